Background: an optimization exercise with open tools, aiming at small area, a short achievable clock period and few clock cycles per item. Do not read the settings as production practice. At most, simulation tests tie the RTL to the original design; equivalence was not proved. Runs are listed by start time; runs that overlapped did not see each other's results, and the first one shown may already differ from the original design. Not every run is shown, and edits may drop behaviour that the tests do not exercise. Only the layout flow was run in run 3; the RTL was not checked for function there. Power is estimated from default activity; no workload was simulated.

[design/flow/config.mk]
export PLATFORM = sky130hd
export DESIGN_NAME = matvec_top
export DESIGN_NICKNAME = matvec_top
export VERILOG_FILES = /design/flow/design.v
export SDC_FILE = /design/flow/constraint.sdc
export NUM_CORES = 4
export LEC_CHECK = 0
export CAP_MARGIN = 20
export CORE_MARGIN = 2
export CORE_UTILIZATION = 40
export SLEW_MARGIN = 20
[design/flow/constraint.sdc]
create_clock -name core_clock -period 7.0 [get_ports {clk}]
set_input_delay 1.4000 -clock core_clock [delete_from_list [all_inputs] [get_ports {clk}]]
set_output_delay 1.4000 -clock core_clock [all_outputs]
set_load 0.01 [all_outputs]
[design/flow/design.v]
package matvec_pkg;
    localparam int lanes = 8;
    localparam int rows = 8;
    localparam int fifo_depth = 16;
    typedef logic signed [13:0] data_t;
    typedef logic signed [27:0] result_t;
    typedef logic [2:0] row_t;
    typedef logic [7:0] lane_mask_t;
    typedef logic [5:0] word_count_t;
    typedef logic [4:0] slot_count_t;
    typedef enum logic [1:0] {
        load_matrix,
        load_vector,
        wait_space,
        compute
    } seq_state_t;
endpackage
`timescale 1ns/1ps
import matvec_pkg::*;
module load_sequencer (
    input  logic                    clk,
    input  logic                    reset,
    input  logic                    input_valid,
    input  logic                    new_matrix,
    input  matvec_pkg::data_t       input_data,
    output logic                    input_ready,
    input  matvec_pkg::slot_count_t free_slots,
    output matvec_pkg::data_t       wr_data,
    output matvec_pkg::row_t        wr_row,
    output matvec_pkg::lane_mask_t  wr_matrix_we,
    output matvec_pkg::lane_mask_t  wr_vector_we,
    output logic                    issue,
    output matvec_pkg::row_t        issue_row,
    output logic                    reserve
);
    matvec_pkg::seq_state_t  state;
    matvec_pkg::word_count_t count;
    logic        started;
    logic        first_word;
    logic        accept;
    logic        matrix_phase;
    logic        room;
    assign input_ready = started && (state == load_matrix || state == load_vector);
    assign accept = input_valid && input_ready;
    assign matrix_phase = (state == load_matrix) ||
                          (state == load_vector && first_word && new_matrix);
    assign room = free_slots >= matvec_pkg::slot_count_t'(rows);
    assign wr_data = input_data;
    assign wr_row = count[5:3];
    assign wr_matrix_we = (accept && matrix_phase) ? (matvec_pkg::lane_mask_t'(1) << count[2:0]) : '0;
    assign wr_vector_we = (accept && !matrix_phase) ? (matvec_pkg::lane_mask_t'(1) << count[2:0]) : '0;
    assign issue = (state == compute);
    assign issue_row = count[2:0];
    assign reserve = (state == compute) && (count == '0);
    always_ff @(posedge clk) begin
        if (reset) begin
            state <= load_vector;
            count <= '0;
            started <= 1'b0;
            first_word <= 1'b1;
        end else begin
            started <= 1'b1;
            case (state)
                load_matrix: begin
                    if (accept) begin
                        if (count == matvec_pkg::word_count_t'(lanes * rows - 1)) begin
                            state <= load_vector;
                            count <= '0;
                        end else begin
                            count <= count + 1'b1;
                        end
                    end
                end
                load_vector: begin
                    if (accept) begin
                        first_word <= 1'b0;
                        if (matrix_phase) begin
                            state <= load_matrix;
                            count <= count + 1'b1;
                        end else if (count == matvec_pkg::word_count_t'(lanes - 1)) begin
                            count <= '0;
                            state <= room ? compute : wait_space;
                        end else begin
                            count <= count + 1'b1;
                        end
                    end
                end
                wait_space: begin
                    if (room) begin
                        state <= compute;
                    end
                end
                compute: begin
                    if (count == matvec_pkg::word_count_t'(rows - 1)) begin
                        state <= load_vector;
                        count <= '0;
                        first_word <= 1'b1;
                    end else begin
                        count <= count + 1'b1;
                    end
                end
                default: begin
                    state <= load_vector;
                end
            endcase
        end
    end
endmodule
`timescale 1ns/1ps
import matvec_pkg::*;
module operand_banks (
    input  logic              clk,
    input  matvec_pkg::data_t       wr_data,
    input  matvec_pkg::row_t        wr_row,
    input  matvec_pkg::lane_mask_t  wr_matrix_we,
    input  matvec_pkg::lane_mask_t  wr_vector_we,
    input  logic              issue,
    input  matvec_pkg::row_t  issue_row,
    output logic              operands_valid,
    output logic [matvec_pkg::lanes*14-1:0] matrix_row,
    output logic [matvec_pkg::lanes*14-1:0] vector
);
    matvec_pkg::data_t column_bank [lanes][rows];
    matvec_pkg::data_t vector_reg [lanes];
    for (genvar l = 0; l < lanes; l++) begin : g_lane
        always_ff @(posedge clk) begin
            if (wr_matrix_we[l]) begin
                column_bank[l][wr_row] <= wr_data;
            end
            if (wr_vector_we[l]) begin
                vector_reg[l] <= wr_data;
            end
        end
    end
    always_ff @(posedge clk) begin
        operands_valid <= issue;
    end
    always_ff @(posedge clk) begin
        if (issue) begin
            for (int l = 0; l < lanes; l++) begin
                matrix_row[14*l +: 14] <= column_bank[l][issue_row];
                vector[14*l +: 14] <= vector_reg[l];
            end
        end
    end
endmodule
`timescale 1ns/1ps
import matvec_pkg::*;
module dot_product_pipeline (
    input  logic                clk,
    input  logic                reset,
    input  logic                operands_valid,
    input  logic [matvec_pkg::lanes*14-1:0] matrix_row,
    input  logic [matvec_pkg::lanes*14-1:0] vector,
    output logic                sum_valid,
    output matvec_pkg::result_t sum
);
    matvec_pkg::result_t product [lanes];
    matvec_pkg::result_t partial4 [lanes / 2];
    matvec_pkg::result_t partial2 [lanes / 4];
    logic [2:0] stage_valid;
    always_ff @(posedge clk) begin
        if (reset) begin
            stage_valid <= '0;
            sum_valid <= 1'b0;
        end else begin
            stage_valid <= {stage_valid[1:0], operands_valid};
            sum_valid <= stage_valid[2];
        end
    end
    always_ff @(posedge clk) begin
        for (int i = 0; i < lanes; i++) begin
            product[i] <= $signed(matrix_row[14*i +: 14]) * $signed(vector[14*i +: 14]);
        end
        for (int i = 0; i < lanes / 2; i++) begin
            partial4[i] <= product[2 * i] + product[2 * i + 1];
        end
        for (int i = 0; i < lanes / 4; i++) begin
            partial2[i] <= partial4[2 * i] + partial4[2 * i + 1];
        end
        sum <= partial2[0] + partial2[1];
    end
endmodule
`timescale 1ns/1ps
import matvec_pkg::*;
module result_fifo (
    input  logic                    clk,
    input  logic                    reset,
    input  logic                    reserve,
    input  logic                    sum_valid,
    input  matvec_pkg::result_t     sum,
    input  logic                    output_ready,
    output logic                    output_valid,
    output matvec_pkg::result_t     output_data,
    output matvec_pkg::slot_count_t free_slots
);
    matvec_pkg::result_t entries [fifo_depth];
    logic [$clog2(fifo_depth)-1:0] wr_ptr;
    logic [$clog2(fifo_depth)-1:0] rd_ptr;
    matvec_pkg::slot_count_t fill;
    logic pop;
    assign output_valid = (fill != '0);
    assign output_data = entries[rd_ptr];
    assign pop = output_valid && output_ready;
    always_ff @(posedge clk) begin
        if (sum_valid) begin
            entries[wr_ptr] <= sum;
        end
    end
    always_ff @(posedge clk) begin
        if (reset) begin
            wr_ptr <= '0;
            rd_ptr <= '0;
            fill <= '0;
            free_slots <= matvec_pkg::slot_count_t'(fifo_depth);
        end else begin
            if (sum_valid) begin
                wr_ptr <= wr_ptr + 1'b1;
            end
            if (pop) begin
                rd_ptr <= rd_ptr + 1'b1;
            end
            case ({sum_valid, pop})
                2'b10: fill <= fill + 1'b1;
                2'b01: fill <= fill - 1'b1;
                default: fill <= fill;
            endcase
            case ({reserve, pop})
                2'b10: free_slots <= free_slots - matvec_pkg::slot_count_t'(rows);
                2'b01: free_slots <= free_slots + 1'b1;
                2'b11: free_slots <= free_slots - matvec_pkg::slot_count_t'(rows - 1);
                default: free_slots <= free_slots;
            endcase
        end
    end
endmodule
`timescale 1ns/1ps
import matvec_pkg::*;
module matvec_top (
    input  logic                clk,
    input  logic                reset,
    input  logic                input_valid,
    output logic                input_ready,
    input  matvec_pkg::data_t   input_data,
    input  logic                new_matrix,
    output logic                output_valid,
    input  logic                output_ready,
    output matvec_pkg::result_t output_data
);
    logic        issue;
    matvec_pkg::row_t        issue_row;
    logic        reserve;
    matvec_pkg::slot_count_t free_slots;
    logic        operands_valid;
    logic [lanes*14-1:0] matrix_row;
    logic [lanes*14-1:0] vector;
    logic        sum_valid;
    matvec_pkg::result_t     sum;
    matvec_pkg::data_t       wr_data;
    matvec_pkg::row_t        wr_row;
    matvec_pkg::lane_mask_t  wr_matrix_we;
    matvec_pkg::lane_mask_t  wr_vector_we;
    load_sequencer load_sequencer_i (
        .clk         (clk),
        .reset       (reset),
        .input_valid (input_valid),
        .new_matrix  (new_matrix),
        .input_data  (input_data),
        .input_ready (input_ready),
        .free_slots  (free_slots),
        .wr_data      (wr_data),
        .wr_row       (wr_row),
        .wr_matrix_we (wr_matrix_we),
        .wr_vector_we (wr_vector_we),
        .issue       (issue),
        .issue_row   (issue_row),
        .reserve     (reserve)
    );
    operand_banks operand_banks_i (
        .clk            (clk),
        .wr_data        (wr_data),
        .wr_row         (wr_row),
        .wr_matrix_we   (wr_matrix_we),
        .wr_vector_we   (wr_vector_we),
        .issue          (issue),
        .issue_row      (issue_row),
        .operands_valid (operands_valid),
        .matrix_row     (matrix_row),
        .vector         (vector)
    );
    dot_product_pipeline dot_product_pipeline_i (
        .clk            (clk),
        .reset          (reset),
        .operands_valid (operands_valid),
        .matrix_row     (matrix_row),
        .vector         (vector),
        .sum_valid      (sum_valid),
        .sum            (sum)
    );
    result_fifo result_fifo_i (
        .clk          (clk),
        .reset        (reset),
        .reserve      (reserve),
        .sum_valid    (sum_valid),
        .sum          (sum),
        .output_ready (output_ready),
        .output_valid (output_valid),
        .output_data  (output_data),
        .free_slots   (free_slots)
    );
endmodule
[design/flow/run.sh]
#!/bin/bash
# synth_recipe.tcl (not shown) runs the flow's synth.tcl, then flattens the netlist and writes it again
# the make line also repeats each setting of config.mk as NAME=value (left out here)
make -C /OpenROAD-flow-scripts/flow DESIGN_CONFIG=/design/flow/config.mk WORK_HOME=/design/flow/orfs CLKGATE_MAP_FILE= SYNTH_SCRIPT=/design/flow/synth_recipe.tcl finish
==> results of run 1 <==
-- worst register-to-register path, cell delays in order, from the launching register on --
cell      delay [ns]
edfxtp_1        0.61
and2_1          0.25
ha_1            0.40
inv_1           0.10
fa_1            0.74
inv_1           0.20
fa_1            0.49
fa_1            0.45
fa_1            0.51
inv_1           0.05
fa_1            0.50
inv_1           0.04
ha_1            0.33
a21o_1          0.17
a21oi_1         0.25
or4b_2          0.61
o21ai_1         0.31
o211ai_1        0.19
mux2i_1         0.21
nand2_1         0.07
-- kinds of logic after synthesis --
| family | share of synthesized area |
|---|---|
| simple gates | 0.09548 |
| fa+ha+maj | 0.2910 |
| buf+inv | 0.06039 |
| flops | 0.4257 |
| compound gates | 0.04160 |
| xor+xnor | 0.02709 |
| mux | 0.05877 |
-- placed cells by master, fill, tap and decap left out, drive strengths merged, types with 18 or more instances in the layout --
cell type      netlist  routed
a31oi               32      32
buf                 53     184
nand4               28      28
nor3                83      83
nand2b              67      67
fa                1568    1568
xnor2              334     334
a211oi              47      47
clkdlybuf4s50        0      33
o21bai              62      62
nor2               381     381
nand3               63      63
ha                 747     747
and2               865     865
dfxtp              457     457
clkinv               1      74
a21o               118     118
inv               1893    1907
mux4               364     364
and3                39      39
a21oi              273     273
nand2             1126    1126
xor2                99      99
or3                 18      18
clkbuf             305     303
o21ai              175     175
edfxtp            1680    1680
nor2b               42      42
o21a                59      59
-- timing repair --
item,4_1_cts,5_1_grt
setup buffers,0,5
setup endpoints to repair,0,9
gates resized for setup,0,5
-- worst max path at each step --
stage,start,to,slack (ns),depth (start not counted)
final,operand_banks_i.vector[29]$_DFFE_PP_,dot_product_pipeline_i.product[2][25]$_DFF_P_,0.37,19
after global routing,operand_banks_i.vector[28]$_DFFE_PP_,dot_product_pipeline_i.product[2][25]$_DFF_P_,0.003,20
after CTS,operand_banks_i.vector[0]$_DFFE_PP_,dot_product_pipeline_i.product[0][27]$_DFF_P_,0.29,22
after detailed placement,operand_banks_i.vector[0]$_DFFE_PP_,dot_product_pipeline_i.product[0][27]$_DFF_P_,0.33,21
after global placement,operand_banks_i.vector[70]$_DFFE_PP_,dot_product_pipeline_i.product[5][27]$_DFF_P_,0.47,23
after floorplan,operand_banks_i.matrix_row[20]$_DFFE_PP_,dot_product_pipeline_i.product[1][26]$_DFF_P_,0.81,24
-- per-layer routing --
metal / up-vias / global-route usage / part of all wire
met2: 2266 / 0.3262 / 0.48
met4: 24 / 0.04939 / 0.026
met1: 42460 / 0.2630 / 0.44
li1: 36820 / - / -
met3: 471 / 0.02817 / 0.058
met5: - / 0 / 0.00043
-- layout make-up --
cell class | count | area, µm² | share of cell area
multi-input cells | 6776 | 72010 | 0.4685
flip-flops and latches | 2137 | 59620 | 0.3879
inverters | 1894 | 7111 | 0.04627
clock buffers | 303 | 6327 | 0.04117
well taps | 4599 | 5754 | 0.03744
repair buffers | 217 | 1784 | 0.01161
clock inverters | 109 | 1060 | 0.006895
diodes | 11 | 27.53 | 0.0001791
-- metrics by stage --
stage / std cells / util / worst slack (ns) / instance area (µm²)
floorplan: 11170 / - / 0.8079 / 140000
global placement: 15620 / 0.4190 / 0.4660 / 146200
finish: 16050 / 0.4405 / 0.3693 / 153700
global route: 16040 / 0.4404 / 0.003179 / 153700
detailed placement: 15620 / 0.4190 / 0.3282 / 146200
CTS: 16030 / 0.4401 / 0.2935 / 153600
==> qor.csv, run 1 <==
metric,value,unit
number of enable flip-flop cells after synthesis,1680,
maximum number of pins on one net before global-route repair,137,
GRT overflow,0,
top flop regs,"operand_banks_i.column_bank (896), result_fifo_i.entries (448)",
vias in the first global route,88740,
post-DR vias/cell,5.113,
result of the run,finished clean,
Seq cells post-synth,2137,
placed wire-length estimate,248.8,mm
start point of the worst min-delay path,operand_banks_i.vector_reg[5][1]$_DFFE_PP_,
Setup CP Type,register to register,
setup slack of the worst register-to-register path,0.37,ns
biggest area consumer among synthesized cells,edfxtp_1,
final routed wirelength across all metal layers,341.1,mm
final layout net count,13590,
ordered cell list for the critical path,"and2_1, ha_1, inv_1, fa_1, inv_1, fa_1, fa_1, fa_1, inv_1, fa_1, inv_1, ha_1, a21o_1, a21oi_1, or4b_2, o21ai_1, o211ai_1, mux2i_1, nand2_1",
clock tree from TritonCTS,built,
Final Setup Violations,0,
"antenna viol nets, final",0,
ratio of cells with drive above 1 in the final layout,0.08298,
DIE HEIGHT,595.6,µm
share of synthesized registers carrying an async set or reset,0,
ratio of final minimum period to clock period,0.9472,
maximum fanout along the worst path,14,
top register by number of flip-flops,operand_banks_i.column_bank,
actual slew at the worst max-slew pin,1.126,ns
remaining design rule violation count,0,
count of buffers from port buffering,48,
fraction of synthesized cell area taken by the top area cell type,0.3603,
final worst path period need,6.631,ns
endpoint class of the critical path,register,
number of antenna violations at the first check in global routing,47,
initial standard-cell utilization of the core,0.4013,
library cell with the highest instance count after synthesis,inv_1,
largest stage delay on the critical path,0.74,ns
max-slew violation count,0,
count of fill cells added during filler insertion,31410,
endpoint of the lowest-slack register-to-register path,dot_product_pipeline_i.product[2][25]$_DFF_P_,
die width,595.6,µm
Syn Inst Count,11170,
Hold Path Sink,operand_banks_i.vector[71]$_DFFE_PP_,
final hold violation count,0,
clock buffer count from CTS,226,
H-tree Lvls,4,
Syn-to-layout area delta,9.780,%
final clock skew,0.07225,ns
worst hold-check path type,register to register,
unrepaired setup endpoints after global routing,no,
clk root buf,clkbuf_16,
share of the yosys chip area belonging to registers,0.4257,
path depth of the worst reg2reg path,19,
Core Box Area,348900,µm²
distinct cell type count of the synthesized netlist,87,
std cell rows,217,
count of hold-fix buffers inserted at cts,0,
worst path buffer plus inverter count,4,
count of boundary I/O pins,49,
number of max-capacitance violations reported,0,
vias after detailed routing,82040,
number of DRC violations after detailed-routing iteration 0,6251,
mean cell area of the mapped netlist,12.54,µm²
highest-delay cell along the critical path,fa_1,
maximum clock insertion buffer count,4,
reg-to-reg startpoint,operand_banks_i.vector[29]$_DFFE_PP_,
Sinks on Clock Net,2137,
Wirelength per Cell,21.26,µm
overall track demand over capacity in global routing,0.1937,
weighted congestion reported at the end of routability-driven placement,0.9089,
prevailing post-synth register cell,edfxtp_1,
most frequent cells after synthesis,"1892 x inv_1, 1680 x edfxtp_1, 1568 x fa_1",
CTS clock-pin slew for the worst setup and hold paths,0.07,ns
CP most frequent cell,fa_1,
family with the most delay on the worst path,adder cells,
kind of start point of the critical path,register,
global-route wire length before repair,529.8,mm
"Clk Latency, worst-skew pair",0.91,ns
worst-case hold slack,0.3859,ns
worst path arrival time,7.39,ns
max reg flops,896,
required time of the critical path,7.76,ns
combined area of all synthesized cells,140000,µm²
number of cells traversed by the worst hold path,0,
Die Footprint,354700,µm²
headroom to the max-slew limit,0.2493,
setup total negative slack,0,ns
timing-limited maximum frequency,150.8,MHz
Synth area leaders,"edfxtp_1 36%, fa_1 22%, ha_1 6.7%, dfxtp_1 6.5%, mux4_2 5.9%",
number of synthesis warnings,8,
number of iterations in the first detailed-routing pass,8,
Testbench counts, summed over its fixed seeds: cycles 12,344, items 4,096.
Power of run 1 is left out: the tool's default activity adds up to more than one toggle a clock period on the data nets, which glitch-free logic cannot reach.
==> inputs of run 2 (changes only) <==
==> design/flow/design.v (replaced) <==
`timescale 1ns/1ps
module operand_banks (
    input  logic                clk,
    input  logic [13:0]         in_q,
    input  logic [7:0]          mwr,     
    input  logic                vwr,     
    output logic [14*8*8-1:0]   rings,   
    output logic [13:0]         vhead
);
    logic [13:0] mring [8][8];
    logic [13:0] vring [8];
    always_ff @(posedge clk) begin
        for (int r = 0; r < 8; r++) begin
            mring[r][0] <= mwr[r] ? in_q : mring[r][7];
            for (int p = 1; p < 8; p++) mring[r][p] <= mring[r][p - 1];
        end
        vring[0] <= vwr ? in_q : vring[7];
        for (int p = 1; p < 8; p++) vring[p] <= vring[p - 1];
    end
    always_comb begin
        for (int r = 0; r < 8; r++)
            for (int p = 0; p < 8; p++)
                rings[112 * r + 14 * p +: 14] = mring[r][p];
    end
    assign vhead = vring[0];
endmodule
`timescale 1ns/1ps
module mac_row (
    input  logic        clk,
    input  logic [6:0]  one,
    input  logic [6:0]  two,
    input  logic [6:0]  neg,
    input  logic [13:0] m,
    input  logic        first,
    output logic [27:0] acc_s,
    output logic [27:0] acc_c
);
    logic [14:0] me;
    logic [14:0] mx;
    logic [14:0] pp0, pp1, pp2, pp3, pp4, pp5, pp6;
    logic [27:0] as_g, ac_g;
    logic [27:0] ns, nc;
    assign me = {m[13], m};
    assign mx = {m, 1'b0};
    assign pp0 = (({15{one[0]}} & me) | ({15{two[0]}} & mx)) ^ {15{neg[0]}};
    assign pp1 = (({15{one[1]}} & me) | ({15{two[1]}} & mx)) ^ {15{neg[1]}};
    assign pp2 = (({15{one[2]}} & me) | ({15{two[2]}} & mx)) ^ {15{neg[2]}};
    assign pp3 = (({15{one[3]}} & me) | ({15{two[3]}} & mx)) ^ {15{neg[3]}};
    assign pp4 = (({15{one[4]}} & me) | ({15{two[4]}} & mx)) ^ {15{neg[4]}};
    assign pp5 = (({15{one[5]}} & me) | ({15{two[5]}} & mx)) ^ {15{neg[5]}};
    assign pp6 = (({15{one[6]}} & me) | ({15{two[6]}} & mx)) ^ {15{neg[6]}};
    assign as_g = acc_s & {28{~first}};
    assign ac_g = acc_c & {28{~first}};
    logic s0;
    logic c0;
    logic s1;
    logic c1;
    logic s2;
    logic c2;
    logic s3;
    logic c3;
    logic s4;
    logic c4;
    logic s5;
    logic c5;
    logic s6;
    logic c6;
    logic s7;
    logic c7;
    logic s8;
    logic c8;
    logic s9;
    logic c9;
    logic s10;
    logic c10;
    logic s11;
    logic c11;
    logic s12;
    logic c12;
    logic s13;
    logic c13;
    logic s14;
    logic c14;
    logic s15;
    logic c15;
    logic s16;
    logic c16;
    logic s17;
    logic c17;
    logic s18;
    logic c18;
    logic s19;
    logic c19;
    logic s20;
    logic c20;
    logic s21;
    logic c21;
    logic s22;
    logic c22;
    logic s23;
    logic c23;
    logic s24;
    logic c24;
    logic s25;
    logic c25;
    logic s26;
    logic c26;
    logic s27;
    logic c27;
    logic s28;
    logic c28;
    logic s29;
    logic c29;
    logic s30;
    logic c30;
    logic s31;
    logic c31;
    logic s32;
    logic c32;
    logic s33;
    logic c33;
    logic s34;
    logic c34;
    logic s35;
    logic c35;
    logic s36;
    logic c36;
    logic s37;
    logic c37;
    logic s38;
    logic c38;
    logic s39;
    logic c39;
    logic s40;
    logic c40;
    logic s41;
    logic c41;
    logic s42;
    logic c42;
    logic s43;
    logic c43;
    logic s44;
    logic c44;
    logic s45;
    logic c45;
    logic s46;
    logic c46;
    logic s47;
    logic c47;
    logic s48;
    logic c48;
    logic s49;
    logic c49;
    logic s50;
    logic c50;
    logic s51;
    logic c51;
    logic s52;
    logic c52;
    logic s53;
    logic c53;
    logic s54;
    logic c54;
    logic s55;
    logic c55;
    logic s56;
    logic c56;
    logic s57;
    logic c57;
    logic s58;
    logic c58;
    logic s59;
    logic c59;
    logic s60;
    logic c60;
    logic s61;
    logic c61;
    logic s62;
    logic c62;
    logic s63;
    logic c63;
    logic s64;
    logic c64;
    logic s65;
    logic c65;
    logic s66;
    logic c66;
    logic s67;
    logic c67;
    logic s68;
    logic c68;
    logic s69;
    logic c69;
    logic s70;
    logic c70;
    logic s71;
    logic c71;
    logic s72;
    logic c72;
    logic s73;
    logic c73;
    logic s74;
    logic c74;
    logic s75;
    logic c75;
    logic s76;
    logic c76;
    logic s77;
    logic c77;
    logic s78;
    logic c78;
    logic s79;
    logic c79;
    logic s80;
    logic c80;
    logic s81;
    logic c81;
    logic s82;
    logic c82;
    logic s83;
    logic c83;
    logic s84;
    logic c84;
    logic s85;
    logic c85;
    logic s86;
    logic c86;
    logic s87;
    logic c87;
    logic s88;
    logic c88;
    logic s89;
    logic c89;
    logic s90;
    logic c90;
    logic s91;
    logic c91;
    logic s92;
    logic c92;
    logic s93;
    logic c93;
    logic s94;
    logic c94;
    logic s95;
    logic c95;
    logic s96;
    logic c96;
    logic s97;
    logic c97;
    logic s98;
    logic c98;
    logic s99;
    logic c99;
    logic s100;
    logic c100;
    logic s101;
    logic c101;
    logic s102;
    logic c102;
    logic s103;
    logic c103;
    logic s104;
    logic c104;
    logic s105;
    logic c105;
    logic s106;
    logic c106;
    logic s107;
    logic c107;
    logic s108;
    logic c108;
    logic s109;
    logic c109;
    logic s110;
    logic c110;
    logic s111;
    logic c111;
    logic s112;
    logic c112;
    logic s113;
    logic c113;
    logic s114;
    logic c114;
    logic s115;
    logic c115;
    logic s116;
    logic c116;
    logic s117;
    logic c117;
    logic s118;
    logic c118;
    logic s119;
    logic c119;
    logic s120;
    logic c120;
    logic s121;
    logic c121;
    logic s122;
    logic c122;
    logic s123;
    logic c123;
    logic s124;
    logic s125;
    assign s0 = neg[0] ^ as_g[0] ^ pp0[0];
    assign c0 = (neg[0] & as_g[0]) | (pp0[0] & (neg[0] ^ as_g[0]));
    assign s1 = as_g[1] ^ ac_g[1] ^ pp0[1];
    assign c1 = (as_g[1] & ac_g[1]) | (pp0[1] & (as_g[1] ^ ac_g[1]));
    assign s2 = neg[1] ^ as_g[2] ^ ac_g[2];
    assign c2 = (neg[1] & as_g[2]) | (ac_g[2] & (neg[1] ^ as_g[2]));
    assign s3 = pp0[2] ^ pp1[0] ^ s2;
    assign c3 = (pp0[2] & pp1[0]) | (s2 & (pp0[2] ^ pp1[0]));
    assign s4 = as_g[3] ^ ac_g[3] ^ c2;
    assign c4 = (as_g[3] & ac_g[3]) | (c2 & (as_g[3] ^ ac_g[3]));
    assign s5 = pp0[3] ^ pp1[1] ^ c3;
    assign c5 = (pp0[3] & pp1[1]) | (c3 & (pp0[3] ^ pp1[1]));
    assign s6 = neg[2] ^ as_g[4] ^ ac_g[4];
    assign c6 = (neg[2] & as_g[4]) | (ac_g[4] & (neg[2] ^ as_g[4]));
    assign s7 = pp0[4] ^ pp1[2] ^ pp2[0];
    assign c7 = (pp0[4] & pp1[2]) | (pp2[0] & (pp0[4] ^ pp1[2]));
    assign s8 = s6 ^ c4 ^ s7;
    assign c8 = (s6 & c4) | (s7 & (s6 ^ c4));
    assign s9 = as_g[5] ^ ac_g[5] ^ c6;
    assign c9 = (as_g[5] & ac_g[5]) | (c6 & (as_g[5] ^ ac_g[5]));
    assign s10 = pp0[5] ^ pp1[3] ^ pp2[1];
    assign c10 = (pp0[5] & pp1[3]) | (pp2[1] & (pp0[5] ^ pp1[3]));
    assign s11 = c7 ^ s9 ^ s10;
    assign c11 = (c7 & s9) | (s10 & (c7 ^ s9));
    assign s12 = neg[3] ^ as_g[6] ^ ac_g[6];
    assign c12 = (neg[3] & as_g[6]) | (ac_g[6] & (neg[3] ^ as_g[6]));
    assign s13 = pp0[6] ^ pp1[4] ^ pp2[2];
    assign c13 = (pp0[6] & pp1[4]) | (pp2[2] & (pp0[6] ^ pp1[4]));
    assign s14 = pp3[0] ^ s12 ^ c9;
    assign c14 = (pp3[0] & s12) | (c9 & (pp3[0] ^ s12));
    assign s15 = c10 ^ s13 ^ s14;
    assign c15 = (c10 & s13) | (s14 & (c10 ^ s13));
    assign s16 = as_g[7] ^ ac_g[7] ^ c12;
    assign c16 = (as_g[7] & ac_g[7]) | (c12 & (as_g[7] ^ ac_g[7]));
    assign s17 = pp0[7] ^ pp1[5] ^ pp2[3];
    assign c17 = (pp0[7] & pp1[5]) | (pp2[3] & (pp0[7] ^ pp1[5]));
    assign s18 = pp3[1] ^ c13 ^ s16;
    assign c18 = (pp3[1] & c13) | (s16 & (pp3[1] ^ c13));
    assign s19 = s17 ^ c14 ^ s18;
    assign c19 = (s17 & c14) | (s18 & (s17 ^ c14));
    assign s20 = neg[4] ^ as_g[8] ^ ac_g[8];
    assign c20 = (neg[4] & as_g[8]) | (ac_g[8] & (neg[4] ^ as_g[8]));
    assign s21 = pp0[8] ^ pp1[6] ^ pp2[4];
    assign c21 = (pp0[8] & pp1[6]) | (pp2[4] & (pp0[8] ^ pp1[6]));
    assign s22 = pp3[2] ^ pp4[0] ^ s20;
    assign c22 = (pp3[2] & pp4[0]) | (s20 & (pp3[2] ^ pp4[0]));
    assign s23 = c16 ^ c17 ^ s21;
    assign c23 = (c16 & c17) | (s21 & (c16 ^ c17));
    assign s24 = s22 ^ c18 ^ s23;
    assign c24 = (s22 & c18) | (s23 & (s22 ^ c18));
    assign s25 = as_g[9] ^ ac_g[9] ^ c20;
    assign c25 = (as_g[9] & ac_g[9]) | (c20 & (as_g[9] ^ ac_g[9]));
    assign s26 = pp0[9] ^ pp1[7] ^ pp2[5];
    assign c26 = (pp0[9] & pp1[7]) | (pp2[5] & (pp0[9] ^ pp1[7]));
    assign s27 = pp3[3] ^ pp4[1] ^ c21;
    assign c27 = (pp3[3] & pp4[1]) | (c21 & (pp3[3] ^ pp4[1]));
    assign s28 = c22 ^ s25 ^ s26;
    assign c28 = (c22 & s25) | (s26 & (c22 ^ s25));
    assign s29 = c23 ^ s27 ^ s28;
    assign c29 = (c23 & s27) | (s28 & (c23 ^ s27));
    assign s30 = neg[5] ^ as_g[10] ^ ac_g[10];
    assign c30 = (neg[5] & as_g[10]) | (ac_g[10] & (neg[5] ^ as_g[10]));
    assign s31 = pp0[10] ^ pp1[8] ^ pp2[6];
    assign c31 = (pp0[10] & pp1[8]) | (pp2[6] & (pp0[10] ^ pp1[8]));
    assign s32 = pp3[4] ^ pp4[2] ^ pp5[0];
    assign c32 = (pp3[4] & pp4[2]) | (pp5[0] & (pp3[4] ^ pp4[2]));
    assign s33 = s30 ^ c25 ^ c26;
    assign c33 = (s30 & c25) | (c26 & (s30 ^ c25));
    assign s34 = s31 ^ s32 ^ c27;
    assign c34 = (s31 & s32) | (c27 & (s31 ^ s32));
    assign s35 = c28 ^ s33 ^ s34;
    assign c35 = (c28 & s33) | (s34 & (c28 ^ s33));
    assign s36 = as_g[11] ^ ac_g[11] ^ c30;
    assign c36 = (as_g[11] & ac_g[11]) | (c30 & (as_g[11] ^ ac_g[11]));
    assign s37 = pp0[11] ^ pp1[9] ^ pp2[7];
    assign c37 = (pp0[11] & pp1[9]) | (pp2[7] & (pp0[11] ^ pp1[9]));
    assign s38 = pp3[5] ^ pp4[3] ^ pp5[1];
    assign c38 = (pp3[5] & pp4[3]) | (pp5[1] & (pp3[5] ^ pp4[3]));
    assign s39 = c31 ^ c32 ^ s36;
    assign c39 = (c31 & c32) | (s36 & (c31 ^ c32));
    assign s40 = s37 ^ s38 ^ c33;
    assign c40 = (s37 & s38) | (c33 & (s37 ^ s38));
    assign s41 = s39 ^ c34 ^ s40;
    assign c41 = (s39 & c34) | (s40 & (s39 ^ c34));
    assign s42 = neg[6] ^ as_g[12] ^ ac_g[12];
    assign c42 = (neg[6] & as_g[12]) | (ac_g[12] & (neg[6] ^ as_g[12]));
    assign s43 = pp0[12] ^ pp1[10] ^ pp2[8];
    assign c43 = (pp0[12] & pp1[10]) | (pp2[8] & (pp0[12] ^ pp1[10]));
    assign s44 = pp3[6] ^ pp4[4] ^ pp5[2];
    assign c44 = (pp3[6] & pp4[4]) | (pp5[2] & (pp3[6] ^ pp4[4]));
    assign s45 = pp6[0] ^ s42 ^ c36;
    assign c45 = (pp6[0] & s42) | (c36 & (pp6[0] ^ s42));
    assign s46 = c37 ^ c38 ^ s43;
    assign c46 = (c37 & c38) | (s43 & (c37 ^ c38));
    assign s47 = s44 ^ c39 ^ s45;
    assign c47 = (s44 & c39) | (s45 & (s44 ^ c39));
    assign s48 = s46 ^ c40 ^ s47;
    assign c48 = (s46 & c40) | (s47 & (s46 ^ c40));
    assign s49 = as_g[13] ^ ac_g[13] ^ c42;
    assign c49 = (as_g[13] & ac_g[13]) | (c42 & (as_g[13] ^ ac_g[13]));
    assign s50 = pp0[13] ^ pp1[11] ^ pp2[9];
    assign c50 = (pp0[13] & pp1[11]) | (pp2[9] & (pp0[13] ^ pp1[11]));
    assign s51 = pp3[7] ^ pp4[5] ^ pp5[3];
    assign c51 = (pp3[7] & pp4[5]) | (pp5[3] & (pp3[7] ^ pp4[5]));
    assign s52 = pp6[1] ^ c43 ^ c44;
    assign c52 = (pp6[1] & c43) | (c44 & (pp6[1] ^ c43));
    assign s53 = s49 ^ s50 ^ s51;
    assign c53 = (s49 & s50) | (s51 & (s49 ^ s50));
    assign s54 = c45 ^ c46 ^ s52;
    assign c54 = (c45 & c46) | (s52 & (c45 ^ c46));
    assign s55 = s53 ^ c47 ^ s54;
    assign c55 = (s53 & c47) | (s54 & (s53 ^ c47));
    assign s56 = 1'b1 ^ as_g[14] ^ ac_g[14];
    assign c56 = (1'b1 & as_g[14]) | (ac_g[14] & (1'b1 ^ as_g[14]));
    assign s57 = ~pp0[14] ^ pp1[12] ^ pp2[10];
    assign c57 = (~pp0[14] & pp1[12]) | (pp2[10] & (~pp0[14] ^ pp1[12]));
    assign s58 = pp3[8] ^ pp4[6] ^ pp5[4];
    assign c58 = (pp3[8] & pp4[6]) | (pp5[4] & (pp3[8] ^ pp4[6]));
    assign s59 = pp6[2] ^ s56 ^ c49;
    assign c59 = (pp6[2] & s56) | (c49 & (pp6[2] ^ s56));
    assign s60 = c50 ^ c51 ^ s57;
    assign c60 = (c50 & c51) | (s57 & (c50 ^ c51));
    assign s61 = s58 ^ c52 ^ s59;
    assign c61 = (s58 & c52) | (s59 & (s58 ^ c52));
    assign s62 = c53 ^ s60 ^ c54;
    assign c62 = (c53 & s60) | (c54 & (c53 ^ s60));
    assign s63 = s61 ^ c55 ^ s62;
    assign c63 = (s61 & c55) | (s62 & (s61 ^ c55));
    assign s64 = 1'b1 ^ as_g[15] ^ ac_g[15];
    assign c64 = (1'b1 & as_g[15]) | (ac_g[15] & (1'b1 ^ as_g[15]));
    assign s65 = c56 ^ pp1[13] ^ pp2[11];
    assign c65 = (c56 & pp1[13]) | (pp2[11] & (c56 ^ pp1[13]));
    assign s66 = pp3[9] ^ pp4[7] ^ pp5[5];
    assign c66 = (pp3[9] & pp4[7]) | (pp5[5] & (pp3[9] ^ pp4[7]));
    assign s67 = pp6[3] ^ s64 ^ c57;
    assign c67 = (pp6[3] & s64) | (c57 & (pp6[3] ^ s64));
    assign s68 = c58 ^ s65 ^ s66;
    assign c68 = (c58 & s65) | (s66 & (c58 ^ s65));
    assign s69 = c59 ^ c60 ^ s67;
    assign c69 = (c59 & c60) | (s67 & (c59 ^ c60));
    assign s70 = s68 ^ c61 ^ s69;
    assign c70 = (s68 & c61) | (s69 & (s68 ^ c61));
    assign s71 = c62 ^ s70 ^ c63;
    assign c71 = (c62 & s70) | (c63 & (c62 ^ s70));
    assign s72 = as_g[16] ^ ac_g[16] ^ c64;
    assign c72 = (as_g[16] & ac_g[16]) | (c64 & (as_g[16] ^ ac_g[16]));
    assign s73 = ~pp1[14] ^ pp2[12] ^ pp3[10];
    assign c73 = (~pp1[14] & pp2[12]) | (pp3[10] & (~pp1[14] ^ pp2[12]));
    assign s74 = pp4[8] ^ pp5[6] ^ pp6[4];
    assign c74 = (pp4[8] & pp5[6]) | (pp6[4] & (pp4[8] ^ pp5[6]));
    assign s75 = c65 ^ c66 ^ s72;
    assign c75 = (c65 & c66) | (s72 & (c65 ^ c66));
    assign s76 = s73 ^ s74 ^ c67;
    assign c76 = (s73 & s74) | (c67 & (s73 ^ s74));
    assign s77 = c68 ^ s75 ^ c69;
    assign c77 = (c68 & s75) | (c69 & (c68 ^ s75));
    assign s78 = s76 ^ c70 ^ s77;
    assign c78 = (s76 & c70) | (s77 & (s76 ^ c70));
    assign s79 = 1'b1 ^ as_g[17] ^ ac_g[17];
    assign c79 = (1'b1 & as_g[17]) | (ac_g[17] & (1'b1 ^ as_g[17]));
    assign s80 = pp2[13] ^ pp3[11] ^ pp4[9];
    assign c80 = (pp2[13] & pp3[11]) | (pp4[9] & (pp2[13] ^ pp3[11]));
    assign s81 = pp5[7] ^ pp6[5] ^ s79;
    assign c81 = (pp5[7] & pp6[5]) | (s79 & (pp5[7] ^ pp6[5]));
    assign s82 = c72 ^ c73 ^ c74;
    assign c82 = (c72 & c73) | (c74 & (c72 ^ c73));
    assign s83 = s80 ^ s81 ^ c75;
    assign c83 = (s80 & s81) | (c75 & (s80 ^ s81));
    assign s84 = s82 ^ c76 ^ s83;
    assign c84 = (s82 & c76) | (s83 & (s82 ^ c76));
    assign s85 = c77 ^ s84 ^ c78;
    assign c85 = (c77 & s84) | (c78 & (c77 ^ s84));
    assign s86 = as_g[18] ^ ac_g[18] ^ c79;
    assign c86 = (as_g[18] & ac_g[18]) | (c79 & (as_g[18] ^ ac_g[18]));
    assign s87 = ~pp2[14] ^ pp3[12] ^ pp4[10];
    assign c87 = (~pp2[14] & pp3[12]) | (pp4[10] & (~pp2[14] ^ pp3[12]));
    assign s88 = pp5[8] ^ pp6[6] ^ c80;
    assign c88 = (pp5[8] & pp6[6]) | (c80 & (pp5[8] ^ pp6[6]));
    assign s89 = c81 ^ s86 ^ s87;
    assign c89 = (c81 & s86) | (s87 & (c81 ^ s86));
    assign s90 = c82 ^ s88 ^ s89;
    assign c90 = (c82 & s88) | (s89 & (c82 ^ s88));
    assign s91 = c83 ^ s90 ^ c84;
    assign c91 = (c83 & s90) | (c84 & (c83 ^ s90));
    assign s92 = 1'b1 ^ as_g[19] ^ ac_g[19];
    assign c92 = (1'b1 & as_g[19]) | (ac_g[19] & (1'b1 ^ as_g[19]));
    assign s93 = pp3[13] ^ pp4[11] ^ pp5[9];
    assign c93 = (pp3[13] & pp4[11]) | (pp5[9] & (pp3[13] ^ pp4[11]));
    assign s94 = pp6[7] ^ s92 ^ c86;
    assign c94 = (pp6[7] & s92) | (c86 & (pp6[7] ^ s92));
    assign s95 = c87 ^ s93 ^ c88;
    assign c95 = (c87 & s93) | (c88 & (c87 ^ s93));
    assign s96 = s94 ^ c89 ^ s95;
    assign c96 = (s94 & c89) | (s95 & (s94 ^ c89));
    assign s97 = c90 ^ s96 ^ c91;
    assign c97 = (c90 & s96) | (c91 & (c90 ^ s96));
    assign s98 = as_g[20] ^ ac_g[20] ^ c92;
    assign c98 = (as_g[20] & ac_g[20]) | (c92 & (as_g[20] ^ ac_g[20]));
    assign s99 = ~pp3[14] ^ pp4[12] ^ pp5[10];
    assign c99 = (~pp3[14] & pp4[12]) | (pp5[10] & (~pp3[14] ^ pp4[12]));
    assign s100 = pp6[8] ^ c93 ^ s98;
    assign c100 = (pp6[8] & c93) | (s98 & (pp6[8] ^ c93));
    assign s101 = s99 ^ c94 ^ s100;
    assign c101 = (s99 & c94) | (s100 & (s99 ^ c94));
    assign s102 = c95 ^ s101 ^ c96;
    assign c102 = (c95 & s101) | (c96 & (c95 ^ s101));
    assign s103 = 1'b1 ^ as_g[21] ^ ac_g[21];
    assign c103 = (1'b1 & as_g[21]) | (ac_g[21] & (1'b1 ^ as_g[21]));
    assign s104 = pp4[13] ^ pp5[11] ^ pp6[9];
    assign c104 = (pp4[13] & pp5[11]) | (pp6[9] & (pp4[13] ^ pp5[11]));
    assign s105 = s103 ^ c98 ^ c99;
    assign c105 = (s103 & c98) | (c99 & (s103 ^ c98));
    assign s106 = s104 ^ c100 ^ s105;
    assign c106 = (s104 & c100) | (s105 & (s104 ^ c100));
    assign s107 = c101 ^ s106 ^ c102;
    assign c107 = (c101 & s106) | (c102 & (c101 ^ s106));
    assign s108 = as_g[22] ^ ac_g[22] ^ c103;
    assign c108 = (as_g[22] & ac_g[22]) | (c103 & (as_g[22] ^ ac_g[22]));
    assign s109 = ~pp4[14] ^ pp5[12] ^ pp6[10];
    assign c109 = (~pp4[14] & pp5[12]) | (pp6[10] & (~pp4[14] ^ pp5[12]));
    assign s110 = c104 ^ s108 ^ s109;
    assign c110 = (c104 & s108) | (s109 & (c104 ^ s108));
    assign s111 = c105 ^ s110 ^ c106;
    assign c111 = (c105 & s110) | (c106 & (c105 ^ s110));
    assign s112 = 1'b1 ^ as_g[23] ^ ac_g[23];
    assign c112 = (1'b1 & as_g[23]) | (ac_g[23] & (1'b1 ^ as_g[23]));
    assign s113 = pp5[13] ^ pp6[11] ^ s112;
    assign c113 = (pp5[13] & pp6[11]) | (s112 & (pp5[13] ^ pp6[11]));
    assign s114 = c108 ^ c109 ^ s113;
    assign c114 = (c108 & c109) | (s113 & (c108 ^ c109));
    assign s115 = c110 ^ s114 ^ c111;
    assign c115 = (c110 & s114) | (c111 & (c110 ^ s114));
    assign s116 = as_g[24] ^ ac_g[24] ^ c112;
    assign c116 = (as_g[24] & ac_g[24]) | (c112 & (as_g[24] ^ ac_g[24]));
    assign s117 = ~pp5[14] ^ pp6[12] ^ c113;
    assign c117 = (~pp5[14] & pp6[12]) | (c113 & (~pp5[14] ^ pp6[12]));
    assign s118 = s116 ^ c114 ^ s117;
    assign c118 = (s116 & c114) | (s117 & (s116 ^ c114));
    assign s119 = 1'b1 ^ as_g[25] ^ ac_g[25];
    assign c119 = (1'b1 & as_g[25]) | (ac_g[25] & (1'b1 ^ as_g[25]));
    assign s120 = pp6[13] ^ s119 ^ c116;
    assign c120 = (pp6[13] & s119) | (c116 & (pp6[13] ^ s119));
    assign s121 = c117 ^ s120 ^ c118;
    assign c121 = (c117 & s120) | (c118 & (c117 ^ s120));
    assign s122 = as_g[26] ^ ac_g[26] ^ c119;
    assign c122 = (as_g[26] & ac_g[26]) | (c119 & (as_g[26] ^ ac_g[26]));
    assign s123 = ~pp6[14] ^ s122 ^ c120;
    assign c123 = (~pp6[14] & s122) | (c120 & (~pp6[14] ^ s122));
    assign s124 = 1'b1 ^ as_g[27] ^ ac_g[27];
    assign s125 = s124 ^ c122 ^ c123;
    assign ns[0] = s0;
    assign ns[1] = c0;
    assign ns[2] = c1;
    assign ns[3] = s4;
    assign ns[4] = c5;
    assign ns[5] = c8;
    assign ns[6] = c11;
    assign ns[7] = c15;
    assign ns[8] = c19;
    assign ns[9] = c24;
    assign ns[10] = c29;
    assign ns[11] = c35;
    assign ns[12] = c41;
    assign ns[13] = c48;
    assign ns[14] = s63;
    assign ns[15] = s71;
    assign ns[16] = c71;
    assign ns[17] = s85;
    assign ns[18] = c85;
    assign ns[19] = s97;
    assign ns[20] = c97;
    assign ns[21] = s107;
    assign ns[22] = c107;
    assign ns[23] = s115;
    assign ns[24] = c115;
    assign ns[25] = s121;
    assign ns[26] = c121;
    assign ns[27] = s125;
    assign nc[0] = 1'b0;
    assign nc[1] = s1;
    assign nc[2] = s3;
    assign nc[3] = s5;
    assign nc[4] = s8;
    assign nc[5] = s11;
    assign nc[6] = s15;
    assign nc[7] = s19;
    assign nc[8] = s24;
    assign nc[9] = s29;
    assign nc[10] = s35;
    assign nc[11] = s41;
    assign nc[12] = s48;
    assign nc[13] = s55;
    assign nc[14] = 1'b0;
    assign nc[15] = 1'b0;
    assign nc[16] = s78;
    assign nc[17] = 1'b0;
    assign nc[18] = s91;
    assign nc[19] = 1'b0;
    assign nc[20] = s102;
    assign nc[21] = 1'b0;
    assign nc[22] = s111;
    assign nc[23] = 1'b0;
    assign nc[24] = s118;
    assign nc[25] = 1'b0;
    assign nc[26] = s123;
    assign nc[27] = 1'b0;
    logic cr1;
    logic cr2;
    logic cr3;
    logic cr4;
    logic cr5;
    logic cr6;
    logic cr7;
    logic cr8;
    logic cr9;
    logic cr10;
    logic cr11;
    logic cr12;
    logic cr13;
    logic cr14;
    logic cr15;
    logic cr16;
    logic cr17;
    logic cr18;
    logic cr19;
    logic cr20;
    logic cr21;
    logic cr22;
    logic cr23;
    logic cr24;
    logic cr25;
    logic cr26;
    logic cr27;
    assign acc_c = {cr27, cr26, cr25, cr24, cr23, cr22, cr21, cr20, cr19, cr18, cr17, cr16, cr15, cr14, cr13, cr12, cr11, cr10, cr9, cr8, cr7, cr6, cr5, cr4, cr3, cr2, cr1, 1'b0};
    always_ff @(posedge clk) begin
        acc_s <= ns;
        cr1 <= nc[1];
        cr2 <= nc[2];
        cr3 <= nc[3];
        cr4 <= nc[4];
        cr5 <= nc[5];
        cr6 <= nc[6];
        cr7 <= nc[7];
        cr8 <= nc[8];
        cr9 <= nc[9];
        cr10 <= nc[10];
        cr11 <= nc[11];
        cr12 <= nc[12];
        cr13 <= nc[13];
        cr14 <= nc[14];
        cr15 <= nc[15];
        cr16 <= nc[16];
        cr17 <= nc[17];
        cr18 <= nc[18];
        cr19 <= nc[19];
        cr20 <= nc[20];
        cr21 <= nc[21];
        cr22 <= nc[22];
        cr23 <= nc[23];
        cr24 <= nc[24];
        cr25 <= nc[25];
        cr26 <= nc[26];
        cr27 <= nc[27];
    end
endmodule
`timescale 1ns/1ps
module result_fifo (
    input  logic        clk,
    input  logic        reset,
    input  logic        in_valid,
    input  logic [27:0] in_data,
    input  logic        output_ready,
    output logic        output_valid,
    output logic [27:0] output_data,
    output logic        empty
);
    localparam int N = 10;
    logic [27:0] q [N];
    logic [3:0]  cnt;
    logic [3:0]  old_pos;      
    logic        o_v;
    logic [27:0] o_d;
    logic        o_free, take, bypass, wr;
    assign o_free = !o_v || output_ready;
    assign take   = o_free && (cnt != 4'd0) && (old_pos == 4'(N - 1));
    assign bypass = in_valid && (cnt == 4'd0) && o_free;
    assign wr     = in_valid && !bypass;
    assign output_valid = o_v;
    assign output_data  = o_d;
    assign empty        = (cnt == 4'd0);
    always_ff @(posedge clk) begin
        q[0] <= wr ? in_data : q[N - 1];
        for (int i = 1; i < N; i++) q[i] <= q[i - 1];
        if (take)
            o_d <= q[N - 1];
        else if (bypass)
            o_d <= in_data;
        if (reset) begin
            o_v     <= 1'b0;
            cnt     <= 4'd0;
            old_pos <= 4'd0;
        end else begin
            o_v <= take || bypass || (o_v && !output_ready);
            cnt <= cnt + {3'd0, wr} - {3'd0, take};
            if (take)
                old_pos <= (cnt > 4'd1) ? 4'(N - 1) : 4'd0;
            else if (cnt == 4'd0 || old_pos == 4'(N - 1))
                old_pos <= 4'd0;
            else
                old_pos <= old_pos + 4'd1;
        end
    end
endmodule
`timescale 1ns/1ps
module matvec_top (
    input  logic        clk,
    input  logic        reset,
    input  logic        input_valid,
    output logic        input_ready,
    input  logic [13:0] input_data,
    input  logic        new_matrix,
    output logic        output_valid,
    input  logic        output_ready,
    output logic [27:0] output_data
);
    logic [2:0] ph;
    always_ff @(posedge clk) begin
        if (reset) ph <= 3'd0;
        else       ph <= ph + 3'd1;
    end
    logic        rdy_q;
    logic        acc_in;
    logic        ld_open, ld_mat;
    logic [5:0]  wcnt;
    logic        guar;
    logic        ld_open_n, ld_mat_n, guar_n, rdy_n;
    logic [5:0]  wcnt_n;
    logic        is_mword, is_vword;
    logic [13:0] in_q;
    logic [7:0]  mwr_q;
    logic        vwr_q;
    logic        win_run;    
    assign input_ready = rdy_q;
    assign acc_in = input_valid & rdy_q;
    always_comb begin
        ld_open_n = ld_open;
        ld_mat_n  = ld_mat;
        wcnt_n    = wcnt;
        is_mword  = 1'b0;
        is_vword  = 1'b0;
        if (acc_in) begin
            if (ld_open ? new_matrix : ld_mat) begin
                is_mword  = 1'b1;
                ld_open_n = 1'b0;
                ld_mat_n  = (wcnt != 6'd63);
                wcnt_n    = wcnt + 6'd1;
            end else begin
                is_vword  = 1'b1;
                ld_open_n = (wcnt[2:0] == 3'd7);
                ld_mat_n  = 1'b0;
                wcnt_n    = {3'd0, wcnt[2:0] + 3'd1};
            end
        end
        guar_n = (acc_in && ld_open) ? 1'b0 : (guar | (ld_open_n & win_run));
        rdy_n = ((ph + 3'd1) == wcnt_n[2:0]) && (!ld_open_n || guar_n);
    end
    always_ff @(posedge clk) begin
        if (reset) begin
            ld_open <= 1'b1;
            ld_mat  <= 1'b0;
            wcnt    <= 6'd0;
            guar    <= 1'b1;
            rdy_q   <= 1'b1;
            mwr_q   <= 8'd0;
            vwr_q   <= 1'b0;
        end else begin
            ld_open <= ld_open_n;
            ld_mat  <= ld_mat_n;
            wcnt    <= wcnt_n;
            guar    <= guar_n;
            rdy_q   <= rdy_n;
            mwr_q   <= is_mword ? (8'd1 << wcnt[5:3]) : 8'd0;
            vwr_q   <= is_vword;
        end
        in_q <= input_data;
    end
    logic [14*8*8-1:0] taps;    
    logic [13:0]       vhead;
    operand_banks operand_banks_i (
        .clk   (clk),
        .in_q  (in_q),
        .mwr   (mwr_q),
        .vwr   (vwr_q),
        .rings (taps),
        .vhead (vhead)
    );
    logic [2:0] col;
    logic       win_start;
    logic [3:0] vcount;         
    logic       run_q, good_q;
    logic       run_now, good_now, col_ok, done;
    logic       commit;
    logic       pend_final;     
    logic       ring_empty;
    assign col       = ph - 3'd2;
    assign win_start = (col == 3'd0);
    assign commit    = ring_empty;
    assign run_now   = win_start ? (commit && vcount != 4'd0) : run_q;
    assign good_now  = win_start ? 1'b1 : good_q;
    assign col_ok    = run_now && good_now && (vcount > {1'b0, col});
    assign done      = col_ok && (col == 3'd7);
    assign win_run   = run_now;
    always_ff @(posedge clk) begin
        if (reset) begin
            vcount     <= 4'd0;
            run_q      <= 1'b0;
            good_q     <= 1'b0;
            pend_final <= 1'b0;
        end else begin
            vcount     <= (done ? 4'd0 : vcount) + {3'd0, vwr_q};
            run_q      <= run_now;
            good_q     <= good_now && (vcount > {1'b0, col});
            if (done)
                pend_final <= 1'b1;
            else if (win_start && commit)
                pend_final <= 1'b0;
        end
    end
    logic [20:0] enc_n;
    logic [20:0] enc [8];
    logic [7:0]  first_d, mv_d;
    always_comb begin
        for (int k = 0; k < 7; k++) begin
            logic b2, b1, b0;
            b2 = vhead[2 * k + 1];
            b1 = vhead[2 * k];
            b0 = (k == 0) ? 1'b0 : vhead[2 * k - 1];
            enc_n[k]      = b1 ^ b0;                                   
            enc_n[7 + k]  = (b2 & ~b1 & ~b0) | (~b2 & b1 & b0);        
            enc_n[14 + k] = b2 & ~(b1 & b0);                           
        end
        if (!col_ok) enc_n = '0;
    end
    always_ff @(posedge clk) begin
        enc[0] <= enc_n;
        for (int r = 1; r < 8; r++) enc[r] <= enc[r - 1];
        if (reset) begin
            first_d <= 8'd0;
            mv_d    <= 8'd0;
        end else begin
            first_d <= {first_d[6:0], win_start && commit};
            mv_d    <= {mv_d[6:0], win_start && commit && pend_final};
        end
    end
    logic [27:0] acc_s [8];
    logic [27:0] acc_c [8];
    for (genvar r = 0; r < 8; r++) begin : g_row
        mac_row mac_i (
            .clk   (clk),
            .one   (enc[r][6:0]),
            .two   (enc[r][13:7]),
            .neg   (enc[r][20:14]),
            .m     (taps[112 * r + 14 * ((r + 1) % 8) +: 14]),
            .first (first_d[r]),
            .acc_s (acc_s[r]),
            .acc_c (acc_c[r])
        );
    end
    logic [27:0] f_s, f_c;
    logic        f_v;
    logic [27:0] sel_s, sel_c;
    always_comb begin
        sel_s = '0;
        sel_c = '0;
        for (int r = 0; r < 8; r++) begin
            sel_s = sel_s | (acc_s[r] & {28{mv_d[r]}});
            sel_c = sel_c | (acc_c[r] & {28{mv_d[r]}});
        end
    end
    always_ff @(posedge clk) begin
        f_s <= sel_s;
        f_c <= sel_c;
        if (reset) f_v <= 1'b0;
        else       f_v <= |mv_d;
    end
    result_fifo result_fifo_i (
        .clk          (clk),
        .reset        (reset),
        .in_valid     (f_v),
        .in_data      (f_s + f_c),
        .output_ready (output_ready),
        .output_valid (output_valid),
        .output_data  (output_data),
        .empty        (ring_empty)
    );
endmodule
==> run 2 against run 1 <==
Against the previous run: die area decreased by 38%; synthesized cell count fell by 35%; still clean on timing, DRC and antenna; worst hold slack got worse by 0.086 ns; clock skew fell by 0.025 ns; via count down 36%; non-clock buffer count is 87 lower; critical endpoint is now g_row[4].mac_i.acc_s[19]$_DFF_P_; maximum frequency grew 43%; cell count is 37% lower; flip-flop and latch count is 161 lower.
==> qor.csv, run 2 <==
metric,value,unit
result of the run,finished clean,
fraction of synthesized cell area taken by the top area cell type,0.4534,
highest-delay cell along the critical path,clkinv_1,
std cell rows,170,
die width,467.7,µm
distinct cell type count of the synthesized netlist,75,
Syn-to-layout area delta,11.24,%
clk root buf,clkbuf_16,
endpoint class of the critical path,register,
Post-CTS Resized,0,
Sinks on Clock Net,1976,
count of buffers from port buffering,48,
final layout net count,8145,
vias after detailed routing,52540,
maximum clock insertion buffer count,3,
biggest area consumer among synthesized cells,dfxtp_1,
number of DRC violations after detailed-routing iteration 0,5505,
final worst path period need,4.634,ns
combined area of all synthesized cells,86000,µm²
number of synthesis warnings,11,
count of hold-fix buffers inserted at cts,0,
DIE HEIGHT,467.7,µm
number of max-capacitance violations reported,0,
Synth area leaders,"dfxtp_1 45%, fa_1 22%, a22oi_1 8.0%, xnor2_1 5.3%, inv_1 4.2%",
count of boundary I/O pins,49,
number of enable flip-flop cells after synthesis,28,
ratio of cells with drive above 1 in the final layout,0.08262,
setup total negative slack,0,ns
max reg flops,896,
CP most frequent cell,fa_1,
clock tree from TritonCTS,built,
share of synthesized registers carrying an async set or reset,0,
post-DR vias/cell,5.167,
weighted congestion reported at the end of routability-driven placement,0.9961,
pwr/cell area,309.8,nW/µm²
ratio of final minimum period to clock period,0.6621,
Wirelength per Cell,25.08,µm
required time of the critical path,7.72,ns
Seq cells post-synth,1976,
number of iterations in the first detailed-routing pass,6,
"antenna viol nets, final",0,
Sw Ratio,0.3035,
final clock skew,0.04750,ns
maximum number of pins on one net before global-route repair,57,
initial standard-cell utilization of the core,0.4015,
internal cell power,20650,µW
GRT overflow,0,
post-route total power,29640,µW
worst hold-check path type,register to register,
final routed wirelength across all metal layers,255.1,mm
headroom to the max-slew limit,0.2386,
Die Footprint,218700,µm²
leak pwr,0.03832,µW
register share of total power,0.453,
largest stage delay on the critical path,0.72,ns
Final Setup Violations,0,
top register by number of flip-flops,operand_banks_i.mring,
overall track demand over capacity in global routing,0.2354,
vias in the first global route,54330,
portion of total power attributed to the clock network,0.358,
"most common cell after layout, fill and taps aside",dfxtp_1,
unrepaired setup endpoints after global routing,no,
library cell with the highest instance count after synthesis,dfxtp_1,
H-tree Lvls,4,
top flop regs,"operand_banks_i.mring (896), result_fifo_i.q (280), g_row.mac_i.acc_s (224)",
Switching Power,8997,µW
count of fill cells added during filler insertion,19520,
placed wire-length estimate,183.1,mm
global-route wire length before repair,376.6,mm
ordered cell list for the critical path,"clkinv_1, xnor2_1, fa_1, fa_1, inv_1, fa_1, fa_1, fa_1, fa_1",
mean cell area of the mapped netlist,11.85,µm²
maximum fanout along the worst path,13,
"commonest non-fill, non-tap cells in the layout","1925 x dfxtp_1, 969 x inv_1, 930 x fa_1",
worst path arrival time,5.36,ns
timing-limited maximum frequency,215.8,MHz
Setup CP Type,register to register,
setup fix buffers added after clock tree synthesis,0,
clock buffer count from CTS,193,
CTS clock-pin slew for the worst setup and hold paths,0.06,ns
final hold violation count,0,
kind of start point of the critical path,register,
share of the yosys chip area belonging to registers,0.4632,
prevailing post-synth register cell,dfxtp_1,
Core Box Area,214200,µm²
max-slew violation count,0,
Gate power share,0.189,
most frequent cells after synthesis,"1948 x dfxtp_1, 969 x inv_1, 930 x fa_1",
remaining design rule violation count,0,
"Clk Latency, worst-skew pair",0.85,ns
actual slew at the worst max-slew pin,1.140,ns
Syn Inst Count,7259,
worst ir drop on vdd,0.0002671,V
number of antenna violations at the first check in global routing,35,
## run 2: through the flow
stage	instance area [µm²]	utilization	std cells	hold WS [ns]	setup WS (ns)
floorplan	86010	-	7259	0.3096	2.888
global placement	89010	0.4156	9794	0.3095	2.424
detailed placement	89060	0.4158	9796	0.3121	2.419
CTS	95620	0.4464	10150	0.3025	2.414
global route	95660	0.4466	10160	0.3154	2.242
finish	95670	0.4467	10170	0.3001	2.366
## run 2: logic make-up after synthesis
kind of cell               Yosys count  share of synthesized area
AOI/OAI and AO/OA                 1133                    0.09496
xor gates and xnor gates           890                    0.09072
adders and majority gates          973                     0.2227
buffers and inverters             1418                    0.06237
DFF                               1976                     0.4632
muxes                              140                    0.01837
and+or+nand+nor                    729                    0.04764
## run 2: routing by layer
| layer | GRT usage | up-vias | share of wire |
|---|---|---|---|
| met2 | 0.3424 | 2317 | 0.42 |
| met1 | 0.3247 | 26730 | 0.43 |
| met5 | 0 | - | 0.00025 |
| li1 | - | 22930 | - |
| met4 | 0.1239 | 10 | 0.061 |
| met3 | 0.05577 | 559 | 0.090 |
## run 2: path summary, 6_finish.rpt
check | slack [ns] | end | depth (start not counted) | startpoint
setup reg to reg | 2.37 | g_row[4].mac_i.acc_s[19]$_DFF_P_ | 9 | enc[4][19]$_DFF_P_
hold reg to reg | 0.30 | operand_banks_i.mring[28][2]$_DFF_P_ | 0 | operand_banks_i.mring[27][2]$_DFF_P_
hold / removal | 0.30 | operand_banks_i.mring[28][2]$_DFF_P_ | 0 | operand_banks_i.mring[27][2]$_DFF_P_
setup / recovery | 2.37 | g_row[4].mac_i.acc_s[19]$_DFF_P_ | 9 | enc[4][19]$_DFF_P_
## run 2: power by group through the flow
stage          clock, µW  sequential [µW]  combinational [µW]
4_1_cts            10800            13400                5720
3_3_place_gp           0            13600                5420
6_report           10600            13400                5610
5_1_grt            11300            13400                6720
2_1_floorplan          0            12700                4230
3_5_place_dp           0            13600                5640
## run 2: cell type report
type	count	area (µm²)	area share
multi-input combinational	3865	40810	0.4266
sequential	1976	39870	0.4167
clock buffer	253	5398	0.05642
inverter	987	3705	0.03872
tap	2838	3551	0.03712
clock inverter	100	1165	0.01218
timing repair buffer	130	1124	0.01174
antenna	20	50.05	0.0005231
## run 2: worst max-delay path, delay by kind of cell (launching register included)
kind	cells	cell delay, ns
buffers and inverters	2	0.83
xor gates and xnor gates	1	0.39
adders and majority gates	6	2.74
DFF	1	0.53
Testbench counts for the RTL of run 2, summed over its fixed seeds: cycles 8,296, items 4,096.
==> inputs of run 3 (changes only) <==
==> design/flow/design.v (replaced) <==
`timescale 1ns/1ps
module operand_banks (
    input  logic                clk,
    input  logic [13:0]         in_q,
    input  logic [7:0]          mwr,     
    input  logic                vwr,     
    output logic [14*8*8-1:0]   rings,   
    output logic [13:0]         vhead
);
    logic [13:0] mring [8][8];
    logic [13:0] vring [8];
    always_ff @(posedge clk) begin
        for (int r = 0; r < 8; r++) begin
            mring[r][0] <= mwr[r] ? in_q : mring[r][7];
            for (int p = 1; p < 8; p++) mring[r][p] <= mring[r][p - 1];
        end
        vring[0] <= vwr ? in_q : vring[7];
        for (int p = 1; p < 8; p++) vring[p] <= vring[p - 1];
    end
    always_comb begin
        for (int r = 0; r < 8; r++)
            for (int p = 0; p < 8; p++)
                rings[112 * r + 14 * p +: 14] = mring[r][p];
    end
    assign vhead = vring[0];
endmodule
`timescale 1ns/1ps
module mac_row (
    input  logic        clk,
    input  logic [6:0]  one,
    input  logic [6:0]  two,
    input  logic [6:0]  neg,
    input  logic [13:0] m,
    input  logic        first,
    output logic [27:0] acc_s,
    output logic [27:0] acc_c
);
    logic [14:0] me;
    logic [14:0] mx;
    logic [14:0] pp0, pp1, pp2, pp3, pp4, pp5, pp6;
    logic        first_b;
    assign me = {m[13], m};
    assign mx = {m, 1'b0};
    assign pp0 = (({15{one[0]}} & me) | ({15{two[0]}} & mx)) ^ {15{neg[0]}};
    assign pp1 = (({15{one[1]}} & me) | ({15{two[1]}} & mx)) ^ {15{neg[1]}};
    assign pp2 = (({15{one[2]}} & me) | ({15{two[2]}} & mx)) ^ {15{neg[2]}};
    assign pp3 = (({15{one[3]}} & me) | ({15{two[3]}} & mx)) ^ {15{neg[3]}};
    assign pp4 = (({15{one[4]}} & me) | ({15{two[4]}} & mx)) ^ {15{neg[4]}};
    assign pp5 = (({15{one[5]}} & me) | ({15{two[5]}} & mx)) ^ {15{neg[5]}};
    assign pp6 = (({15{one[6]}} & me) | ({15{two[6]}} & mx)) ^ {15{neg[6]}};
    logic ah0;
    logic ak0;
    logic ah1;
    logic ak1;
    logic as2;
    logic ac2;
    logic ah3;
    logic ak3;
    logic as4;
    logic ac4;
    logic ah5;
    logic ak5;
    logic as6;
    logic ac6;
    logic as7;
    logic ac7;
    logic as8;
    logic ac8;
    logic ah9;
    logic ak9;
    logic as10;
    logic ac10;
    logic ah11;
    logic ak11;
    logic ah12;
    logic ak12;
    logic ah13;
    logic ak13;
    logic as14;
    logic ac14;
    logic ah15;
    logic ak15;
    logic as16;
    logic ac16;
    logic ah17;
    logic ak17;
    logic as18;
    logic ac18;
    logic as19;
    logic ac19;
    logic as20;
    logic ac20;
    logic as21;
    logic ac21;
    logic as22;
    logic ac22;
    logic as23;
    logic ac23;
    logic as24;
    logic ac24;
    logic as25;
    logic ac25;
    logic as26;
    logic ac26;
    logic as27;
    logic ac27;
    logic as28;
    logic ac28;
    logic as29;
    logic ac29;
    logic as30;
    logic ac30;
    logic as31;
    logic ac31;
    logic as32;
    logic ac32;
    logic as33;
    logic ac33;
    logic as34;
    logic ac34;
    logic as35;
    logic ac35;
    logic as36;
    logic ac36;
    logic ah37;
    logic ak37;
    logic as38;
    logic ac38;
    logic ah39;
    logic ak39;
    logic ah40;
    logic ak40;
    logic ah41;
    logic ak41;
    logic as42;
    logic ac42;
    logic as43;
    logic ac43;
    logic as44;
    logic ac44;
    logic as45;
    logic ac45;
    logic as46;
    logic ac46;
    logic as47;
    logic ac47;
    logic as48;
    logic ac48;
    logic as49;
    logic ac49;
    logic as50;
    logic ac50;
    logic as51;
    logic ac51;
    logic as52;
    logic ac52;
    logic as53;
    logic ac53;
    logic as54;
    logic ac54;
    logic as55;
    logic ac55;
    logic as56;
    logic ac56;
    logic as57;
    logic ac57;
    logic as58;
    logic ac58;
    logic ah59;
    logic ak59;
    ha aha0 (.a(neg[5]), .b(pp0[10]), .s(ah0), .co(ak0));
    ha aha1 (.a(pp0[11]), .b(pp1[9]), .s(ah1), .co(ak1));
    fa afa2 (.a(neg[6]), .b(pp0[12]), .c(pp1[10]), .s(as2), .co(ac2));
    ha aha3 (.a(pp2[8]), .b(pp3[6]), .s(ah3), .co(ak3));
    fa afa4 (.a(pp0[13]), .b(pp1[11]), .c(pp2[9]), .s(as4), .co(ac4));
    ha aha5 (.a(pp3[7]), .b(pp4[5]), .s(ah5), .co(ak5));
    assign as6 = 1'b1 ^ ~pp0[14] ^ pp1[12];
    assign ac6 = (1'b1 & ~pp0[14]) | (pp1[12] & (1'b1 ^ ~pp0[14]));
    fa afa7 (.a(pp2[10]), .b(pp3[8]), .c(pp4[6]), .s(as7), .co(ac7));
    assign as8 = 1'b1 ^ pp1[13] ^ pp2[11];
    assign ac8 = (1'b1 & pp1[13]) | (pp2[11] & (1'b1 ^ pp1[13]));
    ha aha9 (.a(pp3[9]), .b(pp4[7]), .s(ah9), .co(ak9));
    fa afa10 (.a(~pp1[14]), .b(pp2[12]), .c(pp3[10]), .s(as10), .co(ac10));
    assign ah11 = 1'b1 ^ pp2[13];
    assign ak11 = 1'b1 & pp2[13];
    ha aha12 (.a(neg[3]), .b(pp0[6]), .s(ah12), .co(ak12));
    ha aha13 (.a(pp0[7]), .b(pp1[5]), .s(ah13), .co(ak13));
    fa afa14 (.a(neg[4]), .b(pp0[8]), .c(pp1[6]), .s(as14), .co(ac14));
    ha aha15 (.a(pp2[4]), .b(pp3[2]), .s(ah15), .co(ak15));
    fa afa16 (.a(pp0[9]), .b(pp1[7]), .c(pp2[5]), .s(as16), .co(ac16));
    ha aha17 (.a(pp3[3]), .b(pp4[1]), .s(ah17), .co(ak17));
    fa afa18 (.a(pp1[8]), .b(pp2[6]), .c(pp3[4]), .s(as18), .co(ac18));
    fa afa19 (.a(pp4[2]), .b(pp5[0]), .c(ah0), .s(as19), .co(ac19));
    fa afa20 (.a(pp2[7]), .b(pp3[5]), .c(pp4[3]), .s(as20), .co(ac20));
    fa afa21 (.a(pp5[1]), .b(ak0), .c(ah1), .s(as21), .co(ac21));
    fa afa22 (.a(pp4[4]), .b(pp5[2]), .c(pp6[0]), .s(as22), .co(ac22));
    fa afa23 (.a(ak1), .b(as2), .c(ah3), .s(as23), .co(ac23));
    fa afa24 (.a(pp5[3]), .b(pp6[1]), .c(ac2), .s(as24), .co(ac24));
    fa afa25 (.a(ak3), .b(as4), .c(ah5), .s(as25), .co(ac25));
    fa afa26 (.a(pp5[4]), .b(pp6[2]), .c(ac4), .s(as26), .co(ac26));
    fa afa27 (.a(ak5), .b(as6), .c(as7), .s(as27), .co(ac27));
    fa afa28 (.a(pp5[5]), .b(pp6[3]), .c(ac6), .s(as28), .co(ac28));
    fa afa29 (.a(ac7), .b(as8), .c(ah9), .s(as29), .co(ac29));
    fa afa30 (.a(pp4[8]), .b(pp5[6]), .c(pp6[4]), .s(as30), .co(ac30));
    fa afa31 (.a(ac8), .b(ak9), .c(as10), .s(as31), .co(ac31));
    fa afa32 (.a(pp3[11]), .b(pp4[9]), .c(pp5[7]), .s(as32), .co(ac32));
    fa afa33 (.a(pp6[5]), .b(ac10), .c(ah11), .s(as33), .co(ac33));
    fa afa34 (.a(~pp2[14]), .b(pp3[12]), .c(pp4[10]), .s(as34), .co(ac34));
    fa afa35 (.a(pp5[8]), .b(pp6[6]), .c(ak11), .s(as35), .co(ac35));
    assign as36 = 1'b1 ^ pp3[13] ^ pp4[11];
    assign ac36 = (1'b1 & pp3[13]) | (pp4[11] & (1'b1 ^ pp3[13]));
    ha aha37 (.a(pp5[9]), .b(pp6[7]), .s(ah37), .co(ak37));
    fa afa38 (.a(~pp3[14]), .b(pp4[12]), .c(pp5[10]), .s(as38), .co(ac38));
    assign ah39 = 1'b1 ^ pp4[13];
    assign ak39 = 1'b1 & pp4[13];
    ha aha40 (.a(neg[2]), .b(pp0[4]), .s(ah40), .co(ak40));
    ha aha41 (.a(pp0[5]), .b(pp1[3]), .s(ah41), .co(ak41));
    fa afa42 (.a(pp1[4]), .b(pp2[2]), .c(pp3[0]), .s(as42), .co(ac42));
    fa afa43 (.a(pp2[3]), .b(pp3[1]), .c(ak12), .s(as43), .co(ac43));
    fa afa44 (.a(pp4[0]), .b(ak13), .c(as14), .s(as44), .co(ac44));
    fa afa45 (.a(ac14), .b(ak15), .c(as16), .s(as45), .co(ac45));
    fa afa46 (.a(ac16), .b(ak17), .c(as18), .s(as46), .co(ac46));
    fa afa47 (.a(ac18), .b(as20), .c(ac19), .s(as47), .co(ac47));
    fa afa48 (.a(ac20), .b(as22), .c(ac21), .s(as48), .co(ac48));
    fa afa49 (.a(ac22), .b(as24), .c(ac23), .s(as49), .co(ac49));
    fa afa50 (.a(ac24), .b(as26), .c(ac25), .s(as50), .co(ac50));
    fa afa51 (.a(ac26), .b(as28), .c(ac27), .s(as51), .co(ac51));
    fa afa52 (.a(as30), .b(ac28), .c(ac29), .s(as52), .co(ac52));
    fa afa53 (.a(ac30), .b(as32), .c(ac31), .s(as53), .co(ac53));
    fa afa54 (.a(ac32), .b(as34), .c(as35), .s(as54), .co(ac54));
    fa afa55 (.a(ac34), .b(as36), .c(ah37), .s(as55), .co(ac55));
    fa afa56 (.a(pp6[8]), .b(ac36), .c(ak37), .s(as56), .co(ac56));
    fa afa57 (.a(pp5[11]), .b(pp6[9]), .c(ac38), .s(as57), .co(ac57));
    fa afa58 (.a(~pp4[14]), .b(pp5[12]), .c(pp6[10]), .s(as58), .co(ac58));
    assign ah59 = 1'b1 ^ pp5[13];
    assign ak59 = 1'b1 & pp5[13];
    logic pa0_0;
    logic pa0_1;
    logic pa1_0;
    logic pa2_0;
    logic pa2_1;
    logic pa2_2;
    logic pa3_0;
    logic pa3_1;
    logic pa4_0;
    logic pa4_1;
    logic pa4_2;
    logic pa5_0;
    logic pa5_1;
    logic pa5_2;
    logic pa6_0;
    logic pa6_1;
    logic pa6_2;
    logic pa7_0;
    logic pa7_1;
    logic pa7_2;
    logic pa8_0;
    logic pa8_1;
    logic pa8_2;
    logic pa9_0;
    logic pa9_1;
    logic pa9_2;
    logic pa10_0;
    logic pa10_1;
    logic pa10_2;
    logic pa11_0;
    logic pa11_1;
    logic pa11_2;
    logic pa12_0;
    logic pa12_1;
    logic pa12_2;
    logic pa13_0;
    logic pa13_1;
    logic pa13_2;
    logic pa14_0;
    logic pa14_1;
    logic pa14_2;
    logic pa15_0;
    logic pa15_1;
    logic pa15_2;
    logic pa16_0;
    logic pa16_1;
    logic pa16_2;
    logic pa17_0;
    logic pa17_1;
    logic pa17_2;
    logic pa18_0;
    logic pa18_1;
    logic pa18_2;
    logic pa19_0;
    logic pa19_1;
    logic pa19_2;
    logic pa20_0;
    logic pa20_1;
    logic pa20_2;
    logic pa21_0;
    logic pa21_1;
    logic pa21_2;
    logic pa22_0;
    logic pa22_1;
    logic pa22_2;
    logic pa23_0;
    logic pa23_1;
    logic pa23_2;
    logic pa24_0;
    logic pa24_1;
    logic pa24_2;
    logic pa25_0;
    logic pa25_1;
    logic pa26_0;
    logic pa27_0;
    logic ar0_0, ag0_0;
    assign ag0_0 = ar0_0 & ~first_b;
    logic ar0_1, ag0_1;
    assign ag0_1 = ar0_1 & ~first_b;
    logic ar1_0, ag1_0;
    assign ag1_0 = ar1_0 & ~first_b;
    logic ar1_1, ag1_1;
    assign ag1_1 = ar1_1 & ~first_b;
    logic ar2_0, ag2_0;
    assign ag2_0 = ar2_0 & ~first_b;
    logic ar2_1, ag2_1;
    assign ag2_1 = ar2_1 & ~first_b;
    logic ar3_0, ag3_0;
    assign ag3_0 = ar3_0 & ~first_b;
    logic ar3_1, ag3_1;
    assign ag3_1 = ar3_1 & ~first_b;
    logic ar4_0, ag4_0;
    assign ag4_0 = ar4_0 & ~first_b;
    logic ar4_1, ag4_1;
    assign ag4_1 = ar4_1 & ~first_b;
    logic ar5_0, ag5_0;
    assign ag5_0 = ar5_0 & ~first_b;
    logic ar5_1, ag5_1;
    assign ag5_1 = ar5_1 & ~first_b;
    logic ar6_0, ag6_0;
    assign ag6_0 = ar6_0 & ~first_b;
    logic ar6_1, ag6_1;
    assign ag6_1 = ar6_1 & ~first_b;
    logic ar7_0, ag7_0;
    assign ag7_0 = ar7_0 & ~first_b;
    logic ar7_1, ag7_1;
    assign ag7_1 = ar7_1 & ~first_b;
    logic ar8_0, ag8_0;
    assign ag8_0 = ar8_0 & ~first_b;
    logic ar8_1, ag8_1;
    assign ag8_1 = ar8_1 & ~first_b;
    logic ar9_0, ag9_0;
    assign ag9_0 = ar9_0 & ~first_b;
    logic ar9_1, ag9_1;
    assign ag9_1 = ar9_1 & ~first_b;
    logic ar10_0, ag10_0;
    assign ag10_0 = ar10_0 & ~first_b;
    logic ar10_1, ag10_1;
    assign ag10_1 = ar10_1 & ~first_b;
    logic ar11_0, ag11_0;
    assign ag11_0 = ar11_0 & ~first_b;
    logic ar11_1, ag11_1;
    assign ag11_1 = ar11_1 & ~first_b;
    logic ar12_0, ag12_0;
    assign ag12_0 = ar12_0 & ~first_b;
    logic ar12_1, ag12_1;
    assign ag12_1 = ar12_1 & ~first_b;
    logic ar13_0, ag13_0;
    assign ag13_0 = ar13_0 & ~first_b;
    logic ar13_1, ag13_1;
    assign ag13_1 = ar13_1 & ~first_b;
    logic ar14_0, ag14_0;
    assign ag14_0 = ar14_0 & ~first_b;
    logic ar14_1, ag14_1;
    assign ag14_1 = ar14_1 & ~first_b;
    logic ar15_0, ag15_0;
    assign ag15_0 = ar15_0 & ~first_b;
    logic ar15_1, ag15_1;
    assign ag15_1 = ar15_1 & ~first_b;
    logic ar16_0, ag16_0;
    assign ag16_0 = ar16_0 & ~first_b;
    logic ar16_1, ag16_1;
    assign ag16_1 = ar16_1 & ~first_b;
    logic ar17_0, ag17_0;
    assign ag17_0 = ar17_0 & ~first_b;
    logic ar17_1, ag17_1;
    assign ag17_1 = ar17_1 & ~first_b;
    logic ar18_0, ag18_0;
    assign ag18_0 = ar18_0 & ~first_b;
    logic ar18_1, ag18_1;
    assign ag18_1 = ar18_1 & ~first_b;
    logic ar19_0, ag19_0;
    assign ag19_0 = ar19_0 & ~first_b;
    logic ar19_1, ag19_1;
    assign ag19_1 = ar19_1 & ~first_b;
    logic ar20_0, ag20_0;
    assign ag20_0 = ar20_0 & ~first_b;
    logic ar20_1, ag20_1;
    assign ag20_1 = ar20_1 & ~first_b;
    logic ar21_0, ag21_0;
    assign ag21_0 = ar21_0 & ~first_b;
    logic ar21_1, ag21_1;
    assign ag21_1 = ar21_1 & ~first_b;
    logic ar22_0, ag22_0;
    assign ag22_0 = ar22_0 & ~first_b;
    logic ar22_1, ag22_1;
    assign ag22_1 = ar22_1 & ~first_b;
    logic ar23_0, ag23_0;
    assign ag23_0 = ar23_0 & ~first_b;
    logic ar23_1, ag23_1;
    assign ag23_1 = ar23_1 & ~first_b;
    logic ar24_0, ag24_0;
    assign ag24_0 = ar24_0 & ~first_b;
    logic ar24_1, ag24_1;
    assign ag24_1 = ar24_1 & ~first_b;
    logic ar25_0, ag25_0;
    assign ag25_0 = ar25_0 & ~first_b;
    logic ar25_1, ag25_1;
    assign ag25_1 = ar25_1 & ~first_b;
    logic ar26_0, ag26_0;
    assign ag26_0 = ar26_0 & ~first_b;
    logic ar26_1, ag26_1;
    assign ag26_1 = ar26_1 & ~first_b;
    logic ar27_0, ag27_0;
    assign ag27_0 = ar27_0 & ~first_b;
    logic ar27_1, ag27_1;
    assign ag27_1 = ar27_1 & ~first_b;
    logic bh0;
    logic bk0;
    logic bh1;
    logic bk1;
    logic bs2;
    logic bc2;
    logic bs3;
    logic bc3;
    logic bs4;
    logic bc4;
    logic bs5;
    logic bc5;
    logic bs6;
    logic bc6;
    logic bs7;
    logic bc7;
    logic bs8;
    logic bc8;
    logic bs9;
    logic bc9;
    logic bs10;
    logic bc10;
    logic bs11;
    logic bc11;
    logic bs12;
    logic bc12;
    logic bs13;
    logic bc13;
    logic bs14;
    logic bc14;
    logic bs15;
    logic bc15;
    logic bs16;
    logic bc16;
    logic bs17;
    logic bc17;
    logic bs18;
    logic bc18;
    logic bs19;
    logic bc19;
    logic bs20;
    logic bc20;
    logic bs21;
    logic bc21;
    logic bs22;
    logic bc22;
    logic bh23;
    logic bk23;
    logic bh24;
    logic bk24;
    logic bh25;
    logic bk25;
    logic bs26;
    logic bc26;
    logic bs27;
    logic bc27;
    logic bs28;
    logic bc28;
    logic bs29;
    logic bc29;
    logic bs30;
    logic bc30;
    logic bs31;
    logic bc31;
    logic bs32;
    logic bc32;
    logic bs33;
    logic bc33;
    logic bs34;
    logic bc34;
    logic bs35;
    logic bc35;
    logic bs36;
    logic bc36;
    logic bs37;
    logic bc37;
    logic bs38;
    logic bc38;
    logic bs39;
    logic bc39;
    logic bs40;
    logic bc40;
    logic bs41;
    logic bc41;
    logic bs42;
    logic bc42;
    logic bs43;
    logic bc43;
    logic bs44;
    logic bc44;
    logic bs45;
    logic bc45;
    logic bs46;
    logic bc46;
    logic bs47;
    logic bc47;
    logic bs48;
    logic bc48;
    logic bs49;
    logic bc49;
    logic bs50;
    logic bc50;
    logic bh51;
    logic bk51;
    logic bh52;
    logic bk52;
    logic bs53;
    logic bc53;
    logic bs54;
    logic bc54;
    logic bs55;
    logic bc55;
    logic bs56;
    logic bc56;
    logic bs57;
    logic bc57;
    logic bs58;
    logic bc58;
    logic bs59;
    logic bc59;
    logic bs60;
    logic bc60;
    logic bs61;
    logic bc61;
    logic bs62;
    logic bc62;
    logic bs63;
    logic bc63;
    logic bs64;
    logic bc64;
    logic bs65;
    logic bc65;
    logic bs66;
    logic bc66;
    logic bs67;
    logic bc67;
    logic bs68;
    logic bc68;
    logic bs69;
    logic bc69;
    logic bs70;
    logic bc70;
    logic bs71;
    logic bc71;
    logic bs72;
    logic bc72;
    logic bs73;
    logic bc73;
    logic bs74;
    logic bc74;
    logic bs75;
    logic bc75;
    logic bs76;
    logic bc76;
    logic bs77;
    logic bc77;
    logic bs78;
    logic bc78;
    logic bs79;
    logic bc79;
    ha bha0 (.a(pa2_0), .b(pa2_1), .s(bh0), .co(bk0));
    ha bha1 (.a(pa3_0), .b(pa3_1), .s(bh1), .co(bk1));
    fa bfa2 (.a(pa4_0), .b(pa4_1), .c(pa4_2), .s(bs2), .co(bc2));
    fa bfa3 (.a(pa5_0), .b(pa5_1), .c(pa5_2), .s(bs3), .co(bc3));
    fa bfa4 (.a(pa6_0), .b(pa6_1), .c(pa6_2), .s(bs4), .co(bc4));
    fa bfa5 (.a(pa7_0), .b(pa7_1), .c(pa7_2), .s(bs5), .co(bc5));
    fa bfa6 (.a(pa8_0), .b(pa8_1), .c(pa8_2), .s(bs6), .co(bc6));
    fa bfa7 (.a(pa9_0), .b(pa9_1), .c(pa9_2), .s(bs7), .co(bc7));
    fa bfa8 (.a(pa10_0), .b(pa10_1), .c(pa10_2), .s(bs8), .co(bc8));
    fa bfa9 (.a(pa11_0), .b(pa11_1), .c(pa11_2), .s(bs9), .co(bc9));
    fa bfa10 (.a(pa12_0), .b(pa12_1), .c(pa12_2), .s(bs10), .co(bc10));
    fa bfa11 (.a(pa13_0), .b(pa13_1), .c(pa13_2), .s(bs11), .co(bc11));
    fa bfa12 (.a(pa14_0), .b(pa14_1), .c(pa14_2), .s(bs12), .co(bc12));
    fa bfa13 (.a(pa15_0), .b(pa15_1), .c(pa15_2), .s(bs13), .co(bc13));
    fa bfa14 (.a(pa16_0), .b(pa16_1), .c(pa16_2), .s(bs14), .co(bc14));
    fa bfa15 (.a(pa17_0), .b(pa17_1), .c(pa17_2), .s(bs15), .co(bc15));
    fa bfa16 (.a(pa18_0), .b(pa18_1), .c(pa18_2), .s(bs16), .co(bc16));
    fa bfa17 (.a(pa19_0), .b(pa19_1), .c(pa19_2), .s(bs17), .co(bc17));
    fa bfa18 (.a(pa20_0), .b(pa20_1), .c(pa20_2), .s(bs18), .co(bc18));
    fa bfa19 (.a(pa21_0), .b(pa21_1), .c(pa21_2), .s(bs19), .co(bc19));
    fa bfa20 (.a(pa22_0), .b(pa22_1), .c(pa22_2), .s(bs20), .co(bc20));
    fa bfa21 (.a(pa23_0), .b(pa23_1), .c(pa23_2), .s(bs21), .co(bc21));
    fa bfa22 (.a(pa24_0), .b(pa24_1), .c(pa24_2), .s(bs22), .co(bc22));
    ha bha23 (.a(pa25_0), .b(pa25_1), .s(bh23), .co(bk23));
    ha bha24 (.a(pa0_0), .b(pa0_1), .s(bh24), .co(bk24));
    ha bha25 (.a(pa1_0), .b(ag1_0), .s(bh25), .co(bk25));
    fa bfa26 (.a(pa2_2), .b(ag2_0), .c(ag2_1), .s(bs26), .co(bc26));
    fa bfa27 (.a(ag3_0), .b(ag3_1), .c(bk0), .s(bs27), .co(bc27));
    fa bfa28 (.a(ag4_0), .b(ag4_1), .c(bk1), .s(bs28), .co(bc28));
    fa bfa29 (.a(ag5_0), .b(ag5_1), .c(bc2), .s(bs29), .co(bc29));
    fa bfa30 (.a(ag6_0), .b(ag6_1), .c(bc3), .s(bs30), .co(bc30));
    fa bfa31 (.a(ag7_0), .b(ag7_1), .c(bc4), .s(bs31), .co(bc31));
    fa bfa32 (.a(ag8_0), .b(ag8_1), .c(bc5), .s(bs32), .co(bc32));
    fa bfa33 (.a(ag9_0), .b(ag9_1), .c(bc6), .s(bs33), .co(bc33));
    fa bfa34 (.a(ag10_0), .b(ag10_1), .c(bc7), .s(bs34), .co(bc34));
    fa bfa35 (.a(ag11_0), .b(ag11_1), .c(bc8), .s(bs35), .co(bc35));
    fa bfa36 (.a(ag12_0), .b(ag12_1), .c(bc9), .s(bs36), .co(bc36));
    fa bfa37 (.a(ag13_0), .b(ag13_1), .c(bc10), .s(bs37), .co(bc37));
    fa bfa38 (.a(ag14_0), .b(ag14_1), .c(bc11), .s(bs38), .co(bc38));
    fa bfa39 (.a(ag15_0), .b(ag15_1), .c(bc12), .s(bs39), .co(bc39));
    fa bfa40 (.a(ag16_0), .b(ag16_1), .c(bc13), .s(bs40), .co(bc40));
    fa bfa41 (.a(ag17_0), .b(ag17_1), .c(bc14), .s(bs41), .co(bc41));
    fa bfa42 (.a(ag18_0), .b(ag18_1), .c(bc15), .s(bs42), .co(bc42));
    fa bfa43 (.a(ag19_0), .b(ag19_1), .c(bc16), .s(bs43), .co(bc43));
    fa bfa44 (.a(ag20_0), .b(ag20_1), .c(bc17), .s(bs44), .co(bc44));
    fa bfa45 (.a(ag21_0), .b(ag21_1), .c(bc18), .s(bs45), .co(bc45));
    fa bfa46 (.a(ag22_0), .b(ag22_1), .c(bc19), .s(bs46), .co(bc46));
    fa bfa47 (.a(ag23_0), .b(ag23_1), .c(bc20), .s(bs47), .co(bc47));
    fa bfa48 (.a(ag24_0), .b(ag24_1), .c(bc21), .s(bs48), .co(bc48));
    fa bfa49 (.a(ag25_0), .b(ag25_1), .c(bc22), .s(bs49), .co(bc49));
    fa bfa50 (.a(pa26_0), .b(ag26_0), .c(ag26_1), .s(bs50), .co(bc50));
    ha bha51 (.a(pa27_0), .b(ag27_0), .s(bh51), .co(bk51));
    ha bha52 (.a(ag0_0), .b(ag0_1), .s(bh52), .co(bk52));
    fa bfa53 (.a(ag1_1), .b(bk24), .c(bh25), .s(bs53), .co(bc53));
    fa bfa54 (.a(bk25), .b(bs26), .c(bh0), .s(bs54), .co(bc54));
    fa bfa55 (.a(bc26), .b(bh1), .c(bs27), .s(bs55), .co(bc55));
    fa bfa56 (.a(bs2), .b(bc27), .c(bs28), .s(bs56), .co(bc56));
    fa bfa57 (.a(bs3), .b(bc28), .c(bs29), .s(bs57), .co(bc57));
    fa bfa58 (.a(bs4), .b(bc29), .c(bs30), .s(bs58), .co(bc58));
    fa bfa59 (.a(bs5), .b(bc30), .c(bs31), .s(bs59), .co(bc59));
    fa bfa60 (.a(bs6), .b(bc31), .c(bs32), .s(bs60), .co(bc60));
    fa bfa61 (.a(bs7), .b(bc32), .c(bs33), .s(bs61), .co(bc61));
    fa bfa62 (.a(bs8), .b(bc33), .c(bs34), .s(bs62), .co(bc62));
    fa bfa63 (.a(bs9), .b(bc34), .c(bs35), .s(bs63), .co(bc63));
    fa bfa64 (.a(bs10), .b(bc35), .c(bs36), .s(bs64), .co(bc64));
    fa bfa65 (.a(bs11), .b(bc36), .c(bs37), .s(bs65), .co(bc65));
    fa bfa66 (.a(bs12), .b(bc37), .c(bs38), .s(bs66), .co(bc66));
    fa bfa67 (.a(bs13), .b(bc38), .c(bs39), .s(bs67), .co(bc67));
    fa bfa68 (.a(bs14), .b(bc39), .c(bs40), .s(bs68), .co(bc68));
    fa bfa69 (.a(bs15), .b(bc40), .c(bs41), .s(bs69), .co(bc69));
    fa bfa70 (.a(bs16), .b(bc41), .c(bs42), .s(bs70), .co(bc70));
    fa bfa71 (.a(bs17), .b(bc42), .c(bs43), .s(bs71), .co(bc71));
    fa bfa72 (.a(bs18), .b(bc43), .c(bs44), .s(bs72), .co(bc72));
    fa bfa73 (.a(bs19), .b(bc44), .c(bs45), .s(bs73), .co(bc73));
    fa bfa74 (.a(bs20), .b(bc45), .c(bs46), .s(bs74), .co(bc74));
    fa bfa75 (.a(bs21), .b(bc46), .c(bs47), .s(bs75), .co(bc75));
    fa bfa76 (.a(bs22), .b(bc47), .c(bs48), .s(bs76), .co(bc76));
    fa bfa77 (.a(bh23), .b(bc48), .c(bs49), .s(bs77), .co(bc77));
    fa bfa78 (.a(bk23), .b(bs50), .c(bc49), .s(bs78), .co(bc78));
    fa bfa79 (.a(ag27_1), .b(bc50), .c(bh51), .s(bs79), .co(bc79));
    assign acc_s = {ar27_0, ar26_0, ar25_0, ar24_0, ar23_0, ar22_0, ar21_0, ar20_0, ar19_0, ar18_0, ar17_0, ar16_0, ar15_0, ar14_0, ar13_0, ar12_0, ar11_0, ar10_0, ar9_0, ar8_0, ar7_0, ar6_0, ar5_0, ar4_0, ar3_0, ar2_0, ar1_0, ar0_0};
    assign acc_c = {ar27_1, ar26_1, ar25_1, ar24_1, ar23_1, ar22_1, ar21_1, ar20_1, ar19_1, ar18_1, ar17_1, ar16_1, ar15_1, ar14_1, ar13_1, ar12_1, ar11_1, ar10_1, ar9_1, ar8_1, ar7_1, ar6_1, ar5_1, ar4_1, ar3_1, ar2_1, ar1_1, ar0_1};
    always_ff @(posedge clk) begin
        first_b <= first;
        pa0_0 <= neg[0];
        pa0_1 <= pp0[0];
        pa1_0 <= pp0[1];
        pa2_0 <= neg[1];
        pa2_1 <= pp0[2];
        pa2_2 <= pp1[0];
        pa3_0 <= pp0[3];
        pa3_1 <= pp1[1];
        pa4_0 <= ah40;
        pa4_1 <= pp1[2];
        pa4_2 <= pp2[0];
        pa5_0 <= ah41;
        pa5_1 <= pp2[1];
        pa5_2 <= ak40;
        pa6_0 <= as42;
        pa6_1 <= ah12;
        pa6_2 <= ak41;
        pa7_0 <= as43;
        pa7_1 <= ah13;
        pa7_2 <= ac42;
        pa8_0 <= as44;
        pa8_1 <= ah15;
        pa8_2 <= ac43;
        pa9_0 <= as45;
        pa9_1 <= ah17;
        pa9_2 <= ac44;
        pa10_0 <= as46;
        pa10_1 <= as19;
        pa10_2 <= ac45;
        pa11_0 <= as47;
        pa11_1 <= as21;
        pa11_2 <= ac46;
        pa12_0 <= as48;
        pa12_1 <= as23;
        pa12_2 <= ac47;
        pa13_0 <= as49;
        pa13_1 <= as25;
        pa13_2 <= ac48;
        pa14_0 <= as50;
        pa14_1 <= as27;
        pa14_2 <= ac49;
        pa15_0 <= as51;
        pa15_1 <= as29;
        pa15_2 <= ac50;
        pa16_0 <= as52;
        pa16_1 <= as31;
        pa16_2 <= ac51;
        pa17_0 <= as53;
        pa17_1 <= as33;
        pa17_2 <= ac52;
        pa18_0 <= as54;
        pa18_1 <= ac33;
        pa18_2 <= ac53;
        pa19_0 <= as55;
        pa19_1 <= ac35;
        pa19_2 <= ac54;
        pa20_0 <= as56;
        pa20_1 <= as38;
        pa20_2 <= ac55;
        pa21_0 <= as57;
        pa21_1 <= ah39;
        pa21_2 <= ac56;
        pa22_0 <= as58;
        pa22_1 <= ak39;
        pa22_2 <= ac57;
        pa23_0 <= ah59;
        pa23_1 <= pp6[11];
        pa23_2 <= ac58;
        pa24_0 <= ~pp5[14];
        pa24_1 <= pp6[12];
        pa24_2 <= ak59;
        pa25_0 <= 1'b1;
        pa25_1 <= pp6[13];
        pa26_0 <= ~pp6[14];
        pa27_0 <= 1'b1;
        ar0_0 <= bh52;
        ar0_1 <= bh24;
        ar1_0 <= bs53;
        ar1_1 <= bk52;
        ar2_0 <= bs54;
        ar2_1 <= bc53;
        ar3_0 <= bs55;
        ar3_1 <= bc54;
        ar4_0 <= bs56;
        ar4_1 <= bc55;
        ar5_0 <= bs57;
        ar5_1 <= bc56;
        ar6_0 <= bs58;
        ar6_1 <= bc57;
        ar7_0 <= bs59;
        ar7_1 <= bc58;
        ar8_0 <= bs60;
        ar8_1 <= bc59;
        ar9_0 <= bs61;
        ar9_1 <= bc60;
        ar10_0 <= bs62;
        ar10_1 <= bc61;
        ar11_0 <= bs63;
        ar11_1 <= bc62;
        ar12_0 <= bs64;
        ar12_1 <= bc63;
        ar13_0 <= bs65;
        ar13_1 <= bc64;
        ar14_0 <= bs66;
        ar14_1 <= bc65;
        ar15_0 <= bs67;
        ar15_1 <= bc66;
        ar16_0 <= bs68;
        ar16_1 <= bc67;
        ar17_0 <= bs69;
        ar17_1 <= bc68;
        ar18_0 <= bs70;
        ar18_1 <= bc69;
        ar19_0 <= bs71;
        ar19_1 <= bc70;
        ar20_0 <= bs72;
        ar20_1 <= bc71;
        ar21_0 <= bs73;
        ar21_1 <= bc72;
        ar22_0 <= bs74;
        ar22_1 <= bc73;
        ar23_0 <= bs75;
        ar23_1 <= bc74;
        ar24_0 <= bs76;
        ar24_1 <= bc75;
        ar25_0 <= bs77;
        ar25_1 <= bc76;
        ar26_0 <= bs78;
        ar26_1 <= bc77;
        ar27_0 <= bs79;
        ar27_1 <= bc78;
    end
endmodule
module fa (
    input  logic a,
    input  logic b,
    input  logic c,
    output logic s,
    output logic co
);
    assign s  = a ^ b ^ c;
    assign co = (a & b) | (c & (a ^ b));
endmodule
module ha (
    input  logic a,
    input  logic b,
    output logic s,
    output logic co
);
    assign s  = a ^ b;
    assign co = a & b;
endmodule
`timescale 1ns/1ps
module result_fifo (
    input  logic        clk,
    input  logic        reset,
    input  logic        in_valid,
    input  logic [27:0] in_data,
    input  logic        output_ready,
    output logic        output_valid,
    output logic [27:0] output_data,
    output logic        empty
);
    localparam int N = 11;
    logic [27:0] q [N];
    logic [3:0]  cnt;
    logic [3:0]  old_pos;      
    logic        o_v;
    logic [27:0] o_d;
    logic        o_free, take, bypass, wr;
    assign o_free = !o_v || output_ready;
    assign take   = o_free && (cnt != 4'd0) && (old_pos == 4'(N - 1));
    assign bypass = in_valid && (cnt == 4'd0) && o_free;
    assign wr     = in_valid && !bypass;
    assign output_valid = o_v;
    assign output_data  = o_d;
    assign empty        = (cnt == 4'd0);
    always_ff @(posedge clk) begin
        q[0] <= wr ? in_data : q[N - 1];
        for (int i = 1; i < N; i++) q[i] <= q[i - 1];
        if (take)
            o_d <= q[N - 1];
        else if (bypass)
            o_d <= in_data;
        if (reset) begin
            o_v     <= 1'b0;
            cnt     <= 4'd0;
            old_pos <= 4'd0;
        end else begin
            o_v <= take || bypass || (o_v && !output_ready);
            cnt <= cnt + {3'd0, wr} - {3'd0, take};
            if (take)
                old_pos <= (cnt > 4'd1) ? 4'(N - 1) : 4'd0;
            else if (cnt == 4'd0 || old_pos == 4'(N - 1))
                old_pos <= 4'd0;
            else
                old_pos <= old_pos + 4'd1;
        end
    end
endmodule
`timescale 1ns/1ps
module matvec_top (
    input  logic        clk,
    input  logic        reset,
    input  logic        input_valid,
    output logic        input_ready,
    input  logic [13:0] input_data,
    input  logic        new_matrix,
    output logic        output_valid,
    input  logic        output_ready,
    output logic [27:0] output_data
);
    logic [2:0] ph;
    always_ff @(posedge clk) begin
        if (reset) ph <= 3'd0;
        else       ph <= ph + 3'd1;
    end
    logic        rdy_q;
    logic        acc_in;
    logic        ld_open, ld_mat;
    logic [5:0]  wcnt;
    logic        guar;
    logic        ld_open_n, ld_mat_n, guar_n, rdy_n;
    logic [5:0]  wcnt_n;
    logic        is_mword, is_vword;
    logic [13:0] in_q;
    logic [7:0]  mwr_q;
    logic        vwr_q;
    logic        win_run;    
    assign input_ready = rdy_q;
    assign acc_in = input_valid & rdy_q;
    always_comb begin
        ld_open_n = ld_open;
        ld_mat_n  = ld_mat;
        wcnt_n    = wcnt;
        is_mword  = 1'b0;
        is_vword  = 1'b0;
        if (acc_in) begin
            if (ld_open ? new_matrix : ld_mat) begin
                is_mword  = 1'b1;
                ld_open_n = 1'b0;
                ld_mat_n  = (wcnt != 6'd63);
                wcnt_n    = wcnt + 6'd1;
            end else begin
                is_vword  = 1'b1;
                ld_open_n = (wcnt[2:0] == 3'd7);
                ld_mat_n  = 1'b0;
                wcnt_n    = {3'd0, wcnt[2:0] + 3'd1};
            end
        end
        guar_n = (acc_in && ld_open) ? 1'b0 : (guar | (ld_open_n & win_run));
        rdy_n = ((ph + 3'd1) == wcnt_n[2:0]) && (!ld_open_n || guar_n);
    end
    always_ff @(posedge clk) begin
        if (reset) begin
            ld_open <= 1'b1;
            ld_mat  <= 1'b0;
            wcnt    <= 6'd0;
            guar    <= 1'b1;
            rdy_q   <= 1'b1;
            mwr_q   <= 8'd0;
            vwr_q   <= 1'b0;
        end else begin
            ld_open <= ld_open_n;
            ld_mat  <= ld_mat_n;
            wcnt    <= wcnt_n;
            guar    <= guar_n;
            rdy_q   <= rdy_n;
            mwr_q   <= is_mword ? (8'd1 << wcnt[5:3]) : 8'd0;
            vwr_q   <= is_vword;
        end
        in_q <= input_data;
    end
    logic [14*8*8-1:0] taps;    
    logic [13:0]       vhead;
    operand_banks operand_banks_i (
        .clk   (clk),
        .in_q  (in_q),
        .mwr   (mwr_q),
        .vwr   (vwr_q),
        .rings (taps),
        .vhead (vhead)
    );
    logic [2:0] col;
    logic       win_start;
    logic [3:0] vcount;         
    logic       run_q, good_q;
    logic       run_now, good_now, col_ok, done;
    logic       commit;
    logic       pend_final;     
    logic       ring_empty;
    assign col       = ph - 3'd2;
    assign win_start = (col == 3'd0);
    assign commit    = ring_empty;
    assign run_now   = win_start ? (commit && vcount != 4'd0) : run_q;
    assign good_now  = win_start ? 1'b1 : good_q;
    assign col_ok    = run_now && good_now && (vcount > {1'b0, col});
    assign done      = col_ok && (col == 3'd7);
    assign win_run   = run_now;
    always_ff @(posedge clk) begin
        if (reset) begin
            vcount     <= 4'd0;
            run_q      <= 1'b0;
            good_q     <= 1'b0;
            pend_final <= 1'b0;
        end else begin
            vcount     <= (done ? 4'd0 : vcount) + {3'd0, vwr_q};
            run_q      <= run_now;
            good_q     <= good_now && (vcount > {1'b0, col});
            if (done)
                pend_final <= 1'b1;
            else if (win_start && commit)
                pend_final <= 1'b0;
        end
    end
    logic [20:0] enc_n;
    logic [20:0] enc [8];
    logic [7:0]  first_d;
    logic [8:0]  mv_d;         
    always_comb begin
        for (int k = 0; k < 7; k++) begin
            logic b2, b1, b0;
            b2 = vhead[2 * k + 1];
            b1 = vhead[2 * k];
            b0 = (k == 0) ? 1'b0 : vhead[2 * k - 1];
            enc_n[k]      = b1 ^ b0;                                   
            enc_n[7 + k]  = (b2 & ~b1 & ~b0) | (~b2 & b1 & b0);        
            enc_n[14 + k] = b2 & ~(b1 & b0);                           
        end
        if (!col_ok) enc_n = '0;
    end
    always_ff @(posedge clk) begin
        enc[0] <= enc_n;
        for (int r = 1; r < 8; r++) enc[r] <= enc[r - 1];
        if (reset) begin
            first_d <= 8'd0;
            mv_d    <= 9'd0;
        end else begin
            first_d <= {first_d[6:0], win_start && commit};
            mv_d    <= {mv_d[7:0], win_start && commit && pend_final};
        end
    end
    logic [27:0] acc_s [8];
    logic [27:0] acc_c [8];
    for (genvar r = 0; r < 8; r++) begin : g_row
        mac_row mac_i (
            .clk   (clk),
            .one   (enc[r][6:0]),
            .two   (enc[r][13:7]),
            .neg   (enc[r][20:14]),
            .m     (taps[112 * r + 14 * ((r + 1) % 8) +: 14]),
            .first (first_d[r]),
            .acc_s (acc_s[r]),
            .acc_c (acc_c[r])
        );
    end
    logic [27:0] f_s, f_c;
    logic        f_v;
    logic [27:0] sel_s, sel_c;
    always_comb begin
        sel_s = '0;
        sel_c = '0;
        for (int r = 0; r < 8; r++) begin
            sel_s = sel_s | (acc_s[r] & {28{mv_d[r + 1]}});
            sel_c = sel_c | (acc_c[r] & {28{mv_d[r + 1]}});
        end
    end
    always_ff @(posedge clk) begin
        f_s <= sel_s;
        f_c <= sel_c;
        if (reset) f_v <= 1'b0;
        else       f_v <= |mv_d[8:1];
    end
    result_fifo result_fifo_i (
        .clk          (clk),
        .reset        (reset),
        .in_valid     (f_v),
        .in_data      (f_s + f_c),
        .output_ready (output_ready),
        .output_valid (output_valid),
        .output_data  (output_data),
        .empty        (ring_empty)
    );
endmodule
--- a/design/flow/config.mk
+++ b/design/flow/config.mk
@@ -9,3 +9,5 @@
 export CORE_MARGIN = 2
 export CORE_UTILIZATION = 40
+export SETUP_SLACK_MARGIN = 4.2
 export SLEW_MARGIN = 20
+export SYNTH_HIERARCHICAL = 1
==> run 3 against run 2 <==
Against the previous run: sequential share of layout area up 5.9 points; wire length up 11%; critical path depth down 8; worst hold slack worse by 0.031 ns; register-to-register slack better by 1.8 ns; synthesized cell count up 7.3%; via count up 8.6%; global-route usage down 2.1 points.
==> qor.csv, run 3 <==
metric,value,unit
"antenna viol nets, final",0,
prevailing post-synth register cell,dfxtp_1,
Switching Power,7967,µW
endpoint class of the critical path,output port,
initial standard-cell utilization of the core,0.4025,
worst-case hold slack,0.2688,ns
number of iterations in the first detailed-routing pass,7,
largest family of logic cells by synthesized area,adder cells,
die width,515.5,µm
routed length on met2,121.9,mm
mean cell area of the mapped netlist,13.43,µm²
Wirelength per Cell,25.73,µm
vias in the first global route,59580,
pwr/cell area,300.8,nW/µm²
setup total negative slack,0,ns
max reg flops,896,
Setup CP Type,register to output port,
top flop regs,"operand_banks_i.mring (896), result_fifo_i.q (308), enc (168)",
DIE HEIGHT,515.5,µm
clock buffer count from CTS,283,
remaining design rule violation count,0,
fraction of synthesized cell area taken by the top area cell type,0.5070,
amount of wire on met3 after detailed routing,28.56,mm
vias after detailed routing,57030,
worst ir drop on vdd,0.0002718,V
final worst path period need,2.949,ns
endpoint of the lowest-slack register-to-register path,vcount[2]$_SDFF_PP0_,
top register by number of flip-flops,operand_banks_i.mring,
share of the yosys chip area belonging to registers,0.5150,
Sw Ratio,0.2331,
library cell with the highest instance count after synthesis,dfxtp_1,
non-filler instance count after layout,11030,
register share of total power,0.494,
path depth of the worst reg2reg path,11,
Syn Inst Count,7790,
Metal-1 WL,120.7,mm
Crit path depth,1,
maximum number of pins on one net before global-route repair,59,
number of synthesis warnings,17,
final layout net count,8494,
number of enable flip-flop cells after synthesis,28,
post-route total power,34180,µW
final hold violation count,0,
number of DRC violations after detailed-routing iteration 0,6420,
portion of total power attributed to the clock network,0.446,
synthesized-area fraction occupied by adder cells,0.2034,
family with the most delay on the worst path,flip-flops,
std cell rows,187,
internal cell power,26210,µW
post-DR vias/cell,5.169,
number of max-capacitance violations reported,0,
ratio of final minimum period to clock period,0.4213,
most frequent cells after synthesis,"2650 x dfxtp_1, 953 x a22oi_1, 922 x fa_1",
H-tree Lvls,5,
timing-limited maximum frequency,339.1,MHz
maximum clock insertion buffer count,4,
share of synthesized registers carrying an async set or reset,0,
biggest area consumer among synthesized cells,dfxtp_1,
count of buffers from port buffering,48,
Worst setup endpoint,output_data[10],
final core utilization,0.4371,
number of antenna violations at the first check in global routing,43,
kind of start point of the critical path,register,
overall track demand over capacity in global routing,0.2140,
Final Setup Violations,0,
distinct cell type count of the synthesized netlist,72,
final routed wirelength across all metal layers,283.9,mm
worst path buffer plus inverter count,1,
maximum fanout along the worst path,1,
max-slew violation count,0,
xor/xnor share of the synthesized area,0.07532,
GRT overflow,0,
"commonest non-fill, non-tap cells in the layout","2522 x dfxtp_1, 953 x a22oi_1, 921 x fa_1",
Sinks on Clock Net,2678,
largest stage delay on the critical path,0.43,ns
Core Box Area,259900,µm²
global-route wire length before repair,415.3,mm
weighted congestion reported at the end of routability-driven placement,0.9504,
ordered cell list for the critical path,buf_2,
Die Footprint,265700,µm²
"Clk Latency, worst-skew pair",0.97,ns
ratio of cells with drive above 1 in the final layout,0.1191,
count of boundary I/O pins,49,
"most common cell after layout, fill and taps aside",dfxtp_1,
setup slack of the worst register-to-register path,4.13,ns
placed cells,10530,
leak pwr,0.04568,µW
compound-gate portion of the synthesized area,0.07923,
Synth area leaders,"dfxtp_1 51%, fa_1 18%, a22oi_1 6.8%, xnor2_1 6.4%, buf_4 3.8%",
clock tree from TritonCTS,built,
placed wire-length estimate,200.1,mm
startpoint of the worst setup timing path,result_fifo_i.o_d[10]$_DFFE_PP_,
combined area of all synthesized cells,104600,µm²
top routing layer in use,met5,
Syn-to-layout area delta,8.578,%
headroom to the max-slew limit,0.2398,
CTS clock-pin slew for the worst setup and hold paths,0.06,ns
worst path arrival time,1.55,ns
worst hold-check path type,register to register,
actual slew at the worst max-slew pin,1.139,ns
unrepaired setup endpoints after global routing,yes,
Gate power share,0.060,
Seq cells post-synth,2678,
clk root buf,clkbuf_16,
required time of the critical path,5.60,ns
post-synthesis mux area share,0.02040,
highest-delay cell along the critical path,edfxtp_1,
final clock skew,0.07016,ns
result of the run,finished clean,
fraction of the mapped netlist area in simple logic gates,0.04173,
reg-to-reg startpoint,ph[2]$_SDFF_PP0_,
run 3: area by class of cell:
class                           count  area, µm²
Antenna cell                       13      32.53
Clock buffer                      377       8129
Clock inverter                    106       1334
Fill cell                       23370     146300
Inverter                           78      305.3
Multi-Input combinational cell   4128      44160
Sequential cell                  2678      54060
Tap cell                         3496       4374
Timing Repair Buffer              157       1212
Timing Repair inverter              1      8.758
run 3: per-layer routing:
metal  global-route usage  up-vias
met1               0.2969    29080
li1                     -    24580
met3              0.05787      634
met5                    0        -
met2               0.3130     2734
met4              0.09100       10
run 3: timing repair:
| item | CTS | global route |
|---|---|---|
| setup endpoints to repair | 81 | 91 |
| cloned | 2 | 0 |
| hold buffers | 0 | 0 |
| gates resized for setup | 165 | 75 |
| hold endpoints to repair | 0 | 0 |
| setup buffers | 8 | 3 |
| pin swaps | 3 | 7 |
run 3: power by group through the flow:
stage               clock network (µW)  registers, µW  logic [µW]
floorplan                            0          16600        2150
detailed placement                   0          17200        2000
finish                           15200          16900        2040
CTS                              15500          16900        2070
global route                     16200          16900        2370
global placement                     0          17200        1850
run 3: through the flow:
stage / instance area, µm² / setup WS, ns
after CTS: 113400 / 4.008
after detailed placement: 103900 / 2.723
after global routing: 113600 / 3.995
final: 113600 / 4.051
after floorplan: 104700 / 3.748
after global placement: 103900 / 2.690
run 3: cell families (layout without fill, tap and decap cells):
logic type	count (synthesis)	in the layout
buf+inv	992	719
flops	2678	2678
compound gates	1132	1132
other cells	8	29
fa+ha+maj	1148	1148
mux	190	190
xor+xnor	899	899
simple gates	743	743
run 3: worst min path at each step:
stage,startpoint,end,slack (ns),depth (start not counted)
6_report,operand_banks_i.mring[36][1]$_DFF_P_,operand_banks_i.mring[37][1]$_DFF_P_,0.27,0
5_1_grt,operand_banks_i.mring[36][1]$_DFF_P_,operand_banks_i.mring[37][1]$_DFF_P_,0.26,0
4_1_cts,operand_banks_i.mring[36][1]$_DFF_P_,operand_banks_i.mring[37][1]$_DFF_P_,0.26,0
3_5_place_dp,first_d[7]$_SDFF_PP0_,g_row[7].mac_i.first_b$_DFF_P_,0.31,0
3_3_place_gp,operand_banks_i.mring[33][9]$_DFF_P_,operand_banks_i.mring[34][9]$_DFF_P_,0.31,0
2_1_floorplan,first_d[7]$_SDFF_PP0_,g_row[7].mac_i.first_b$_DFF_P_,0.31,0
run 3: Yosys stat by module (local to each module, per instance):
module,flip-flops and latches,cells inside,times used
fa,0,1,920
ha,0,1,152
mac_row,130,513,8
matvec_top,285,1017,1
operand_banks,1008,1143,1
result_fifo,345,454,1
==> inputs of run 4 (changes only) <==
--- a/design/flow/design.v
+++ b/design/flow/design.v
@@ -169,4 +169,28 @@
     logic ah59;
     logic ak59;
+    logic as60;
+    logic ac60;
+    logic as61;
+    logic ac61;
+    logic as62;
+    logic ac62;
+    logic as63;
+    logic ac63;
+    logic as64;
+    logic ac64;
+    logic as65;
+    logic ac65;
+    logic as66;
+    logic ac66;
+    logic as67;
+    logic ac67;
+    logic as68;
+    logic ac68;
+    logic as69;
+    logic ac69;
+    logic as70;
+    logic ac70;
+    logic as71;
+    logic ac71;
     ha aha0 (.a(neg[5]), .b(pp0[10]), .s(ah0), .co(ak0));
     ha aha1 (.a(pp0[11]), .b(pp1[9]), .s(ah1), .co(ak1));
@@ -235,27 +259,34 @@
     assign ah59 = 1'b1 ^ pp5[13];
     assign ak59 = 1'b1 & pp5[13];
+    fa afa60 (.a(neg[1]), .b(pp0[2]), .c(pp1[0]), .s(as60), .co(ac60));
+    fa afa61 (.a(pp0[3]), .b(pp1[1]), .c(ac60), .s(as61), .co(ac61));
+    fa afa62 (.a(pp1[2]), .b(pp2[0]), .c(ah40), .s(as62), .co(ac62));
+    fa afa63 (.a(pp2[1]), .b(ak40), .c(ah41), .s(as63), .co(ac63));
+    fa afa64 (.a(ak41), .b(as42), .c(ah12), .s(as64), .co(ac64));
+    fa afa65 (.a(ac42), .b(ah13), .c(as43), .s(as65), .co(ac65));
+    fa afa66 (.a(as38), .b(as56), .c(ac55), .s(as66), .co(ac66));
+    fa afa67 (.a(ah39), .b(ac56), .c(as57), .s(as67), .co(ac67));
+    fa afa68 (.a(ak39), .b(as58), .c(ac57), .s(as68), .co(ac68));
+    fa afa69 (.a(pp6[11]), .b(ac58), .c(ah59), .s(as69), .co(ac69));
+    fa afa70 (.a(~pp5[14]), .b(pp6[12]), .c(ak59), .s(as70), .co(ac70));
+    assign as71 = 1'b1 ^ pp6[13] ^ ac70;
+    assign ac71 = (1'b1 & pp6[13]) | (ac70 & (1'b1 ^ pp6[13]));
     logic pa0_0;
     logic pa0_1;
     logic pa1_0;
     logic pa2_0;
-    logic pa2_1;
-    logic pa2_2;
     logic pa3_0;
-    logic pa3_1;
     logic pa4_0;
     logic pa4_1;
-    logic pa4_2;
     logic pa5_0;
     logic pa5_1;
-    logic pa5_2;
     logic pa6_0;
     logic pa6_1;
-    logic pa6_2;
     logic pa7_0;
     logic pa7_1;
-    logic pa7_2;
     logic pa8_0;
     logic pa8_1;
     logic pa8_2;
+    logic pa8_3;
     logic pa9_0;
     logic pa9_1;
@@ -292,21 +323,15 @@
     logic pa19_2;
     logic pa20_0;
-    logic pa20_1;
-    logic pa20_2;
     logic pa21_0;
     logic pa21_1;
-    logic pa21_2;
     logic pa22_0;
     logic pa22_1;
-    logic pa22_2;
     logic pa23_0;
     logic pa23_1;
-    logic pa23_2;
     logic pa24_0;
     logic pa24_1;
-    logic pa24_2;
     logic pa25_0;
-    logic pa25_1;
     logic pa26_0;
+    logic pa26_1;
     logic pa27_0;
     logic ar0_0, ag0_0;
@@ -422,8 +447,8 @@
     logic ar27_1, ag27_1;
     assign ag27_1 = ar27_1 & ~first_b;
-    logic bh0;
-    logic bk0;
-    logic bh1;
-    logic bk1;
+    logic bs0;
+    logic bc0;
+    logic bs1;
+    logic bc1;
     logic bs2;
     logic bc2;
@@ -446,12 +471,12 @@
     logic bs11;
     logic bc11;
-    logic bs12;
-    logic bc12;
-    logic bs13;
-    logic bc13;
-    logic bs14;
-    logic bc14;
-    logic bs15;
-    logic bc15;
+    logic bh12;
+    logic bk12;
+    logic bh13;
+    logic bk13;
+    logic bh14;
+    logic bk14;
+    logic bh15;
+    logic bk15;
     logic bs16;
     logic bc16;
@@ -468,10 +493,10 @@
     logic bs22;
     logic bc22;
-    logic bh23;
-    logic bk23;
-    logic bh24;
-    logic bk24;
-    logic bh25;
-    logic bk25;
+    logic bs23;
+    logic bc23;
+    logic bs24;
+    logic bc24;
+    logic bs25;
+    logic bc25;
     logic bs26;
     logic bc26;
@@ -496,12 +521,12 @@
     logic bs36;
     logic bc36;
-    logic bs37;
-    logic bc37;
+    logic bh37;
+    logic bk37;
     logic bs38;
     logic bc38;
-    logic bs39;
-    logic bc39;
-    logic bs40;
-    logic bc40;
+    logic bh39;
+    logic bk39;
+    logic bh40;
+    logic bk40;
     logic bs41;
     logic bc41;
@@ -524,8 +549,8 @@
     logic bs50;
     logic bc50;
-    logic bh51;
-    logic bk51;
-    logic bh52;
-    logic bk52;
+    logic bs51;
+    logic bc51;
+    logic bs52;
+    logic bc52;
     logic bs53;
     logic bc53;
@@ -558,108 +583,72 @@
     logic bs67;
     logic bc67;
-    logic bs68;
-    logic bc68;
-    logic bs69;
-    logic bc69;
-    logic bs70;
-    logic bc70;
-    logic bs71;
-    logic bc71;
-    logic bs72;
-    logic bc72;
-    logic bs73;
-    logic bc73;
-    logic bs74;
-    logic bc74;
-    logic bs75;
-    logic bc75;
-    logic bs76;
-    logic bc76;
-    logic bs77;
-    logic bc77;
-    logic bs78;
-    logic bc78;
-    logic bs79;
-    logic bc79;
-    ha bha0 (.a(pa2_0), .b(pa2_1), .s(bh0), .co(bk0));
-    ha bha1 (.a(pa3_0), .b(pa3_1), .s(bh1), .co(bk1));
-    fa bfa2 (.a(pa4_0), .b(pa4_1), .c(pa4_2), .s(bs2), .co(bc2));
-    fa bfa3 (.a(pa5_0), .b(pa5_1), .c(pa5_2), .s(bs3), .co(bc3));
-    fa bfa4 (.a(pa6_0), .b(pa6_1), .c(pa6_2), .s(bs4), .co(bc4));
-    fa bfa5 (.a(pa7_0), .b(pa7_1), .c(pa7_2), .s(bs5), .co(bc5));
-    fa bfa6 (.a(pa8_0), .b(pa8_1), .c(pa8_2), .s(bs6), .co(bc6));
-    fa bfa7 (.a(pa9_0), .b(pa9_1), .c(pa9_2), .s(bs7), .co(bc7));
-    fa bfa8 (.a(pa10_0), .b(pa10_1), .c(pa10_2), .s(bs8), .co(bc8));
-    fa bfa9 (.a(pa11_0), .b(pa11_1), .c(pa11_2), .s(bs9), .co(bc9));
-    fa bfa10 (.a(pa12_0), .b(pa12_1), .c(pa12_2), .s(bs10), .co(bc10));
-    fa bfa11 (.a(pa13_0), .b(pa13_1), .c(pa13_2), .s(bs11), .co(bc11));
-    fa bfa12 (.a(pa14_0), .b(pa14_1), .c(pa14_2), .s(bs12), .co(bc12));
-    fa bfa13 (.a(pa15_0), .b(pa15_1), .c(pa15_2), .s(bs13), .co(bc13));
-    fa bfa14 (.a(pa16_0), .b(pa16_1), .c(pa16_2), .s(bs14), .co(bc14));
-    fa bfa15 (.a(pa17_0), .b(pa17_1), .c(pa17_2), .s(bs15), .co(bc15));
-    fa bfa16 (.a(pa18_0), .b(pa18_1), .c(pa18_2), .s(bs16), .co(bc16));
-    fa bfa17 (.a(pa19_0), .b(pa19_1), .c(pa19_2), .s(bs17), .co(bc17));
-    fa bfa18 (.a(pa20_0), .b(pa20_1), .c(pa20_2), .s(bs18), .co(bc18));
-    fa bfa19 (.a(pa21_0), .b(pa21_1), .c(pa21_2), .s(bs19), .co(bc19));
-    fa bfa20 (.a(pa22_0), .b(pa22_1), .c(pa22_2), .s(bs20), .co(bc20));
-    fa bfa21 (.a(pa23_0), .b(pa23_1), .c(pa23_2), .s(bs21), .co(bc21));
-    fa bfa22 (.a(pa24_0), .b(pa24_1), .c(pa24_2), .s(bs22), .co(bc22));
-    ha bha23 (.a(pa25_0), .b(pa25_1), .s(bh23), .co(bk23));
-    ha bha24 (.a(pa0_0), .b(pa0_1), .s(bh24), .co(bk24));
-    ha bha25 (.a(pa1_0), .b(ag1_0), .s(bh25), .co(bk25));
-    fa bfa26 (.a(pa2_2), .b(ag2_0), .c(ag2_1), .s(bs26), .co(bc26));
-    fa bfa27 (.a(ag3_0), .b(ag3_1), .c(bk0), .s(bs27), .co(bc27));
-    fa bfa28 (.a(ag4_0), .b(ag4_1), .c(bk1), .s(bs28), .co(bc28));
-    fa bfa29 (.a(ag5_0), .b(ag5_1), .c(bc2), .s(bs29), .co(bc29));
-    fa bfa30 (.a(ag6_0), .b(ag6_1), .c(bc3), .s(bs30), .co(bc30));
-    fa bfa31 (.a(ag7_0), .b(ag7_1), .c(bc4), .s(bs31), .co(bc31));
-    fa bfa32 (.a(ag8_0), .b(ag8_1), .c(bc5), .s(bs32), .co(bc32));
-    fa bfa33 (.a(ag9_0), .b(ag9_1), .c(bc6), .s(bs33), .co(bc33));
-    fa bfa34 (.a(ag10_0), .b(ag10_1), .c(bc7), .s(bs34), .co(bc34));
-    fa bfa35 (.a(ag11_0), .b(ag11_1), .c(bc8), .s(bs35), .co(bc35));
-    fa bfa36 (.a(ag12_0), .b(ag12_1), .c(bc9), .s(bs36), .co(bc36));
-    fa bfa37 (.a(ag13_0), .b(ag13_1), .c(bc10), .s(bs37), .co(bc37));
-    fa bfa38 (.a(ag14_0), .b(ag14_1), .c(bc11), .s(bs38), .co(bc38));
-    fa bfa39 (.a(ag15_0), .b(ag15_1), .c(bc12), .s(bs39), .co(bc39));
-    fa bfa40 (.a(ag16_0), .b(ag16_1), .c(bc13), .s(bs40), .co(bc40));
-    fa bfa41 (.a(ag17_0), .b(ag17_1), .c(bc14), .s(bs41), .co(bc41));
-    fa bfa42 (.a(ag18_0), .b(ag18_1), .c(bc15), .s(bs42), .co(bc42));
-    fa bfa43 (.a(ag19_0), .b(ag19_1), .c(bc16), .s(bs43), .co(bc43));
-    fa bfa44 (.a(ag20_0), .b(ag20_1), .c(bc17), .s(bs44), .co(bc44));
-    fa bfa45 (.a(ag21_0), .b(ag21_1), .c(bc18), .s(bs45), .co(bc45));
-    fa bfa46 (.a(ag22_0), .b(ag22_1), .c(bc19), .s(bs46), .co(bc46));
-    fa bfa47 (.a(ag23_0), .b(ag23_1), .c(bc20), .s(bs47), .co(bc47));
-    fa bfa48 (.a(ag24_0), .b(ag24_1), .c(bc21), .s(bs48), .co(bc48));
-    fa bfa49 (.a(ag25_0), .b(ag25_1), .c(bc22), .s(bs49), .co(bc49));
-    fa bfa50 (.a(pa26_0), .b(ag26_0), .c(ag26_1), .s(bs50), .co(bc50));
-    ha bha51 (.a(pa27_0), .b(ag27_0), .s(bh51), .co(bk51));
-    ha bha52 (.a(ag0_0), .b(ag0_1), .s(bh52), .co(bk52));
-    fa bfa53 (.a(ag1_1), .b(bk24), .c(bh25), .s(bs53), .co(bc53));
-    fa bfa54 (.a(bk25), .b(bs26), .c(bh0), .s(bs54), .co(bc54));
-    fa bfa55 (.a(bc26), .b(bh1), .c(bs27), .s(bs55), .co(bc55));
-    fa bfa56 (.a(bs2), .b(bc27), .c(bs28), .s(bs56), .co(bc56));
-    fa bfa57 (.a(bs3), .b(bc28), .c(bs29), .s(bs57), .co(bc57));
-    fa bfa58 (.a(bs4), .b(bc29), .c(bs30), .s(bs58), .co(bc58));
-    fa bfa59 (.a(bs5), .b(bc30), .c(bs31), .s(bs59), .co(bc59));
-    fa bfa60 (.a(bs6), .b(bc31), .c(bs32), .s(bs60), .co(bc60));
-    fa bfa61 (.a(bs7), .b(bc32), .c(bs33), .s(bs61), .co(bc61));
-    fa bfa62 (.a(bs8), .b(bc33), .c(bs34), .s(bs62), .co(bc62));
-    fa bfa63 (.a(bs9), .b(bc34), .c(bs35), .s(bs63), .co(bc63));
-    fa bfa64 (.a(bs10), .b(bc35), .c(bs36), .s(bs64), .co(bc64));
-    fa bfa65 (.a(bs11), .b(bc36), .c(bs37), .s(bs65), .co(bc65));
-    fa bfa66 (.a(bs12), .b(bc37), .c(bs38), .s(bs66), .co(bc66));
-    fa bfa67 (.a(bs13), .b(bc38), .c(bs39), .s(bs67), .co(bc67));
-    fa bfa68 (.a(bs14), .b(bc39), .c(bs40), .s(bs68), .co(bc68));
-    fa bfa69 (.a(bs15), .b(bc40), .c(bs41), .s(bs69), .co(bc69));
-    fa bfa70 (.a(bs16), .b(bc41), .c(bs42), .s(bs70), .co(bc70));
-    fa bfa71 (.a(bs17), .b(bc42), .c(bs43), .s(bs71), .co(bc71));
-    fa bfa72 (.a(bs18), .b(bc43), .c(bs44), .s(bs72), .co(bc72));
-    fa bfa73 (.a(bs19), .b(bc44), .c(bs45), .s(bs73), .co(bc73));
-    fa bfa74 (.a(bs20), .b(bc45), .c(bs46), .s(bs74), .co(bc74));
-    fa bfa75 (.a(bs21), .b(bc46), .c(bs47), .s(bs75), .co(bc75));
-    fa bfa76 (.a(bs22), .b(bc47), .c(bs48), .s(bs76), .co(bc76));
-    fa bfa77 (.a(bh23), .b(bc48), .c(bs49), .s(bs77), .co(bc77));
-    fa bfa78 (.a(bk23), .b(bs50), .c(bc49), .s(bs78), .co(bc78));
-    fa bfa79 (.a(ag27_1), .b(bc50), .c(bh51), .s(bs79), .co(bc79));
+    fa bfa0 (.a(pa8_0), .b(pa8_1), .c(pa8_2), .s(bs0), .co(bc0));
+    fa bfa1 (.a(pa9_0), .b(pa9_1), .c(pa9_2), .s(bs1), .co(bc1));
+    fa bfa2 (.a(pa10_0), .b(pa10_1), .c(pa10_2), .s(bs2), .co(bc2));
+    fa bfa3 (.a(pa11_0), .b(pa11_1), .c(pa11_2), .s(bs3), .co(bc3));
+    fa bfa4 (.a(pa12_0), .b(pa12_1), .c(pa12_2), .s(bs4), .co(bc4));
+    fa bfa5 (.a(pa13_0), .b(pa13_1), .c(pa13_2), .s(bs5), .co(bc5));
+    fa bfa6 (.a(pa14_0), .b(pa14_1), .c(pa14_2), .s(bs6), .co(bc6));
+    fa bfa7 (.a(pa15_0), .b(pa15_1), .c(pa15_2), .s(bs7), .co(bc7));
+    fa bfa8 (.a(pa16_0), .b(pa16_1), .c(pa16_2), .s(bs8), .co(bc8));
+    fa bfa9 (.a(pa17_0), .b(pa17_1), .c(pa17_2), .s(bs9), .co(bc9));
+    fa bfa10 (.a(pa18_0), .b(pa18_1), .c(pa18_2), .s(bs10), .co(bc10));
+    fa bfa11 (.a(pa19_0), .b(pa19_1), .c(pa19_2), .s(bs11), .co(bc11));
+    ha bha12 (.a(pa0_0), .b(pa0_1), .s(bh12), .co(bk12));
+    ha bha13 (.a(pa1_0), .b(ag1_0), .s(bh13), .co(bk13));
+    ha bha14 (.a(pa2_0), .b(ag2_0), .s(bh14), .co(bk14));
+    ha bha15 (.a(pa3_0), .b(ag3_0), .s(bh15), .co(bk15));
+    fa bfa16 (.a(pa4_0), .b(pa4_1), .c(ag4_0), .s(bs16), .co(bc16));
+    fa bfa17 (.a(pa5_0), .b(pa5_1), .c(ag5_0), .s(bs17), .co(bc17));
+    fa bfa18 (.a(pa6_0), .b(pa6_1), .c(ag6_0), .s(bs18), .co(bc18));
+    fa bfa19 (.a(pa7_0), .b(pa7_1), .c(ag7_0), .s(bs19), .co(bc19));
+    fa bfa20 (.a(pa8_3), .b(ag8_0), .c(ag8_1), .s(bs20), .co(bc20));
+    fa bfa21 (.a(ag9_0), .b(ag9_1), .c(bc0), .s(bs21), .co(bc21));
+    fa bfa22 (.a(ag10_0), .b(ag10_1), .c(bc1), .s(bs22), .co(bc22));
+    fa bfa23 (.a(ag11_0), .b(ag11_1), .c(bc2), .s(bs23), .co(bc23));
+    fa bfa24 (.a(ag12_0), .b(ag12_1), .c(bc3), .s(bs24), .co(bc24));
+    fa bfa25 (.a(ag13_0), .b(ag13_1), .c(bc4), .s(bs25), .co(bc25));
+    fa bfa26 (.a(ag14_0), .b(ag14_1), .c(bc5), .s(bs26), .co(bc26));
+    fa bfa27 (.a(ag15_0), .b(ag15_1), .c(bc6), .s(bs27), .co(bc27));
+    fa bfa28 (.a(ag16_0), .b(ag16_1), .c(bc7), .s(bs28), .co(bc28));
+    fa bfa29 (.a(ag17_0), .b(ag17_1), .c(bc8), .s(bs29), .co(bc29));
+    fa bfa30 (.a(ag18_0), .b(ag18_1), .c(bc9), .s(bs30), .co(bc30));
+    fa bfa31 (.a(ag19_0), .b(ag19_1), .c(bc10), .s(bs31), .co(bc31));
+    fa bfa32 (.a(pa20_0), .b(ag20_0), .c(ag20_1), .s(bs32), .co(bc32));
+    fa bfa33 (.a(pa21_0), .b(pa21_1), .c(ag21_0), .s(bs33), .co(bc33));
+    fa bfa34 (.a(pa22_0), .b(pa22_1), .c(ag22_0), .s(bs34), .co(bc34));
+    fa bfa35 (.a(pa23_0), .b(pa23_1), .c(ag23_0), .s(bs35), .co(bc35));
+    fa bfa36 (.a(pa24_0), .b(pa24_1), .c(ag24_0), .s(bs36), .co(bc36));
+    ha bha37 (.a(pa25_0), .b(ag25_0), .s(bh37), .co(bk37));
+    fa bfa38 (.a(pa26_0), .b(pa26_1), .c(ag26_0), .s(bs38), .co(bc38));
+    ha bha39 (.a(pa27_0), .b(ag27_0), .s(bh39), .co(bk39));
+    ha bha40 (.a(ag0_0), .b(ag0_1), .s(bh40), .co(bk40));
+    fa bfa41 (.a(ag1_1), .b(bk12), .c(bh13), .s(bs41), .co(bc41));
+    fa bfa42 (.a(ag2_1), .b(bk13), .c(bh14), .s(bs42), .co(bc42));
+    fa bfa43 (.a(ag3_1), .b(bk14), .c(bh15), .s(bs43), .co(bc43));
+    fa bfa44 (.a(ag4_1), .b(bk15), .c(bs16), .s(bs44), .co(bc44));
+    fa bfa45 (.a(ag5_1), .b(bc16), .c(bs17), .s(bs45), .co(bc45));
+    fa bfa46 (.a(ag6_1), .b(bc17), .c(bs18), .s(bs46), .co(bc46));
+    fa bfa47 (.a(ag7_1), .b(bc18), .c(bs19), .s(bs47), .co(bc47));
+    fa bfa48 (.a(bc19), .b(bs20), .c(bs0), .s(bs48), .co(bc48));
+    fa bfa49 (.a(bc20), .b(bs1), .c(bs21), .s(bs49), .co(bc49));
+    fa bfa50 (.a(bs2), .b(bc21), .c(bs22), .s(bs50), .co(bc50));
+    fa bfa51 (.a(bs3), .b(bc22), .c(bs23), .s(bs51), .co(bc51));
+    fa bfa52 (.a(bs4), .b(bc23), .c(bs24), .s(bs52), .co(bc52));
+    fa bfa53 (.a(bs5), .b(bc24), .c(bs25), .s(bs53), .co(bc53));
+    fa bfa54 (.a(bs6), .b(bc25), .c(bs26), .s(bs54), .co(bc54));
+    fa bfa55 (.a(bs7), .b(bc26), .c(bs27), .s(bs55), .co(bc55));
+    fa bfa56 (.a(bs8), .b(bc27), .c(bs28), .s(bs56), .co(bc56));
+    fa bfa57 (.a(bs9), .b(bc28), .c(bs29), .s(bs57), .co(bc57));
+    fa bfa58 (.a(bs10), .b(bc29), .c(bs30), .s(bs58), .co(bc58));
+    fa bfa59 (.a(bs11), .b(bc30), .c(bs31), .s(bs59), .co(bc59));
+    fa bfa60 (.a(bc11), .b(bs32), .c(bc31), .s(bs60), .co(bc60));
+    fa bfa61 (.a(ag21_1), .b(bc32), .c(bs33), .s(bs61), .co(bc61));
+    fa bfa62 (.a(ag22_1), .b(bc33), .c(bs34), .s(bs62), .co(bc62));
+    fa bfa63 (.a(ag23_1), .b(bc34), .c(bs35), .s(bs63), .co(bc63));
+    fa bfa64 (.a(ag24_1), .b(bc35), .c(bs36), .s(bs64), .co(bc64));
+    fa bfa65 (.a(ag25_1), .b(bc36), .c(bh37), .s(bs65), .co(bc65));
+    fa bfa66 (.a(ag26_1), .b(bk37), .c(bs38), .s(bs66), .co(bc66));
+    fa bfa67 (.a(ag27_1), .b(bc38), .c(bh39), .s(bs67), .co(bc67));
     assign acc_s = {ar27_0, ar26_0, ar25_0, ar24_0, ar23_0, ar22_0, ar21_0, ar20_0, ar19_0, ar18_0, ar17_0, ar16_0, ar15_0, ar14_0, ar13_0, ar12_0, ar11_0, ar10_0, ar9_0, ar8_0, ar7_0, ar6_0, ar5_0, ar4_0, ar3_0, ar2_0, ar1_0, ar0_0};
     assign acc_c = {ar27_1, ar26_1, ar25_1, ar24_1, ar23_1, ar22_1, ar21_1, ar20_1, ar19_1, ar18_1, ar17_1, ar16_1, ar15_1, ar14_1, ar13_1, ar12_1, ar11_1, ar10_1, ar9_1, ar8_1, ar7_1, ar6_1, ar5_1, ar4_1, ar3_1, ar2_1, ar1_1, ar0_1};
@@ -669,132 +658,120 @@
         pa0_1 <= pp0[0];
         pa1_0 <= pp0[1];
-        pa2_0 <= neg[1];
-        pa2_1 <= pp0[2];
-        pa2_2 <= pp1[0];
-        pa3_0 <= pp0[3];
-        pa3_1 <= pp1[1];
-        pa4_0 <= ah40;
-        pa4_1 <= pp1[2];
-        pa4_2 <= pp2[0];
-        pa5_0 <= ah41;
-        pa5_1 <= pp2[1];
-        pa5_2 <= ak40;
-        pa6_0 <= as42;
-        pa6_1 <= ah12;
-        pa6_2 <= ak41;
-        pa7_0 <= as43;
-        pa7_1 <= ah13;
-        pa7_2 <= ac42;
-        pa8_0 <= as44;
-        pa8_1 <= ah15;
-        pa8_2 <= ac43;
-        pa9_0 <= as45;
-        pa9_1 <= ah17;
-        pa9_2 <= ac44;
-        pa10_0 <= as46;
-        pa10_1 <= as19;
-        pa10_2 <= ac45;
-        pa11_0 <= as47;
+        pa2_0 <= as60;
+        pa3_0 <= as61;
+        pa4_0 <= ac61;
+        pa4_1 <= as62;
+        pa5_0 <= ac62;
+        pa5_1 <= as63;
+        pa6_0 <= ac63;
+        pa6_1 <= as64;
+        pa7_0 <= ac64;
+        pa7_1 <= as65;
+        pa8_0 <= ah15;
+        pa8_1 <= ac43;
+        pa8_2 <= as44;
+        pa8_3 <= ac65;
+        pa9_0 <= ah17;
+        pa9_1 <= ac44;
+        pa9_2 <= as45;
+        pa10_0 <= ac45;
+        pa10_1 <= as46;
+        pa10_2 <= as19;
+        pa11_0 <= ac46;
         pa11_1 <= as21;
-        pa11_2 <= ac46;
-        pa12_0 <= as48;
-        pa12_1 <= as23;
-        pa12_2 <= ac47;
-        pa13_0 <= as49;
-        pa13_1 <= as25;
-        pa13_2 <= ac48;
-        pa14_0 <= as50;
-        pa14_1 <= as27;
-        pa14_2 <= ac49;
-        pa15_0 <= as51;
-        pa15_1 <= as29;
-        pa15_2 <= ac50;
-        pa16_0 <= as52;
-        pa16_1 <= as31;
-        pa16_2 <= ac51;
-        pa17_0 <= as53;
-        pa17_1 <= as33;
-        pa17_2 <= ac52;
-        pa18_0 <= as54;
-        pa18_1 <= ac33;
-        pa18_2 <= ac53;
-        pa19_0 <= as55;
-        pa19_1 <= ac35;
+        pa11_2 <= as47;
+        pa12_0 <= as23;
+        pa12_1 <= ac47;
+        pa12_2 <= as48;
+        pa13_0 <= as25;
+        pa13_1 <= ac48;
+        pa13_2 <= as49;
+        pa14_0 <= as27;
+        pa14_1 <= ac49;
+        pa14_2 <= as50;
+        pa15_0 <= as29;
+        pa15_1 <= ac50;
+        pa15_2 <= as51;
+        pa16_0 <= as31;
+        pa16_1 <= ac51;
+        pa16_2 <= as52;
+        pa17_0 <= as33;
+        pa17_1 <= ac52;
+        pa17_2 <= as53;
+        pa18_0 <= ac33;
+        pa18_1 <= ac53;
+        pa18_2 <= as54;
+        pa19_0 <= ac35;
+        pa19_1 <= as55;
         pa19_2 <= ac54;
-        pa20_0 <= as56;
-        pa20_1 <= as38;
-        pa20_2 <= ac55;
-        pa21_0 <= as57;
-        pa21_1 <= ah39;
-        pa21_2 <= ac56;
-        pa22_0 <= as58;
-        pa22_1 <= ak39;
-        pa22_2 <= ac57;
-        pa23_0 <= ah59;
-        pa23_1 <= pp6[11];
-        pa23_2 <= ac58;
-        pa24_0 <= ~pp5[14];
-        pa24_1 <= pp6[12];
-        pa24_2 <= ak59;
-        pa25_0 <= 1'b1;
-        pa25_1 <= pp6[13];
+        pa20_0 <= as66;
+        pa21_0 <= ac66;
+        pa21_1 <= as67;
+        pa22_0 <= ac67;
+        pa22_1 <= as68;
+        pa23_0 <= ac68;
+        pa23_1 <= as69;
+        pa24_0 <= ac69;
+        pa24_1 <= as70;
+        pa25_0 <= as71;
         pa26_0 <= ~pp6[14];
+        pa26_1 <= ac71;
         pa27_0 <= 1'b1;
-        ar0_0 <= bh52;
-        ar0_1 <= bh24;
-        ar1_0 <= bs53;
-        ar1_1 <= bk52;
-        ar2_0 <= bs54;
-        ar2_1 <= bc53;
-        ar3_0 <= bs55;
-        ar3_1 <= bc54;
-        ar4_0 <= bs56;
-        ar4_1 <= bc55;
-        ar5_0 <= bs57;
-        ar5_1 <= bc56;
-        ar6_0 <= bs58;
-        ar6_1 <= bc57;
-        ar7_0 <= bs59;
-        ar7_1 <= bc58;
-        ar8_0 <= bs60;
-        ar8_1 <= bc59;
-        ar9_0 <= bs61;
-        ar9_1 <= bc60;
-        ar10_0 <= bs62;
-        ar10_1 <= bc61;
-        ar11_0 <= bs63;
-        ar11_1 <= bc62;
-        ar12_0 <= bs64;
-        ar12_1 <= bc63;
-        ar13_0 <= bs65;
-        ar13_1 <= bc64;
-        ar14_0 <= bs66;
-        ar14_1 <= bc65;
-        ar15_0 <= bs67;
-        ar15_1 <= bc66;
-        ar16_0 <= bs68;
-        ar16_1 <= bc67;
-        ar17_0 <= bs69;
-        ar17_1 <= bc68;
-        ar18_0 <= bs70;
-        ar18_1 <= bc69;
-        ar19_0 <= bs71;
-        ar19_1 <= bc70;
-        ar20_0 <= bs72;
-        ar20_1 <= bc71;
-        ar21_0 <= bs73;
-        ar21_1 <= bc72;
-        ar22_0 <= bs74;
-        ar22_1 <= bc73;
-        ar23_0 <= bs75;
-        ar23_1 <= bc74;
-        ar24_0 <= bs76;
-        ar24_1 <= bc75;
-        ar25_0 <= bs77;
-        ar25_1 <= bc76;
-        ar26_0 <= bs78;
-        ar26_1 <= bc77;
-        ar27_0 <= bs79;
-        ar27_1 <= bc78;
+        ar0_0 <= bh40;
+        ar0_1 <= bh12;
+        ar1_0 <= bs41;
+        ar1_1 <= bk40;
+        ar2_0 <= bs42;
+        ar2_1 <= bc41;
+        ar3_0 <= bs43;
+        ar3_1 <= bc42;
+        ar4_0 <= bs44;
+        ar4_1 <= bc43;
+        ar5_0 <= bs45;
+        ar5_1 <= bc44;
+        ar6_0 <= bs46;
+        ar6_1 <= bc45;
+        ar7_0 <= bs47;
+        ar7_1 <= bc46;
+        ar8_0 <= bs48;
+        ar8_1 <= bc47;
+        ar9_0 <= bs49;
+        ar9_1 <= bc48;
+        ar10_0 <= bs50;
+        ar10_1 <= bc49;
+        ar11_0 <= bs51;
+        ar11_1 <= bc50;
+        ar12_0 <= bs52;
+        ar12_1 <= bc51;
+        ar13_0 <= bs53;
+        ar13_1 <= bc52;
+        ar14_0 <= bs54;
+        ar14_1 <= bc53;
+        ar15_0 <= bs55;
+        ar15_1 <= bc54;
+        ar16_0 <= bs56;
+        ar16_1 <= bc55;
+        ar17_0 <= bs57;
+        ar17_1 <= bc56;
+        ar18_0 <= bs58;
+        ar18_1 <= bc57;
+        ar19_0 <= bs59;
+        ar19_1 <= bc58;
+        ar20_0 <= bs60;
+        ar20_1 <= bc59;
+        ar21_0 <= bs61;
+        ar21_1 <= bc60;
+        ar22_0 <= bs62;
+        ar22_1 <= bc61;
+        ar23_0 <= bs63;
+        ar23_1 <= bc62;
+        ar24_0 <= bs64;
+        ar24_1 <= bc63;
+        ar25_0 <= bs65;
+        ar25_1 <= bc64;
+        ar26_0 <= bs66;
+        ar26_1 <= bc65;
+        ar27_0 <= bs67;
+        ar27_1 <= bc66;
     end
 endmodule
@@ -829,5 +806,5 @@
     output logic        empty
 );
-    localparam int N = 11;
+    localparam int N = 10;
     logic [27:0] q [N];
     logic [3:0]  cnt;
@@ -957,5 +934,4 @@
     logic       pend_final;     
     logic       ring_empty;
-    assign col       = ph - 3'd2;
     assign win_start = (col == 3'd0);
     assign commit    = ring_empty;
@@ -966,4 +942,8 @@
     assign win_run   = run_now;
     always_ff @(posedge clk) begin
+        if (reset) col <= 3'd6;
+        else       col <= col + 3'd1;
+    end
+    always_ff @(posedge clk) begin
         if (reset) begin
             vcount     <= 4'd0;
@@ -1022,6 +1002,4 @@
         );
     end
-    logic [27:0] f_s, f_c;
-    logic        f_v;
     logic [27:0] sel_s, sel_c;
     always_comb begin
@@ -1033,15 +1011,9 @@
         end
     end
-    always_ff @(posedge clk) begin
-        f_s <= sel_s;
-        f_c <= sel_c;
-        if (reset) f_v <= 1'b0;
-        else       f_v <= |mv_d[8:1];
-    end
     result_fifo result_fifo_i (
         .clk          (clk),
         .reset        (reset),
-        .in_valid     (f_v),
-        .in_data      (f_s + f_c),
+        .in_valid     (|mv_d[8:1]),
+        .in_data      (sel_s + sel_c),
         .output_ready (output_ready),
         .output_valid (output_valid),
--- a/design/flow/config.mk
+++ b/design/flow/config.mk
@@ -8,6 +8,8 @@
 export CAP_MARGIN = 20
 export CORE_MARGIN = 2
-export CORE_UTILIZATION = 40
-export SETUP_SLACK_MARGIN = 4.2
+export CORE_UTILIZATION = 60
+export CTS_CLUSTER_DIAMETER = 100
+export CTS_CLUSTER_SIZE = 25
+export SETUP_SLACK_MARGIN = 4.3
 export SLEW_MARGIN = 20
 export SYNTH_HIERARCHICAL = 1
==> run 4 against run 3 <==
Against the previous run: via count is 3.8% lower; non-clock buffer count is 64 higher; register-to-register slack worse by 0.70 ns; utilization is 18 points higher; global-route usage is 12 points higher; sequential share of layout area is 1.4 points higher; critical endpoint is now result_fifo_i.o_d[25]$_DFFE_PP_; largest cell class unchanged.
==> qor.csv, run 4 <==
metric,value,unit
result of the run,finished clean,
timing-limited maximum frequency,280.1,MHz
setup slack of the worst register-to-register path,3.43,ns
clock buffer count from CTS,111,
final layout net count,8188,
ratio of final minimum period to clock period,0.5100,
Final Setup Violations,0,
number of max-capacitance violations reported,0,
GRT overflow,0,
die width,414.2,µm
vias after detailed routing,54850,
Syn Inst Count,7591,
prevailing post-synth register cell,dfxtp_1,
fraction of synthesized cell area taken by the top area cell type,0.4917,
DIE HEIGHT,414.2,µm
worst hold-check path type,register to register,
path depth of the worst reg2reg path,12,
clk root buf,clkbuf_16,
post-DR vias/cell,5.918,
maximum fanout along the worst path,12,
endpoint class of the critical path,register,
clock tree from TritonCTS,built,
share of synthesized registers carrying an async set or reset,0,
"Clk Latency, worst-skew pair",0.81,ns
Syn-to-layout area delta,2.568,%
final routed wirelength across all metal layers,287.9,mm
biggest area consumer among synthesized cells,dfxtp_1,
mean cell area of the mapped netlist,13.30,µm²
placement-stage cell area,98710,µm²
number of enable flip-flop cells after synthesis,28,
Setup WS pre-CTS,2.712,ns
Wirelength per Cell,31.06,µm
ordered cell list for the critical path,"buf_4, a22oi_1, nand4_1, ha_4, a21o_1, a31o_1, o21a_1, a211o_1, a211oi_4, o21ai_2, xnor2_1, mux2_1",
Sinks on Clock Net,2508,
unrepaired setup endpoints after global routing,yes,
initial standard-cell utilization of the core,0.6038,
routed length on met2,126.9,mm
final clock skew,0.03140,ns
max-slew violation count,0,
amount of wire on met3 after detailed routing,26.68,mm
kind of start point of the critical path,register,
most frequent cells after synthesis,"2480 x dfxtp_1, 952 x a22oi_1, 914 x fa_1",
distinct cell type count of the synthesized netlist,66,
setup total negative slack,0,ns
share of the yosys chip area belonging to registers,0.5000,
"antenna viol nets, final",0,
worst path arrival time,4.14,ns
Seq cells post-synth,2508,
count of buffers from port buffering,48,
vias in the first global route,55520,
Synth area leaders,"dfxtp_1 49%, fa_1 18%, a22oi_1 7.1%, xnor2_1 6.6%, buf_4 4.5%",
remaining design rule violation count,0,
highest-delay cell along the critical path,dfxtp_4,
required time of the critical path,7.57,ns
placed wire-length estimate,209.3,mm
leak pwr,0.04171,µW
std cell rows,150,
max reg flops,896,
H-tree Lvls,3,
Die Footprint,171600,µm²
maximum clock insertion buffer count,3,
final worst path period need,3.570,ns
Core Box Area,167200,µm²
global-route wire length before repair,412.8,mm
number of synthesis warnings,17,
Metal-1 WL,122.3,mm
CTS clock-pin slew for the worst setup and hold paths,0.11,ns
weighted congestion reported at the end of routability-driven placement,1.006,
number of antenna violations at the first check in global routing,23,
Setup CP Type,register to register,
worst ir drop on vdd,0.0002810,V
PnR worst setup slack,3.430,ns
placed cells,9036,
top register by number of flip-flops,operand_banks_i.mring,
"commonest non-fill, non-tap cells in the layout","2306 x dfxtp_1, 929 x a22oi_1, 913 x fa_1",
pwr/cell area,244.7,nW/µm²
"most common cell after layout, fill and taps aside",dfxtp_1,
count of boundary I/O pins,49,
headroom to the max-slew limit,0.1780,
combined area of all synthesized cells,101000,µm²
largest stage delay on the critical path,0.45,ns
top routing layer in use,met5,
actual slew at the worst max-slew pin,1.233,ns
non-filler instance count after layout,9269,
ratio of cells with drive above 1 in the final layout,0.1102,
overall track demand over capacity in global routing,0.3353,
number of DRC violations after detailed-routing iteration 0,6108,
top flop regs,"operand_banks_i.mring (896), result_fifo_i.q (280), enc (168)",
library cell with the highest instance count after synthesis,dfxtp_1,
post-route cell area,103600,µm²
number of iterations in the first detailed-routing pass,6,
maximum number of pins on one net before global-route repair,59,
number of cells traversed by the worst hold path,0,
final hold violation count,0,
## run 4: critical path, delay by kind of cell (launching register included)
family | cells | cell delay (ns)
mux | 1 | 0.29
buf+inv | 1 | 0.18
fa+ha+maj | 1 | 0.34
compound gates | 7 | 1.64
flops | 1 | 0.45
simple gates | 1 | 0.28
xor+xnor | 1 | 0.16
## run 4: per-stage QoR
stage	hold WS [ns]	power [µW]	utilization
CTS	0.3179	25480	0.6144
detailed placement	0.3121	18270	0.5903
floorplan	0.3096	17620	-
global placement	0.3096	18160	0.5903
finish	0.3178	25340	0.6193
global route	0.3265	26220	0.6190
## run 4: area by class of cell
type	count	area (µm²)
repair inverters	1	8.758
clock buffers	122	2861
inverters	91	357.8
flip-flops and latches	2508	50730
diodes	25	62.56
well taps	2204	2758
repair buffers	221	2100
fillers	12900	63660
multi-input cells	4086	44520
clock inverters	11	165.2
## run 4: cell families after synthesis
kind of cell / share of synthesized area
flip-flops: 0.5000
adder cells (fa/ha/maj): 0.2103
AO/OA/AOI/OAI: 0.07971
buffers and inverters: 0.06746
XOR/XNOR: 0.07815
AND/OR/NAND/NOR: 0.04322
multiplexers: 0.02081
other: 0.0002974
## run 4: worst paths after layout
path | startpoint | to
max reg2reg | mv_d[4]$_SDFF_PP0_ | result_fifo_i.o_d[25]$_DFFE_PP_
min | operand_banks_i.mring[6][5]$_DFF_P_ | operand_banks_i.mring[7][5]$_DFF_P_
max | mv_d[4]$_SDFF_PP0_ | result_fifo_i.o_d[25]$_DFFE_PP_
min reg2reg | operand_banks_i.mring[6][5]$_DFF_P_ | operand_banks_i.mring[7][5]$_DFF_P_
## run 4: timing repair
action                                 4_1_cts  5_1_grt
hold buffers                                 0        0
pin swaps                                   19       25
endpoints found under the hold margin        0        0
gates cloned                                 8        2
setup endpoints to repair                  188      155
resized for setup                          314      132
setup buffers                               37       28
## run 4: metal layers
metal,up-vias,global-route usage
met5,-,0
met4,16,0.1267
met3,467,0.08226
met2,2461,0.4986
met1,28360,0.4761
li1,23550,-
## run 4: per-module statistics from Yosys (local to each module, per instance)
module	cells inside	flops+latches	copies in the design
fa	1	0	912
mac_row	506	119	8
operand_banks	1143	1008	1
result_fifo	426	317	1
ha	1	0	152
matvec_top	910	231	1
## run 4: power breakdown
part | internal (µW) | total [µW] | leakage (µW) | switching (µW)
logic | 887 | 1760 | 0.0198 | 876
registers | 15100 | 16200 | 0.0204 | 1150
clock network | 2970 | 7360 | 0.00147 | 4390
total | 18900 | 25300 | 0.0417 | 6420
Testbench counts for the RTL of run 4, summed over its fixed seeds: cycles 8,296, items 4,096.
==> inputs of run 5 (changes only) <==
--- a/design/flow/config.mk
+++ b/design/flow/config.mk
@@ -11,5 +11,5 @@
 export CTS_CLUSTER_DIAMETER = 100
 export CTS_CLUSTER_SIZE = 25
-export SETUP_SLACK_MARGIN = 4.3
+export SETUP_SLACK_MARGIN = 4.0
 export SLEW_MARGIN = 20
 export SYNTH_HIERARCHICAL = 1
==> run 5 against run 4 <==
Against the previous run: sequential share of layout area shrank 0.25 points; sequential power about the same; flip-flop and latch count unchanged; worst hold slack worse by 0.00078 ns.
==> qor.csv, run 5 <==
metric,value,unit
Sinks on Clock Net,2508,
post-synthesis mux area share,0.02081,
number of antenna violations at the first check in global routing,22,
overall track demand over capacity in global routing,0.3382,
Die Footprint,171600,µm²
"Clk Latency, worst-skew pair",0.83,ns
"antenna viol nets, final",0,
Wirelength per Cell,31.25,µm
Syn Inst Count,7591,
Hold Path Sink,operand_banks_i.mring[35][3]$_DFF_P_,
number of DRC violations after detailed-routing iteration 0,6044,
Synth area leaders,"dfxtp_1 49%, fa_1 18%, a22oi_1 7.1%, xnor2_1 6.6%, buf_4 4.5%",
actual slew at the worst max-slew pin,1.167,ns
number of synthesis warnings,17,
clock buffer count from CTS,111,
global-route wire length before repair,415.6,mm
worst path arrival time,4.10,ns
worst hold-check path type,register to register,
CTS clock-pin slew for the worst setup and hold paths,0.10,ns
required time of the critical path,7.57,ns
setup total negative slack,0,ns
worst ir drop on vdd,0.0002572,V
fraction of the mapped netlist area in simple logic gates,0.04322,
H-tree Lvls,3,
xor/xnor share of the synthesized area,0.07815,
final layout net count,8195,
std cell rows,150,
maximum clock insertion buffer count,3,
vias in the first global route,55600,
final hold violation count,0,
Setup CP Type,register to register,
largest family of logic cells by synthesized area,adder cells,
Seq cells post-synth,2508,
most frequent cells after synthesis,"2480 x dfxtp_1, 952 x a22oi_1, 914 x fa_1",
share of synthesized registers carrying an async set or reset,0,
Syn-to-layout area delta,2.775,%
library cell with the highest instance count after synthesis,dfxtp_1,
number of max-capacitance violations reported,0,
vias after detailed routing,54980,
count of hold-fix buffers inserted at cts,0,
placed cells,9029,
top flop regs,"operand_banks_i.mring (896), result_fifo_i.q (280), enc (168)",
start point of the worst min-delay path,operand_banks_i.mring[34][3]$_DFF_P_,
count of buffers from port buffering,48,
weighted congestion reported at the end of routability-driven placement,1.047,
endpoint of the lowest-slack register-to-register path,result_fifo_i.o_d[27]$_DFFE_PP_,
combined area of all synthesized cells,101000,µm²
Core Box Area,167200,µm²
remaining design rule violation count,0,
compound-gate portion of the synthesized area,0.07971,
final worst path period need,3.525,ns
placed wire-length estimate,210.2,mm
maximum fanout along the worst path,8,
max reg flops,896,
die width,414.2,µm
Final Setup Violations,0,
number of iterations in the first detailed-routing pass,6,
setup slack of the worst register-to-register path,3.48,ns
fraction of synthesized cell area taken by the top area cell type,0.4917,
final routed wirelength across all metal layers,289.3,mm
path depth of the worst reg2reg path,14,
"commonest non-fill, non-tap cells in the layout","2427 x dfxtp_1, 913 x a22oi_1, 913 x fa_1",
pwr/cell area,243.7,nW/µm²
headroom to the max-slew limit,0.2209,
kind of start point of the critical path,register,
initial standard-cell utilization of the core,0.6038,
clock tree from TritonCTS,built,
endpoint class of the critical path,register,
count of boundary I/O pins,49,
maximum number of pins on one net before global-route repair,57,
non-filler instance count after layout,9259,
footprint of the multi-input gates,44710,µm²
prevailing post-synth register cell,dfxtp_1,
count of fill cells added during filler insertion,12900,
ratio of cells with drive above 1 in the final layout,0.09637,
reg-to-reg startpoint,mv_d[2]$_SDFF_PP0_,
number of cells traversed by the worst hold path,0,
ratio of final minimum period to clock period,0.5036,
top register by number of flip-flops,operand_banks_i.mring,
final clock skew,0.04288,ns
post-DR vias/cell,5.938,
area occupied by registers,50580,µm²
mean cell area of the mapped netlist,13.30,µm²
timing-limited maximum frequency,283.7,MHz
synthesized-area fraction occupied by adder cells,0.2103,
max-slew violation count,0,
result of the run,finished clean,
biggest area consumer among synthesized cells,dfxtp_1,
share of the yosys chip area belonging to registers,0.5000,
clk root buf,clkbuf_16,
number of enable flip-flop cells after synthesis,28,
distinct cell type count of the synthesized netlist,66,
unrepaired setup endpoints after global routing,yes,
leak pwr,0.04174,µW
GRT overflow,0,
"most common cell after layout, fill and taps aside",dfxtp_1,
DIE HEIGHT,414.2,µm
[run 5: cell counts after synthesis]
No cell type changed its count.
[run 5: report_power, final]
| group | internal [µW] | switching [µW] |
|---|---|---|
| registers | 15100 | 1080 |
| logic | 888 | 889 |
| clock network | 2950 | 4430 |
[run 5: routing by layer]
layer | global-route usage | wire [µm]
met1 | 0.4776 | 122900
met2 | 0.4982 | 125200
met3 | 0.07995 | 25750
met4 | 0.1495 | 15440
met5 | 0 | 68
[run 5: worst max-delay path, stage by stage (launching register included)]
cell,delay [ns]
dfxtp_4,0.40
buf_12,0.16
buf_12,0.14
a22oi_2,0.21
nand4_1,0.18
ha_4,0.29
o21ai_2,0.12
o21bai_2,0.10
nand4_1,0.11
nand4_1,0.24
a211o_1,0.43
a211oi_4,0.34
o21ai_2,0.10
xnor2_2,0.16
mux2_4,0.30
[run 5: area by class of cell]
cell class	count	share of cell area
Inverter	91	0.003545
Clock buffer	120	0.02719
Timing Repair Buffer	229	0.02202
Multi-Input combinational cell	4086	0.4309
Clock inverter	12	0.002218
Antenna cell	9	0.0002170
Sequential cell	2508	0.4874
Tap cell	2204	0.02657
[run 5: repair_timing]
action,CTS,global route
setup buffers,53,24
endpoints found under the setup margin,89,71
gates resized for setup,221,110
cloned,9,2
pin swaps,41,64
endpoints found under the hold margin,0,0
[run 5: how the worst max path moves through the flow]
stage | from | cells past startpoint | end
after floorplan | output_ready | 11 | result_fifo_i.cnt[3]$_SDFF_PP0_
after global placement | output_ready | 10 | result_fifo_i.cnt[3]$_SDFF_PP0_
after detailed placement | mv_d[1]$_SDFF_PP0_ | 13 | result_fifo_i.o_d[27]$_DFFE_PP_
after CTS | mv_d[1]$_SDFF_PP0_ | 13 | result_fifo_i.o_d[27]$_DFFE_PP_
after global routing | mv_d[2]$_SDFF_PP0_ | 14 | result_fifo_i.o_d[27]$_DFFE_PP_
final | mv_d[2]$_SDFF_PP0_ | 14 | result_fifo_i.o_d[27]$_DFFE_PP_
[run 5: logic make-up after synthesis]
logic type                 Yosys count
DFF                               2508
adders and majority gates         1149
AOI/OAI and AO/OA                 1105
buffers and inverters              997
xor gates and xnor gates           901
and+or+nand+nor                    736
muxes                              187
other                                8
[run 5: stage by stage]
step	worst slack [ns]	util	area, µm²	total power [µW]	hold WS [ns]
after floorplan	3.748	-	101400	17620	0.3096
after global placement	2.752	0.5897	98620	18120	0.3095
after detailed placement	2.713	0.5899	98640	18220	0.3121
after CTS	3.566	0.6158	103000	25440	0.3110
after global routing	3.358	0.6205	103800	26230	0.3227
final	3.475	0.6206	103800	25290	0.3170
[run 5: Yosys stat by module, one instance, submodules excluded]
module,copies in the design,flip-flops and latches,cells,cell area [µm²]
operand_banks,1,1008,1143,21700
matvec_top,1,231,910,9281
result_fifo,1,317,426,7652
mac_row,8,119,506,5273
fa,912,0,1,20.02
ha,152,0,1,12.51
==> inputs of run 6 (changes only) <==
--- a/design/flow/design.v
+++ b/design/flow/design.v
@@ -806,5 +806,5 @@
     output logic        empty
 );
-    localparam int N = 10;
+    localparam int N = 11;
     logic [27:0] q [N];
     logic [3:0]  cnt;
@@ -823,8 +823,6 @@
         q[0] <= wr ? in_data : q[N - 1];
         for (int i = 1; i < N; i++) q[i] <= q[i - 1];
-        if (take)
-            o_d <= q[N - 1];
-        else if (bypass)
-            o_d <= in_data;
+        o_d <= (o_d & {28{!(take || bypass)}}) | (q[N - 1] & {28{take}})
+             | (in_data & {28{bypass && !take}});
         if (reset) begin
             o_v     <= 1'b0;
@@ -1002,4 +1000,6 @@
         );
     end
+    logic [27:0] f_s, f_c;
+    logic        f_v;
     logic [27:0] sel_s, sel_c;
     always_comb begin
@@ -1011,9 +1011,15 @@
         end
     end
+    always_ff @(posedge clk) begin
+        f_s <= sel_s;
+        f_c <= sel_c;
+        if (reset) f_v <= 1'b0;
+        else       f_v <= |mv_d[8:1];
+    end
     result_fifo result_fifo_i (
         .clk          (clk),
         .reset        (reset),
-        .in_valid     (|mv_d[8:1]),
-        .in_data      (sel_s + sel_c),
+        .in_valid     (f_v),
+        .in_data      (f_s + f_c),
         .output_ready (output_ready),
         .output_valid (output_valid),
--- a/design/flow/config.mk
+++ b/design/flow/config.mk
@@ -11,5 +11,5 @@
 export CTS_CLUSTER_DIAMETER = 100
 export CTS_CLUSTER_SIZE = 25
-export SETUP_SLACK_MARGIN = 4.0
+export SETUP_SLACK_MARGIN = 4.3
 export SLEW_MARGIN = 20
 export SYNTH_HIERARCHICAL = 1
==> run 6 against run 5 <==
Against the previous run: still clean; first-iteration DRC count shrank 6.0%; sequential share of layout area grew 1.0 points; design area is 1.0% higher; worst setup slack gained 0.77 ns; cell count rose by 2.3%; register-to-register slack better by 0.77 ns; synthesized cell count increased by 3.1%; worst hold slack got worse by 0.023 ns; total power up 1.3%; via count rose by 1.2%; critical endpoint is now result_fifo_i.o_d[16]$_DFF_P_; largest cell class unchanged; largest power group unchanged.
==> qor.csv, run 6 <==
metric,value,unit
worst path buffer plus inverter count,1,
mean cell area of the mapped netlist,13.18,µm²
Synth area leaders,"dfxtp_1 50%, fa_1 18%, a22oi_1 6.9%, xnor2_1 6.5%, buf_4 4.4%",
number of cells traversed by the worst hold path,0,
unrepaired setup endpoints after global routing,yes,
ratio of final minimum period to clock period,0.3941,
path depth of the worst reg2reg path,9,
CTS clock-pin slew for the worst setup and hold paths,0.10,ns
"commonest non-fill, non-tap cells in the layout","2389 x dfxtp_1, 953 x a22oi_1, 912 x fa_1",
number of enable flip-flop cells after synthesis,0,
number of antenna violations at the first check in global routing,20,
overall track demand over capacity in global routing,0.3147,
count of buffers from port buffering,48,
clock tree from TritonCTS,built,
pwr/cell area,244.3,nW/µm²
Sinks on Clock Net,2593,
max-slew violation count,0,
final hold violation count,0,
Die Footprint,175200,µm²
biggest area consumer among synthesized cells,dfxtp_1,
ratio of cells with drive above 1 in the final layout,0.1017,
library cell with the highest instance count after synthesis,dfxtp_1,
worst ir drop on vdd,0.0003204,V
result of the run,finished clean,
timing-limited maximum frequency,362.4,MHz
maximum fanout along the worst path,6,
maximum clock insertion buffer count,3,
Setup WS pre-CTS,2.591,ns
worst hold-check path type,register to register,
Setup CP Type,register to register,
weighted congestion reported at the end of routability-driven placement,0.9570,
number of synthesis warnings,17,
"most common cell after layout, fill and taps aside",dfxtp_1,
most frequent cells after synthesis,"2593 x dfxtp_1, 953 x a22oi_1, 914 x fa_1",
share of the yosys chip area belonging to registers,0.5034,
die width,418.6,µm
highest-delay cell along the critical path,xor2_1,
max reg flops,896,
combined area of all synthesized cells,103100,µm²
final clock skew,0.05700,ns
number of DRC violations after detailed-routing iteration 0,5684,
final worst path period need,2.759,ns
endpoint class of the critical path,register,
std cell rows,152,
family with the most delay on the worst path,compound AO/OA/AOI/OAI gates,
kind of start point of the critical path,register,
Syn Inst Count,7825,
clock buffer count from CTS,114,
leak pwr,0.04233,µW
GRT overflow,0,
setup total negative slack,0,ns
global-route wire length before repair,399.2,mm
count of hold-fix buffers inserted at cts,0,
Core Box Area,171200,µm²
largest stage delay on the critical path,0.62,ns
clk root buf,clkbuf_16,
"antenna viol nets, final",0,
number of max-capacitance violations reported,0,
final routed wirelength across all metal layers,272.1,mm
actual slew at the worst max-slew pin,1.083,ns
vias after detailed routing,55620,
Wirelength per Cell,28.72,µm
Crit path depth,9,
maximum number of pins on one net before global-route repair,59,
worst path arrival time,3.48,ns
Final Setup Violations,0,
ordered cell list for the critical path,"ha_4, nand3_4, o211ai_1, o2111ai_2, buf_4, o31ai_4, xor2_1, nand4_1, o311ai_2",
required time of the critical path,7.72,ns
vias in the first global route,57230,
fraction of synthesized cell area taken by the top area cell type,0.5034,
placed wire-length estimate,193.1,mm
distinct cell type count of the synthesized netlist,65,
headroom to the max-slew limit,0.2779,
H-tree Lvls,3,
PnR worst setup slack,4.241,ns
Seq cells post-synth,2593,
remaining design rule violation count,0,
final layout net count,8371,
worst-case hold slack,0.2945,ns
number of iterations in the first detailed-routing pass,5,
initial standard-cell utilization of the core,0.6024,
post-route total power,25620,µW
count of boundary I/O pins,49,
"Clk Latency, worst-skew pair",0.84,ns
post-DR vias/cell,5.870,
Syn-to-layout area delta,1.679,%
top flop regs,"operand_banks_i.mring (896), result_fifo_i.q (308), enc (168)",
prevailing post-synth register cell,dfxtp_1,
DIE HEIGHT,418.6,µm
top register by number of flip-flops,operand_banks_i.mring,
share of synthesized registers carrying an async set or reset,0,
run 6: cell count changes in the layout (fill, tap and decap cells not counted), moves of 27 or more:
cell and change:
a22oi_1 +40, mux2_4 -27, a22oi_2 -39, dfxtp_1 -38, nand4_1 +55, dfxtp_2 +153, edfxtp_1 -28, inv_1 +33
run 6: metal layers:
layer  vias up  global-route usage  part of all wire
met4         2              0.1328             0.044
met1     28780              0.4405              0.43
met2      2184              0.4760              0.45
li1      24250                   -                 -
met5         -                   0          0.000051
met3       400             0.06648             0.078
run 6: layout make-up:
| cell class | instances | area (µm²) |
|---|---|---|
| fillers | 13510 | 66320 |
| flip-flops and latches | 2593 | 52180 |
| multi-input cells | 4180 | 44550 |
| clock buffers | 117 | 2905 |
| well taps | 2233 | 2794 |
| repair buffers | 190 | 1673 |
| inverters | 124 | 467.9 |
| clock inverters | 11 | 203.9 |
| diodes | 27 | 67.56 |
run 6: path summary, 6_finish.rpt:
| kind | startpoint | to | slack [ns] |
|---|---|---|---|
| worst max register to register | f_s[6]$_DFF_P_ | result_fifo_i.o_d[16]$_DFF_P_ | 4.24 |
| worst min register to register | operand_banks_i.mring[27][4]$_DFF_P_ | operand_banks_i.mring[28][4]$_DFF_P_ | 0.29 |
| worst min-delay path | operand_banks_i.mring[27][4]$_DFF_P_ | operand_banks_i.mring[28][4]$_DFF_P_ | 0.29 |
| worst max-delay path | f_s[6]$_DFF_P_ | result_fifo_i.o_d[16]$_DFF_P_ | 4.24 |
run 6: power breakdown:
part           switching (µW)  total (µW)  internal (µW)
clock                    4540        7610           3070
sequential                790       16300          15500
combinational             842        1720            874
run 6: Yosys stat by module, one instance, submodules excluded:
module | cells inside | flip-flops and latches | times used
matvec_top | 1014 | 288 | 1
ha | 1 | 0 | 152
fa | 1 | 0 | 912
mac_row | 506 | 119 | 8
result_fifo | 556 | 345 | 1
operand_banks | 1143 | 1008 | 1
run 6: kinds of logic (layout without fill, tap and decap cells):
group | after synthesis | after routing | synth area share
simple gates | 807 | 811 | 0.04602
flops | 2593 | 2593 | 0.5034
xor+xnor | 903 | 903 | 0.07670
compound gates | 1152 | 1152 | 0.08206
other cells | 8 | 35 | 0.0002912
fa+ha+maj | 1149 | 1149 | 0.2060
buf+inv | 1056 | 442 | 0.06842
mux | 157 | 157 | 0.01712
run 6: through the flow:
stage          area (µm²)  std cells    util
2_1_floorplan      103200       7825       -
3_3_place_gp       100700       9280  0.5882
3_5_place_dp       100700       9280  0.5882
4_1_cts            104400       9434  0.6096
5_1_grt            104800       9451  0.6122
6_report           104800       9475  0.6125
run 6: worst register-to-register path: stages, from the launching register on:
cell,delay [ns]
dfxtp_2,0.34
ha_4,0.30
nand3_4,0.09
o211ai_1,0.33
o2111ai_2,0.19
buf_4,0.18
o31ai_4,0.27
xor2_1,0.62
nand4_1,0.21
o311ai_2,0.12
run 6: what timing repair did:
| action | in CTS | in global routing |
|---|---|---|
| setup endpoints to repair | 163 | 172 |
| setup buffers | 20 | 14 |
| gates cloned | 6 | 0 |
| gates resized for setup | 292 | 109 |
| pin swaps | 4 | 20 |
Testbench counts for the RTL of run 6, summed over its fixed seeds: cycles 8,304, items 4,096.
==> inputs of run 7 (changes only) <==
--- a/design/flow/config.mk
+++ b/design/flow/config.mk
@@ -8,5 +8,5 @@
 export CAP_MARGIN = 20
 export CORE_MARGIN = 2
-export CORE_UTILIZATION = 60
+export CORE_UTILIZATION = 70
 export CTS_CLUSTER_DIAMETER = 100
 export CTS_CLUSTER_SIZE = 25
==> run 7 against run 6 <==
Against the previous run: still clean on timing, DRC and antenna; wire length fell by 3.4%; synthesized area did not move; total power fell by 0.87%; sequential power barely moved; utilization rose by 10 points; via count rose by 1.7%; sequential share of layout area rose by 0.31 points; synthesized cell count did not move.
==> qor.csv, run 7 <==
metric,value,unit
result of the run,finished clean,
Setup CP Type,register to register,
initial standard-cell utilization of the core,0.7067,
final clock skew,0.02846,ns
number of iterations in the first detailed-routing pass,6,
vias after detailed routing,56590,
max reg flops,896,
Syn Inst Count,7825,
fraction of synthesized cell area taken by the top area cell type,0.5034,
"Clk Latency, worst-skew pair",0.79,ns
worst hold-check path type,register to register,
GRT overflow,0,
pwr/cell area,243.7,nW/µm²
number of synthesis warnings,17,
CTS clock-pin slew for the worst setup and hold paths,0.10,ns
endpoint class of the critical path,register,
maximum fanout along the worst path,16,
endpoint of the lowest-slack register-to-register path,vcount[2]$_SDFF_PP0_,
"commonest non-fill, non-tap cells in the layout","2380 x dfxtp_1, 953 x a22oi_1, 912 x fa_1",
ratio of cells with drive above 1 in the final layout,0.1002,
placed wire-length estimate,185.5,mm
number of max-capacitance violations reported,0,
combined area of all synthesized cells,103100,µm²
placement-stage cell area,100200,µm²
count of boundary I/O pins,49,
vias in the first global route,57810,
"most common cell after layout, fill and taps aside",dfxtp_1,
maximum number of pins on one net before global-route repair,59,
die width,387.8,µm
path depth of the worst reg2reg path,12,
biggest area consumer among synthesized cells,dfxtp_1,
headroom to the max-slew limit,0.2176,
number of enable flip-flop cells after synthesis,0,
post-route cell area,104200,µm²
remaining design rule violation count,0,
DIE HEIGHT,387.8,µm
Core Box Area,145900,µm²
clock tree from TritonCTS,built,
worst path arrival time,3.42,ns
reg-to-reg startpoint,result_fifo_i.cnt[2]$_SDFF_PP0_,
Metal-1 WL,106.5,mm
overall track demand over capacity in global routing,0.3527,
library cell with the highest instance count after synthesis,dfxtp_1,
share of synthesized registers carrying an async set or reset,0,
Wirelength per Cell,28.74,µm
final layout net count,8356,
startpoint of the worst setup timing path,result_fifo_i.cnt[2]$_SDFF_PP0_,
worst ir drop on vdd,0.0003042,V
ratio of final minimum period to clock period,0.3896,
required time of the critical path,7.70,ns
amount of wire on met3 after detailed routing,25.67,mm
top flop regs,"operand_banks_i.mring (896), result_fifo_i.q (308), enc (168)",
timing-limited maximum frequency,366.7,MHz
weighted congestion reported at the end of routability-driven placement,0.9972,
actual slew at the worst max-slew pin,1.172,ns
post-DR vias/cell,6.189,
Die Footprint,150400,µm²
routed length on met2,116.4,mm
setup slack of the worst register-to-register path,4.27,ns
Final Setup Violations,0,
unrepaired setup endpoints after global routing,yes,
final worst path period need,2.727,ns
start point of the worst min-delay path,operand_banks_i.mring[18][11]$_DFF_P_,
number of DRC violations after detailed-routing iteration 0,6655,
top register by number of flip-flops,operand_banks_i.mring,
count of buffers from port buffering,48,
final routed wirelength across all metal layers,262.8,mm
top routing layer in use,met5,
clk root buf,clkbuf_16,
share of the yosys chip area belonging to registers,0.5034,
most frequent cells after synthesis,"2593 x dfxtp_1, 953 x a22oi_1, 914 x fa_1",
count of fill cells added during filler insertion,9957,
maximum clock insertion buffer count,3,
H-tree Lvls,3,
leak pwr,0.04220,µW
Synth area leaders,"dfxtp_1 50%, fa_1 18%, a22oi_1 6.9%, xnor2_1 6.5%, buf_4 4.4%",
number of antenna violations at the first check in global routing,21,
distinct cell type count of the synthesized netlist,65,
std cell rows,140,
Syn-to-layout area delta,1.071,%
count of hold-fix buffers inserted at cts,0,
max-slew violation count,0,
number of cells traversed by the worst hold path,0,
Sinks on Clock Net,2593,
setup total negative slack,0,ns
mean cell area of the mapped netlist,13.18,µm²
final hold violation count,0,
prevailing post-synth register cell,dfxtp_1,
global-route wire length before repair,389.0,mm
clock buffer count from CTS,113,
Hold Path Sink,operand_banks_i.mring[19][11]$_DFF_P_,
Seq cells post-synth,2593,
kind of start point of the critical path,register,
"antenna viol nets, final",0,
-- run 7: cell counts after synthesis --
No cell type changed its count.
-- run 7: logic make-up (layout without fill, tap and decap cells) --
| kind of cell | after synthesis | count (layout) | synth area share |
|---|---|---|---|
| compound gates | 1152 | 1152 | 0.08206 |
| flops | 2593 | 2593 | 0.5034 |
| buf+inv | 1056 | 424 | 0.06842 |
| mux | 157 | 157 | 0.01712 |
| other cells | 8 | 37 | 0.0002912 |
| xor+xnor | 903 | 903 | 0.07670 |
| fa+ha+maj | 1149 | 1149 | 0.2060 |
| simple gates | 807 | 811 | 0.04602 |
-- run 7: worst max-delay path by stage --
stage                                           end  slack, ns
CTS                   result_fifo_i.o_d[17]$_DFF_P_       4.23
floorplan           result_fifo_i.cnt[3]$_SDFF_PP0_       4.00
finish                         vcount[2]$_SDFF_PP0_       4.27
detailed placement  result_fifo_i.cnt[3]$_SDFF_PP0_       2.61
global route                   vcount[2]$_SDFF_PP0_       4.15
global placement    result_fifo_i.cnt[3]$_SDFF_PP0_       2.66
-- run 7: report_power, final --
group | switching [µW] | internal (µW)
Clock | 4440 | 2950
Combinational | 848 | 875
Sequential | 775 | 15500
-- run 7: timing repair --
item / 4_1_cts / 5_1_grt
endpoints found under the setup margin: 200 / 153
pin swaps: 4 / 12
gates resized for setup: 293 / 113
gates cloned: 6 / 0
setup buffers: 20 / 16
-- run 7: worst max-delay path: stages, from the launching register on --
cell	delay, ns
dfxtp_2	0.33
inv_2	0.07
ha_4	0.13
or3b_4	0.46
inv_12	0.17
nand2_2	0.11
o22ai_4	0.14
o2111a_1	0.25
nor2_1	0.06
ha_1	0.19
ha_1	0.22
or3_1	0.35
a21oi_1	0.14
-- run 7: area by class of cell --
class,instances,area (µm²),share of cell area
Antenna cell,29,72.57,0.0006963
Clock buffer,118,2878,0.02761
Clock inverter,6,133.9,0.001285
Inverter,124,478.0,0.004586
Multi-Input combinational cell,4180,44580,0.4278
Sequential cell,2593,52190,0.5008
Tap cell,1917,2399,0.02301
Timing Repair Buffer,175,1474,0.01414
Timing Repair inverter,1,8.758,0.00008404
-- run 7: per-module statistics from Yosys (local to each module, per instance) --
module,cells inside,flops+latches,copies in the design,cell area [µm²]
matvec_top,1014,288,1,10610
fa,1,0,912,20.02
ha,1,0,152,12.51
result_fifo,556,345,1,8466
operand_banks,1143,1008,1,21700
mac_row,506,119,8,5273
-- run 7: metrics by stage --
stage | hold WS (ns) | utilization | std cells | setup slack, ns | power (µW)
final | 0.3171 | 0.7143 | 9143 | 4.273 | 25400
after floorplan | 0.3096 | - | 7825 | 3.996 | 17940
after detailed placement | 0.3121 | 0.6865 | 8948 | 2.614 | 18260
after global placement | 0.3096 | 0.6865 | 8948 | 2.657 | 18130
after CTS | 0.3140 | 0.7105 | 9098 | 4.230 | 25480
after global routing | 0.3234 | 0.7138 | 9118 | 4.151 | 26300
-- run 7: routing by layer --
layer | vias up | track usage
li1 | 24200 | -
met1 | 28800 | 0.4954
met2 | 2985 | 0.5276
met3 | 588 | 0.07556
met4 | 10 | 0.1633
met5 | - | 0
==> inputs of run 8 (changes only) <==
--- a/design/flow/design.v
+++ b/design/flow/design.v
@@ -813,11 +813,12 @@
     logic [27:0] o_d;
     logic        o_free, take, bypass, wr;
+    logic [3:0]  cnt_n;
     assign o_free = !o_v || output_ready;
-    assign take   = o_free && (cnt != 4'd0) && (old_pos == 4'(N - 1));
-    assign bypass = in_valid && (cnt == 4'd0) && o_free;
+    assign take   = o_free && !empty && (old_pos == 4'(N - 1));
+    assign bypass = in_valid && empty && o_free;
     assign wr     = in_valid && !bypass;
+    assign cnt_n  = cnt + {3'd0, wr} - {3'd0, take};
     assign output_valid = o_v;
     assign output_data  = o_d;
-    assign empty        = (cnt == 4'd0);
     always_ff @(posedge clk) begin
         q[0] <= wr ? in_data : q[N - 1];
@@ -828,11 +829,13 @@
             o_v     <= 1'b0;
             cnt     <= 4'd0;
+            empty   <= 1'b1;
             old_pos <= 4'd0;
         end else begin
             o_v <= take || bypass || (o_v && !output_ready);
-            cnt <= cnt + {3'd0, wr} - {3'd0, take};
+            cnt   <= cnt_n;
+            empty <= (cnt_n == 4'd0);
             if (take)
                 old_pos <= (cnt > 4'd1) ? 4'(N - 1) : 4'd0;
-            else if (cnt == 4'd0 || old_pos == 4'(N - 1))
+            else if (empty || old_pos == 4'(N - 1))
                 old_pos <= 4'd0;
             else
@@ -926,5 +929,5 @@
     logic [2:0] col;
     logic       win_start;
-    logic [3:0] vcount;         
+    logic [7:0] vv;             
     logic       run_q, good_q;
     logic       run_now, good_now, col_ok, done;
@@ -934,7 +937,7 @@
     assign win_start = (col == 3'd0);
     assign commit    = ring_empty;
-    assign run_now   = win_start ? (commit && vcount != 4'd0) : run_q;
+    assign run_now   = win_start ? (commit && vv[0]) : run_q;
     assign good_now  = win_start ? 1'b1 : good_q;
-    assign col_ok    = run_now && good_now && (vcount > {1'b0, col});
+    assign col_ok    = run_now && good_now && vv[0];
     assign done      = col_ok && (col == 3'd7);
     assign win_run   = run_now;
@@ -945,12 +948,12 @@
     always_ff @(posedge clk) begin
         if (reset) begin
-            vcount     <= 4'd0;
+            vv         <= 8'd0;
             run_q      <= 1'b0;
             good_q     <= 1'b0;
             pend_final <= 1'b0;
         end else begin
-            vcount     <= (done ? 4'd0 : vcount) + {3'd0, vwr_q};
+            vv         <= {vv[6:0] & {7{!done}}, vwr_q | (vv[7] & !done)};
             run_q      <= run_now;
-            good_q     <= good_now && (vcount > {1'b0, col});
+            good_q     <= good_now && vv[0];
             if (done)
                 pend_final <= 1'b1;
@@ -1000,5 +1003,6 @@
         );
     end
-    logic [27:0] f_s, f_c;
+    logic [14:0] f_lo;
+    logic [13:0] f_hs, f_hc;
     logic        f_v;
     logic [27:0] sel_s, sel_c;
@@ -1012,6 +1016,7 @@
     end
     always_ff @(posedge clk) begin
-        f_s <= sel_s;
-        f_c <= sel_c;
+        f_lo <= {1'b0, sel_s[13:0]} + {1'b0, sel_c[13:0]};
+        f_hs <= sel_s[27:14];
+        f_hc <= sel_c[27:14];
         if (reset) f_v <= 1'b0;
         else       f_v <= |mv_d[8:1];
@@ -1021,5 +1026,5 @@
         .reset        (reset),
         .in_valid     (f_v),
-        .in_data      (f_s + f_c),
+        .in_data      ({f_hs + f_hc + {13'd0, f_lo[14]}, f_lo[13:0]}),
         .output_ready (output_ready),
         .output_valid (output_valid),
==> run 8 against run 7 <==
Against the previous run: clock skew rose by 0.024 ns; still clean on timing, DRC and antenna; worst setup slack got worse by 0.15 ns; critical path type is now input port to register; worst hold slack got worse by 0.0096 ns; global-route usage barely moved; via count fell by 1.1%; die area fell by 0.27%; clock-buffer cell count fell by 4; non-clock buffer count fell by 10.
==> qor.csv, run 8 <==
metric,value,unit
combined area of all synthesized cells,102800,µm²
largest stage delay on the critical path,0.53,ns
CTS clock-pin slew for the worst setup and hold paths,0.10,ns
worst path arrival time,3.56,ns
distinct cell type count of the synthesized netlist,64,
maximum fanout along the worst path,3,
number of antenna violations at the first check in global routing,23,
number of max-capacitance violations reported,0,
result of the run,finished clean,
H-tree Lvls,3,
internal cell power,19690,µW
Sw Ratio,0.2510,
Sinks on Clock Net,2585,
share of synthesized registers carrying an async set or reset,0,
Seq cells post-synth,2585,
final clock skew,0.05257,ns
overall track demand over capacity in global routing,0.3523,
count of buffers from port buffering,48,
GRT overflow,0,
worst path buffer plus inverter count,4,
number of enable flip-flop cells after synthesis,0,
Final Setup Violations,0,
highest-delay cell along the critical path,fa_1,
path depth of the worst reg2reg path,11,
setup slack of the worst register-to-register path,4.31,ns
final core utilization,0.7128,
number of synthesis warnings,17,
placed wire-length estimate,186.6,mm
number of DRC violations after detailed-routing iteration 0,5837,
Synth area leaders,"dfxtp_1 50%, fa_1 18%, a22oi_1 7.0%, xnor2_1 6.5%, buf_4 4.4%",
max reg flops,896,
die width,387.3,µm
fraction of synthesized cell area taken by the top area cell type,0.5032,
number of iterations in the first detailed-routing pass,7,
most frequent cells after synthesis,"2585 x dfxtp_1, 953 x a22oi_1, 916 x fa_1",
Worst setup endpoint,result_fifo_i.empty$_SDFF_PP1_,
headroom to the max-slew limit,0.2683,
remaining design rule violation count,0,
Die Footprint,150000,µm²
weighted congestion reported at the end of routability-driven placement,0.9997,
ordered cell list for the critical path,"dlygate4sd2_1, nand2b_4, buf_4, a21boi_4, inv_2, ha_4, inv_2, ha_4, fa_1, nor2_1, a41o_1",
library cell with the highest instance count after synthesis,dfxtp_1,
portion of total power attributed to the clock network,0.280,
vias in the first global route,57780,
vias after detailed routing,55940,
top flop regs,"operand_banks_i.mring (896), result_fifo_i.q (308), enc (168)",
Setup CP Type,input port to register,
global-route wire length before repair,386.7,mm
setup total negative slack,0,ns
mean cell area of the mapped netlist,13.23,µm²
final layout net count,8296,
Switching Power,6595,µW
Syn-to-layout area delta,1.017,%
clock buffer count from CTS,113,
reg-to-reg startpoint,result_fifo_i.old_pos[0]$_SDFF_PP0_,
"Clk Latency, worst-skew pair",0.80,ns
prevailing post-synth register cell,dfxtp_1,
final worst path period need,2.873,ns
worst ir drop on vdd,0.0002615,V
"commonest non-fill, non-tap cells in the layout","2360 x dfxtp_1, 933 x a22oi_1, 913 x fa_1",
"antenna viol nets, final",0,
worst hold-check path type,register to register,
post-DR vias/cell,6.169,
required time of the critical path,7.68,ns
leak pwr,0.04202,µW
register share of total power,0.636,
endpoint of the lowest-slack register-to-register path,result_fifo_i.empty$_SDFF_PP1_,
ratio of cells with drive above 1 in the final layout,0.1037,
share of the yosys chip area belonging to registers,0.5032,
family with the most delay on the worst path,adder cells,
"most common cell after layout, fill and taps aside",dfxtp_1,
DIE HEIGHT,387.3,µm
Syn Inst Count,7771,
startpoint of the worst setup timing path,output_ready,
kind of start point of the critical path,input port,
final hold violation count,0,
clk root buf,clkbuf_16,
final routed wirelength across all metal layers,262.4,mm
maximum number of pins on one net before global-route repair,59,
max-slew violation count,0,
Core Box Area,145700,µm²
timing-limited maximum frequency,348.1,MHz
count of boundary I/O pins,49,
pwr/cell area,253.0,nW/µm²
biggest area consumer among synthesized cells,dfxtp_1,
Crit path depth,11,
top register by number of flip-flops,operand_banks_i.mring,
Wirelength per Cell,28.93,µm
endpoint class of the critical path,register,
std cell rows,140,
initial standard-cell utilization of the core,0.7056,
unrepaired setup endpoints after global routing,yes,
ratio of final minimum period to clock period,0.4104,
actual slew at the worst max-slew pin,1.090,ns
maximum clock insertion buffer count,3,
Gate power share,0.083,
clock tree from TritonCTS,built,
==> run 8: power groups by stage <==
stage / logic [µW] / clock network (µW) / registers (µW)
after floorplan: 2420 / 0 / 16200
after global placement: 1980 / 0 / 17000
after detailed placement: 2160 / 0 / 17000
after CTS: 2210 / 7490 / 16700
after global routing: 2570 / 7970 / 16700
final: 2190 / 7370 / 16700
==> run 8: kinds of logic after synthesis <==
group	synth area share
fa+ha+maj	0.2063
simple gates	0.04526
xor+xnor	0.07614
flops	0.5032
compound gates	0.08303
mux	0.01716
buf+inv	0.06855
other cells	0.0002920
==> run 8: how the worst min path moves through the flow <==
stage / start / to / slack [ns] / cells past startpoint
final: operand_banks_i.mring[48][11]$_DFF_P_ / operand_banks_i.mring[49][11]$_DFF_P_ / 0.31 / 0
after global routing: operand_banks_i.mring[27][12]$_DFF_P_ / operand_banks_i.mring[28][12]$_DFF_P_ / 0.32 / 0
after CTS: operand_banks_i.mring[48][11]$_DFF_P_ / operand_banks_i.mring[49][11]$_DFF_P_ / 0.31 / 0
after detailed placement: operand_banks_i.mring[32][13]$_DFF_P_ / operand_banks_i.mring[33][13]$_DFF_P_ / 0.31 / 0
after global placement: operand_banks_i.mring[21][8]$_DFF_P_ / operand_banks_i.mring[22][8]$_DFF_P_ / 0.31 / 0
after floorplan: first_d[7]$_SDFF_PP0_ / g_row[7].mac_i.first_b$_DFF_P_ / 0.31 / 0
==> run 8: area by class of cell <==
class | instances | area, µm²
sequential | 2585 | 52060
multi-input combinational | 4138 | 44360
fill | 10080 | 41860
clock buffer | 114 | 2853
tap | 1917 | 2399
timing repair buffer | 165 | 1539
inverter | 127 | 484.2
clock inverter | 7 | 136.4
antenna | 15 | 37.54
timing repair inverter | 1 | 6.256
==> run 8: modules after synthesis, one instance, submodules excluded <==
module         flops+latches  area (µm²)
operand_banks           1008       21700
fa                         0       20.02
mac_row                  119        5273
ha                         0       12.51
matvec_top               279       10190
result_fifo              346        8601
==> run 8: per-stage QoR <==
| stage | instance area [µm²] | setup slack, ns | cells | hold slack, ns | total power (µW) |
|---|---|---|---|---|---|
| floorplan | 102900 | 3.624 | 7771 | 0.3096 | 18650 |
| global placement | 99830 | 2.275 | 8894 | 0.3095 | 18970 |
| detailed placement | 99840 | 2.246 | 8894 | 0.3121 | 19160 |
| CTS | 103400 | 4.223 | 9040 | 0.3107 | 26370 |
| global route | 103800 | 4.145 | 9054 | 0.3160 | 27280 |
| finish | 103900 | 4.127 | 9069 | 0.3075 | 26280 |
==> run 8: metal layers <==
metal  wire (µm)  global-route usage  part of all wire  vias to the layer above
li1            -                   -                 -                    23990
met1      106000              0.4853              0.40                    28480
met2      116600              0.5303              0.44                     2878
met3       25960             0.08836             0.099                      583
met4       13820              0.1587             0.053                       12
met5          86                   0           0.00033                        -
==> run 8: repair_timing <==
action / CTS / global route
gates resized for setup: 321 / 112
hold buffers: 0 / 0
cloned: 4 / 4
setup endpoints to repair: 199 / 146
setup buffers: 21 / 10
pin swaps: 7 / 18
Testbench counts for the RTL of run 8, summed over its fixed seeds: cycles 8,304, items 4,096.
==> inputs of run 9 (changes only) <==
--- a/design/flow/config.mk
+++ b/design/flow/config.mk
@@ -11,5 +11,5 @@
 export CTS_CLUSTER_DIAMETER = 100
 export CTS_CLUSTER_SIZE = 25
-export SETUP_SLACK_MARGIN = 4.3
+export SETUP_SLACK_MARGIN = 4.5
 export SLEW_MARGIN = 20
 export SYNTH_HIERARCHICAL = 1
==> run 9 against run 8 <==
Against the previous run: still clean on timing, DRC and antenna; flip-flop and latch count stayed put; worst hold slack worse by 0.0048 ns; wire length is 1.6% higher; worst setup slack better by 0.21 ns; cell count is 0.46% higher; non-clock buffer count is 41 higher; sequential power hardly changed; critical path type is now register to output port; largest cell class unchanged; largest power group unchanged.
==> qor.csv, run 9 <==
metric,value,unit
reg-to-reg startpoint,mv_d[4]$_SDFF_PP0_,
number of iterations in the first detailed-routing pass,6,
number of synthesis warnings,17,
worst hold-check path type,register to register,
GRT overflow,0,
startpoint of the worst setup timing path,result_fifo_i.o_d[18]$_DFF_P_,
leak pwr,0.04240,µW
path depth of the worst reg2reg path,10,
Setup WS pre-CTS,2.319,ns
ordered cell list for the critical path,buf_6,
setup slack of the worst register-to-register path,4.34,ns
top flop regs,"operand_banks_i.mring (896), result_fifo_i.q (308), enc (168)",
Switching Power,6619,µW
H-tree Lvls,3,
fraction of the mapped netlist area in simple logic gates,0.04526,
placement-stage cell area,99850,µm²
combined area of all synthesized cells,102800,µm²
pwr/cell area,250.2,nW/µm²
Final Setup Violations,0,
initial standard-cell utilization of the core,0.7056,
placed cells,8896,
maximum fanout along the worst path,2,
count of fill cells added during filler insertion,9873,
internal cell power,19660,µW
Syn-to-layout area delta,2.137,%
vias in the first global route,58920,
final routed wirelength across all metal layers,266.6,mm
worst-case hold slack,0.3027,ns
largest family of logic cells by synthesized area,adder cells,
maximum clock insertion buffer count,3,
count of buffers from port buffering,48,
ratio of final minimum period to clock period,0.3808,
Seq cells post-synth,2585,
std cell rows,140,
clock tree from TritonCTS,built,
maximum number of pins on one net before global-route repair,59,
placed wire-length estimate,186.9,mm
Synth area leaders,"dfxtp_1 50%, fa_1 18%, a22oi_1 7.0%, xnor2_1 6.5%, buf_4 4.4%",
library cell with the highest instance count after synthesis,dfxtp_1,
xor/xnor share of the synthesized area,0.07614,
biggest area consumer among synthesized cells,dfxtp_1,
max reg flops,896,
die width,387.3,µm
Crit path depth,1,
kind of start point of the critical path,register,
Setup CP Type,register to output port,
setup total negative slack,0,ns
compound-gate portion of the synthesized area,0.08303,
Worst setup endpoint,output_data[18],
final layout net count,8338,
Die Footprint,150000,µm²
post-DR vias/cell,6.203,
family with the most delay on the worst path,flip-flops,
PnR worst setup slack,4.335,ns
required time of the critical path,5.60,ns
share of synthesized registers carrying an async set or reset,0,
non-filler instance count after layout,9111,
synthesized-area fraction occupied by adder cells,0.2063,
count of hold-fix buffers inserted at cts,0,
most frequent cells after synthesis,"2585 x dfxtp_1, 953 x a22oi_1, 916 x fa_1",
number of antenna violations at the first check in global routing,19,
prevailing post-synth register cell,dfxtp_1,
worst ir drop on vdd,0.0002901,V
worst path buffer plus inverter count,1,
largest stage delay on the critical path,0.37,ns
Gate power share,0.083,
post-route cell area,105000,µm²
actual slew at the worst max-slew pin,1.144,ns
post-synthesis mux area share,0.01716,
portion of total power attributed to the clock network,0.281,
Core Box Area,145700,µm²
"antenna viol nets, final",0,
highest-delay cell along the critical path,dfxtp_4,
number of enable flip-flop cells after synthesis,0,
final hold violation count,0,
CTS clock-pin slew for the worst setup and hold paths,0.10,ns
result of the run,finished clean,
area occupied by registers,52390,µm²
timing-limited maximum frequency,375.2,MHz
Wirelength per Cell,29.26,µm
vias after detailed routing,56520,
register share of total power,0.636,
final clock skew,0.03914,ns
global-route wire length before repair,391.5,mm
"commonest non-fill, non-tap cells in the layout","2323 x dfxtp_1, 925 x a22oi_1, 911 x fa_1",
overall track demand over capacity in global routing,0.3567,
headroom to the max-slew limit,0.2373,
"Clk Latency, worst-skew pair",0.80,ns
share of the yosys chip area belonging to registers,0.5032,
count of boundary I/O pins,49,
DIE HEIGHT,387.3,µm
Syn Inst Count,7771,
unrepaired setup endpoints after global routing,yes,
weighted congestion reported at the end of routability-driven placement,0.9993,
number of DRC violations after detailed-routing iteration 0,5835,
max-slew violation count,0,
number of max-capacitance violations reported,0,
fraction of synthesized cell area taken by the top area cell type,0.5032,
worst path arrival time,1.27,ns
"most common cell after layout, fill and taps aside",dfxtp_1,
clk root buf,clkbuf_16,
clock buffer count from CTS,113,
top register by number of flip-flops,operand_banks_i.mring,
endpoint class of the critical path,output port,
Sw Ratio,0.2519,
remaining design rule violation count,0,
footprint of the multi-input gates,44570,µm²
mean cell area of the mapped netlist,13.23,µm²
distinct cell type count of the synthesized netlist,64,
Sinks on Clock Net,2585,
endpoint of the lowest-slack register-to-register path,f_lo[8]$_DFF_P_,
ratio of cells with drive above 1 in the final layout,0.1184,
final worst path period need,2.665,ns
==> run 9: through the flow <==
stage          utilization  total power, µW
2_1_floorplan            -            18650
3_3_place_gp        0.6851            18970
3_5_place_dp        0.6851            19140
4_1_cts             0.7134            26390
5_1_grt             0.7205            27270
6_report            0.7207            26280
==> run 9: worst min path at each step <==
stage          depth (start not counted)                             startpoint  slack, ns                               endpoint
2_1_floorplan                          0                  first_d[7]$_SDFF_PP0_       0.31         g_row[7].mac_i.first_b$_DFF_P_
3_3_place_gp                           0  operand_banks_i.mring[42][10]$_DFF_P_       0.31  operand_banks_i.mring[43][10]$_DFF_P_
3_5_place_dp                           0    operand_banks_i.mring[3][3]$_DFF_P_       0.31    operand_banks_i.mring[4][3]$_DFF_P_
4_1_cts                                0    operand_banks_i.mring[8][2]$_DFF_P_       0.30    operand_banks_i.mring[9][2]$_DFF_P_
5_1_grt                                0   operand_banks_i.mring[50][8]$_DFF_P_       0.32   operand_banks_i.mring[51][8]$_DFF_P_
6_report                               0    operand_banks_i.mring[8][2]$_DFF_P_       0.30    operand_banks_i.mring[9][2]$_DFF_P_
==> run 9: what timing repair did <==
| item | CTS | global route |
|---|---|---|
| resized for setup | 459 | 204 |
| setup buffers | 29 | 39 |
| cloned | 8 | 3 |
| pin swaps | 14 | 36 |
| endpoints found under the setup margin | 253 | 163 |
==> run 9: area by class of cell <==
| type | count | area share |
|---|---|---|
| sequential | 2585 | 0.4988 |
| multi-input combinational | 4138 | 0.4244 |
| clock buffer | 115 | 0.02740 |
| tap | 1917 | 0.02284 |
| timing repair buffer | 206 | 0.02011 |
| inverter | 127 | 0.004670 |
| clock inverter | 7 | 0.001322 |
| antenna | 14 | 0.0003336 |
| timing repair inverter | 2 | 0.0001072 |
==> run 9: cells by family after synthesis <==
kind of cell / Yosys count
flip-flops: 2585
AO/OA/AOI/OAI: 1145
other: 8
AND/OR/NAND/NOR: 784
multiplexers: 157
buffers and inverters: 1052
XOR/XNOR: 894
adder cells (fa/ha/maj): 1146
==> run 9: per-layer routing <==
| layer | GRT usage | part of all wire | wire (µm) | vias up |
|---|---|---|---|---|
| li1 | - | - | - | 24090 |
| met1 | 0.4810 | 0.40 | 105700 | 28780 |
| met2 | 0.5355 | 0.44 | 116900 | 2998 |
| met3 | 0.09837 | 0.11 | 28290 | 635 |
| met4 | 0.1738 | 0.058 | 15570 | 18 |
| met5 | 0 | 0.00050 | 134 | - |
==> run 9: power by group through the flow <==
stage	Combinational [µW]	Clock [µW]	Sequential (µW)
floorplan	2420	0	16200
global placement	1970	0	17000
detailed placement	2140	0	17000
CTS	2190	7520	16700
global route	2540	8020	16700
finish	2180	7400	16700
==> run 9: per-module statistics from Yosys (local to each module, per instance) <==
module         flip-flops and latches  copies in the design  cells
fa                                  0                   912      1
ha                                  0                   152      1
mac_row                           119                     8    506
result_fifo                       346                     1    561
matvec_top                        279                     1    955
operand_banks                    1008                     1   1143
==> inputs of run 10 (changes only) <==
--- a/design/flow/design.v
+++ b/design/flow/design.v
@@ -39,5 +39,5 @@
     logic [14:0] mx;
     logic [14:0] pp0, pp1, pp2, pp3, pp4, pp5, pp6;
-    logic        first_b;
+    logic        keep_b;
     assign me = {m[13], m};
     assign mx = {m, 1'b0};
@@ -335,116 +335,116 @@
     logic pa26_1;
     logic pa27_0;
-    logic ar0_0, ag0_0;
-    assign ag0_0 = ar0_0 & ~first_b;
-    logic ar0_1, ag0_1;
-    assign ag0_1 = ar0_1 & ~first_b;
-    logic ar1_0, ag1_0;
-    assign ag1_0 = ar1_0 & ~first_b;
-    logic ar1_1, ag1_1;
-    assign ag1_1 = ar1_1 & ~first_b;
-    logic ar2_0, ag2_0;
-    assign ag2_0 = ar2_0 & ~first_b;
-    logic ar2_1, ag2_1;
-    assign ag2_1 = ar2_1 & ~first_b;
-    logic ar3_0, ag3_0;
-    assign ag3_0 = ar3_0 & ~first_b;
-    logic ar3_1, ag3_1;
-    assign ag3_1 = ar3_1 & ~first_b;
-    logic ar4_0, ag4_0;
-    assign ag4_0 = ar4_0 & ~first_b;
-    logic ar4_1, ag4_1;
-    assign ag4_1 = ar4_1 & ~first_b;
-    logic ar5_0, ag5_0;
-    assign ag5_0 = ar5_0 & ~first_b;
-    logic ar5_1, ag5_1;
-    assign ag5_1 = ar5_1 & ~first_b;
-    logic ar6_0, ag6_0;
-    assign ag6_0 = ar6_0 & ~first_b;
-    logic ar6_1, ag6_1;
-    assign ag6_1 = ar6_1 & ~first_b;
-    logic ar7_0, ag7_0;
-    assign ag7_0 = ar7_0 & ~first_b;
-    logic ar7_1, ag7_1;
-    assign ag7_1 = ar7_1 & ~first_b;
-    logic ar8_0, ag8_0;
-    assign ag8_0 = ar8_0 & ~first_b;
-    logic ar8_1, ag8_1;
-    assign ag8_1 = ar8_1 & ~first_b;
-    logic ar9_0, ag9_0;
-    assign ag9_0 = ar9_0 & ~first_b;
-    logic ar9_1, ag9_1;
-    assign ag9_1 = ar9_1 & ~first_b;
-    logic ar10_0, ag10_0;
-    assign ag10_0 = ar10_0 & ~first_b;
-    logic ar10_1, ag10_1;
-    assign ag10_1 = ar10_1 & ~first_b;
-    logic ar11_0, ag11_0;
-    assign ag11_0 = ar11_0 & ~first_b;
-    logic ar11_1, ag11_1;
-    assign ag11_1 = ar11_1 & ~first_b;
-    logic ar12_0, ag12_0;
-    assign ag12_0 = ar12_0 & ~first_b;
-    logic ar12_1, ag12_1;
-    assign ag12_1 = ar12_1 & ~first_b;
-    logic ar13_0, ag13_0;
-    assign ag13_0 = ar13_0 & ~first_b;
-    logic ar13_1, ag13_1;
-    assign ag13_1 = ar13_1 & ~first_b;
-    logic ar14_0, ag14_0;
-    assign ag14_0 = ar14_0 & ~first_b;
-    logic ar14_1, ag14_1;
-    assign ag14_1 = ar14_1 & ~first_b;
-    logic ar15_0, ag15_0;
-    assign ag15_0 = ar15_0 & ~first_b;
-    logic ar15_1, ag15_1;
-    assign ag15_1 = ar15_1 & ~first_b;
-    logic ar16_0, ag16_0;
-    assign ag16_0 = ar16_0 & ~first_b;
-    logic ar16_1, ag16_1;
-    assign ag16_1 = ar16_1 & ~first_b;
-    logic ar17_0, ag17_0;
-    assign ag17_0 = ar17_0 & ~first_b;
-    logic ar17_1, ag17_1;
-    assign ag17_1 = ar17_1 & ~first_b;
-    logic ar18_0, ag18_0;
-    assign ag18_0 = ar18_0 & ~first_b;
-    logic ar18_1, ag18_1;
-    assign ag18_1 = ar18_1 & ~first_b;
-    logic ar19_0, ag19_0;
-    assign ag19_0 = ar19_0 & ~first_b;
-    logic ar19_1, ag19_1;
-    assign ag19_1 = ar19_1 & ~first_b;
-    logic ar20_0, ag20_0;
-    assign ag20_0 = ar20_0 & ~first_b;
-    logic ar20_1, ag20_1;
-    assign ag20_1 = ar20_1 & ~first_b;
-    logic ar21_0, ag21_0;
-    assign ag21_0 = ar21_0 & ~first_b;
-    logic ar21_1, ag21_1;
-    assign ag21_1 = ar21_1 & ~first_b;
-    logic ar22_0, ag22_0;
-    assign ag22_0 = ar22_0 & ~first_b;
-    logic ar22_1, ag22_1;
-    assign ag22_1 = ar22_1 & ~first_b;
-    logic ar23_0, ag23_0;
-    assign ag23_0 = ar23_0 & ~first_b;
-    logic ar23_1, ag23_1;
-    assign ag23_1 = ar23_1 & ~first_b;
-    logic ar24_0, ag24_0;
-    assign ag24_0 = ar24_0 & ~first_b;
-    logic ar24_1, ag24_1;
-    assign ag24_1 = ar24_1 & ~first_b;
-    logic ar25_0, ag25_0;
-    assign ag25_0 = ar25_0 & ~first_b;
-    logic ar25_1, ag25_1;
-    assign ag25_1 = ar25_1 & ~first_b;
-    logic ar26_0, ag26_0;
-    assign ag26_0 = ar26_0 & ~first_b;
-    logic ar26_1, ag26_1;
-    assign ag26_1 = ar26_1 & ~first_b;
-    logic ar27_0, ag27_0;
-    assign ag27_0 = ar27_0 & ~first_b;
-    logic ar27_1, ag27_1;
-    assign ag27_1 = ar27_1 & ~first_b;
+    logic ar0_0, agn0_0;
+    assign agn0_0 = ~(ar0_0 & keep_b);
+    logic ar0_1, agn0_1;
+    assign agn0_1 = ~(ar0_1 & keep_b);
+    logic ar1_0, agn1_0;
+    assign agn1_0 = ~(ar1_0 & keep_b);
+    logic ar1_1, agn1_1;
+    assign agn1_1 = ~(ar1_1 & keep_b);
+    logic ar2_0, agn2_0;
+    assign agn2_0 = ~(ar2_0 & keep_b);
+    logic ar2_1, agn2_1;
+    assign agn2_1 = ~(ar2_1 & keep_b);
+    logic ar3_0, agn3_0;
+    assign agn3_0 = ~(ar3_0 & keep_b);
+    logic ar3_1, agn3_1;
+    assign agn3_1 = ~(ar3_1 & keep_b);
+    logic ar4_0, agn4_0;
+    assign agn4_0 = ~(ar4_0 & keep_b);
+    logic ar4_1, agn4_1;
+    assign agn4_1 = ~(ar4_1 & keep_b);
+    logic ar5_0, agn5_0;
+    assign agn5_0 = ~(ar5_0 & keep_b);
+    logic ar5_1, agn5_1;
+    assign agn5_1 = ~(ar5_1 & keep_b);
+    logic ar6_0, agn6_0;
+    assign agn6_0 = ~(ar6_0 & keep_b);
+    logic ar6_1, agn6_1;
+    assign agn6_1 = ~(ar6_1 & keep_b);
+    logic ar7_0, agn7_0;
+    assign agn7_0 = ~(ar7_0 & keep_b);
+    logic ar7_1, agn7_1;
+    assign agn7_1 = ~(ar7_1 & keep_b);
+    logic ar8_0, agn8_0;
+    assign agn8_0 = ~(ar8_0 & keep_b);
+    logic ar8_1, agn8_1;
+    assign agn8_1 = ~(ar8_1 & keep_b);
+    logic ar9_0, agn9_0;
+    assign agn9_0 = ~(ar9_0 & keep_b);
+    logic ar9_1, agn9_1;
+    assign agn9_1 = ~(ar9_1 & keep_b);
+    logic ar10_0, agn10_0;
+    assign agn10_0 = ~(ar10_0 & keep_b);
+    logic ar10_1, agn10_1;
+    assign agn10_1 = ~(ar10_1 & keep_b);
+    logic ar11_0, agn11_0;
+    assign agn11_0 = ~(ar11_0 & keep_b);
+    logic ar11_1, agn11_1;
+    assign agn11_1 = ~(ar11_1 & keep_b);
+    logic ar12_0, agn12_0;
+    assign agn12_0 = ~(ar12_0 & keep_b);
+    logic ar12_1, agn12_1;
+    assign agn12_1 = ~(ar12_1 & keep_b);
+    logic ar13_0, agn13_0;
+    assign agn13_0 = ~(ar13_0 & keep_b);
+    logic ar13_1, agn13_1;
+    assign agn13_1 = ~(ar13_1 & keep_b);
+    logic ar14_0, agn14_0;
+    assign agn14_0 = ~(ar14_0 & keep_b);
+    logic ar14_1, agn14_1;
+    assign agn14_1 = ~(ar14_1 & keep_b);
+    logic ar15_0, agn15_0;
+    assign agn15_0 = ~(ar15_0 & keep_b);
+    logic ar15_1, agn15_1;
+    assign agn15_1 = ~(ar15_1 & keep_b);
+    logic ar16_0, agn16_0;
+    assign agn16_0 = ~(ar16_0 & keep_b);
+    logic ar16_1, agn16_1;
+    assign agn16_1 = ~(ar16_1 & keep_b);
+    logic ar17_0, agn17_0;
+    assign agn17_0 = ~(ar17_0 & keep_b);
+    logic ar17_1, agn17_1;
+    assign agn17_1 = ~(ar17_1 & keep_b);
+    logic ar18_0, agn18_0;
+    assign agn18_0 = ~(ar18_0 & keep_b);
+    logic ar18_1, agn18_1;
+    assign agn18_1 = ~(ar18_1 & keep_b);
+    logic ar19_0, agn19_0;
+    assign agn19_0 = ~(ar19_0 & keep_b);
+    logic ar19_1, agn19_1;
+    assign agn19_1 = ~(ar19_1 & keep_b);
+    logic ar20_0, agn20_0;
+    assign agn20_0 = ~(ar20_0 & keep_b);
+    logic ar20_1, agn20_1;
+    assign agn20_1 = ~(ar20_1 & keep_b);
+    logic ar21_0, agn21_0;
+    assign agn21_0 = ~(ar21_0 & keep_b);
+    logic ar21_1, agn21_1;
+    assign agn21_1 = ~(ar21_1 & keep_b);
+    logic ar22_0, agn22_0;
+    assign agn22_0 = ~(ar22_0 & keep_b);
+    logic ar22_1, agn22_1;
+    assign agn22_1 = ~(ar22_1 & keep_b);
+    logic ar23_0, agn23_0;
+    assign agn23_0 = ~(ar23_0 & keep_b);
+    logic ar23_1, agn23_1;
+    assign agn23_1 = ~(ar23_1 & keep_b);
+    logic ar24_0, agn24_0;
+    assign agn24_0 = ~(ar24_0 & keep_b);
+    logic ar24_1, agn24_1;
+    assign agn24_1 = ~(ar24_1 & keep_b);
+    logic ar25_0, agn25_0;
+    assign agn25_0 = ~(ar25_0 & keep_b);
+    logic ar25_1, agn25_1;
+    assign agn25_1 = ~(ar25_1 & keep_b);
+    logic ar26_0, agn26_0;
+    assign agn26_0 = ~(ar26_0 & keep_b);
+    logic ar26_1, agn26_1;
+    assign agn26_1 = ~(ar26_1 & keep_b);
+    logic ar27_0, agn27_0;
+    assign agn27_0 = ~(ar27_0 & keep_b);
+    logic ar27_1, agn27_1;
+    assign agn27_1 = ~(ar27_1 & keep_b);
     logic bs0;
     logic bc0;
@@ -473,6 +473,6 @@
     logic bh12;
     logic bk12;
-    logic bh13;
-    logic bk13;
+    logic bs13;
+    logic bc13;
     logic bh14;
     logic bk14;
@@ -596,39 +596,40 @@
     fa bfa11 (.a(pa19_0), .b(pa19_1), .c(pa19_2), .s(bs11), .co(bc11));
     ha bha12 (.a(pa0_0), .b(pa0_1), .s(bh12), .co(bk12));
-    ha bha13 (.a(pa1_0), .b(ag1_0), .s(bh13), .co(bk13));
-    ha bha14 (.a(pa2_0), .b(ag2_0), .s(bh14), .co(bk14));
-    ha bha15 (.a(pa3_0), .b(ag3_0), .s(bh15), .co(bk15));
-    fa bfa16 (.a(pa4_0), .b(pa4_1), .c(ag4_0), .s(bs16), .co(bc16));
-    fa bfa17 (.a(pa5_0), .b(pa5_1), .c(ag5_0), .s(bs17), .co(bc17));
-    fa bfa18 (.a(pa6_0), .b(pa6_1), .c(ag6_0), .s(bs18), .co(bc18));
-    fa bfa19 (.a(pa7_0), .b(pa7_1), .c(ag7_0), .s(bs19), .co(bc19));
-    fa bfa20 (.a(pa8_3), .b(ag8_0), .c(ag8_1), .s(bs20), .co(bc20));
-    fa bfa21 (.a(ag9_0), .b(ag9_1), .c(bc0), .s(bs21), .co(bc21));
-    fa bfa22 (.a(ag10_0), .b(ag10_1), .c(bc1), .s(bs22), .co(bc22));
-    fa bfa23 (.a(ag11_0), .b(ag11_1), .c(bc2), .s(bs23), .co(bc23));
-    fa bfa24 (.a(ag12_0), .b(ag12_1), .c(bc3), .s(bs24), .co(bc24));
-    fa bfa25 (.a(ag13_0), .b(ag13_1), .c(bc4), .s(bs25), .co(bc25));
-    fa bfa26 (.a(ag14_0), .b(ag14_1), .c(bc5), .s(bs26), .co(bc26));
-    fa bfa27 (.a(ag15_0), .b(ag15_1), .c(bc6), .s(bs27), .co(bc27));
-    fa bfa28 (.a(ag16_0), .b(ag16_1), .c(bc7), .s(bs28), .co(bc28));
-    fa bfa29 (.a(ag17_0), .b(ag17_1), .c(bc8), .s(bs29), .co(bc29));
-    fa bfa30 (.a(ag18_0), .b(ag18_1), .c(bc9), .s(bs30), .co(bc30));
-    fa bfa31 (.a(ag19_0), .b(ag19_1), .c(bc10), .s(bs31), .co(bc31));
-    fa bfa32 (.a(pa20_0), .b(ag20_0), .c(ag20_1), .s(bs32), .co(bc32));
-    fa bfa33 (.a(pa21_0), .b(pa21_1), .c(ag21_0), .s(bs33), .co(bc33));
-    fa bfa34 (.a(pa22_0), .b(pa22_1), .c(ag22_0), .s(bs34), .co(bc34));
-    fa bfa35 (.a(pa23_0), .b(pa23_1), .c(ag23_0), .s(bs35), .co(bc35));
-    fa bfa36 (.a(pa24_0), .b(pa24_1), .c(ag24_0), .s(bs36), .co(bc36));
-    ha bha37 (.a(pa25_0), .b(ag25_0), .s(bh37), .co(bk37));
-    fa bfa38 (.a(pa26_0), .b(pa26_1), .c(ag26_0), .s(bs38), .co(bc38));
-    ha bha39 (.a(pa27_0), .b(ag27_0), .s(bh39), .co(bk39));
-    ha bha40 (.a(ag0_0), .b(ag0_1), .s(bh40), .co(bk40));
-    fa bfa41 (.a(ag1_1), .b(bk12), .c(bh13), .s(bs41), .co(bc41));
-    fa bfa42 (.a(ag2_1), .b(bk13), .c(bh14), .s(bs42), .co(bc42));
-    fa bfa43 (.a(ag3_1), .b(bk14), .c(bh15), .s(bs43), .co(bc43));
-    fa bfa44 (.a(ag4_1), .b(bk15), .c(bs16), .s(bs44), .co(bc44));
-    fa bfa45 (.a(ag5_1), .b(bc16), .c(bs17), .s(bs45), .co(bc45));
-    fa bfa46 (.a(ag6_1), .b(bc17), .c(bs18), .s(bs46), .co(bc46));
-    fa bfa47 (.a(ag7_1), .b(bc18), .c(bs19), .s(bs47), .co(bc47));
+    assign bs13 = 1'b1 ^ pa1_0 ^ agn1_0;
+    assign bc13 = (1'b1 & pa1_0) | (agn1_0 & (1'b1 ^ pa1_0));
+    ha bha14 (.a(pa2_0), .b(agn2_0), .s(bh14), .co(bk14));
+    ha bha15 (.a(pa3_0), .b(agn3_0), .s(bh15), .co(bk15));
+    fa bfa16 (.a(pa4_0), .b(pa4_1), .c(agn4_0), .s(bs16), .co(bc16));
+    fa bfa17 (.a(pa5_0), .b(pa5_1), .c(agn5_0), .s(bs17), .co(bc17));
+    fa bfa18 (.a(pa6_0), .b(pa6_1), .c(agn6_0), .s(bs18), .co(bc18));
+    fa bfa19 (.a(pa7_0), .b(pa7_1), .c(agn7_0), .s(bs19), .co(bc19));
+    fa bfa20 (.a(pa8_3), .b(agn8_0), .c(agn8_1), .s(bs20), .co(bc20));
+    fa bfa21 (.a(agn9_0), .b(agn9_1), .c(bc0), .s(bs21), .co(bc21));
+    fa bfa22 (.a(agn10_0), .b(agn10_1), .c(bc1), .s(bs22), .co(bc22));
+    fa bfa23 (.a(agn11_0), .b(agn11_1), .c(bc2), .s(bs23), .co(bc23));
+    fa bfa24 (.a(agn12_0), .b(agn12_1), .c(bc3), .s(bs24), .co(bc24));
+    fa bfa25 (.a(agn13_0), .b(agn13_1), .c(bc4), .s(bs25), .co(bc25));
+    fa bfa26 (.a(agn14_0), .b(agn14_1), .c(bc5), .s(bs26), .co(bc26));
+    fa bfa27 (.a(agn15_0), .b(agn15_1), .c(bc6), .s(bs27), .co(bc27));
+    fa bfa28 (.a(agn16_0), .b(agn16_1), .c(bc7), .s(bs28), .co(bc28));
+    fa bfa29 (.a(agn17_0), .b(agn17_1), .c(bc8), .s(bs29), .co(bc29));
+    fa bfa30 (.a(agn18_0), .b(agn18_1), .c(bc9), .s(bs30), .co(bc30));
+    fa bfa31 (.a(agn19_0), .b(agn19_1), .c(bc10), .s(bs31), .co(bc31));
+    fa bfa32 (.a(pa20_0), .b(agn20_0), .c(agn20_1), .s(bs32), .co(bc32));
+    fa bfa33 (.a(pa21_0), .b(pa21_1), .c(agn21_0), .s(bs33), .co(bc33));
+    fa bfa34 (.a(pa22_0), .b(pa22_1), .c(agn22_0), .s(bs34), .co(bc34));
+    fa bfa35 (.a(pa23_0), .b(pa23_1), .c(agn23_0), .s(bs35), .co(bc35));
+    fa bfa36 (.a(pa24_0), .b(pa24_1), .c(agn24_0), .s(bs36), .co(bc36));
+    ha bha37 (.a(pa25_0), .b(agn25_0), .s(bh37), .co(bk37));
+    fa bfa38 (.a(pa26_0), .b(pa26_1), .c(agn26_0), .s(bs38), .co(bc38));
+    ha bha39 (.a(pa27_0), .b(agn27_0), .s(bh39), .co(bk39));
+    ha bha40 (.a(agn0_0), .b(agn0_1), .s(bh40), .co(bk40));
+    fa bfa41 (.a(agn1_1), .b(bk12), .c(bs13), .s(bs41), .co(bc41));
+    fa bfa42 (.a(agn2_1), .b(bc13), .c(bh14), .s(bs42), .co(bc42));
+    fa bfa43 (.a(agn3_1), .b(bk14), .c(bh15), .s(bs43), .co(bc43));
+    fa bfa44 (.a(agn4_1), .b(bk15), .c(bs16), .s(bs44), .co(bc44));
+    fa bfa45 (.a(agn5_1), .b(bc16), .c(bs17), .s(bs45), .co(bc45));
+    fa bfa46 (.a(agn6_1), .b(bc17), .c(bs18), .s(bs46), .co(bc46));
+    fa bfa47 (.a(agn7_1), .b(bc18), .c(bs19), .s(bs47), .co(bc47));
     fa bfa48 (.a(bc19), .b(bs20), .c(bs0), .s(bs48), .co(bc48));
     fa bfa49 (.a(bc20), .b(bs1), .c(bs21), .s(bs49), .co(bc49));
@@ -644,15 +645,15 @@
     fa bfa59 (.a(bs11), .b(bc30), .c(bs31), .s(bs59), .co(bc59));
     fa bfa60 (.a(bc11), .b(bs32), .c(bc31), .s(bs60), .co(bc60));
-    fa bfa61 (.a(ag21_1), .b(bc32), .c(bs33), .s(bs61), .co(bc61));
-    fa bfa62 (.a(ag22_1), .b(bc33), .c(bs34), .s(bs62), .co(bc62));
-    fa bfa63 (.a(ag23_1), .b(bc34), .c(bs35), .s(bs63), .co(bc63));
-    fa bfa64 (.a(ag24_1), .b(bc35), .c(bs36), .s(bs64), .co(bc64));
-    fa bfa65 (.a(ag25_1), .b(bc36), .c(bh37), .s(bs65), .co(bc65));
-    fa bfa66 (.a(ag26_1), .b(bk37), .c(bs38), .s(bs66), .co(bc66));
-    fa bfa67 (.a(ag27_1), .b(bc38), .c(bh39), .s(bs67), .co(bc67));
+    fa bfa61 (.a(agn21_1), .b(bc32), .c(bs33), .s(bs61), .co(bc61));
+    fa bfa62 (.a(agn22_1), .b(bc33), .c(bs34), .s(bs62), .co(bc62));
+    fa bfa63 (.a(agn23_1), .b(bc34), .c(bs35), .s(bs63), .co(bc63));
+    fa bfa64 (.a(agn24_1), .b(bc35), .c(bs36), .s(bs64), .co(bc64));
+    fa bfa65 (.a(agn25_1), .b(bc36), .c(bh37), .s(bs65), .co(bc65));
+    fa bfa66 (.a(agn26_1), .b(bk37), .c(bs38), .s(bs66), .co(bc66));
+    fa bfa67 (.a(agn27_1), .b(bc38), .c(bh39), .s(bs67), .co(bc67));
     assign acc_s = {ar27_0, ar26_0, ar25_0, ar24_0, ar23_0, ar22_0, ar21_0, ar20_0, ar19_0, ar18_0, ar17_0, ar16_0, ar15_0, ar14_0, ar13_0, ar12_0, ar11_0, ar10_0, ar9_0, ar8_0, ar7_0, ar6_0, ar5_0, ar4_0, ar3_0, ar2_0, ar1_0, ar0_0};
     assign acc_c = {ar27_1, ar26_1, ar25_1, ar24_1, ar23_1, ar22_1, ar21_1, ar20_1, ar19_1, ar18_1, ar17_1, ar16_1, ar15_1, ar14_1, ar13_1, ar12_1, ar11_1, ar10_1, ar9_1, ar8_1, ar7_1, ar6_1, ar5_1, ar4_1, ar3_1, ar2_1, ar1_1, ar0_1};
     always_ff @(posedge clk) begin
-        first_b <= first;
+        keep_b <= ~first;
         pa0_0 <= neg[0];
         pa0_1 <= pp0[0];
@@ -818,5 +819,5 @@
     assign bypass = in_valid && empty && o_free;
     assign wr     = in_valid && !bypass;
-    assign cnt_n  = cnt + {3'd0, wr} - {3'd0, take};
+    assign cnt_n  = take ? (wr ? cnt : cnt - 4'd1) : (wr ? cnt + 4'd1 : cnt);
     assign output_valid = o_v;
     assign output_data  = o_d;
@@ -834,5 +835,5 @@
             o_v <= take || bypass || (o_v && !output_ready);
             cnt   <= cnt_n;
-            empty <= (cnt_n == 4'd0);
+            empty <= !wr && (empty || (take && cnt == 4'd1));
             if (take)
                 old_pos <= (cnt > 4'd1) ? 4'(N - 1) : 4'd0;
@@ -975,4 +976,5 @@
             enc_n[7 + k]  = (b2 & ~b1 & ~b0) | (~b2 & b1 & b0);        
             enc_n[14 + k] = b2 & ~(b1 & b0);                           
+            if (!col[0]) enc_n[14 + k] = enc_n[14 + k] ^ (enc_n[k] | enc_n[7 + k]);
         end
         if (!col_ok) enc_n = '0;
--- a/design/flow/config.mk
+++ b/design/flow/config.mk
@@ -10,5 +10,5 @@
 export CORE_UTILIZATION = 70
 export CTS_CLUSTER_DIAMETER = 100
-export CTS_CLUSTER_SIZE = 25
+export CTS_CLUSTER_SIZE = 30
 export SETUP_SLACK_MARGIN = 4.5
 export SLEW_MARGIN = 20
==> run 10 against run 9 <==
Against the previous run: critical endpoint unchanged; cell count up 0.25%; still clean; largest cell class unchanged; design area shrank 1.7%; register-to-register slack better by 0.02 ns; combinational power up about 70%.
==> qor.csv, run 10 <==
metric,value,unit
ordered cell list for the critical path,buf_6,
share of the yosys chip area belonging to registers,0.5090,
combined area of all synthesized cells,101700,µm²
highest-delay cell along the critical path,dfxtp_2,
GRT overflow,0,
Core Box Area,143800,µm²
actual slew at the worst max-slew pin,1.127,ns
clock tree from TritonCTS,built,
Final Setup Violations,0,
Seq cells post-synth,2585,
count of boundary I/O pins,49,
largest stage delay on the critical path,0.38,ns
number of iterations in the first detailed-routing pass,7,
distinct cell type count of the synthesized netlist,71,
vias after detailed routing,56400,
leak pwr,0.04149,µW
clock buffer count from CTS,96,
DIE HEIGHT,385.1,µm
headroom to the max-slew limit,0.2475,
Setup WS pre-CTS,3.021,ns
result of the run,finished clean,
count of fill cells added during filler insertion,9723,
kind of start point of the critical path,register,
post-synthesis mux area share,0.01750,
synthesized-area fraction occupied by adder cells,0.2081,
final layout net count,8371,
maximum fanout along the worst path,2,
compound-gate portion of the synthesized area,0.08469,
ratio of final minimum period to clock period,0.3816,
CTS clock-pin slew for the worst setup and hold paths,0.11,ns
worst path buffer plus inverter count,1,
largest family of logic cells by synthesized area,adder cells,
H-tree Lvls,3,
fraction of the mapped netlist area in simple logic gates,0.03470,
worst hold-check path type,register to register,
Wirelength per Cell,28.90,µm
std cell rows,139,
Die Footprint,148300,µm²
Metal-1 WL,106.7,mm
"most common cell after layout, fill and taps aside",dfxtp_1,
family with the most delay on the worst path,flip-flops,
count of hold-fix buffers inserted at cts,0,
final hold violation count,0,
initial standard-cell utilization of the core,0.7069,
clk root buf,clkbuf_16,
"Clk Latency, worst-skew pair",0.80,ns
final worst path period need,2.671,ns
worst path arrival time,1.27,ns
max reg flops,896,
fraction of synthesized cell area taken by the top area cell type,0.5090,
routed length on met2,114.7,mm
required time of the critical path,5.60,ns
Syn Inst Count,7827,
top routing layer in use,met5,
PnR worst setup slack,4.329,ns
number of synthesis warnings,17,
pwr/cell area,280.0,nW/µm²
post-DR vias/cell,6.175,
Setup CP Type,register to output port,
number of DRC violations after detailed-routing iteration 0,6705,
ratio of cells with drive above 1 in the final layout,0.1039,
worst ir drop on vdd,0.0003531,V
endpoint class of the critical path,output port,
overall track demand over capacity in global routing,0.3609,
vias in the first global route,57680,
Syn-to-layout area delta,1.589,%
top register by number of flip-flops,operand_banks_i.mring,
top flop regs,"operand_banks_i.mring (896), result_fifo_i.q (308), enc (168)",
setup total negative slack,0,ns
final routed wirelength across all metal layers,264.0,mm
amount of wire on met3 after detailed routing,27.96,mm
number of max-capacitance violations reported,0,
"antenna viol nets, final",0,
"commonest non-fill, non-tap cells in the layout","2342 x dfxtp_1, 959 x a22oi_1, 913 x fa_1",
remaining design rule violation count,0,
library cell with the highest instance count after synthesis,dfxtp_1,
Synth area leaders,"dfxtp_1 51%, fa_1 18%, a22oi_1 7.2%, xnor2_1 6.6%, buf_4 4.5%",
mean cell area of the mapped netlist,12.99,µm²
placed wire-length estimate,185.2,mm
maximum clock insertion buffer count,3,
maximum number of pins on one net before global-route repair,57,
most frequent cells after synthesis,"2585 x dfxtp_1, 981 x a22oi_1, 915 x fa_1",
weighted congestion reported at the end of routability-driven placement,0.9944,
biggest area consumer among synthesized cells,dfxtp_1,
xor/xnor share of the synthesized area,0.07701,
unrepaired setup endpoints after global routing,yes,
number of enable flip-flop cells after synthesis,0,
number of antenna violations at the first check in global routing,31,
Sinks on Clock Net,2585,
count of buffers from port buffering,48,
timing-limited maximum frequency,374.4,MHz
prevailing post-synth register cell,dfxtp_1,
share of synthesized registers carrying an async set or reset,0,
global-route wire length before repair,389.0,mm
die width,385.1,µm
max-slew violation count,0,
final clock skew,0.05319,ns
==> run 10: cell count changes after synthesis, moves of 9 or more <==
cell,previous run,this run
nand2_1,73,573
o311ai_2,20,0
nand4_1,115,57
mux2_1,0,9
a22oi_1,953,981
nor2b_1,471,27
mux2_2,154,145
nor2_1,40,69
o21ai_0,78,93
==> run 10: area by class of cell <==
cell class / instances / area, µm² / area share
well taps: 1903 / 2381 / 0.02305
flip-flops and latches: 2585 / 52340 / 0.5067
inverters: 131 / 495.5 / 0.004797
multi-input cells: 4199 / 43310 / 0.4193
repair buffers: 197 / 2102 / 0.02035
diodes: 11 / 27.53 / 0.0002665
clock buffers: 99 / 2424 / 0.02346
clock inverters: 9 / 215.2 / 0.002084
==> run 10: power by group <==
group          switching [µW]  internal (µW)
logic                    2000           1700
registers                2050          16200
clock network            4390           2580
total                    8440          20500
==> run 10: modules after synthesis, one instance, submodules excluded <==
module | copies in the design | cell area (µm²)
operand_banks | 1 | 21700
matvec_top | 1 | 10480
result_fifo | 1 | 8139
mac_row | 8 | 5162
fa | 912 | 20.02
ha | 144 | 12.51
==> run 10: path summary, 6_finish.rpt <==
check                                       startpoint                                   end  slack, ns  cells after the start
setup / recovery         result_fifo_i.o_d[18]$_DFF_P_                       output_data[18]       4.33                      1
setup reg to reg                    mv_d[7]$_SDFF_PP0_                      f_lo[12]$_DFF_P_       4.36                     11
hold reg to reg   operand_banks_i.mring[54][6]$_DFF_P_  operand_banks_i.mring[55][6]$_DFF_P_       0.29                      0
hold / removal    operand_banks_i.mring[54][6]$_DFF_P_  operand_banks_i.mring[55][6]$_DFF_P_       0.29                      0
==> run 10: cells by family (layout without fill, tap and decap cells) <==
logic type	after synthesis	after routing
buffers and inverters	1044	436
AO/OA/AOI/OAI	1184	1185
flip-flops	2585	2585
AND/OR/NAND/NOR	812	812
other	8	19
XOR/XNOR	894	894
adder cells (fa/ha/maj)	1142	1142
multiplexers	158	158
==> run 10: what timing repair did <==
action,4_1_cts,5_1_grt
endpoints found under the setup margin,256,177
resized for setup,432,157
hold endpoints to repair,0,0
setup buffers,26,18
pin swaps,15,22
cloned,12,1
==> run 10: stage by stage <==
stage | utilization | total power (µW) | hold slack (ns) | instances | area (µm²)
floorplan | - | 21310 | 0.3096 | 7827 | 101700
global placement | 0.6868 | 21840 | 0.3095 | 8958 | 98780
detailed placement | 0.6868 | 22140 | 0.3121 | 8958 | 98780
CTS | 0.7136 | 29000 | 0.3039 | 9104 | 102600
global route | 0.7180 | 30170 | 0.3083 | 9125 | 103300
finish | 0.7181 | 28920 | 0.2872 | 9134 | 103300
==> run 10: layer usage <==
layer  global-route usage  vias to the layer above
met5                    0                        -
met4               0.1683                       34
met3              0.09424                      617
met2               0.5292                     3036
met1               0.5045                    28620
li1                     -                    24100
Testbench counts for the RTL of run 10, summed over its fixed seeds: cycles 8,304, items 4,096.
==> inputs of run 11 (changes only) <==
--- a/design/flow/config.mk
+++ b/design/flow/config.mk
@@ -11,5 +11,5 @@
 export CTS_CLUSTER_DIAMETER = 100
 export CTS_CLUSTER_SIZE = 30
-export SETUP_SLACK_MARGIN = 4.5
+export SETUP_SLACK_MARGIN = 4.7
 export SLEW_MARGIN = 20
 export SYNTH_HIERARCHICAL = 1
==> run 11 against run 10 <==
Against the previous run: critical path depth unchanged; via count up 3.7%; maximum frequency about the same; cell count up 3.9%; register-to-register slack better by 0.02 ns; design area up 4.2%; largest power group unchanged; highest routed layer unchanged.
==> qor.csv, run 11 <==
metric,value,unit
final clock skew,0.03218,ns
"most common cell after layout, fill and taps aside",dfxtp_1,
max-slew violation count,0,
maximum fanout along the worst path,2,
ratio of cells with drive above 1 in the final layout,0.1794,
worst ir drop on vdd,0.0003523,V
biggest area consumer among synthesized cells,dfxtp_1,
count of boundary I/O pins,49,
Sinks on Clock Net,2585,
placed wire-length estimate,185.0,mm
"Clk Latency, worst-skew pair",0.78,ns
library cell with the highest instance count after synthesis,dfxtp_1,
final worst path period need,2.671,ns
Core Box Area,143800,µm²
"commonest non-fill, non-tap cells in the layout","2293 x dfxtp_1, 870 x a22oi_1, 859 x fa_1",
number of antenna violations at the first check in global routing,37,
Setup CP Type,register to output port,
final layout net count,8720,
GRT overflow,0,
kind of start point of the critical path,register,
count of buffers from port buffering,48,
initial standard-cell utilization of the core,0.7069,
final routed wirelength across all metal layers,274.5,mm
count of hold-fix buffers inserted at cts,0,
Crit path depth,1,
clk root buf,clkbuf_16,
PnR worst setup slack,4.329,ns
highest-delay cell along the critical path,dfxtp_4,
Setup WS pre-CTS,3.191,ns
unrepaired setup endpoints after global routing,yes,
global-route wire length before repair,395.1,mm
remaining design rule violation count,0,
maximum clock insertion buffer count,3,
number of iterations in the first detailed-routing pass,8,
share of synthesized registers carrying an async set or reset,0,
overall track demand over capacity in global routing,0.3679,
timing-limited maximum frequency,374.4,MHz
path depth of the worst reg2reg path,9,
setup total negative slack,0,ns
leak pwr,0.04366,µW
worst hold-check path type,register to register,
vias after detailed routing,58500,
distinct cell type count of the synthesized netlist,71,
Wirelength per Cell,28.93,µm
family with the most delay on the worst path,flip-flops,
CTS clock-pin slew for the worst setup and hold paths,0.11,ns
number of DRC violations after detailed-routing iteration 0,6903,
ordered cell list for the critical path,buf_6,
post-route total power,29030,µW
headroom to the max-slew limit,0.2209,
clock tree from TritonCTS,built,
Seq cells post-synth,2585,
worst path arrival time,1.27,ns
maximum number of pins on one net before global-route repair,59,
top register by number of flip-flops,operand_banks_i.mring,
mean cell area of the mapped netlist,12.99,µm²
worst path buffer plus inverter count,1,
placed cells,8952,
fraction of synthesized cell area taken by the top area cell type,0.5090,
most frequent cells after synthesis,"2585 x dfxtp_1, 981 x a22oi_1, 915 x fa_1",
required time of the critical path,5.60,ns
number of max-capacitance violations reported,0,
"antenna viol nets, final",0,
share of the yosys chip area belonging to registers,0.5090,
non-filler instance count after layout,9488,
count of fill cells added during filler insertion,9186,
Final Setup Violations,0,
result of the run,finished clean,
H-tree Lvls,3,
weighted congestion reported at the end of routability-driven placement,0.9984,
number of synthesis warnings,17,
vias in the first global route,58270,
prevailing post-synth register cell,dfxtp_1,
ratio of final minimum period to clock period,0.3816,
Die Footprint,148300,µm²
std cell rows,139,
pwr/cell area,269.7,nW/µm²
number of cells traversed by the worst hold path,0,
number of enable flip-flop cells after synthesis,0,
combined area of all synthesized cells,101700,µm²
Syn-to-layout area delta,5.869,%
Synth area leaders,"dfxtp_1 51%, fa_1 18%, a22oi_1 7.2%, xnor2_1 6.6%, buf_4 4.5%",
endpoint class of the critical path,output port,
largest stage delay on the critical path,0.38,ns
Syn Inst Count,7827,
DIE HEIGHT,385.1,µm
post-DR vias/cell,6.165,
max reg flops,896,
die width,385.1,µm
worst-case hold slack,0.3156,ns
actual slew at the worst max-slew pin,1.167,ns
final hold violation count,0,
clock buffer count from CTS,97,
top flop regs,"operand_banks_i.mring (896), result_fifo_i.q (308), enc (168)",
[run 11: cell count changes in the layout (fill, tap and decap cells not counted), sizes merged]
cell,before,now
buf,168,510
and3,9,10
bufinv,1,2
a21boi,2,1
diode,11,14
bufbuf,11,7
inv,133,135
clkbuf,100,110
[run 11: final timing paths]
| check | start | to | slack [ns] |
|---|---|---|---|
| worst max-delay path | result_fifo_i.o_d[19]$_DFF_P_ | output_data[19] | 4.33 |
| worst min register to register | operand_banks_i.mring[60][10]$_DFF_P_ | operand_banks_i.mring[61][10]$_DFF_P_ | 0.32 |
| worst max register to register | mv_d[4]$_SDFF_PP0_ | f_lo[13]$_DFF_P_ | 4.38 |
| worst min-delay path | operand_banks_i.mring[60][10]$_DFF_P_ | operand_banks_i.mring[61][10]$_DFF_P_ | 0.32 |
[run 11: area by class of cell]
| class | instances | area (µm²) | area share |
|---|---|---|---|
| Sequential cell | 2585 | 52560 | 0.4883 |
| Multi-Input combinational cell | 4199 | 44300 | 0.4115 |
| Timing Repair Buffer | 545 | 5172 | 0.04805 |
| Clock buffer | 99 | 2456 | 0.02282 |
| Tap cell | 1903 | 2381 | 0.02212 |
| Inverter | 131 | 498.0 | 0.004626 |
| Clock inverter | 12 | 241.5 | 0.002243 |
| Antenna cell | 14 | 35.03 | 0.0003255 |
[run 11: per-layer routing]
metal,GRT usage,up-vias,wire length [µm]
li1,-,24820,-
met1,0.5081,29520,108800
met2,0.5349,3362,117800
met3,0.1034,754,30830
met4,0.1828,38,16780
met5,0.005198,-,277
[run 11: logic make-up (layout without fill, tap and decap cells)]
group / after synthesis / count (layout) / share of synthesized area
multiplexers: 158 / 158 / 0.01750
flip-flops: 2585 / 2585 / 0.5090
AND/OR/NAND/NOR: 812 / 813 / 0.03470
AO/OA/AOI/OAI: 1184 / 1184 / 0.08469
adder cells (fa/ha/maj): 1142 / 1142 / 0.2081
buffers and inverters: 1044 / 787 / 0.06873
XOR/XNOR: 894 / 894 / 0.07701
other: 8 / 22 / 0.0002954
[run 11: where the power goes]
group	internal (µW)	switching, µW
clock	2660	4390
combinational	1730	2050
sequential	16200	2030
total	20600	8470
[run 11: per-module statistics from Yosys, one instance, submodules excluded]
module	cells inside	area (µm²)	times used	flops+latches
fa	1	20.02	912	0
ha	1	12.51	144	0
mac_row	511	5162	8	119
matvec_top	1018	10480	1	279
operand_banks	1143	21700	1	1008
result_fifo	522	8139	1	346
[run 11: per-stage QoR]
step                cell area, µm²  utilization
detailed placement           98810       0.6870
global route                107600       0.7483
global placement             98780       0.6868
CTS                         105100       0.7308
finish                      107600       0.7484
floorplan                   101900            -
[run 11: repair_timing]
item                                   4_1_cts  5_1_grt
gates cloned                                14        2
resized for setup                          760      259
endpoints found under the hold margin        0        0
setup endpoints to repair                  488      189
pin swaps                                   58      128
setup buffers                              208      187
==> inputs of run 12 (changes only) <==
--- a/design/flow/config.mk
+++ b/design/flow/config.mk
@@ -8,8 +8,8 @@
 export CAP_MARGIN = 20
 export CORE_MARGIN = 2
-export CORE_UTILIZATION = 70
+export CORE_UTILIZATION = 80
 export CTS_CLUSTER_DIAMETER = 100
-export CTS_CLUSTER_SIZE = 30
-export SETUP_SLACK_MARGIN = 4.7
+export CTS_CLUSTER_SIZE = 25
+export SETUP_SLACK_MARGIN = 4.5
 export SLEW_MARGIN = 20
 export SYNTH_HIERARCHICAL = 1
==> run 12 against run 11 <==
Against the previous run: still clean; sequential share of layout area rose by 1.8 points; utilization rose by 7.4 points; clock-buffer cell count up 14; first-iteration DRC count is 21% higher; total power rose by 1.7%; clock power up 5.7%; register-to-register slack better by 0.03 ns; synthesized cell count unchanged; combinational power rose by 3%; largest power group unchanged.
==> qor.csv, run 12 <==
metric,value,unit
non-filler instance count after layout,8916,
number of antenna violations at the first check in global routing,35,
compound-gate portion of the synthesized area,0.08469,
Synth area leaders,"dfxtp_1 51%, fa_1 18%, a22oi_1 7.2%, xnor2_1 6.6%, buf_4 4.5%",
top register by number of flip-flops,operand_banks_i.mring,
worst path buffer plus inverter count,1,
H-tree Lvls,3,
final layout net count,8382,
Core Box Area,125900,µm²
leak pwr,0.04168,µW
share of synthesized registers carrying an async set or reset,0,
"Clk Latency, worst-skew pair",0.82,ns
actual slew at the worst max-slew pin,1.288,ns
family with the most delay on the worst path,flip-flops,
Final Setup Violations,0,
clock tree from TritonCTS,built,
ratio of cells with drive above 1 in the final layout,0.1090,
GRT overflow,0,
unrepaired setup endpoints after global routing,yes,
count of buffers from port buffering,48,
library cell with the highest instance count after synthesis,dfxtp_1,
final hold violation count,0,
CTS clock-pin slew for the worst setup and hold paths,0.10,ns
Syn Inst Count,7827,
ratio of final minimum period to clock period,0.3875,
setup total negative slack,0,ns
max-slew violation count,0,
xor/xnor share of the synthesized area,0.07701,
Setup WS pre-CTS,2.903,ns
Setup CP Type,register to output port,
"antenna viol nets, final",0,
share of the yosys chip area belonging to registers,0.5090,
post-synthesis mux area share,0.01750,
weighted congestion reported at the end of routability-driven placement,0.9924,
result of the run,finished clean,
vias in the first global route,60850,
mean cell area of the mapped netlist,12.99,µm²
DIE HEIGHT,360.5,µm
worst ir drop on vdd,0.0003065,V
worst hold-check path type,register to register,
initial standard-cell utilization of the core,0.8076,
worst path arrival time,1.31,ns
pwr/cell area,285.3,nW/µm²
die width,360.5,µm
prevailing post-synth register cell,dfxtp_1,
final routed wirelength across all metal layers,277.2,mm
Syn-to-layout area delta,1.800,%
largest family of logic cells by synthesized area,adder cells,
ordered cell list for the critical path,buf_6,
area occupied by registers,52390,µm²
max reg flops,896,
endpoint class of the critical path,output port,
biggest area consumer among synthesized cells,dfxtp_1,
highest-delay cell along the critical path,dfxtp_4,
kind of start point of the critical path,register,
global-route wire length before repair,404.1,mm
headroom to the max-slew limit,0.1402,
std cell rows,130,
distinct cell type count of the synthesized netlist,71,
Seq cells post-synth,2585,
number of enable flip-flop cells after synthesis,0,
maximum number of pins on one net before global-route repair,59,
"most common cell after layout, fill and taps aside",dfxtp_1,
remaining design rule violation count,0,
post-DR vias/cell,6.678,
count of fill cells added during filler insertion,6594,
top flop regs,"operand_banks_i.mring (896), result_fifo_i.q (308), enc (168)",
maximum clock insertion buffer count,3,
largest stage delay on the critical path,0.39,ns
PnR worst setup slack,4.288,ns
placed cells,8684,
count of boundary I/O pins,49,
vias after detailed routing,59540,
maximum fanout along the worst path,2,
timing-limited maximum frequency,368.7,MHz
fraction of synthesized cell area taken by the top area cell type,0.5090,
most frequent cells after synthesis,"2585 x dfxtp_1, 981 x a22oi_1, 915 x fa_1",
Sinks on Clock Net,2585,
number of DRC violations after detailed-routing iteration 0,8345,
overall track demand over capacity in global routing,0.4257,
final clock skew,0.06747,ns
final worst path period need,2.712,ns
placed wire-length estimate,185.0,mm
"commonest non-fill, non-tap cells in the layout","2324 x dfxtp_1, 958 x a22oi_1, 912 x fa_1",
Die Footprint,130000,µm²
synthesized-area fraction occupied by adder cells,0.2081,
number of synthesis warnings,17,
Wirelength per Cell,31.09,µm
required time of the critical path,5.60,ns
footprint of the multi-input gates,43380,µm²
number of iterations in the first detailed-routing pass,9,
number of max-capacitance violations reported,0,
count of hold-fix buffers inserted at cts,0,
fraction of the mapped netlist area in simple logic gates,0.03470,
clk root buf,clkbuf_16,
clock buffer count from CTS,113,
combined area of all synthesized cells,101700,µm²
## run 12: cell counts after synthesis
No cell type changed its count.
## run 12: final cells by class
class | count | share of cell area
Inverter | 131 | 0.004787
Sequential cell | 2585 | 0.5062
Tap cell | 1650 | 0.01995
Clock inverter | 9 | 0.001898
Clock buffer | 113 | 0.02732
Multi-Input combinational cell | 4201 | 0.4192
Antenna cell | 38 | 0.0009187
Timing Repair Buffer | 189 | 0.01983
## run 12: power by group
part           total [µW]  leakage (µW)  internal (µW)  switching [µW]
sequential          18200        0.0212          16200            1980
combinational        3920        0.0190           1760            2150
clock                7440       0.00147           2930            4510
## run 12: modules after synthesis (local to each module, per instance)
| module | flip-flops and latches | cells inside | area [µm²] |
|---|---|---|---|
| fa | 0 | 1 | 20.02 |
| ha | 0 | 1 | 12.51 |
| mac_row | 119 | 511 | 5162 |
| matvec_top | 279 | 1018 | 10480 |
| operand_banks | 1008 | 1143 | 21700 |
| result_fifo | 346 | 522 | 8139 |
## run 12: what timing repair did
item / CTS / global route
setup endpoints to repair: 279 / 195
resized for setup: 439 / 181
pin swaps: 12 / 20
hold endpoints to repair: 0 / 0
setup buffers: 32 / 23
gates cloned: 12 / 5
## run 12: cells by family (layout without fill, tap and decap cells)
logic type                 after synthesis  after routing
adders and majority gates             1142           1142
and+or+nand+nor                        812            814
buffers and inverters                 1044            442
DFF                                   2585           2585
AOI/OAI and AO/OA                     1184           1185
xor gates and xnor gates               894            894
muxes                                  158            158
other                                    8             46
## run 12: final timing paths
kind / from / end / slack (ns) / cells after the start
min: operand_banks_i.mring[16][8]$_DFF_P_ / operand_banks_i.mring[17][8]$_DFF_P_ / 0.29 / 0
max: result_fifo_i.o_d[20]$_DFF_P_ / output_data[20] / 4.29 / 1
min reg2reg: operand_banks_i.mring[16][8]$_DFF_P_ / operand_banks_i.mring[17][8]$_DFF_P_ / 0.29 / 0
max reg2reg: mv_d[5]$_SDFF_PP0_ / f_lo[12]$_DFF_P_ / 4.41 / 11
## run 12: stage by stage
stage            util  instance area, µm²  power (µW)  hold slack (ns)
5_1_grt        0.8215              103400       30640           0.3009
3_5_place_dp   0.7809               98310       22140           0.3121
4_1_cts        0.8145              102500       29400           0.2804
2_1_floorplan       -              101700       21310           0.3096
6_report       0.8221              103500       29530           0.2906
3_3_place_gp   0.7808               98300       21740           0.3095
## run 12: routing by layer
layer  global-route usage  vias up  share of wire
met5                    0        -        0.00035
met4               0.2443       14          0.069
met3               0.1145     1006           0.12
met2               0.6305     4482           0.44
met1               0.5720    29880           0.36
li1                     -    24160              -
==> inputs of run 13 (changes only) <==
--- a/design/flow/config.mk
+++ b/design/flow/config.mk
@@ -6,7 +6,8 @@
 export NUM_CORES = 4
 export LEC_CHECK = 0
+export ABC_AREA = 1
 export CAP_MARGIN = 20
 export CORE_MARGIN = 2
-export CORE_UTILIZATION = 80
+export CORE_UTILIZATION = 70
 export CTS_CLUSTER_DIAMETER = 100
 export CTS_CLUSTER_SIZE = 25
==> run 13 against run 12 <==
Against the previous run: die area grew 23%; clock skew grew 0.0019 ns; non-clock buffer count shrank 21; clock power grew 1%; synthesized cell count grew 49%; sequential share of layout area shrank 3.2 points; design area grew 6.5%; flip-flop and latch count is the same; utilization shrank 11 points; critical path depth is the same; via count grew 28%; first-iteration DRC count grew 3.9%.
==> qor.csv, run 13 <==
metric,value,unit
ratio of final minimum period to clock period,0.3840,
post-route cell area,110200,µm²
largest stage delay on the critical path,0.38,ns
CTS clock-pin slew for the worst setup and hold paths,0.11,ns
pwr/cell area,266.5,nW/µm²
global-route track usage on met3,0.08177,
worst ir drop on vdd,0.0002769,V
prevailing post-synth register cell,dfxtp_1,
library cell with the highest instance count after synthesis,nand2_1,
weighted congestion reported at the end of routability-driven placement,1.018,
clock tree from TritonCTS,built,
Seq cells post-synth,2585,
grt peak-use layer,met2,
Core Box Area,154600,µm²
worst-case hold slack,0.2864,ns
Synth area leaders,"dfxtp_1 47%, nand2_1 18%, fa_1 17%, buf_4 4.1%, nand3_1 4.0%",
ordered cell list for the critical path,buf_6,
final layout net count,12140,
met2 usage,0.6072,
clock buffer count from CTS,114,
leak pwr,0.05381,µW
timing-limited maximum frequency,372.0,MHz
number of synthesis warnings,17,
Syn Inst Count,11650,
share of synthesized registers carrying an async set or reset,0,
final worst path period need,2.688,ns
vias after detailed routing,76260,
post-DR vias/cell,5.848,
H-tree Lvls,3,
number of iterations in the first detailed-routing pass,8,
final routed wirelength across all metal layers,307.3,mm
family with the most delay on the worst path,flip-flops,
top register by number of flip-flops,operand_banks_i.mring,
maximum fanout along the worst path,2,
worst path buffer plus inverter count,1,
placement-stage cell area,105300,µm²
maximum clock insertion buffer count,3,
Die Footprint,159300,µm²
global-route wire length before repair,457.0,mm
remaining design rule violation count,0,
overall track demand over capacity in global routing,0.3868,
number of enable flip-flop cells after synthesis,0,
highest-delay cell along the critical path,dfxtp_2,
DIE HEIGHT,399.1,µm
setup total negative slack,0,ns
count of buffers from port buffering,48,
worst path arrival time,1.29,ns
fraction of synthesized cell area taken by the top area cell type,0.4736,
Setup CP Type,register to output port,
initial standard-cell utilization of the core,0.7068,
Wirelength per Cell,23.56,µm
vias in the first global route,75370,
footprint of the multi-input gates,49250,µm²
GRT overflow,0,
die width,399.1,µm
"antenna viol nets, final",0,
ratio of cells with drive above 1 in the final layout,0.06599,
biggest area consumer among synthesized cells,dfxtp_1,
std cell rows,144,
headroom to the max-slew limit,0.1087,
number of antenna violations at the first check in global routing,20,
grt met1 use,0.4968,
"commonest non-fill, non-tap cells in the layout","5297 x nand2_1, 2319 x dfxtp_1, 913 x fa_1",
max reg flops,896,
distinct cell type count of the synthesized netlist,41,
"most common cell after layout, fill and taps aside",nand2_1,
unrepaired setup endpoints after global routing,yes,
combined area of all synthesized cells,109300,µm²
placed wire-length estimate,217.9,mm
actual slew at the worst max-slew pin,1.337,ns
number of DRC violations after detailed-routing iteration 0,8667,
result of the run,finished clean,
clk root buf,clkbuf_16,
top flop regs,"operand_banks_i.mring (896), result_fifo_i.q (308), enc (168)",
final hold violation count,0,
worst hold-check path type,register to register,
post-route total power,29380,µW
"Clk Latency, worst-skew pair",0.81,ns
final clock skew,0.06938,ns
count of fill cells added during filler insertion,11470,
maximum number of pins on one net before global-route repair,59,
setup slack of the worst register-to-register path,4.49,ns
required time of the critical path,5.60,ns
Sinks on Clock Net,2585,
area occupied by registers,52290,µm²
endpoint class of the critical path,output port,
mean cell area of the mapped netlist,9.378,µm²
number of max-capacitance violations reported,0,
Syn-to-layout area delta,0.8882,%
max-slew violation count,0,
most frequent cells after synthesis,"5303 x nand2_1, 2585 x dfxtp_1, 915 x fa_1",
count of boundary I/O pins,49,
Final Setup Violations,0,
share of the yosys chip area belonging to registers,0.4736,
kind of start point of the critical path,register,
run 13: changes by cell type after synthesis, moves of 124 or more:
cell,change
nand2_1,+4730
buf_6,+124
a22oi_1,-953
mux2_2,-145
nand3_1,+873
xnor2_1,-756
run 13: Yosys stat by module (local to each module, per instance):
module,copies in the design,flip-flops and latches,cell area [µm²],cells
operand_banks,1,1008,21860,1427
matvec_top,1,279,10740,1259
result_fifo,1,346,8220,605
mac_row,8,119,6047,913
fa,912,0,20.02,1
ha,144,0,12.51,1
run 13: layout make-up:
type,count,share of cell area
Clock buffer,114,0.02588
Timing Repair Buffer,168,0.01734
Clock inverter,14,0.002259
Inverter,275,0.009887
Antenna cell,10,0.0002270
Tap cell,2044,0.02320
Multi-Input combinational cell,7831,0.4468
Sequential cell,2585,0.4744
run 13: kinds of logic after synthesis:
family                     count (synthesis)  share of synthesized area
buffers and inverters                   1236                    0.07893
and+or+nand+nor                         6383                     0.2323
DFF                                     2585                     0.4736
AOI/OAI and AO/OA                        211                    0.01435
adders and majority gates               1142                     0.1936
xor gates and xnor gates                  86                   0.006894
other                                      8                  0.0002749
run 13: timing repair:
item,in CTS,in global routing
setup buffers,17,20
gates cloned,6,6
endpoints found under the setup margin,235,242
hold buffers,0,0
pin swaps,8,17
resized for setup,451,187
run 13: layer usage:
layer  vias up  part of all wire
met5         -           0.00031
met4        14             0.072
met3       993              0.10
met2      4207              0.45
met1     36740              0.38
li1      34310                 -
run 13: power by group:
| part | leakage, µW | internal [µW] | switching [µW] |
|---|---|---|---|
| Sequential | 0.0212 | 16200 | 1700 |
| Clock | 0.00151 | 3000 | 4550 |
| Combinational | 0.0311 | 1770 | 2110 |
| Total | 0.0538 | 21000 | 8360 |
run 13: worst paths after layout:
path	start	end	cells after the start
min reg2reg	operand_banks_i.mring[34][0]$_DFF_P_	operand_banks_i.mring[35][0]$_DFF_P_	0
min	operand_banks_i.mring[34][0]$_DFF_P_	operand_banks_i.mring[35][0]$_DFF_P_	0
max	result_fifo_i.o_d[2]$_DFF_P_	output_data[2]	1
max reg2reg	operand_banks_i.mring[19][1]$_DFF_P_	g_row[2].mac_i.pa7_1$_DFF_P_	5
run 13: per-stage QoR:
step,setup WS [ns],instances,util
after floorplan,4.714,11650,-
after global placement,3.598,12850,0.6810
after detailed placement,3.640,12850,0.6810
after CTS,4.259,13000,0.7073
after global routing,4.257,13030,0.7129
final,4.312,13040,0.7131
==> inputs of run 14 (changes only) <==
--- a/design/flow/config.mk
+++ b/design/flow/config.mk
@@ -6,5 +6,4 @@
 export NUM_CORES = 4
 export LEC_CHECK = 0
-export ABC_AREA = 1
 export CAP_MARGIN = 20
 export CORE_MARGIN = 2
==> run 14 against run 13 <==
Against the previous run: first-iteration DRC count is 25% lower; clock power is 2% lower; flip-flop and latch count unchanged; maximum frequency rose by 0.58%; clock-buffer cell count stayed put; worst hold slack better by 0.017 ns; register-to-register slack worse by 0.13 ns; total power about the same; critical endpoint is now output_data[20]; highest routed layer unchanged.
==> qor.csv, run 14 <==
metric,value,unit
Setup CP Type,register to output port,
number of DRC violations after detailed-routing iteration 0,6460,
max reg flops,896,
initial standard-cell utilization of the core,0.7069,
result of the run,finished clean,
kind of start point of the critical path,register,
final clock skew,0.04438,ns
Final Setup Violations,0,
worst hold-check path type,register to register,
number of max-capacitance violations reported,0,
maximum fanout along the worst path,2,
Die Footprint,148300,µm²
prevailing post-synth register cell,dfxtp_1,
max-slew violation count,0,
global-route wire length before repair,389.2,mm
highest-delay cell along the critical path,dfxtp_4,
ordered cell list for the critical path,buf_6,
Wirelength per Cell,28.79,µm
count of boundary I/O pins,49,
final worst path period need,2.673,ns
pwr/cell area,283.3,nW/µm²
grt met1 use,0.4987,
global-route track usage on met3,0.1019,
timing-limited maximum frequency,374.1,MHz
share of the yosys chip area belonging to registers,0.5090,
synthesized-area fraction occupied by adder cells,0.2081,
"Clk Latency, worst-skew pair",0.80,ns
setup total negative slack,0,ns
ratio of cells with drive above 1 in the final layout,0.1067,
fraction of synthesized cell area taken by the top area cell type,0.5090,
actual slew at the worst max-slew pin,1.112,ns
top flop regs,"operand_banks_i.mring (896), result_fifo_i.q (308), enc (168)",
clk root buf,clkbuf_16,
Synth area leaders,"dfxtp_1 51%, fa_1 18%, a22oi_1 7.2%, xnor2_1 6.6%, buf_4 4.5%",
"commonest non-fill, non-tap cells in the layout","2340 x dfxtp_1, 958 x a22oi_1, 912 x fa_1",
worst path arrival time,1.27,ns
maximum number of pins on one net before global-route repair,57,
biggest area consumer among synthesized cells,dfxtp_1,
endpoint class of the critical path,output port,
number of enable flip-flop cells after synthesis,0,
final core utilization,0.7206,
"antenna viol nets, final",0,
Syn Inst Count,7827,
top register by number of flip-flops,operand_banks_i.mring,
weighted congestion reported at the end of routability-driven placement,0.9944,
headroom to the max-slew limit,0.2583,
overall track demand over capacity in global routing,0.3610,
count of buffers from port buffering,48,
number of antenna violations at the first check in global routing,33,
final hold violation count,0,
leak pwr,0.04168,µW
H-tree Lvls,3,
worst path buffer plus inverter count,1,
most frequent cells after synthesis,"2585 x dfxtp_1, 981 x a22oi_1, 915 x fa_1",
clock tree from TritonCTS,built,
post-DR vias/cell,6.186,
GRT overflow,0,
clock buffer count from CTS,113,
"most common cell after layout, fill and taps aside",dfxtp_1,
unrepaired setup endpoints after global routing,yes,
vias after detailed routing,56610,
family with the most delay on the worst path,flip-flops,
library cell with the highest instance count after synthesis,dfxtp_1,
placed wire-length estimate,185.2,mm
fraction of the mapped netlist area in simple logic gates,0.03470,
DIE HEIGHT,385.1,µm
xor/xnor share of the synthesized area,0.07701,
required time of the critical path,5.60,ns
CTS clock-pin slew for the worst setup and hold paths,0.10,ns
final layout net count,8387,
largest stage delay on the critical path,0.37,ns
final routed wirelength across all metal layers,263.5,mm
Seq cells post-synth,2585,
ratio of final minimum period to clock period,0.3818,
mean cell area of the mapped netlist,12.99,µm²
largest family of logic cells by synthesized area,adder cells,
die width,385.1,µm
Syn-to-layout area delta,1.937,%
remaining design rule violation count,0,
std cell rows,139,
post-synthesis mux area share,0.01750,
Core Box Area,143800,µm²
met2 usage,0.5264,
share of synthesized registers carrying an async set or reset,0,
worst ir drop on vdd,0.0003148,V
vias in the first global route,57930,
grt peak-use layer,met2,
distinct cell type count of the synthesized netlist,71,
combined area of all synthesized cells,101700,µm²
Sinks on Clock Net,2585,
compound-gate portion of the synthesized area,0.08469,
maximum clock insertion buffer count,3,
count of hold-fix buffers inserted at cts,0,
number of iterations in the first detailed-routing pass,7,
number of synthesis warnings,17,
==> run 14: cell count changes in the layout (fill, tap and decap cells not counted), sizes merged, moves of 79 or more <==
cell | before | now
nand2 | 5343 | 574
a22oi | 28 | 982
nand3 | 882 | 8
xnor2 | 10 | 766
mux2 | 0 | 155
inv | 279 | 132
o21ai | 16 | 95
==> run 14: stage by stage <==
stage | total power [µW] | setup slack [ns] | hold slack [ns] | cells | instance area [µm²]
final | 29360 | 4.327 | 0.3033 | 9151 | 103600
after global routing | 30640 | 4.255 | 0.3070 | 9137 | 103600
after CTS | 29460 | 4.274 | 0.2989 | 9117 | 103000
after detailed placement | 22140 | 3.021 | 0.3121 | 8958 | 98780
after global placement | 21840 | 3.101 | 0.3095 | 8958 | 98780
after floorplan | 21310 | 4.509 | 0.3096 | 7827 | 101700
==> run 14: layer usage <==
metal / wire length (µm) / share of wire
met5: 163 / 0.00062
met4: 15040 / 0.057
met1: 106500 / 0.40
met3: 28180 / 0.11
met2: 113600 / 0.43
==> run 14: per-module statistics from Yosys (local to each module, per instance) <==
| module | times used | flops+latches | cell area, µm² |
|---|---|---|---|
| matvec_top | 1 | 279 | 10480 |
| fa | 912 | 0 | 20.02 |
| result_fifo | 1 | 346 | 8139 |
| operand_banks | 1 | 1008 | 21700 |
| ha | 144 | 0 | 12.51 |
| mac_row | 8 | 119 | 5162 |
==> run 14: final timing paths <==
| path | slack [ns] | from | end | depth (start not counted) |
|---|---|---|---|---|
| setup / recovery | 4.33 | result_fifo_i.o_d[20]$_DFF_P_ | output_data[20] | 1 |
| hold / removal | 0.30 | operand_banks_i.mring[45][13]$_DFF_P_ | operand_banks_i.mring[46][13]$_DFF_P_ | 0 |
| setup reg to reg | 4.36 | mv_d[5]$_SDFF_PP0_ | f_lo[12]$_DFF_P_ | 11 |
| hold reg to reg | 0.30 | operand_banks_i.mring[45][13]$_DFF_P_ | operand_banks_i.mring[46][13]$_DFF_P_ | 0 |
==> run 14: repair_timing <==
action / CTS / global route
pin swaps: 15 / 23
cloned: 12 / 1
setup buffers: 25 / 18
setup endpoints to repair: 256 / 171
resized for setup: 433 / 153
==> run 14: power breakdown <==
group / total [µW] / switching [µW] / internal [µW]
Clock: 7420 / 4450 / 2970
Sequential: 18200 / 2050 / 16200
Combinational: 3700 / 2000 / 1700
Total: 29400 / 8500 / 20900
==> run 14: area by class of cell <==
| cell class | count | area [µm²] |
|---|---|---|
| multi-input combinational | 4199 | 43260 |
| inverter | 131 | 495.5 |
| clock buffer | 114 | 2841 |
| sequential | 2585 | 52340 |
| antenna | 15 | 37.54 |
| timing repair buffer | 196 | 2091 |
| clock inverter | 8 | 197.7 |
| fill | 9715 | 40190 |
| tap | 1903 | 2381 |
==> run 14: cells by family (layout without fill, tap and decap cells) <==
logic type / count (synthesis) / in the layout
compound gates: 1184 / 1185
xor+xnor: 894 / 894
fa+ha+maj: 1142 / 1142
buf+inv: 1044 / 449
flops: 2585 / 2585
mux: 158 / 158
other cells: 8 / 23
simple gates: 812 / 812
==> inputs of run 15 (changes only) <==
--- a/design/flow/config.mk
+++ b/design/flow/config.mk
@@ -11,5 +11,5 @@
 export CTS_CLUSTER_DIAMETER = 100
 export CTS_CLUSTER_SIZE = 25
-export SETUP_SLACK_MARGIN = 4.5
+export SETUP_SLACK_MARGIN = 4.35
 export SLEW_MARGIN = 20
 export SYNTH_HIERARCHICAL = 1
==> run 15 against run 14 <==
Against the previous run: still clean; critical path depth unchanged; clock skew is 0.0051 ns lower; global-route usage fell by 0.38 points; maximum frequency about the same; critical endpoint unchanged; largest cell class unchanged; highest routed layer unchanged.
==> qor.csv, run 15 <==
metric,value,unit
result of the run,finished clean,
Seq cells post-synth,2585,
global-route wire length before repair,385.0,mm
endpoint of the lowest-slack register-to-register path,f_lo[13]$_DFF_P_,
share of synthesized registers carrying an async set or reset,0,
Core Box Area,143800,µm²
largest stage delay on the critical path,0.37,ns
worst path buffer plus inverter count,1,
clk root buf,clkbuf_16,
path depth of the worst reg2reg path,9,
headroom to the max-slew limit,0.2123,
kind of start point of the critical path,register,
top register by number of flip-flops,operand_banks_i.mring,
setup slack of the worst register-to-register path,4.33,ns
most frequent cells after synthesis,"2585 x dfxtp_1, 981 x a22oi_1, 915 x fa_1",
pwr/cell area,285.3,nW/µm²
mean cell area of the mapped netlist,12.99,µm²
clock tree from TritonCTS,built,
maximum number of pins on one net before global-route repair,59,
count of buffers from port buffering,48,
internal cell power,20880,µW
ratio of cells with drive above 1 in the final layout,0.09904,
highest-delay cell along the critical path,dfxtp_4,
placed wire-length estimate,185.9,mm
final core utilization,0.7165,
remaining design rule violation count,0,
Worst setup endpoint,output_data[20],
H-tree Lvls,3,
final layout net count,8372,
max reg flops,896,
worst path arrival time,1.27,ns
number of enable flip-flop cells after synthesis,0,
"Clk Latency, worst-skew pair",0.80,ns
initial standard-cell utilization of the core,0.7069,
number of DRC violations after detailed-routing iteration 0,6214,
Synth area leaders,"dfxtp_1 51%, fa_1 18%, a22oi_1 7.2%, xnor2_1 6.6%, buf_4 4.5%",
combined area of all synthesized cells,101700,µm²
register share of total power,0.623,
Sinks on Clock Net,2585,
maximum clock insertion buffer count,3,
post-route total power,29400,µW
worst hold-check path type,register to register,
final clock skew,0.03932,ns
Switching Power,8513,µW
unrepaired setup endpoints after global routing,yes,
fraction of synthesized cell area taken by the top area cell type,0.5090,
leak pwr,0.04154,µW
family with the most delay on the worst path,flip-flops,
Wirelength per Cell,28.88,µm
std cell rows,139,
count of hold-fix buffers inserted at cts,0,
number of max-capacitance violations reported,0,
number of synthesis warnings,17,
Die Footprint,148300,µm²
vias after detailed routing,56460,
max-slew violation count,0,
share of the yosys chip area belonging to registers,0.5090,
DIE HEIGHT,385.1,µm
Syn Inst Count,7827,
number of iterations in the first detailed-routing pass,6,
worst ir drop on vdd,0.0003049,V
"commonest non-fill, non-tap cells in the layout","2366 x dfxtp_1, 960 x a22oi_1, 914 x fa_1",
prevailing post-synth register cell,dfxtp_1,
post-DR vias/cell,6.179,
overall track demand over capacity in global routing,0.3572,
Crit path depth,1,
vias in the first global route,57590,
endpoint class of the critical path,output port,
distinct cell type count of the synthesized netlist,71,
GRT overflow,0,
ratio of final minimum period to clock period,0.3819,
Syn-to-layout area delta,1.355,%
Gate power share,0.125,
clock buffer count from CTS,113,
maximum fanout along the worst path,2,
final routed wirelength across all metal layers,263.8,mm
ordered cell list for the critical path,buf_6,
"antenna viol nets, final",0,
actual slew at the worst max-slew pin,1.182,ns
required time of the critical path,5.60,ns
count of boundary I/O pins,49,
setup total negative slack,0,ns
non-filler instance count after layout,9137,
final hold violation count,0,
die width,385.1,µm
portion of total power attributed to the clock network,0.252,
library cell with the highest instance count after synthesis,dfxtp_1,
CTS clock-pin slew for the worst setup and hold paths,0.10,ns
weighted congestion reported at the end of routability-driven placement,0.9907,
startpoint of the worst setup timing path,result_fifo_i.o_d[20]$_DFF_P_,
"most common cell after layout, fill and taps aside",dfxtp_1,
placed cells,8951,
Final Setup Violations,0,
Setup CP Type,register to output port,
final worst path period need,2.673,ns
Sw Ratio,0.2896,
top flop regs,"operand_banks_i.mring (896), result_fifo_i.q (308), enc (168)",
timing-limited maximum frequency,374.1,MHz
number of antenna violations at the first check in global routing,23,
reg-to-reg startpoint,mv_d[2]$_SDFF_PP0_,
biggest area consumer among synthesized cells,dfxtp_1,
## run 15: cell counts after synthesis
No cell type changed its count.
## run 15: worst min path at each step
stage / cells past startpoint / slack [ns] / startpoint / endpoint
detailed placement: 0 / 0.31 / operand_banks_i.mring[54][7]$_DFF_P_ / operand_banks_i.mring[55][7]$_DFF_P_
finish: 0 / 0.31 / operand_banks_i.mring[0][11]$_DFF_P_ / operand_banks_i.mring[1][11]$_DFF_P_
CTS: 0 / 0.32 / operand_banks_i.mring[2][13]$_DFF_P_ / operand_banks_i.mring[3][13]$_DFF_P_
global placement: 0 / 0.31 / operand_banks_i.mring[52][2]$_DFF_P_ / operand_banks_i.mring[53][2]$_DFF_P_
floorplan: 0 / 0.31 / operand_banks_i.mring[9][0]$_DFF_P_ / operand_banks_i.mring[10][0]$_DFF_P_
global route: 0 / 0.32 / operand_banks_i.mring[22][6]$_DFF_P_ / operand_banks_i.mring[23][6]$_DFF_P_
## run 15: timing repair
item | in CTS | in global routing
endpoints found under the setup margin | 194 | 124
setup buffers | 6 | 31
resized for setup | 336 | 83
gates cloned | 2 | 9
pin swaps | 2 | 22
hold endpoints to repair | 0 | 0
## run 15: layout make-up
cell class / instances / area (µm²)
Sequential cell: 2585 / 52060
Tap cell: 1903 / 2381
Clock buffer: 116 / 2880
Clock inverter: 7 / 133.9
Fill cell: 9804 / 40780
Inverter: 131 / 491.7
Antenna cell: 15 / 37.54
Multi-Input combinational cell: 4199 / 43240
Timing Repair Buffer: 181 / 1832
## run 15: kinds of logic (layout without fill, tap and decap cells)
family                   after synthesis  in the layout  synth area share
flip-flops                          2585           2585            0.5090
AND/OR/NAND/NOR                      812            812           0.03470
multiplexers                         158            158           0.01750
XOR/XNOR                             894            894           0.07701
other                                  8             23         0.0002954
AO/OA/AOI/OAI                       1184           1185           0.08469
buffers and inverters               1044            435           0.06873
adder cells (fa/ha/maj)             1142           1142            0.2081
## run 15: routing by layer
layer | track usage | share of wire | vias to the layer above
met5 | 0 | 0.00047 | -
met4 | 0.1484 | 0.049 | 18
met3 | 0.09695 | 0.11 | 594
met2 | 0.5366 | 0.44 | 3034
met1 | 0.4927 | 0.40 | 28710
li1 | - | - | 24110
## run 15: modules after synthesis, one instance, submodules excluded
module         times used  cells inside  flops+latches
operand_banks           1          1143           1008
matvec_top              1          1018            279
result_fifo             1           522            346
mac_row                 8           511            119
fa                    912             1              0
ha                    144             1              0
## run 15: metrics by stage
step	setup WS, ns	area [µm²]	hold slack [ns]
after floorplan	4.429	101700	0.3096
after global placement	3.361	98730	0.3095
after detailed placement	3.336	98730	0.3121
after CTS	4.145	102200	0.3221
after global routing	4.280	103000	0.3215
final	4.327	103100	0.3093
## run 15: power groups by stage
stage                     clock [µW]  combinational, µW  sequential, µW
after floorplan                    0               4240           17100
after CTS                       7520               3720           18200
after global routing            8010               4350           18300
after global placement             0               3340           18500
final                           7410               3680           18300
after detailed placement           0               3660           18500

==> static timing again, ports no longer ideal <==
Ports are ideal in the flow. The routed layouts listed here were re-timed in OpenROAD. Step 1 (the two cells are an assumption about what drives the block):
set clk [get_ports {clk}]
set_driving_cell -lib_cell sky130_fd_sc_hd__clkbuf_16 $clk
set_driving_cell -lib_cell sky130_fd_sc_hd__buf_2 [delete_from_list [all_inputs] $clk]
Step 2 times the ports against the registers' clock, not the clock port: input delays grow and output delays shrink by t, the midpoint of the rising clock arrivals with the driver on. a / b / c = no drivers / after step 1 / after step 2; a / b = the first two.
| run | t (ns) | slack for setup (ns) | worst setup path at the end | latest minus earliest clock arrival (ns) |
|---|---|---|---|---|
| run 1 | 0.970 | 0.369 / 0.369 / 0.369 | register to register | 0.090 / 0.089 |
| run 2 | 0.917 | 2.366 / 2.366 / 2.366 | register to register | 0.052 / 0.052 |
| run 3 | 1.012 | 4.051 / 3.967 / 3.285 | input to register | 0.079 / 0.078 |
| run 4 | 0.887 | 3.430 / 3.430 / 3.430 | register to register | 0.039 / 0.040 |
| run 5 | 0.893 | 3.475 / 3.475 / 3.197 | input to register | 0.048 / 0.048 |
| run 6 | 0.905 | 4.241 / 4.184 / 3.678 | input to register | 0.058 / 0.057 |
| run 7 | 0.862 | 4.273 / 4.231 / 3.678 | input to register | 0.035 / 0.036 |
| run 8 | 0.859 | 4.127 / 4.196 / 3.336 | input to register | 0.055 / 0.055 |
| run 9 | 0.869 | 4.335 / 4.243 / 3.630 | input to register | 0.044 / 0.044 |
| run 10 | 0.850 | 4.329 / 4.250 / 3.771 | input to register | 0.062 / 0.062 |
| run 11 | 0.849 | 4.329 / 4.250 / 3.924 | input to register | 0.039 / 0.039 |
| run 12 | 0.866 | 4.288 / 4.200 / 3.673 | input to register | 0.076 / 0.076 |
| run 13 | 0.863 | 4.312 / 4.229 / 3.853 | input to register | 0.072 / 0.071 |
| run 14 | 0.859 | 4.327 / 4.247 / 3.772 | input to register | 0.048 / 0.048 |
| run 15 | 0.870 | 4.327 / 4.242 / 3.618 | input to register | 0.044 / 0.044 |
After both steps every run listed still meets setup and hold. The setup slack of run 8, which loses most, moves by +0.069 ns with the drivers and by -0.791 ns with both steps.
